What follows belongs to an exercise in optimizing a design on an open flow for small area and few clock cycles per item; a production flow would make more cautious choices.
The RTL was checked by simulation tests, not by an equivalence proof against the original design.
The runs stand in the order in which they began. Some may have run side by side, so a run need not build on the results above it, and the first need not be the original design.
Some runs may be left out. An edit can pass the tests and still lose a function that they never use.
In runs 11 to 17 the design's own scripts or RTL, not TritonCTS, make the clock network.
The clock port is modelled as an ideal driver, which makes a skipped or thinned clock tree look cheaper than it is; a real chip needs a root buffer or a tree.
Power and IR drop assume default switching activity.

$ cat flow/design.v
package uer_pkg;
  localparam int RANGE_W    = 13;
  localparam int CM_W       = 9;
  localparam int TRIG_W     = 8;
  localparam int HOLD_W     = 17;
  localparam int CFG_IDX_W  = 3;
  localparam int CFG_DATA_W = 17;
  localparam logic [CFG_IDX_W-1:0] REG_TRIG_PULSE = 3'd0;
  localparam logic [CFG_IDX_W-1:0] REG_HOLDOFF    = 3'd1;
  localparam logic [CFG_IDX_W-1:0] REG_MIN_CM     = 3'd2;
  localparam logic [CFG_IDX_W-1:0] REG_MAX_CM     = 3'd3;
  localparam logic [CFG_IDX_W-1:0] REG_NEAR_CM    = 3'd4;
  localparam logic [TRIG_W-1:0] TRIG_PULSE_RST = 8'd10;
  localparam logic [HOLD_W-1:0] HOLDOFF_RST    = 17'd101000;
  localparam logic [CM_W-1:0]   MIN_CM_RST     = 9'd2;
  localparam logic [CM_W-1:0]   MAX_CM_RST     = 9'd400;
  localparam logic [CM_W-1:0]   NEAR_CM_RST    = 9'd5;
endpackage
module ultrasonic_echo_ranger (
  input  logic                           clk,
  input  logic                           rst,
  input  logic                           sample_valid,
  output logic                           sample_ready,
  input  logic                           sample_echo_level,
  output logic                           result_valid,
  input  logic                           result_ready,
  output logic                           result_trig_level,
  output logic                           result_result_valid,
  output logic [uer_pkg::RANGE_W-1:0]    result_range_sixteenths,
  output logic                           result_near,
  input  logic                           cfg_wr_en,
  input  logic [uer_pkg::CFG_IDX_W-1:0]  cfg_index,
  input  logic [uer_pkg::CFG_DATA_W-1:0] cfg_data
);
  logic [uer_pkg::TRIG_W-1:0] trig_cfg;
  logic [uer_pkg::HOLD_W-1:0] hold_cfg;
  logic [uer_pkg::CM_W-1:0]   min_cm, max_cm, near_cm;
  always_ff @(posedge clk) begin
    if (rst) begin
      trig_cfg <= uer_pkg::TRIG_PULSE_RST;
      hold_cfg <= uer_pkg::HOLDOFF_RST;
      min_cm   <= uer_pkg::MIN_CM_RST;
      max_cm   <= uer_pkg::MAX_CM_RST;
      near_cm  <= uer_pkg::NEAR_CM_RST;
    end else if (cfg_wr_en) begin
      case (cfg_index)
        uer_pkg::REG_TRIG_PULSE: trig_cfg <= cfg_data[uer_pkg::TRIG_W-1:0];
        uer_pkg::REG_HOLDOFF:    hold_cfg <= cfg_data[uer_pkg::HOLD_W-1:0];
        uer_pkg::REG_MIN_CM:     min_cm   <= cfg_data[uer_pkg::CM_W-1:0];
        uer_pkg::REG_MAX_CM:     max_cm   <= cfg_data[uer_pkg::CM_W-1:0];
        uer_pkg::REG_NEAR_CM:    near_cm  <= cfg_data[uer_pkg::CM_W-1:0];
        default: ;  
      endcase
    end
  end
  logic vld, accept;
  assign sample_ready = !vld || result_ready;
  assign accept       = sample_valid && sample_ready;
  assign result_valid = vld;
  localparam logic [2:0] PH_LOW1 = 3'd0;
  localparam logic [2:0] PH_HIGH = 3'd1;
  localparam logic [2:0] PH_LOW2 = 3'd2;
  localparam logic [2:0] PH_WAIT = 3'd3;
  localparam logic [2:0] PH_MEAS = 3'd4;
  localparam logic [2:0] PH_HOLD = 3'd5;
  logic [2:0]  phase, phase_n;
  logic [16:0] cnt, cnt_n, cnt_inc, limit;
  logic        done, fin;
  assign limit = (phase == PH_HOLD) ? hold_cfg : 17'(trig_cfg);
  assign done  = cnt >= limit;
  always_comb begin
    cnt_inc = cnt + 1'b1;
    if (phase == PH_MEAS && cnt[4:0] == 5'd31) cnt_inc[1:0] = 2'b11;
  end
  always_comb begin
    phase_n = phase;
    cnt_n   = cnt_inc;
    fin     = 1'b0;
    case (phase)
      PH_LOW1: if (done) begin phase_n = PH_HIGH; cnt_n = 17'd1; end
      PH_HIGH: if (done) begin phase_n = PH_LOW2; cnt_n = 17'd1; end
      PH_LOW2: if (done) begin phase_n = PH_WAIT; cnt_n = 17'd3; end
      PH_WAIT: begin
        if (sample_echo_level) phase_n = PH_MEAS;
        else                   cnt_n   = cnt;
      end
      PH_MEAS: begin
        if (!sample_echo_level) begin
          fin     = 1'b1;
          cnt_n   = 17'd1;
          phase_n = (hold_cfg == '0) ? PH_LOW1 : PH_HOLD;
        end else if (cnt[15]) begin
          cnt_n = cnt;
        end
      end
      default: if (done) begin phase_n = PH_LOW1; cnt_n = 17'd1; end
    endcase
  end
  always_ff @(posedge clk) begin
    if (rst) begin
      phase <= PH_LOW1;
      cnt   <= 17'd1;
    end else if (accept) begin
      phase <= phase_n;
      cnt   <= cnt_n;
    end
  end
  logic [10:0] ea;
  logic [4:0]  eb;
  logic [2:0]  ef;
  logic        ge_hi, lt_lo;
  logic [8:0]  top_hi, top;
  logic [3:0]  low_hi, low;
  assign ea = cnt[15:5];
  assign eb = cnt[4:0];
  always_comb begin
    case (eb)
      5'd3,  5'd4,  5'd5,  5'd6:  ef = 3'd0;
      5'd7,  5'd8,  5'd9,  5'd10: ef = 3'd1;
      5'd11, 5'd12, 5'd13:        ef = 3'd2;
      5'd14, 5'd15, 5'd16, 5'd17: ef = 3'd3;
      5'd18, 5'd19, 5'd20, 5'd21: ef = 3'd4;
      5'd22, 5'd23, 5'd24:        ef = 3'd5;
      5'd25, 5'd26, 5'd27, 5'd28: ef = 3'd6;
      default:                    ef = 3'd7;
    endcase
  end
  assign ge_hi  = ea[10:1] >= {1'b0, max_cm};
  assign top_hi = ge_hi ? max_cm : ea[9:1];
  assign low_hi = ge_hi ? 4'd0 : {ea[0], ef};
  assign lt_lo  = top_hi < min_cm;
  assign top    = lt_lo ? min_cm : top_hi;
  assign low    = lt_lo ? 4'd0 : low_hi;
  always_ff @(posedge clk) begin
    if (rst) begin
      vld                     <= 1'b0;
      result_range_sixteenths <= '0;
      result_near             <= 1'b0;
    end else begin
      if (sample_ready) vld <= sample_valid;
      if (accept && fin) begin
        result_range_sixteenths <= {top, low};
        if (top < near_cm) begin
          result_near <= 1'b1;
        end else if (top > near_cm || low != 4'd0) begin
          result_near <= 1'b0;
        end
      end
    end
  end
  always_ff @(posedge clk) begin
    if (accept) begin
      result_trig_level   <= (phase == PH_HIGH);
      result_result_valid <= fin;
    end
  end
endmodule
$ cat flow/run.sh
#!/bin/bash
# synth_recipe.tcl (not shown) runs the flow's synth.tcl, then flattens the netlist and writes it again
# the make line also repeats each setting of config.mk as NAME=value (left out here)
make -C /OpenROAD-flow-scripts/flow DESIGN_CONFIG=/design/flow/config.mk WORK_HOME=/design/flow/orfs CLKGATE_MAP_FILE= SYNTH_SCRIPT=/design/flow/synth_recipe.tcl finish
$ cat flow/config.mk
export PLATFORM = sky130hd
export DESIGN_NAME = ultrasonic_echo_ranger
export DESIGN_NICKNAME = ultrasonic_echo_ranger
export VERILOG_FILES = /design/flow/design.v
export SDC_FILE = /design/flow/constraint.sdc
export NUM_CORES = 4
export LEC_CHECK = 0
export CAP_MARGIN = 20
export CORE_MARGIN = 2
export CORE_UTILIZATION = 40
export SLEW_MARGIN = 20
$ cat flow/constraint.sdc
create_clock -name core_clock -period 7.0 [get_ports {clk}]
set_input_delay 1.4000 -clock core_clock [delete_from_list [all_inputs] [get_ports {clk}]]
set_output_delay 1.4000 -clock core_clock [all_outputs]
set_load 0.01 [all_outputs]
==> results of run 1 <==
-- registers in the layout (all words and copies together), names as in the netlist, 3 cells and up --
| name | count |
|---|---|
| phase | 3 |
| trig_cfg | 8 |
| near_cm | 9 |
| ef | 3 |
| result_range_sixteenths | 13 |
| cnt | 17 |
| min_cm | 9 |
| hold_cfg | 17 |
| max_cm | 9 |
-- layout by cell type (no fill, tap or decap), types with 11 or more instances in the layout --
cell type          n
nor2_1            52
o211ai_1          11
nand3b_1          24
nand3_1           15
dfxtp_1           90
a21oi_1           63
ha_1              48
nand2_1          151
o21ai_0           24
clkdlybuf4s50_1   42
inv_1             34
-- worst paths after layout --
path,endpoint,slack [ns],cells after the start
hold / removal,max_cm[1],0.45,2
setup reg to reg,result_near,1.21,26
hold reg to reg,max_cm[1],0.45,2
setup / recovery,result_near,1.21,26
-- area by class of cell --
type | count | area share
Clock buffer | 11 | 0.0380
Timing Repair Buffer | 46 | 0.0701
Multi-Input combinational cell | 532 | 0.535
Tap cell | 180 | 0.0352
Inverter | 36 | 0.0211
Sequential cell | 92 | 0.291
Clock inverter | 5 | 0.00940
-- metal layers --
layer | GRT usage | vias to the layer above | share of wire
met4 | 0.0668 | 0 | 0.018
met2 | 0.314 | 108 | 0.44
met5 | 0 | - | 0
li1 | - | 2482 | -
met3 | 0.0276 | 23 | 0.037
met1 | 0.281 | 2259 | 0.50
-- stage by stage --
stage / area (um^2) / hold slack, ns / cells
after floorplan: 5570 / 0.436 / 690
after global placement: 6080 / 0.445 / 886
after detailed placement: 6080 / 0.449 / 886
after CTS: 6390 / 0.458 / 902
after global routing: 6390 / 0.478 / 902
final: 6390 / 0.453 / 902
-- critical path: stages, from the launching register on --
cell,delay [ns]
dfxtp_1,0.45
inv_1,0.11
ha_1,0.27
nand2b_1,0.14
a21o_1,0.17
a2111oi_0,0.43
o31a_1,0.57
o21ai_0,0.27
ha_1,0.35
a21o_1,0.19
a21o_1,0.17
a21o_1,0.18
a211oi_1,0.22
o21ai_0,0.24
a21oi_2,0.17
buf_4,0.30
nor2_1,0.09
a21oi_1,0.14
ha_1,0.26
nor2b_1,0.13
o21ai_0,0.14
nand2b_1,0.07
a21oi_1,0.14
o21ai_0,0.10
a211oi_1,0.22
o21ai_0,0.12
nand3_1,0.09
-- power by group --
group	internal, W	switching [W]
clock network	0.000288	0.000206
registers	0.000539	0.0000151
logic	0.0000816	0.000113
total	0.000909	0.000334
-- logic make-up (layout without fill, tap and decap cells) --
| logic type | after synthesis | in the layout | share of synthesized area |
|---|---|---|---|
| simple gates | 307 | 307 | 0.273 |
| fa+ha+maj | 48 | 48 | 0.108 |
| xor+xnor | 15 | 15 | 0.0270 |
| compound gates | 152 | 152 | 0.187 |
| buf+inv | 66 | 98 | 0.0521 |
| mux | 10 | 10 | 0.0187 |
| flops | 92 | 92 | 0.334 |
==> results.py, run 1 <==
metrics = {
    "status": {
        "status": "complete, no violations",
    },
    "yosys": {
        "syn_area_um2": 5570,
        "avgSynthCellArea_um2": 8.07,
        "async_flop_share": 0,
        "yosysMostFrequentCell": "nand2_1",
        "syn_nets": 764,
        "yosysTopAreaCell": "dfxtp_1",
        "yosysSeqAreaShare": 0.334,
        "ys_ff_latch": 92,
        "synthesis.instances": 690,
        "synth_top_area_frac": 0.324,
        "synth_common_cells": "nand2_1, dfxtp_1, a21oi_1, nor2_1, ha_1",
        "synth-main-ff-cell": "dfxtp_1",
        "yosys_warnings": 1,
        "synth-edff-count": 2,
        "synth.distinct_cells": 79,
        "synth.area.top_cells": "dfxtp_1, ha_1, nand2_1",
    },
    "finish": {
        "fillers": 1389,
        "syn2layout_area_growth_pct": 14.8,
        "nNetsFinal": 791,
        "antenna_cells": 0,
        "regArea_um2": 1860,
        "post_route_cells_drive_above_1_share": 0.0706,
        "post-route-util": 0.466,
        "multi_input_area_um2": 3420,
    },
    "timing": {
        "min_period_over_period": 0.827,
        "clock.fmax_mhz": 173,
        "worst_pin_slew_ns": 0.815,
        "slew_violations": 0,
        "tns_ns": 0,
        "slew_headroom": 0.457,
        "clock_skew_ns": 0.00982,
        "min_period_ns": 5.79,
        "setup_slack_ns": 1.21,
        "rsz0062_at_grt": "false",
        "finalSetupViolCount": 0,
        "hold_viol": 0,
    },
    "global_routing": {
        "grt_antenna_before_repair": 0,
        "overflow": 0,
        "grt_first_pass_wirelength_mm": 23.3,
        "grt_max_degree": 89,
        "grt_pass1_vias": 4610,
        "grt.total_usage": 0.200,
    },
    "pwr": {
        "ir_worst_vdd_mv": 0.0995,
        "cellLeakagePower_nw": 2.47,
        "power_w": 0.00124,
        "p_per_area_nw_per_um2": 194,
    },
    "hold_path": {
        "hold_class": "reg2reg",
        "hp-start": "max_cm[1]",
    },
    "clocking": {
        "holdBufCountCts": 0,
        "cts_buffer_depth": 2,
        "root_buffer": "clkbuf_16",
        "postCtsSetupRepairBufs": 0,
        "clk_pin_slew_ns": 0.06,
        "cts.sink_count": 92,
        "tritoncts": "built",
        "clock_latency_ns": 0.35,
        "cts-resized-gates": 0,
        "h-tree-depth": 3,
        "numCtsBuffers": 9,
    },
    "placement": {
        "port_buffers": 43,
        "hpwl_mm": 10.8,
        "gp_congestion": 0.903,
        "dp_slack_ns": 1.29,
    },
    "worst_setup_path": {
        "r2r-start": "cnt[6]",
        "crit_required_ns": 7.29,
        "worstPathMaxFanout": 32,
        "worstPathArrival_ns": 6.08,
        "startpoint": "cnt[6]",
        "cp-start-kind": "flip-flop",
        "path_class": "reg2reg",
        "crit_path_end_kind": "flip-flop",
    },
    "route": {
        "drt-total-wl_mm": 14.2,
        "viasPerCell": 5.40,
        "wl_per_cell_um": 15.7,
        "vias": 4872,
        "first_pass_iters": 5,
        "ant_nets": 0,
        "drt_iter0_drc": 268,
        "drc": 0,
    },
    "floorplan": {
        "rows": 43,
        "coreArea_um2": 13700,
        "die_x_um": 122,
        "io_pins": 44,
        "dieHeight_um": 122,
        "dieArea_um2": 14900,
        "start_util": 0.406,
    },
    "job": {
        "max_cap_violations": 0,
    },
}
Testbench counts, summed over its fixed seeds: cycles 796,983, ticks 796,967.
==> run 2, diff against run 1 <==
==> flow/design.v (replaced) <==
package uer_pkg;
  localparam int RANGE_W    = 13;
  localparam int CM_W       = 9;
  localparam int TRIG_W     = 8;
  localparam int HOLD_W     = 17;
  localparam int CFG_IDX_W  = 3;
  localparam int CFG_DATA_W = 17;
  localparam logic [CFG_IDX_W-1:0] REG_TRIG_PULSE = 3'd0;
  localparam logic [CFG_IDX_W-1:0] REG_HOLDOFF    = 3'd1;
  localparam logic [CFG_IDX_W-1:0] REG_MIN_CM     = 3'd2;
  localparam logic [CFG_IDX_W-1:0] REG_MAX_CM     = 3'd3;
  localparam logic [CFG_IDX_W-1:0] REG_NEAR_CM    = 3'd4;
  localparam logic [TRIG_W-1:0] TRIG_PULSE_RST = 8'd10;
  localparam logic [HOLD_W-1:0] HOLDOFF_RST    = 17'd101000;
  localparam logic [CM_W-1:0]   MIN_CM_RST     = 9'd2;
  localparam logic [CM_W-1:0]   MAX_CM_RST     = 9'd400;
  localparam logic [CM_W-1:0]   NEAR_CM_RST    = 9'd5;
endpackage
module ultrasonic_echo_ranger (
  input  logic                           clk,
  input  logic                           rst,
  input  logic                           sample_valid,
  output logic                           sample_ready,
  input  logic                           sample_echo_level,
  output logic                           result_valid,
  input  logic                           result_ready,
  output logic                           result_trig_level,
  output logic                           result_result_valid,
  output logic [uer_pkg::RANGE_W-1:0]    result_range_sixteenths,
  output logic                           result_near,
  input  logic                           cfg_wr_en,
  input  logic [uer_pkg::CFG_IDX_W-1:0]  cfg_index,
  input  logic [uer_pkg::CFG_DATA_W-1:0] cfg_data
);
  function automatic logic ge17(input logic [16:0] a, input logic [16:0] b);
    ge17 = 1'b1;
    for (int i = 0; i < 17; i++) ge17 = (a[i] ^ b[i]) ? a[i] : ge17;
  endfunction
  function automatic logic ge8(input logic [7:0] a, input logic [7:0] b);
    ge8 = 1'b1;
    for (int i = 0; i < 8; i++) ge8 = (a[i] ^ b[i]) ? a[i] : ge8;
  endfunction
  function automatic logic lt9(input logic [8:0] a, input logic [8:0] b);
    lt9 = 1'b0;
    for (int i = 0; i < 9; i++) lt9 = (a[i] ^ b[i]) ? b[i] : lt9;
  endfunction
  logic [uer_pkg::TRIG_W-1:0] trig_cfg;
  logic [uer_pkg::HOLD_W-1:0] hold_cfg;
  logic [uer_pkg::CM_W-1:0]   min_cm, max_cm, near_cm;
  logic                       wr_trig, wr_hold, wr_min, wr_max, wr_near;
  logic [uer_pkg::CFG_DATA_W-1:0] rmask;
  assign rmask   = {uer_pkg::CFG_DATA_W{rst}};
  assign wr_trig = rst || (cfg_wr_en && cfg_index == uer_pkg::REG_TRIG_PULSE);
  assign wr_hold = rst || (cfg_wr_en && cfg_index == uer_pkg::REG_HOLDOFF);
  assign wr_min  = rst || (cfg_wr_en && cfg_index == uer_pkg::REG_MIN_CM);
  assign wr_max  = rst || (cfg_wr_en && cfg_index == uer_pkg::REG_MAX_CM);
  assign wr_near = rst || (cfg_wr_en && cfg_index == uer_pkg::REG_NEAR_CM);
  logic [uer_pkg::TRIG_W-1:0] trig_q;
  logic [uer_pkg::HOLD_W-1:0] hold_q;
  logic [uer_pkg::CM_W-1:0]   min_q, max_q, near_q;
  always_ff @(posedge clk) begin
    if (wr_trig)
      trig_q <= ~((cfg_data[7:0] & ~rmask[7:0]) | (uer_pkg::TRIG_PULSE_RST & rmask[7:0]));
    if (wr_hold)
      hold_q <= ~((cfg_data & ~rmask) | (uer_pkg::HOLDOFF_RST & rmask));
    if (wr_min)
      min_q  <= ~((cfg_data[8:0] & ~rmask[8:0]) | (uer_pkg::MIN_CM_RST & rmask[8:0]));
    if (wr_max)
      max_q  <= ~((cfg_data[8:0] & ~rmask[8:0]) | (uer_pkg::MAX_CM_RST & rmask[8:0]));
    if (wr_near)
      near_q <= ~((cfg_data[8:0] & ~rmask[8:0]) | (uer_pkg::NEAR_CM_RST & rmask[8:0]));
  end
  assign trig_cfg = ~trig_q;
  assign hold_cfg = ~hold_q;
  assign min_cm   = ~min_q;
  assign max_cm   = ~max_q;
  assign near_cm  = ~near_q;
  logic vld, accept;
  assign sample_ready = !vld || result_ready;
  assign accept       = sample_valid && sample_ready;
  assign result_valid = vld;
  always_ff @(posedge clk) begin
    vld <= !rst && (sample_valid || (vld && !result_ready));
  end
  localparam logic [2:0] PH_LOW1 = 3'd0;
  localparam logic [2:0] PH_HIGH = 3'd1;
  localparam logic [2:0] PH_LOW2 = 3'd2;
  localparam logic [2:0] PH_WAIT = 3'd3;
  localparam logic [2:0] PH_MEAS = 3'd4;
  localparam logic [2:0] PH_HOLD = 3'd5;
  logic [2:0]  phase, phase_n;
  logic [16:0] cnt, cnt_n, cnt_inc;
  logic        done, fin, step, cnt_en, ph_en;
  logic        load1, load3;
  assign done = (phase == PH_HOLD) ? ge17(cnt, hold_cfg)
                                   : (|cnt[16:8] || ge8(cnt[7:0], trig_cfg));
  always_comb begin
    cnt_inc = cnt + 1'b1;
    if (phase == PH_MEAS && cnt[4:0] == 5'd31) cnt_inc[1:0] = 2'b11;
  end
  always_comb begin
    phase_n = phase;
    fin     = 1'b0;
    step    = 1'b1;    
    load1   = 1'b0;
    load3   = 1'b0;
    case (phase)
      PH_LOW1: if (done) begin phase_n = PH_HIGH; load1 = 1'b1; end
      PH_HIGH: if (done) begin phase_n = PH_LOW2; load1 = 1'b1; end
      PH_LOW2: if (done) begin phase_n = PH_WAIT; load3 = 1'b1; end
      PH_WAIT: begin
        step = sample_echo_level;
        if (sample_echo_level) phase_n = PH_MEAS;
      end
      PH_MEAS: begin
        if (!sample_echo_level) begin
          fin     = 1'b1;
          load1   = 1'b1;
          phase_n = (hold_cfg == '0) ? PH_LOW1 : PH_HOLD;
        end else begin
          step = !cnt[15];
        end
      end
      default: if (done) begin phase_n = PH_LOW1; load1 = 1'b1; end
    endcase
  end
  assign cnt_en = rst || (accept && step);
  assign cnt_n  = (rst || load1) ? 17'd1 : load3 ? 17'd3 : cnt_inc;
  assign ph_en  = rst || accept;
  always_ff @(posedge clk) begin
    if (ph_en)  phase <= phase_n & ~rmask[2:0];
    if (cnt_en) cnt   <= cnt_n;
  end
  logic [10:0] ea;
  logic [4:0]  eb;
  logic [2:0]  ef;
  logic        ge_hi, lt_lo, n_lt, n_gt;
  logic [8:0]  top_hi, top;
  logic [3:0]  low_hi, low;
  logic        rng_en, near_en;
  assign ea = cnt[15:5];
  assign eb = cnt[4:0];
  always_comb begin
    case (eb)
      5'd3,  5'd4,  5'd5,  5'd6:  ef = 3'd0;
      5'd7,  5'd8,  5'd9,  5'd10: ef = 3'd1;
      5'd11, 5'd12, 5'd13:        ef = 3'd2;
      5'd14, 5'd15, 5'd16, 5'd17: ef = 3'd3;
      5'd18, 5'd19, 5'd20, 5'd21: ef = 3'd4;
      5'd22, 5'd23, 5'd24:        ef = 3'd5;
      5'd25, 5'd26, 5'd27, 5'd28: ef = 3'd6;
      default:                    ef = 3'd7;
    endcase
  end
  assign ge_hi  = ea[10] || !lt9(ea[9:1], max_cm);
  assign top_hi = ge_hi ? max_cm : ea[9:1];
  assign low_hi = ge_hi ? 4'd0 : {ea[0], ef};
  assign lt_lo  = lt9(top_hi, min_cm);
  assign top    = lt_lo ? min_cm : top_hi;
  assign low    = lt_lo ? 4'd0 : low_hi;
  assign n_lt   = lt9(top, near_cm);
  assign n_gt   = !n_lt && (top != near_cm || low != 4'd0);
  assign rng_en  = rst || (accept && fin);
  assign near_en = rst || (accept && fin && (n_lt || n_gt));
  always_ff @(posedge clk) begin
    if (rng_en)  result_range_sixteenths <= {top, low} & ~rmask[12:0];
    if (near_en) result_near             <= n_lt && !rst;
    if (accept) begin
      result_trig_level   <= (phase == PH_HIGH);
      result_result_valid <= fin;
    end
  end
endmodule
==> flow/flow/run.sh (new file) <==
#!/bin/bash
# Standard layout, with the smallest buffer on each port instead of the
# delay buffer buffer_ports picks by default.
set -euo pipefail
export BUFFER_PORTS_ARGS="-buffer_cell sky130_fd_sc_hd__buf_1"
bash standard.sh > standard.log 2>&1
==> flow/standard.sh (new file) <==
#!/bin/bash
# synth_recipe.tcl (not shown) runs the flow's synth.tcl, then flattens the netlist and writes it again
# the make line also repeats each setting of config.mk as NAME=value (left out here)
make -C /OpenROAD-flow-scripts/flow DESIGN_CONFIG=/design/flow/config.mk WORK_HOME=/design/flow/orfs CLKGATE_MAP_FILE= SYNTH_SCRIPT=/design/flow/synth_recipe.tcl "${@:-finish}"
--- a/flow/config.mk
+++ b/flow/config.mk
@@ -6,6 +6,9 @@
 export NUM_CORES = 4
 export LEC_CHECK = 0
+export ABC_AREA = 1
 export CAP_MARGIN = 20
 export CORE_MARGIN = 2
-export CORE_UTILIZATION = 40
+export CORE_UTILIZATION = 75
+export CTS_BUF_LIST = sky130_fd_sc_hd__clkbuf_8
+export PLACE_DENSITY = 0.85
 export SLEW_MARGIN = 20
removed: flow/run.sh
==> run 2 against run 1 <==
Effect of this change: hold slack improved by 0.067 ns; highest routed layer unchanged; combinational power is 110% higher; synthesized area decreased by 12%; cell area down 16%; wire length fell by 23%; setup slack better by 2.1 ns; clock power fell by 34%.
==> results.py, run 2 <==
metrics = {
    "floorplan": {
        "rows": 29,
        "io_pins": 44,
        "dieHeight_um": 84.9,
        "dieArea_um2": 7210,
        "coreArea_um2": 6350,
        "die_x_um": 84.9,
        "start_util": 0.774,
    },
    "hold_path": {
        "hold_class": "reg2reg",
    },
    "placement": {
        "hpwl_mm": 7.91,
        "gp_congestion": 0.942,
        "port_buffers": 43,
    },
    "yosys": {
        "yosys_warnings": 1,
        "synth_mux_area_frac": 0,
        "synth-main-ff-cell": "edfxtp_1",
        "synth_compound_area_frac": 0.0881,
        "synth_common_cells": "nand2_1, inv_1, edfxtp_1, nor2_1, nand3_1",
        "synth-edff-count": 88,
        "yosysTopAreaCell": "edfxtp_1",
        "synth_top_area_frac": 0.538,
        "yosysSeqAreaShare": 0.542,
        "syn_area_um2": 4910,
        "async_flop_share": 0,
        "synth_comb_area_leader": "simple AND/OR/NAND/NOR gates",
        "synth.area.top_cells": "edfxtp_1, nand2_1, inv_1",
        "yosysMostFrequentCell": "nand2_1",
        "synthAdderAreaFrac": 0.0229,
        "synthesis.instances": 557,
        "ys_ff_latch": 89,
        "synth.distinct_cells": 37,
        "syn_nets": 592,
        "synth_xor_area_frac": 0.0232,
        "avgSynthCellArea_um2": 8.82,
        "synthSimpleGateAreaFrac": 0.234,
    },
    "pwr": {
        "ir_worst_vdd_mv": 0.209,
        "cellLeakagePower_nw": 2.34,
        "p_per_area_nw_per_um2": 268,
    },
    "worst_setup_path": {
        "cp-start-kind": "flip-flop",
        "worst-path-buf-inv": 2,
        "worstPathArrival_ns": 3.84,
        "path_delay_family": "simple AND/OR/NAND/NOR gates",
        "crit_path_end_kind": "flip-flop",
        "slowest_stage": "edfxtp_1",
        "path_class": "reg2reg",
        "worstPathMaxFanout": 12,
        "crit_top_cell": "nand2_1",
        "crit_required_ns": 7.15,
        "max_stage_delay_ns": 0.51,
    },
    "global_routing": {
        "grt_max_degree": 31,
        "grt_first_pass_wirelength_mm": 17.3,
        "grt.total_usage": 0.311,
        "overflow": 0,
        "grt_antenna_before_repair": 0,
        "grt_pass1_vias": 3713,
    },
    "finish": {
        "final_cell_mix": "nand2_1, inv_1, edfxtp_1, nor2_1, buf_1",
        "post_route_cells_drive_above_1_share": 0.0735,
        "antenna_cells": 0,
        "fillers": 395,
        "nNetsFinal": 642,
        "syn2layout_area_growth_pct": 8.73,
        "top_regs": "cnt (17), hold_q (17), result_range_sixteenths (13)",
        "post-route-util": 0.841,
        "final_common_cell": "nand2_1",
    },
    "timing": {
        "finalSetupViolCount": 0,
        "hold_viol": 0,
        "tns_ns": 0,
        "worst_pin_slew_ns": 0.685,
        "clock.fmax_mhz": 271,
        "min_period_ns": 3.69,
        "slew_violations": 0,
        "clock_skew_ns": 0.0113,
        "rsz0062_at_grt": "false",
        "min_period_over_period": 0.527,
        "slew_headroom": 0.543,
    },
    "clocking": {
        "tritoncts": "built",
        "clock_latency_ns": 0.37,
        "numCtsBuffers": 9,
        "holdBufCountCts": 0,
        "postCtsSetupRepairBufs": 0,
        "root_buffer": "clkbuf_8",
        "h-tree-depth": 3,
        "clk_pin_slew_ns": 0.10,
        "cts.sink_count": 89,
        "cts-resized-gates": 0,
        "cts_buffer_depth": 2,
    },
    "route": {
        "first_pass_iters": 5,
        "ant_nets": 0,
        "wl_per_cell_um": 15.7,
        "drc": 0,
        "viasPerCell": 5.90,
        "drt_iter0_drc": 490,
        "vias": 4065,
        "drt-total-wl_mm": 10.9,
    },
    "job": {
        "max_cap_violations": 0,
    },
    "status": {
        "status": "complete, no violations",
    },
}
[run 2: metal layers]
| layer | GRT usage | part of all wire | vias to the layer above |
|---|---|---|---|
| li1 | - | - | 1948 |
| met1 | 0.441 | 0.42 | 1853 |
| met4 | 0.128 | 0.023 | 0 |
| met2 | 0.489 | 0.47 | 241 |
| met5 | 0 | 0 | - |
| met3 | 0.0467 | 0.085 | 23 |
[run 2: worst reg2reg max path: cells and delay by family (launching register included)]
| family | cells | cell delay, ns |
|---|---|---|
| AND/OR/NAND/NOR | 26 | 2.28 |
| flip-flops | 1 | 0.51 |
| adder cells (fa/ha/maj) | 1 | 0.29 |
| AO/OA/AOI/OAI | 3 | 0.24 |
| buffers and inverters | 2 | 0.15 |
[run 2: layout make-up]
cell class | instances | area, um^2 | area share
Sequential cell | 89 | 2660 | 0.498
Multi-Input combinational cell | 357 | 1810 | 0.340
Inverter | 99 | 372 | 0.0696
Timing Repair Buffer | 51 | 221 | 0.0415
Clock buffer | 9 | 124 | 0.0232
Tap cell | 77 | 96.3 | 0.0180
Clock inverter | 7 | 52.6 | 0.00984
[run 2: cells by family (layout without fill, tap and decap cells)]
logic type | after synthesis | after routing
AO/OA/AOI/OAI | 69 | 69
flip-flops | 89 | 89
adder cells (fa/ha/maj) | 9 | 9
XOR/XNOR | 13 | 13
buffers and inverters | 111 | 166
AND/OR/NAND/NOR | 266 | 266
[run 2: through the flow]
step	total power (W)	hold WS (ns)	std cells	setup slack [ns]	area (um^2)
floorplan	0.00101	0.589	557	3.72	4910
global placement	0.00109	0.487	673	3.56	5170
detailed placement	0.00111	0.507	673	3.41	5170
CTS	0.00143	0.522	689	3.35	5340
global route	0.00151	0.589	689	2.87	5340
finish	0.00143	0.520	689	3.31	5340
[run 2: path summary, 6_finish.rpt]
| kind | from | to | slack, ns | cells past startpoint |
|---|---|---|---|---|
| worst max-delay path | cnt[7] | result_near | 3.31 | 32 |
| worst max register to register | cnt[7] | result_near | 3.31 | 32 |
| worst min-delay path | vld | vld | 0.52 | 2 |
| worst min register to register | vld | vld | 0.52 | 2 |
[run 2: where the power goes]
group          switching [W]  internal (W)  total, W
sequential         0.0000493      0.000660  0.000709
clock               0.000193      0.000131  0.000324
combinational       0.000269      0.000131  0.000400
total               0.000511      0.000922   0.00143
Testbench counts for the RTL of run 2, summed over its fixed seeds: cycles 796,983, ticks 796,967.
==> run 3, diff against run 2 <==
==> flow/flow/run.sh (replaced) <==
#!/bin/bash
# The standard layout with two changes:
#  - synthesis maps the logic with an area-oriented ABC script (flow/abc_area.script,
#    read through ABC_AREA=1); everything else in synthesis is the standard one, so
#    the registers are the standard synthesis's;
#  - each port gets the smallest buffer (buf_1) instead of the delay buffer
#    that buffer_ports picks by default.
set -euo pipefail
rm -rf scripts_abc
cp -r "$FLOW_HOME/scripts" scripts_abc
cp flow/abc_area.script scripts_abc/abc_area.script
SCRIPTS_DIR="$PWD/scripts_abc" bash standard.sh synth > synth.log 2>&1
export BUFFER_PORTS_ARGS="-buffer_cell sky130_fd_sc_hd__buf_1"
bash standard.sh > layout.log 2>&1
==> flow/flow/abc_area.script (new file) <==
strash
&get -n
&st
&dch -f
&nf -R 1000
&st
&syn2
&dch -f
&nf -R 1000
&put
topo
==> run 3 against run 2 <==
Effect of this change: still clean on timing, DRC and antenna; clock power rose by 5%; count of clock-buffer cells in the layout did not move; sequential cell count did not move; synthesized area fell by 11%; synthesized cell count fell by 30%; die area fell by 10%; clock skew fell by 0.00083 ns; maximum frequency fell by 28%; via count fell by 11%; critical path type unchanged; critical endpoint unchanged.
==> results.py, run 3 <==
metrics = {
    "yosys": {
        "async_flop_share": 0,
        "yosysTopAreaCell": "edfxtp_1",
        "synthAdderAreaFrac": 0.0257,
        "synth-edff-count": 88,
        "synth-main-ff-cell": "edfxtp_1",
        "synth_comb_area_leader": "simple AND/OR/NAND/NOR gates",
        "ys_ff_latch": 89,
        "synth_mux_area_frac": 0.00514,
        "synthSimpleGateAreaFrac": 0.165,
        "synth_top_area_frac": 0.603,
        "syn_area_um2": 4380,
        "avgSynthCellArea_um2": 11.2,
        "synth_common_cells": "edfxtp_1, nor2_1, nand2_1, a21oi_1, o21ai_0",
        "synth_xor_area_frac": 0.0260,
        "synth.distinct_cells": 39,
        "yosys_warnings": 1,
        "synth_compound_area_frac": 0.158,
        "synthesis.instances": 391,
        "synth.area.top_cells": "edfxtp_1, nor2_1, a21oi_1",
        "yosysMostFrequentCell": "edfxtp_1",
        "yosysSeqAreaShare": 0.608,
        "syn_nets": 426,
    },
    "placement": {
        "hpwl_mm": 7.12,
        "gp_congestion": 0.940,
        "port_buffers": 43,
    },
    "worst_setup_path": {
        "path_class": "reg2reg",
        "max_stage_delay_ns": 0.52,
        "crit_top_cell": "a21oi_1",
        "worstPathMaxFanout": 18,
        "crit_required_ns": 7.12,
        "worstPathArrival_ns": 5.28,
        "cp-start-kind": "flip-flop",
        "slowest_stage": "edfxtp_1",
        "rrSetupSlack_ns": 1.84,
        "crit_path_end_kind": "flip-flop",
    },
    "finish": {
        "final_cell_mix": "edfxtp_1, nor2_1, buf_1, nand2_1, a21oi_1",
        "fillers": 275,
        "multi_input_area_um2": 1670,
        "nNetsFinal": 483,
        "antenna_cells": 0,
        "top_regs": "cnt (17), hold_q (17), result_range_sixteenths (13)",
        "final_common_cell": "edfxtp_1",
        "syn2layout_area_growth_pct": 10.6,
        "regArea_um2": 2660,
        "post_route_cells_drive_above_1_share": 0.0397,
    },
    "job": {
        "max_cap_violations": 0,
    },
    "route": {
        "wl_per_cell_um": 20.7,
        "drt-total-wl_mm": 10.8,
        "vias": 3614,
        "drc": 0,
        "drt_iter0_drc": 542,
        "first_pass_iters": 5,
        "ant_nets": 0,
        "viasPerCell": 6.88,
    },
    "timing": {
        "clock_skew_ns": 0.0105,
        "slew_headroom": 0.417,
        "min_period_over_period": 0.737,
        "rsz0062_at_grt": "false",
        "hold_ws_ns": 0.547,
        "tns_ns": 0,
        "finalSetupViolCount": 0,
        "hold_viol": 0,
        "slew_violations": 0,
        "min_period_ns": 5.16,
        "worst_pin_slew_ns": 0.875,
        "clock.fmax_mhz": 194,
    },
    "pwr": {
        "ir_worst_vdd_mv": 0.210,
        "p_per_area_nw_per_um2": 273,
        "cellLeakagePower_nw": 1.66,
    },
    "clocking": {
        "clock_latency_ns": 0.36,
        "root_buffer": "clkbuf_8",
        "h-tree-depth": 3,
        "clk_pin_slew_ns": 0.09,
        "numCtsBuffers": 9,
        "cts.sink_count": 89,
        "postCtsSetupRepairBufs": 0,
        "tritoncts": "built",
        "holdBufCountCts": 0,
        "cts_buffer_depth": 2,
        "cts-resized-gates": 0,
    },
    "hold_path": {
        "hold_class": "reg2reg",
    },
    "floorplan": {
        "rows": 27,
        "dieArea_um2": 6470,
        "die_x_um": 80.4,
        "io_pins": 44,
        "coreArea_um2": 5570,
        "start_util": 0.786,
        "dieHeight_um": 80.4,
    },
    "global_routing": {
        "grt_max_degree": 30,
        "grt_antenna_before_repair": 0,
        "overflow": 0,
        "grt.total_usage": 0.358,
        "grt_first_pass_wirelength_mm": 16.6,
        "grt_pass1_vias": 3368,
    },
    "status": {
        "status": "complete, no violations",
    },
}
run 3: cell count changes in the layout (fill, tap and decap cells not counted), sizes merged, moves of 11 or more:
cell / delta
a21oi: +18
inv: -100
nand3: -25
nand2: -96
and2: +11
clkinv: +14
run 3: logic make-up after synthesis:
group / after synthesis
XOR/XNOR: 13
AO/OA/AOI/OAI: 109
adder cells (fa/ha/maj): 9
flip-flops: 89
buffers and inverters: 14
AND/OR/NAND/NOR: 156
multiplexers: 1
run 3: critical path: cells and delay by family (launching register included):
kind | cells | cell delay [ns]
AOI/OAI and AO/OA | 20 | 3.40
buffers and inverters | 1 | 0.20
DFF | 1 | 0.52
and+or+nand+nor | 5 | 0.80
run 3: where the power goes:
part / internal, W / switching (W) / leakage, nW / total (W)
sequential: 0.000653 / 0.0000627 / 0.901 / 0.000715
combinational: 0.000101 / 0.000167 / 0.662 / 0.000268
clock: 0.000161 / 0.000179 / 0.0955 / 0.000340
total: 0.000915 / 0.000409 / 1.66 / 0.00132
run 3: per-layer routing:
layer	global-route usage	up-vias	routed length (um)
met5	0	-	0
met4	0.151	0	293
met3	0.0618	31	1190
met2	0.595	290	5310
met1	0.471	1683	4050
li1	-	1610	-
run 3: final cells by class:
| type | count | area share |
|---|---|---|
| inverter | 14 | 0.0108 |
| clock inverter | 7 | 0.0129 |
| multi-input combinational | 288 | 0.345 |
| clock buffer | 9 | 0.0256 |
| tap | 72 | 0.0186 |
| sequential | 89 | 0.550 |
| timing repair buffer | 46 | 0.0380 |
run 3: path summary, 6_finish.rpt:
kind	start	endpoint	cells past startpoint
max	cnt[7]	result_near	26
max reg2reg	cnt[7]	result_near	26
min reg2reg	vld	vld	2
min	vld	vld	2
run 3: stage by stage:
stage                     total power [W]  utilization  cells  area, um^2  worst slack [ns]
after global routing              0.00137        0.869    525        4840              1.22
after CTS                         0.00131        0.868    525        4840              1.66
after floorplan                  0.000887            -    391        4380              1.80
after global placement           0.000957        0.835    509        4650              2.12
final                             0.00132        0.869    525        4840              1.84
after detailed placement         0.000974        0.835    509        4650              1.89
==> run 4, diff against run 3 <==
--- a/flow/config.mk
+++ b/flow/config.mk
@@ -10,5 +10,7 @@
 export CORE_MARGIN = 2
 export CORE_UTILIZATION = 75
-export CTS_BUF_LIST = sky130_fd_sc_hd__clkbuf_8
+export CTS_BUF_LIST = sky130_fd_sc_hd__clkbuf_16
+export CTS_CLUSTER_DIAMETER = 100
+export CTS_CLUSTER_SIZE = 50
 export PLACE_DENSITY = 0.85
 export SLEW_MARGIN = 20
==> run 4 against run 3 <==
Effect of this change: still clean on timing, DRC and antenna; die area did not move; via count increased by 0.55%; global-route usage rose by 0.98 points; synthesized cell count unchanged; count of clock-buffer cells in the layout stayed put; critical path type unchanged; largest power group unchanged.
==> results.py, run 4 <==
metrics = {
    "status": {
        "status": "complete, no violations",
    },
    "global_routing": {
        "overflow": 0,
        "grt_max_degree": 30,
        "grt_pass1_vias": 3433,
        "grt_first_pass_wirelength_mm": 17.2,
        "grt_antenna_before_repair": 0,
        "grt.total_usage": 0.368,
    },
    "floorplan": {
        "start_util": 0.786,
        "coreArea_um2": 5570,
        "die_x_um": 80.4,
        "io_pins": 44,
        "dieArea_um2": 6470,
        "rows": 27,
        "dieHeight_um": 80.4,
    },
    "clocking": {
        "numCtsBuffers": 9,
        "holdBufCountCts": 0,
        "cts-resized-gates": 0,
        "cts_buffer_depth": 2,
        "postCtsSetupRepairBufs": 0,
        "cts.sink_count": 89,
        "root_buffer": "clkbuf_16",
        "clock_latency_ns": 0.33,
        "h-tree-depth": 3,
        "clk_pin_slew_ns": 0.06,
        "tritoncts": "built",
    },
    "yosys": {
        "yosys_warnings": 1,
        "yosysMostFrequentCell": "edfxtp_1",
        "syn_area_um2": 4380,
        "synth.area.top_cells": "edfxtp_1, nor2_1, a21oi_1",
        "synth.distinct_cells": 39,
        "synth_top_area_frac": 0.603,
        "yosysTopAreaCell": "edfxtp_1",
        "yosysSeqAreaShare": 0.608,
        "synth-main-ff-cell": "edfxtp_1",
        "synth_common_cells": "edfxtp_1, nor2_1, nand2_1, a21oi_1, o21ai_0",
        "ys_ff_latch": 89,
        "async_flop_share": 0,
        "syn_nets": 426,
        "synth-edff-count": 88,
        "avgSynthCellArea_um2": 11.2,
        "synthesis.instances": 391,
    },
    "finish": {
        "antenna_cells": 0,
        "final_common_cell": "edfxtp_1",
        "fillers": 244,
        "final_cell_mix": "edfxtp_1, nor2_1, buf_1, nand2_1, a21oi_1",
        "syn2layout_area_growth_pct": 12.9,
        "regArea_um2": 2660,
        "post_route_cells_drive_above_1_share": 0.0397,
        "top_regs": "cnt (17), hold_q (17), result_range_sixteenths (13)",
        "multi_input_area_um2": 1670,
        "nNetsFinal": 483,
    },
    "timing": {
        "min_period_over_period": 0.736,
        "hold_viol": 0,
        "slew_headroom": 0.427,
        "finalSetupViolCount": 0,
        "worst_pin_slew_ns": 0.853,
        "clock_skew_ns": 0.00437,
        "tns_ns": 0,
        "min_period_ns": 5.15,
        "rsz0062_at_grt": "false",
        "clock.fmax_mhz": 194,
        "slew_violations": 0,
    },
    "route": {
        "wl_per_cell_um": 20.8,
        "vias": 3634,
        "drt_iter0_drc": 542,
        "drc": 0,
        "ant_nets": 0,
        "drt-total-wl_mm": 10.9,
        "viasPerCell": 6.92,
        "first_pass_iters": 7,
    },
    "pwr": {
        "swShare": 0.292,
        "power.internal_w": 0.00103,
        "ir_worst_vdd_mv": 0.217,
        "clkPwrFrac": 0.319,
        "switchingPower_w": 0.000423,
        "p_seq_frac": 0.494,
        "p_per_area_nw_per_um2": 293,
        "power_w": 0.00145,
        "cellLeakagePower_nw": 1.70,
        "combPwrFrac": 0.186,
    },
    "placement": {
        "hpwl_mm": 7.12,
        "gp_congestion": 0.940,
        "port_buffers": 43,
    },
    "worst_setup_path": {
        "worstPathMaxFanout": 18,
        "cp-start-kind": "flip-flop",
        "crit_path_end_kind": "flip-flop",
        "worst-path-buf-inv": 1,
        "path_delay_family": "compound AO/OA/AOI/OAI gates",
        "slowest_stage": "a21oi_2",
        "max_stage_delay_ns": 0.52,
        "path_class": "reg2reg",
        "crit_required_ns": 7.03,
        "worstPathArrival_ns": 5.18,
        "crit_top_cell": "a21oi_1",
    },
    "job": {
        "max_cap_violations": 0,
    },
    "hold_path": {
        "hold_class": "reg2reg",
    },
}
[run 4: cell counts after synthesis]
No cell type changed its count.
[run 4: cell families (layout without fill, tap and decap cells)]
kind of cell | after synthesis | after routing | share of synthesized area
and+or+nand+nor | 156 | 156 | 0.165
AOI/OAI and AO/OA | 109 | 109 | 0.158
DFF | 89 | 89 | 0.608
buffers and inverters | 14 | 76 | 0.0120
xor gates and xnor gates | 13 | 13 | 0.0260
adders and majority gates | 9 | 9 | 0.0257
muxes | 1 | 1 | 0.00514
[run 4: power groups by stage]
stage / Combinational, W / Clock (W) / Sequential (W)
after floorplan: 0.000179 / 0 / 0.000708
after global placement: 0.000239 / 0 / 0.000717
after detailed placement: 0.000253 / 0 / 0.000721
after CTS: 0.000262 / 0.000458 / 0.000713
after global routing: 0.000297 / 0.000478 / 0.000722
final: 0.000270 / 0.000463 / 0.000717
[run 4: final cells by class]
| type | count | area share |
|---|---|---|
| flip-flops and latches | 89 | 0.538 |
| well taps | 72 | 0.0182 |
| clock buffers | 9 | 0.0455 |
| clock inverters | 7 | 0.0126 |
| inverters | 14 | 0.0106 |
| repair buffers | 46 | 0.0372 |
| multi-input cells | 288 | 0.337 |
[run 4: stage by stage]
stage          setup slack, ns  hold WS (ns)  utilization  cells  cell area [um^2]
3_5_place_dp              1.89         0.542        0.835    509              4650
4_1_cts                   1.65         0.551        0.887    525              4940
6_report                  1.85         0.544        0.887    525              4950
2_1_floorplan             1.80         0.587            -    391              4380
3_3_place_gp              2.12         0.496        0.835    509              4650
5_1_grt                   1.16         0.585        0.887    525              4950
[run 4: metal layers]
metal | GRT usage | vias up | share of wire
li1 | - | 1610 | -
met1 | 0.488 | 1655 | 0.36
met4 | 0.159 | 0 | 0.038
met2 | 0.608 | 316 | 0.49
met3 | 0.0584 | 53 | 0.12
met5 | 0 | - | 0
[run 4: final timing paths]
kind | from | end | slack [ns] | cells past startpoint
hold / removal | vld | vld | 0.54 | 2
hold reg to reg | vld | vld | 0.54 | 2
setup / recovery | cnt[7] | result_near | 1.85 | 25
setup reg to reg | cnt[7] | result_near | 1.85 | 25
[run 4: worst reg2reg max path, stage by stage, from the launching register on]
cell and delay, ns:
edfxtp_1 0.51, a211oi_1 0.30, o21ai_0 0.13, o221ai_1 0.08, a21oi_1 0.11, a221oi_1 0.26, o21ai_0 0.14, buf_4 0.20
nor2_1 0.10, a21oi_1 0.08, a211oi_1 0.24, o21ai_0 0.12, o221ai_1 0.08, a21oi_1 0.09, a221oi_1 0.21, nor2_1 0.11
a21oi_2 0.52, a21oi_1 0.22, o22a_1 0.26, o221ai_1 0.12, a21oi_1 0.07, a211oi_1 0.18, o21ai_0 0.12, a22oi_1 0.30
nor4_1 0.10, nor2b_1 0.21
==> run 5, diff against run 4 <==
--- a/flow/config.mk
+++ b/flow/config.mk
@@ -10,7 +10,7 @@
 export CORE_MARGIN = 2
 export CORE_UTILIZATION = 75
-export CTS_BUF_LIST = sky130_fd_sc_hd__clkbuf_16
+export CTS_BUF_LIST = sky130_fd_sc_hd__clkbuf_8
 export CTS_CLUSTER_DIAMETER = 100
-export CTS_CLUSTER_SIZE = 50
+export CTS_CLUSTER_SIZE = 24
 export PLACE_DENSITY = 0.85
 export SLEW_MARGIN = 20
==> run 5 against run 4 <==
Effect of this change: synthesized area unchanged; critical path depth increased by 1; clock skew increased by 0.0061 ns; clock power decreased by 27%; critical path type unchanged; critical endpoint unchanged; largest cell class unchanged.
==> results.py, run 5 <==
metrics = {
    "global_routing": {
        "grt_antenna_before_repair": 0,
        "grt_first_pass_wirelength_mm": 16.6,
        "grt_max_degree": 30,
        "grt_pass1_vias": 3368,
        "overflow": 0,
        "grt.total_usage": 0.358,
    },
    "yosys": {
        "yosysMostFrequentCell": "edfxtp_1",
        "async_flop_share": 0,
        "synth-edff-count": 88,
        "avgSynthCellArea_um2": 11.2,
        "synthesis.instances": 391,
        "yosys_warnings": 1,
        "synth.distinct_cells": 39,
        "synth-main-ff-cell": "edfxtp_1",
        "synth_top_area_frac": 0.603,
        "syn_area_um2": 4380,
        "yosysTopAreaCell": "edfxtp_1",
        "syn_nets": 426,
        "synth.area.top_cells": "edfxtp_1, nor2_1, a21oi_1",
        "synth_common_cells": "edfxtp_1, nor2_1, nand2_1, a21oi_1, o21ai_0",
        "ys_ff_latch": 89,
        "yosysSeqAreaShare": 0.608,
    },
    "timing": {
        "slew_headroom": 0.417,
        "clock_skew_ns": 0.0105,
        "slew_violations": 0,
        "rsz0062_at_grt": "false",
        "hold_viol": 0,
        "min_period_ns": 5.16,
        "setup_slack_ns": 1.84,
        "finalSetupViolCount": 0,
        "min_period_over_period": 0.737,
        "clock.fmax_mhz": 194,
        "worst_pin_slew_ns": 0.875,
        "tns_ns": 0,
    },
    "finish": {
        "fillers": 275,
        "final_common_cell": "edfxtp_1",
        "top_regs": "cnt (17), hold_q (17), result_range_sixteenths (13)",
        "syn2layout_area_growth_pct": 10.6,
        "antenna_cells": 0,
        "post_route_cells_drive_above_1_share": 0.0397,
        "nNetsFinal": 483,
        "final_cell_mix": "edfxtp_1, nor2_1, buf_1, nand2_1, a21oi_1",
    },
    "floorplan": {
        "die_x_um": 80.4,
        "coreArea_um2": 5570,
        "dieArea_um2": 6470,
        "dieHeight_um": 80.4,
        "rows": 27,
        "io_pins": 44,
        "start_util": 0.786,
    },
    "pwr": {
        "cellLeakagePower_nw": 1.66,
        "power_w": 0.00132,
        "ir_worst_vdd_mv": 0.210,
        "p_per_area_nw_per_um2": 273,
    },
    "placement": {
        "gp_congestion": 0.940,
        "hpwl_mm": 7.12,
        "port_buffers": 43,
        "dp_slack_ns": 1.89,
    },
    "clocking": {
        "holdBufCountCts": 0,
        "h-tree-depth": 3,
        "root_buffer": "clkbuf_8",
        "clk_pin_slew_ns": 0.09,
        "cts.sink_count": 89,
        "cts-resized-gates": 0,
        "postCtsSetupRepairBufs": 0,
        "numCtsBuffers": 9,
        "cts_buffer_depth": 2,
        "clock_latency_ns": 0.36,
        "tritoncts": "built",
    },
    "route": {
        "vias": 3614,
        "drt-total-wl_mm": 10.8,
        "first_pass_iters": 5,
        "viasPerCell": 6.88,
        "ant_nets": 0,
        "drc": 0,
        "wl_per_cell_um": 20.7,
        "drt_iter0_drc": 542,
    },
    "worst_setup_path": {
        "crit_required_ns": 7.12,
        "worstPathArrival_ns": 5.28,
        "rr_worst_depth": 26,
        "cp-start-kind": "flip-flop",
        "worstPathMaxFanout": 18,
        "crit_path_end_kind": "flip-flop",
        "path_class": "reg2reg",
    },
    "status": {
        "status": "complete, no violations",
    },
    "job": {
        "max_cap_violations": 0,
    },
    "hold_path": {
        "hold_class": "reg2reg",
        "worstHoldPathCells": 2,
    },
}
-- run 5: final timing paths --
path                              from     endpoint  slack (ns)
worst max-delay path            cnt[7]  result_near        1.84
worst min-delay path               vld          vld        0.55
worst max register to register  cnt[7]  result_near        1.84
worst min register to register     vld          vld        0.55
-- run 5: through the flow --
| stage | instances | utilization | area [um^2] | hold slack (ns) |
|---|---|---|---|---|
| 6_report | 525 | 0.869 | 4840 | 0.547 |
| 5_1_grt | 525 | 0.869 | 4840 | 0.589 |
| 4_1_cts | 525 | 0.868 | 4840 | 0.555 |
| 3_5_place_dp | 509 | 0.835 | 4650 | 0.542 |
| 3_3_place_gp | 509 | 0.835 | 4650 | 0.496 |
| 2_1_floorplan | 391 | - | 4380 | 0.587 |
-- run 5: layout make-up --
class	instances	area, um^2	area share
flip-flops and latches	89	2660	0.550
multi-input cells	288	1670	0.345
repair buffers	46	184	0.0380
clock buffers	9	124	0.0256
well taps	72	90.1	0.0186
clock inverters	7	62.6	0.0129
inverters	14	52.6	0.0108
-- run 5: power by group --
group	switching, W	internal [W]	total, W
logic	0.000167	0.000101	0.000268
registers	0.0000627	0.000653	0.000715
clock network	0.000179	0.000161	0.000340
-- run 5: kinds of logic (layout without fill, tap and decap cells) --
family                     count (synthesis)  count (layout)  share of synthesized area
adders and majority gates                  9               9                     0.0257
buffers and inverters                     14              76                     0.0120
and+or+nand+nor                          156             156                      0.165
DFF                                       89              89                      0.608
muxes                                      1               1                    0.00514
xor gates and xnor gates                  13              13                     0.0260
AOI/OAI and AO/OA                        109             109                      0.158
-- run 5: layer usage --
metal  part of all wire  global-route usage  routed length [um]  vias up
met3               0.11              0.0618                1190       31
met5                  0                   0                   0        -
met4              0.027               0.151                 293        0
met2               0.49               0.595                5310      290
met1               0.37               0.471                4050     1683
li1                   -                   -                   -     1610
-- run 5: critical path, stage by stage, from the launching register on --
cell and delay [ns]:
edfxtp_1 0.52, a211oi_1 0.29, o21ai_0 0.13, o221ai_1 0.08, a21oi_1 0.10, a221oi_1 0.23
o21ai_0 0.13, buf_4 0.20, nor2_1 0.09, a21oi_1 0.08, a211oi_1 0.24, o21ai_0 0.12
o221ai_1 0.08, a21oi_1 0.09, a221oi_1 0.21, nor2_1 0.10, a21oi_2 0.51, nor2_1 0.09
a21oi_1 0.23, o22a_1 0.21, o221ai_1 0.16, a21oi_1 0.15, a211oi_1 0.06, o21ai_0 0.17
a22oi_1 0.13, nor4_1 0.42, nor2b_1 0.10
==> run 6, diff against run 5 <==
==> flow/flow/run.sh (replaced) <==
#!/bin/bash
# The standard layout with three changes:
#  - synthesis maps the logic with an area-oriented ABC script (flow/abc_area.script,
#    read through ABC_AREA=1); everything else in synthesis is the standard one, so
#    the registers are the standard synthesis's;
#  - each port gets the smallest buffer (buf_1) instead of the delay buffer
#    that buffer_ports picks by default;
#  - clock tree synthesis takes the arguments in flow/cts_args (no dummy loads).
set -euo pipefail
rm -rf scripts_abc
cp -r "$FLOW_HOME/scripts" scripts_abc
cp flow/abc_area.script scripts_abc/abc_area.script
SCRIPTS_DIR="$PWD/scripts_abc" bash standard.sh synth > synth.log 2>&1
export BUFFER_PORTS_ARGS="-buffer_cell sky130_fd_sc_hd__buf_1"
export CTS_ARGS="$(cat flow/cts_args)"
bash standard.sh > layout.log 2>&1
==> flow/flow/cts_args (new file) <==
-sink_clustering_enable -repair_clock_nets -buf_list sky130_fd_sc_hd__clkbuf_8 -dont_use_dummy_load
--- a/flow/config.mk
+++ b/flow/config.mk
@@ -11,6 +11,4 @@
 export CORE_UTILIZATION = 75
 export CTS_BUF_LIST = sky130_fd_sc_hd__clkbuf_8
-export CTS_CLUSTER_DIAMETER = 100
-export CTS_CLUSTER_SIZE = 24
 export PLACE_DENSITY = 0.85
 export SLEW_MARGIN = 20
==> run 6 against run 5 <==
Effect of this change: global-route usage decreased by 0.40 points; largest power group unchanged; sequential share of layout area up 0.72 points; via count decreased by 2.4%; largest cell class unchanged; clock skew grew 0.016 ns.
==> results.py, run 6 <==
metrics = {
    "clocking": {
        "root_buffer": "clkbuf_8",
        "cts-resized-gates": 0,
        "clk_pin_slew_ns": 0.09,
        "cts.sink_count": 89,
        "tritoncts": "built",
        "postCtsSetupRepairBufs": 0,
        "h-tree-depth": 3,
        "holdBufCountCts": 0,
        "cts_buffer_depth": 2,
        "numCtsBuffers": 9,
        "clock_latency_ns": 0.36,
    },
    "global_routing": {
        "grt_pass1_vias": 3340,
        "overflow": 0,
        "grt_first_pass_wirelength_mm": 16.5,
        "grt_max_degree": 30,
        "grt_antenna_before_repair": 0,
        "grt.total_usage": 0.354,
    },
    "worst_setup_path": {
        "crit_top_cell": "a21oi_1",
        "worst-path-stages": 26,
        "cp-start-kind": "flip-flop",
        "crit_path_end_kind": "flip-flop",
        "path_class": "reg2reg",
        "reg2reg_to": "result_near",
        "rrSetupSlack_ns": 2.06,
        "slowest_stage": "a21oi_2",
        "worstPathArrival_ns": 5.06,
        "max_stage_delay_ns": 0.52,
        "rr_worst_depth": 26,
        "path_delay_family": "compound AO/OA/AOI/OAI gates",
        "startpoint": "cnt[7]",
        "crit_end": "result_near",
        "worst-path-buf-inv": 1,
        "worstPathMaxFanout": 18,
        "crit_required_ns": 7.12,
        "r2r-start": "cnt[7]",
    },
    "timing": {
        "clock.fmax_mhz": 203,
        "tns_ns": 0,
        "slew_headroom": 0.391,
        "rsz0062_at_grt": "false",
        "slew_violations": 0,
        "min_period_ns": 4.94,
        "clock_skew_ns": 0.0269,
        "hold_viol": 0,
        "min_period_over_period": 0.705,
        "hold_ws_ns": 0.551,
        "finalSetupViolCount": 0,
        "worst_pin_slew_ns": 0.905,
    },
    "placement": {
        "port_buffers": 43,
        "gp_congestion": 0.940,
        "hpwl_mm": 7.12,
    },
    "pwr": {
        "p_per_area_nw_per_um2": 261,
        "cellLeakagePower_nw": 1.63,
        "ir_worst_vdd_mv": 0.240,
    },
    "route": {
        "drt_iter0_drc": 558,
        "vias": 3526,
        "ant_nets": 0,
        "wl_per_cell_um": 20.3,
        "drt-total-wl_mm": 10.5,
        "first_pass_iters": 5,
        "viasPerCell": 6.81,
        "drc": 0,
    },
    "finish": {
        "nNetsFinal": 483,
        "final_common_cell": "edfxtp_1",
        "top_regs": "cnt (17), hold_q (17), result_range_sixteenths (13)",
        "post_route_cells_drive_above_1_share": 0.0314,
        "final_cell_mix": "edfxtp_1, nor2_1, buf_1, nand2_1, a21oi_1",
        "antenna_cells": 0,
        "syn2layout_area_growth_pct": 9.17,
    },
    "floorplan": {
        "dieHeight_um": 80.4,
        "coreArea_um2": 5570,
        "start_util": 0.786,
        "io_pins": 44,
        "rows": 27,
        "dieArea_um2": 6470,
        "die_x_um": 80.4,
    },
    "yosys": {
        "avgSynthCellArea_um2": 11.2,
        "yosysMostFrequentCell": "edfxtp_1",
        "synth_top_area_frac": 0.603,
        "synth-main-ff-cell": "edfxtp_1",
        "yosysTopAreaCell": "edfxtp_1",
        "syn_area_um2": 4380,
        "synth_common_cells": "edfxtp_1, nor2_1, nand2_1, a21oi_1, o21ai_0",
        "synth-edff-count": 88,
        "synthesis.instances": 391,
        "synth.distinct_cells": 39,
        "ys_ff_latch": 89,
        "synth.area.top_cells": "edfxtp_1, nor2_1, a21oi_1",
        "async_flop_share": 0,
        "yosysSeqAreaShare": 0.608,
        "yosys_warnings": 1,
        "syn_nets": 426,
    },
    "job": {
        "max_cap_violations": 0,
    },
    "hold_path": {
        "hold_class": "reg2reg",
    },
    "status": {
        "status": "complete, no violations",
    },
}
-- run 6: cell counts after synthesis --
Identical to the previous run, type by type.
-- run 6: final cells by class --
type	instances	area, um^2
Clock buffer	9	124
Fill cell	295	792
Inverter	14	52.6
Multi-Input combinational cell	288	1670
Sequential cell	89	2660
Tap cell	72	90.1
Timing Repair Buffer	46	184
-- run 6: power breakdown --
part           internal, W  leakage (nW)  total, W  switching, W
registers         0.000653         0.901  0.000715     0.0000617
logic             0.000101         0.662  0.000266      0.000165
clock network     0.000115        0.0647  0.000269      0.000154
-- run 6: metrics by stage --
stage               cell area (um^2)   util  power [W]  worst slack, ns  cells
finish                          4780  0.858    0.00125             2.06    518
global route                    4780  0.858    0.00130             1.39    518
CTS                             4780  0.857    0.00124             1.83    518
detailed placement              4650  0.835   0.000974             1.89    509
global placement                4650  0.835   0.000957             2.12    509
floorplan                       4380      -   0.000887             1.80    391
-- run 6: worst min-delay path by stage --
stage / slack, ns / start / cells past startpoint / endpoint
5_1_grt: 0.59 / vld / 2 / vld
3_3_place_gp: 0.50 / vld / 2 / vld
2_1_floorplan: 0.59 / min_q[8] / 1 / result_range_sixteenths[12]
3_5_place_dp: 0.54 / vld / 2 / vld
4_1_cts: 0.55 / vld / 2 / vld
6_report: 0.55 / vld / 2 / vld
-- run 6: logic make-up after synthesis --
group	after synthesis	synth area share
AO/OA/AOI/OAI	109	0.158
XOR/XNOR	13	0.0260
adder cells (fa/ha/maj)	9	0.0257
buffers and inverters	14	0.0120
flip-flops	89	0.608
multiplexers	1	0.00514
AND/OR/NAND/NOR	156	0.165
-- run 6: layer usage --
layer / global-route usage / up-vias / routed length [um]
li1: - / 1602 / -
met1: 0.477 / 1623 / 4030
met2: 0.561 / 258 / 5020
met3: 0.0708 / 43 / 1100
met4: 0.164 / 0 / 358
met5: 0 / - / 0
-- run 6: worst register-to-register path, cell delays in order (launching register included) --
cell and delay, ns:
edfxtp_1 0.51, a211oi_1 0.30, o21ai_0 0.13, o221ai_1 0.08
a21oi_1 0.10, a221oi_1 0.23, o21ai_0 0.13, buf_4 0.20
nor2_1 0.10, a21oi_1 0.08, a211oi_1 0.24, o21ai_0 0.12
o221ai_1 0.08, a21oi_1 0.09, a221oi_1 0.23, nor2_1 0.10
a21oi_2 0.52, nor2_1 0.09, a21oi_1 0.23, o22a_1 0.21
o221ai_1 0.13, a21oi_1 0.14, a211oi_1 0.06, o21ai_0 0.17
a22oi_1 0.11, nor4_1 0.29, nor2b_1 0.09
==> run 7, diff against run 6 <==
--- a/flow/design.v
+++ b/flow/design.v
@@ -41,11 +41,7 @@
     for (int i = 0; i < 8; i++) ge8 = (a[i] ^ b[i]) ? a[i] : ge8;
   endfunction
-  function automatic logic lt9(input logic [8:0] a, input logic [8:0] b);
-    lt9 = 1'b0;
-    for (int i = 0; i < 9; i++) lt9 = (a[i] ^ b[i]) ? b[i] : lt9;
-  endfunction
-  logic [uer_pkg::TRIG_W-1:0] trig_cfg;
-  logic [uer_pkg::HOLD_W-1:0] hold_cfg;
-  logic [uer_pkg::CM_W-1:0]   min_cm, max_cm, near_cm;
+  logic [uer_pkg::TRIG_W-1:0] trig_cfg, trig_q;
+  logic [uer_pkg::HOLD_W-1:0] hold_cfg, hold_q;
+  logic [uer_pkg::CM_W-1:0]   min_cm, max_cm, near_cm, min_q, max_q, near_q;
   logic                       wr_trig, wr_hold, wr_min, wr_max, wr_near;
   logic [uer_pkg::CFG_DATA_W-1:0] rmask;
@@ -56,7 +52,4 @@
   assign wr_max  = rst || (cfg_wr_en && cfg_index == uer_pkg::REG_MAX_CM);
   assign wr_near = rst || (cfg_wr_en && cfg_index == uer_pkg::REG_NEAR_CM);
-  logic [uer_pkg::TRIG_W-1:0] trig_q;
-  logic [uer_pkg::HOLD_W-1:0] hold_q;
-  logic [uer_pkg::CM_W-1:0]   min_q, max_q, near_q;
   always_ff @(posedge clk) begin
     if (wr_trig)
@@ -76,23 +69,23 @@
   assign max_cm   = ~max_q;
   assign near_cm  = ~near_q;
-  logic vld, accept;
-  assign sample_ready = !vld || result_ready;
+  logic vld, accept, fin_hold;
+  assign sample_ready = (!vld || result_ready) && !fin_hold;
   assign accept       = sample_valid && sample_ready;
   assign result_valid = vld;
   always_ff @(posedge clk) begin
-    vld <= !rst && (sample_valid || (vld && !result_ready));
+    vld <= !rst && (accept || (vld && !result_ready));
   end
   localparam logic [2:0] PH_LOW1 = 3'd0;
-  localparam logic [2:0] PH_HIGH = 3'd1;
-  localparam logic [2:0] PH_LOW2 = 3'd2;
-  localparam logic [2:0] PH_WAIT = 3'd3;
-  localparam logic [2:0] PH_MEAS = 3'd4;
-  localparam logic [2:0] PH_HOLD = 3'd5;
+  localparam logic [2:0] PH_HIGH = 3'd2;
+  localparam logic [2:0] PH_LOW2 = 3'd3;
+  localparam logic [2:0] PH_WAIT = 3'd1;
+  localparam logic [2:0] PH_MEAS = 3'd5;
+  localparam logic [2:0] PH_HOLD = 3'd4;
   logic [2:0]  phase, phase_n;
   logic [16:0] cnt, cnt_n, cnt_inc;
   logic        done, fin, step, cnt_en, ph_en;
   logic        load1, load3;
-  assign done = (phase == PH_HOLD) ? ge17(cnt, hold_cfg)
-                                   : (|cnt[16:8] || ge8(cnt[7:0], trig_cfg));
+  logic        fin_pend, f_load, f_step;
+  assign done = (phase == PH_HOLD) ? ge17(cnt, hold_cfg) : ge8(cnt[7:0], trig_cfg);
   always_comb begin
     cnt_inc = cnt + 1'b1;
@@ -119,5 +112,5 @@
           phase_n = (hold_cfg == '0) ? PH_LOW1 : PH_HOLD;
         end else begin
-          step = !cnt[15];
+          step = !(&cnt[14:0]);
         end
       end
@@ -125,6 +118,11 @@
     endcase
   end
-  assign cnt_en = rst || (accept && step);
-  assign cnt_n  = (rst || load1) ? 17'd1 : load3 ? 17'd3 : cnt_inc;
+  assign fin_pend = (phase == PH_MEAS) && sample_valid && !sample_echo_level;
+  assign fin_hold = fin_pend && !(cnt[15] && cnt[1:0] == 2'd3);
+  assign f_load   = fin_pend && !cnt[15] && !vld;
+  assign f_step   = fin_pend && cnt[15] && cnt[1:0] != 2'd3;
+  assign cnt_en = rst || (accept && step) || f_load || f_step;
+  assign cnt_n  = rst ? 17'd1 : f_load ? 17'h08000 : f_step ? cnt_inc
+                : load1 ? 17'd1 : load3 ? 17'd3 : cnt_inc;
   assign ph_en  = rst || accept;
   always_ff @(posedge clk) begin
@@ -132,15 +130,10 @@
     if (cnt_en) cnt   <= cnt_n;
   end
-  logic [10:0] ea;
-  logic [4:0]  eb;
   logic [2:0]  ef;
-  logic        ge_hi, lt_lo, n_lt, n_gt;
-  logic [8:0]  top_hi, top;
-  logic [3:0]  low_hi, low;
-  logic        rng_en, near_en;
-  assign ea = cnt[15:5];
-  assign eb = cnt[4:0];
+  logic [8:0]  ysel;
+  logic        c0, cmp_lt, rng_en, near_en;
+  logic [12:0] rng_n;
   always_comb begin
-    case (eb)
+    case (cnt[4:0])
       5'd3,  5'd4,  5'd5,  5'd6:  ef = 3'd0;
       5'd7,  5'd8,  5'd9,  5'd10: ef = 3'd1;
@@ -153,17 +146,19 @@
     endcase
   end
-  assign ge_hi  = ea[10] || !lt9(ea[9:1], max_cm);
-  assign top_hi = ge_hi ? max_cm : ea[9:1];
-  assign low_hi = ge_hi ? 4'd0 : {ea[0], ef};
-  assign lt_lo  = lt9(top_hi, min_cm);
-  assign top    = lt_lo ? min_cm : top_hi;
-  assign low    = lt_lo ? 4'd0 : low_hi;
-  assign n_lt   = lt9(top, near_cm);
-  assign n_gt   = !n_lt && (top != near_cm || low != 4'd0);
-  assign rng_en  = rst || (accept && fin);
-  assign near_en = rst || (accept && fin && (n_lt || n_gt));
+  assign ysel = cnt[1] ? near_cm : cnt[0] ? min_cm : max_cm;
+  assign c0   = !(cnt[1] ^ cnt[0]);
+  always_comb begin
+    cmp_lt = c0 && result_range_sixteenths[3:0] == 4'd0;
+    for (int i = 0; i < 9; i++)
+      cmp_lt = (result_range_sixteenths[i+4] ^ ysel[i]) ? ysel[i] : cmp_lt;
+  end
+  assign rng_en  = rst || f_load ||
+                   (f_step && cnt[1:0] == 2'd0 && !cmp_lt) ||
+                   (f_step && cnt[1:0] == 2'd1 && cmp_lt);
+  assign rng_n   = f_load ? {cnt[14:5], ef} : {ysel, 4'd0};
+  assign near_en = rst || (fin_pend && cnt[15] && cnt[1] && (cnt[0] ^ cmp_lt));
   always_ff @(posedge clk) begin
-    if (rng_en)  result_range_sixteenths <= {top, low} & ~rmask[12:0];
-    if (near_en) result_near             <= n_lt && !rst;
+    if (rng_en)  result_range_sixteenths <= rng_n & ~rmask[12:0];
+    if (near_en) result_near             <= !cnt[0] && !rst;
     if (accept) begin
       result_trig_level   <= (phase == PH_HIGH);
==> run 7 against run 6 <==
Effect of this change: via count decreased by 4.9%; die area fell by 4.4%; sequential share of layout area is 2.0 points higher; wire length down 3.3%; critical path type unchanged.
==> results.py, run 7 <==
metrics = {
    "worst_setup_path": {
        "rr_worst_depth": 16,
        "cp-start-kind": "flip-flop",
        "slowest_stage": "edfxtp_1",
        "worstPathArrival_ns": 5.31,
        "cp_cell_sequence": "clkinv_1 -> ha_1 -> nor2_1 -> a21oi_1 -> o21a_1 -> maj3_1 -> maj3_1 -> maj3_1 -> maj3_1 -> maj3_1 -> a21oi_1 -> o21ai_0 -> o21ai_0 -> mux2i_1 -> o21ai_0 -> buf_4",
        "max_stage_delay_ns": 0.91,
        "crit_top_cell": "maj3_1",
        "crit_required_ns": 7.03,
        "crit_path_end_kind": "flip-flop",
        "worstPathMaxFanout": 18,
        "path_class": "reg2reg",
    },
    "global_routing": {
        "grt_first_pass_wirelength_mm": 16.1,
        "grt_antenna_before_repair": 0,
        "overflow": 0,
        "grt.total_usage": 0.353,
        "grt_pass1_vias": 3150,
        "grt_max_degree": 27,
    },
    "clocking": {
        "cts-resized-gates": 0,
        "postCtsSetupRepairBufs": 0,
        "cts_buffer_depth": 2,
        "tritoncts": "built",
        "clock_latency_ns": 0.36,
        "h-tree-depth": 3,
        "root_buffer": "clkbuf_8",
        "holdBufCountCts": 0,
        "numCtsBuffers": 9,
        "cts.sink_count": 89,
        "clk_pin_slew_ns": 0.07,
    },
    "route": {
        "drt-total-wl_mm": 10.2,
        "drc": 0,
        "highest_layer": "met4",
        "first_pass_iters": 7,
        "route.met2.wl_mm": 5.06,
        "met1_length_mm": 3.66,
        "viasPerCell": 7.01,
        "wl_met3_um": 975,
        "vias": 3352,
        "ant_nets": 0,
        "drt_iter0_drc": 404,
        "wl_per_cell_um": 21.2,
    },
    "pwr": {
        "p_per_area_nw_per_um2": 274,
        "cellLeakagePower_nw": 1.59,
        "ir_worst_vdd_mv": 0.258,
    },
    "yosys": {
        "synth.area.top_cells": "edfxtp_1, nand2_1, o21ai_0",
        "synth_comb_area_leader": "compound AO/OA/AOI/OAI gates",
        "synth_mux_area_frac": 0.0239,
        "synth-edff-count": 88,
        "synth_xor_area_frac": 0.0251,
        "synth-main-ff-cell": "edfxtp_1",
        "syn_area_um2": 4180,
        "syn_nets": 382,
        "synth_common_cells": "edfxtp_1, nand2_1, o21ai_0, nor2_1, a21oi_1",
        "ys_ff_latch": 89,
        "yosysSeqAreaShare": 0.637,
        "yosys_warnings": 1,
        "async_flop_share": 0,
        "synthesis.instances": 347,
        "synth_top_area_frac": 0.632,
        "yosysTopAreaCell": "edfxtp_1",
        "avgSynthCellArea_um2": 12.0,
        "yosysMostFrequentCell": "edfxtp_1",
        "synthSimpleGateAreaFrac": 0.123,
        "synth_compound_area_frac": 0.140,
        "synthAdderAreaFrac": 0.0389,
        "synth.distinct_cells": 38,
    },
    "finish": {
        "fillers": 286,
        "syn2layout_area_growth_pct": 10.4,
        "antenna_cells": 0,
        "regArea_um2": 2660,
        "post_route_cells_drive_above_1_share": 0.0419,
        "multi_input_area_um2": 1480,
        "final_cell_mix": "edfxtp_1, nand2_1, buf_1, o21ai_0, nor2_1",
        "final_common_cell": "edfxtp_1",
        "nNetsFinal": 443,
        "post-route-util": 0.849,
        "top_regs": "cnt (17), hold_q (17), result_range_sixteenths (13)",
    },
    "placement": {
        "gp_congestion": 1.04,
        "port_buffers": 43,
        "hpwl_mm": 7.02,
    },
    "floorplan": {
        "start_util": 0.769,
        "dieArea_um2": 6190,
        "dieHeight_um": 78.7,
        "coreArea_um2": 5440,
        "io_pins": 44,
        "rows": 27,
        "die_x_um": 78.7,
    },
    "timing": {
        "min_period_ns": 5.27,
        "tns_ns": 0,
        "slew_violations": 0,
        "hold_viol": 0,
        "worst_pin_slew_ns": 0.856,
        "finalSetupViolCount": 0,
        "min_period_over_period": 0.753,
        "clock.fmax_mhz": 190,
        "clock_skew_ns": 0.0267,
        "slew_headroom": 0.429,
        "rsz0062_at_grt": "false",
        "hold_ws_ns": 0.527,
    },
    "hold_path": {
        "worstHoldPathCells": 2,
        "hold_class": "reg2reg",
    },
    "job": {
        "max_cap_violations": 0,
    },
    "status": {
        "status": "complete, no violations",
    },
}
-- run 7: kinds of logic after synthesis --
family | Yosys count
xor+xnor | 12
simple gates | 113
fa+ha+maj | 14
compound gates | 96
flops | 89
buf+inv | 13
mux | 10
-- run 7: report_power, final --
group	internal (W)	switching [W]	total (W)
Clock	0.000115	0.000157	0.000273
Combinational	0.0000995	0.000150	0.000249
Sequential	0.000659	0.0000822	0.000741
-- run 7: final timing paths --
| check | from | endpoint | slack (ns) |
|---|---|---|---|
| max | cnt[0] | result_range_sixteenths[11] | 1.73 |
| min | vld | vld | 0.53 |
| max reg2reg | cnt[0] | result_range_sixteenths[11] | 1.73 |
| min reg2reg | vld | vld | 0.53 |
-- run 7: metrics by stage --
step / instance area [um^2] / power (W) / setup slack [ns] / instances
CTS: 4620 / 0.00125 / 1.87 / 478
global route: 4620 / 0.00131 / 1.55 / 478
detailed placement: 4490 / 0.000983 / 1.94 / 469
global placement: 4490 / 0.000963 / 2.23 / 469
finish: 4620 / 0.00126 / 1.73 / 478
floorplan: 4180 / 0.000890 / 1.77 / 347
-- run 7: routing by layer --
| metal | track usage | vias to the layer above |
|---|---|---|
| met4 | 0.147 | 0 |
| met3 | 0.0621 | 53 |
| met2 | 0.599 | 286 |
| li1 | - | 1455 |
| met1 | 0.452 | 1558 |
| met5 | 0 | - |
-- run 7: worst max-delay path: cells and delay by family (launching register included) --
kind	cells	cell delay (ns)
compound gates	6	0.86
fa+ha+maj	6	2.28
buf+inv	2	0.59
flops	1	0.91
mux	1	0.17
simple gates	1	0.15
-- run 7: cell type report --
cell class | instances | share of cell area
Tap cell | 72 | 0.0195
Timing Repair Buffer | 50 | 0.0464
Sequential cell | 89 | 0.577
Inverter | 13 | 0.0106
Multi-Input combinational cell | 245 | 0.320
Clock buffer | 9 | 0.0268
Testbench counts for the RTL of run 7, summed over its fixed seeds: cycles 797,463, ticks 796,967.
==> run 8, diff against run 7 <==
--- a/flow/config.mk
+++ b/flow/config.mk
@@ -7,8 +7,8 @@
 export LEC_CHECK = 0
 export ABC_AREA = 1
-export CAP_MARGIN = 20
+export CAP_MARGIN = 0
 export CORE_MARGIN = 2
 export CORE_UTILIZATION = 75
 export CTS_BUF_LIST = sky130_fd_sc_hd__clkbuf_8
 export PLACE_DENSITY = 0.85
-export SLEW_MARGIN = 20
+export SLEW_MARGIN = 0
==> run 8 against run 7 <==
Effect of this change: synthesized cell count did not move; utilization unchanged; count of clock-buffer cells in the layout stayed put; wire length did not move; power did not move; sequential cell count did not move; critical endpoint unchanged; highest routed layer unchanged.
==> results.py, run 8 <==
metrics = {
    "status": {
        "status": "complete, no violations",
    },
    "placement": {
        "port_buffers": 43,
        "hpwl_mm": 7.02,
        "gp_congestion": 1.04,
    },
    "worst_setup_path": {
        "cp-start-kind": "flip-flop",
        "path_delay_family": "adder cells",
        "worst-path-stages": 16,
        "worst-path-buf-inv": 2,
        "slowest_stage": "edfxtp_1",
        "max_stage_delay_ns": 0.91,
        "rr_worst_depth": 16,
        "r2r-start": "cnt[0]",
        "cp_cell_sequence": "clkinv_1 -> ha_1 -> nor2_1 -> a21oi_1 -> o21a_1 -> maj3_1 -> maj3_1 -> maj3_1 -> maj3_1 -> maj3_1 -> a21oi_1 -> o21ai_0 -> o21ai_0 -> mux2i_1 -> o21ai_0 -> buf_4",
        "crit_end": "result_range_sixteenths[11]",
        "rrSetupSlack_ns": 1.73,
        "worstPathArrival_ns": 5.31,
        "crit_path_end_kind": "flip-flop",
        "reg2reg_to": "result_range_sixteenths[11]",
        "startpoint": "cnt[0]",
        "crit_required_ns": 7.03,
        "crit_top_cell": "maj3_1",
        "worstPathMaxFanout": 18,
        "path_class": "reg2reg",
    },
    "floorplan": {
        "io_pins": 44,
        "dieHeight_um": 78.7,
        "start_util": 0.769,
        "coreArea_um2": 5440,
        "dieArea_um2": 6190,
        "rows": 27,
        "die_x_um": 78.7,
    },
    "clocking": {
        "numCtsBuffers": 9,
        "h-tree-depth": 3,
        "root_buffer": "clkbuf_8",
        "cts_buffer_depth": 2,
        "clock_latency_ns": 0.36,
        "tritoncts": "built",
        "postCtsSetupRepairBufs": 0,
        "cts.sink_count": 89,
        "clk_pin_slew_ns": 0.07,
        "cts-resized-gates": 0,
        "holdBufCountCts": 0,
    },
    "global_routing": {
        "grt_max_degree": 27,
        "grt_pass1_vias": 3150,
        "overflow": 0,
        "grt.total_usage": 0.353,
        "grt_first_pass_wirelength_mm": 16.1,
        "grt_antenna_before_repair": 0,
    },
    "yosys": {
        "syn_nets": 382,
        "yosysTopAreaCell": "edfxtp_1",
        "synth_common_cells": "edfxtp_1, nand2_1, o21ai_0, nor2_1, a21oi_1",
        "synth.distinct_cells": 38,
        "ys_ff_latch": 89,
        "async_flop_share": 0,
        "synthesis.instances": 347,
        "synth-main-ff-cell": "edfxtp_1",
        "yosysMostFrequentCell": "edfxtp_1",
        "synth.area.top_cells": "edfxtp_1, nand2_1, o21ai_0",
        "yosysSeqAreaShare": 0.637,
        "avgSynthCellArea_um2": 12.0,
        "yosys_warnings": 1,
        "synth_top_area_frac": 0.632,
        "synth-edff-count": 88,
        "syn_area_um2": 4180,
    },
    "finish": {
        "fillers": 286,
        "post_route_cells_drive_above_1_share": 0.0419,
        "final_cell_mix": "edfxtp_1, nand2_1, buf_1, o21ai_0, nor2_1",
        "top_regs": "cnt (17), hold_q (17), result_range_sixteenths (13)",
        "antenna_cells": 0,
        "nNetsFinal": 443,
        "syn2layout_area_growth_pct": 10.4,
        "final_common_cell": "edfxtp_1",
    },
    "timing": {
        "rsz0062_at_grt": "false",
        "hold_viol": 0,
        "worst_pin_slew_ns": 0.856,
        "slew_violations": 0,
        "clock.fmax_mhz": 190,
        "finalSetupViolCount": 0,
        "min_period_over_period": 0.753,
        "min_period_ns": 5.27,
        "tns_ns": 0,
        "clock_skew_ns": 0.0267,
        "hold_ws_ns": 0.527,
        "slew_headroom": 0.429,
    },
    "pwr": {
        "ir_worst_vdd_mv": 0.258,
        "cellLeakagePower_nw": 1.59,
        "p_per_area_nw_per_um2": 274,
    },
    "route": {
        "vias": 3352,
        "ant_nets": 0,
        "drc": 0,
        "wl_per_cell_um": 21.2,
        "viasPerCell": 7.01,
        "drt_iter0_drc": 404,
        "first_pass_iters": 7,
        "drt-total-wl_mm": 10.2,
    },
    "hold_path": {
        "hold_class": "reg2reg",
    },
    "job": {
        "max_cap_violations": 0,
    },
}
run 8: worst min-delay path by stage:
stage               startpoint  endpoint  slack [ns]  cells after the start
CTS                        vld       vld        0.52                      2
detailed placement         vld       vld        0.52                      2
global placement           vld       vld        0.49                      2
floorplan                  vld       vld        0.51                      2
finish                     vld       vld        0.53                      2
global route               vld       vld        0.56                      2
run 8: area by class of cell:
| type | instances | area (um^2) | share of cell area |
|---|---|---|---|
| flip-flops and latches | 89 | 2660 | 0.577 |
| inverters | 13 | 48.8 | 0.0106 |
| multi-input cells | 245 | 1480 | 0.320 |
| repair buffers | 50 | 214 | 0.0464 |
| clock buffers | 9 | 124 | 0.0268 |
| well taps | 72 | 90.1 | 0.0195 |
run 8: cell families after synthesis:
family,after synthesis,share of synthesized area
and+or+nand+nor,113,0.123
AOI/OAI and AO/OA,96,0.140
muxes,10,0.0239
buffers and inverters,13,0.0117
xor gates and xnor gates,12,0.0251
adders and majority gates,14,0.0389
DFF,89,0.637
run 8: tightest hold or removal path, delay by kind of cell (launching register included):
| kind | cells | cell delay [ns] |
|---|---|---|
| and+or+nand+nor | 1 | 0.07 |
| AOI/OAI and AO/OA | 1 | 0.06 |
| DFF | 1 | 0.35 |
run 8: report_power, final:
part | total, W | switching, W | internal (W) | leakage, nW
sequential | 0.000741 | 0.0000822 | 0.000659 | 0.900
clock | 0.000273 | 0.000157 | 0.000115 | 0.0647
combinational | 0.000249 | 0.000150 | 0.0000995 | 0.621
total | 0.00126 | 0.000389 | 0.000874 | 1.59
run 8: metrics by stage:
step	utilization	power, W	area (um^2)	setup slack [ns]	cells
global route	0.849	0.00131	4620	1.55	478
detailed placement	0.826	0.000983	4490	1.94	469
global placement	0.826	0.000963	4490	2.23	469
CTS	0.849	0.00125	4620	1.87	478
finish	0.849	0.00126	4620	1.73	478
floorplan	-	0.000890	4180	1.77	347
run 8: metal layers:
layer / GRT usage / share of wire
met4: 0.147 / 0.045
met2: 0.599 / 0.50
met3: 0.0621 / 0.096
met5: 0 / 0
met1: 0.452 / 0.36
==> run 9, diff against run 8 <==
--- a/flow/config.mk
+++ b/flow/config.mk
@@ -11,4 +11,5 @@
 export CORE_UTILIZATION = 75
 export CTS_BUF_LIST = sky130_fd_sc_hd__clkbuf_8
+export GPL_TIMING_DRIVEN = 0
 export PLACE_DENSITY = 0.85
 export SLEW_MARGIN = 0
==> run 9 against run 8 <==
Effect of this change: synthesized cell count did not move; sequential power barely moved; critical path depth did not move; global-route usage fell by 1.8 points; utilization fell by 0.32 points; count of clock-buffer cells in the layout did not move; largest cell class unchanged; largest power group unchanged.
==> results.py, run 9 <==
metrics = {
    "worst_setup_path": {
        "worstPathMaxFanout": 26,
        "startpoint": "cnt[1]",
        "r2r-start": "cnt[1]",
        "rrSetupSlack_ns": 1.56,
        "cp-start-kind": "flip-flop",
        "crit_top_cell": "maj3_1",
        "crit_required_ns": 7.06,
        "slowest_stage": "edfxtp_1",
        "max_stage_delay_ns": 0.95,
        "cp_cell_sequence": "clkinv_1 -> ha_1 -> nor2_1 -> a21oi_1 -> o21a_1 -> maj3_1 -> maj3_1 -> maj3_1 -> maj3_1 -> maj3_1 -> a21oi_1 -> o21ai_0 -> o21ai_0 -> mux2i_1 -> o21ai_1 -> buf_4",
        "worstPathArrival_ns": 5.49,
        "path_class": "reg2reg",
        "reg2reg_to": "result_range_sixteenths[9]",
        "rr_worst_depth": 16,
        "path_delay_family": "adder cells",
        "worst-path-buf-inv": 2,
        "crit_path_end_kind": "flip-flop",
    },
    "route": {
        "wl_per_cell_um": 20.0,
        "drt-total-wl_mm": 9.48,
        "vias": 3168,
        "viasPerCell": 6.67,
        "drc": 0,
        "ant_nets": 0,
        "drt_iter0_drc": 475,
        "first_pass_iters": 6,
    },
    "clocking": {
        "cts.sink_count": 89,
        "holdBufCountCts": 0,
        "clock_latency_ns": 0.36,
        "root_buffer": "clkbuf_8",
        "cts_buffer_depth": 2,
        "postCtsSetupRepairBufs": 0,
        "clk_pin_slew_ns": 0.09,
        "cts-resized-gates": 0,
        "tritoncts": "built",
        "numCtsBuffers": 9,
        "h-tree-depth": 3,
    },
    "hold_path": {
        "worstHoldPathCells": 2,
        "holdPathEnd": "vld",
        "hold_class": "reg2reg",
        "hp-start": "vld",
    },
    "global_routing": {
        "grt_antenna_before_repair": 0,
        "overflow": 0,
        "grt_first_pass_wirelength_mm": 15.3,
        "grt_pass1_vias": 3035,
        "grt_max_degree": 27,
        "grt.total_usage": 0.335,
    },
    "yosys": {
        "synth_top_area_frac": 0.632,
        "yosysMostFrequentCell": "edfxtp_1",
        "synth_common_cells": "edfxtp_1, nand2_1, o21ai_0, nor2_1, a21oi_1",
        "synth-main-ff-cell": "edfxtp_1",
        "syn_nets": 382,
        "yosys_warnings": 1,
        "synth.area.top_cells": "edfxtp_1, nand2_1, o21ai_0",
        "ys_ff_latch": 89,
        "synthesis.instances": 347,
        "syn_area_um2": 4180,
        "avgSynthCellArea_um2": 12.0,
        "synth.distinct_cells": 38,
        "async_flop_share": 0,
        "yosysSeqAreaShare": 0.637,
        "yosysTopAreaCell": "edfxtp_1",
        "synth-edff-count": 88,
    },
    "timing": {
        "slew_headroom": 0.351,
        "clock.fmax_mhz": 184,
        "finalSetupViolCount": 0,
        "min_period_ns": 5.44,
        "rsz0062_at_grt": "false",
        "clock_skew_ns": 0.0226,
        "hold_viol": 0,
        "min_period_over_period": 0.777,
        "worst_pin_slew_ns": 0.974,
        "tns_ns": 0,
        "setup_slack_ns": 1.56,
        "slew_violations": 0,
    },
    "finish": {
        "fillers": 306,
        "post-route-util": 0.845,
        "regArea_um2": 2660,
        "final_common_cell": "edfxtp_1",
        "syn2layout_area_growth_pct": 10.0,
        "antenna_cells": 0,
        "final_cell_mix": "edfxtp_1, nand2_1, buf_1, nor2_1, o21ai_0",
        "top_regs": "cnt (17), hold_q (17), result_range_sixteenths (13)",
        "multi_input_area_um2": 1480,
        "post_route_cells_drive_above_1_share": 0.0372,
        "nNetsFinal": 440,
    },
    "floorplan": {
        "start_util": 0.769,
        "dieArea_um2": 6190,
        "coreArea_um2": 5440,
        "io_pins": 44,
        "die_x_um": 78.7,
        "dieHeight_um": 78.7,
        "rows": 27,
    },
    "placement": {
        "dp_slack_ns": 1.66,
        "port_buffers": 43,
        "gp_congestion": 0.820,
        "hpwl_mm": 6.52,
    },
    "status": {
        "status": "complete, no violations",
    },
    "pwr": {
        "cellLeakagePower_nw": 1.58,
        "ir_worst_vdd_mv": 0.198,
        "p_per_area_nw_per_um2": 273,
    },
    "job": {
        "max_cap_violations": 0,
    },
}
==> run 9: cell counts after synthesis <==
Identical to the previous run, type by type.
==> run 9: tightest hold or removal path: stages (launching register included) <==
cell	delay [ns]
dfxtp_1	0.35
nand2_1	0.07
a21oi_1	0.05
==> run 9: report_power, final <==
group	switching, W	internal, W
registers	0.0000791	0.000659
clock network	0.000158	0.000115
logic	0.000146	0.0000981
==> run 9: final cells by class <==
class                   instances  share of cell area
repair buffers                 47              0.0411
clock buffers                   9              0.0269
inverters                      13              0.0106
well taps                      72              0.0196
flip-flops and latches         89               0.579
multi-input cells             245               0.323
==> run 9: worst max path at each step <==
stage                                       endpoint  slack, ns  cells past startpoint
after floorplan           result_range_sixteenths[0]       1.77                     15
after CTS                 result_range_sixteenths[9]       1.64                     16
after detailed placement  result_range_sixteenths[6]       1.66                     16
final                     result_range_sixteenths[9]       1.56                     16
after global placement    result_range_sixteenths[7]       0.91                     15
after global routing      result_range_sixteenths[9]       1.27                     16
==> run 9: kinds of logic (layout without fill, tap and decap cells) <==
group / after synthesis / count (layout) / synth area share
flip-flops: 89 / 89 / 0.637
multiplexers: 10 / 10 / 0.0239
buffers and inverters: 13 / 69 / 0.0117
AO/OA/AOI/OAI: 96 / 96 / 0.140
XOR/XNOR: 12 / 12 / 0.0251
adder cells (fa/ha/maj): 14 / 14 / 0.0389
AND/OR/NAND/NOR: 113 / 113 / 0.123
==> run 9: per-layer routing <==
| layer | vias up | routed length (um) | GRT usage | share of wire |
|---|---|---|---|---|
| met5 | - | 0 | 0 | 0 |
| met4 | 0 | 206 | 0.116 | 0.022 |
| met3 | 21 | 727 | 0.0414 | 0.077 |
| met2 | 186 | 4820 | 0.566 | 0.51 |
| met1 | 1516 | 3730 | 0.458 | 0.39 |
| li1 | 1445 | - | - | - |
==> run 9: metrics by stage <==
step	total power (W)	std cells	hold slack (ns)	cell area [um^2]
final	0.00126	475	0.514	4600
after global routing	0.00131	475	0.547	4600
after CTS	0.00124	475	0.509	4600
after detailed placement	0.000982	466	0.497	4470
after global placement	0.000963	462	0.487	4430
after floorplan	0.000890	347	0.505	4180
==> run 10, diff against run 9 <==
--- a/flow/design.v
+++ b/flow/design.v
@@ -82,4 +82,6 @@
   localparam logic [2:0] PH_MEAS = 3'd5;
   localparam logic [2:0] PH_HOLD = 3'd4;
+  localparam logic [2:0] PH_LOW1F = 3'd7;
+  localparam logic [2:0] PH_HOLDF = 3'd6;
   logic [2:0]  phase, phase_n;
   logic [16:0] cnt, cnt_n, cnt_inc;
@@ -87,5 +89,6 @@
   logic        load1, load3;
   logic        fin_pend, f_load, f_step;
-  assign done = (phase == PH_HOLD) ? ge17(cnt, hold_cfg) : ge8(cnt[7:0], trig_cfg);
+  assign done = (phase == PH_HOLD || phase == PH_HOLDF) ? ge17(cnt, hold_cfg)
+                                                       : ge8(cnt[7:0], trig_cfg);
   always_comb begin
     cnt_inc = cnt + 1'b1;
@@ -99,5 +102,8 @@
     load3   = 1'b0;
     case (phase)
-      PH_LOW1: if (done) begin phase_n = PH_HIGH; load1 = 1'b1; end
+      PH_LOW1, PH_LOW1F: begin
+        phase_n = PH_LOW1;
+        if (done) begin phase_n = PH_HIGH; load1 = 1'b1; end
+      end
       PH_HIGH: if (done) begin phase_n = PH_LOW2; load1 = 1'b1; end
       PH_LOW2: if (done) begin phase_n = PH_WAIT; load3 = 1'b1; end
@@ -110,10 +116,13 @@
           fin     = 1'b1;
           load1   = 1'b1;
-          phase_n = (hold_cfg == '0) ? PH_LOW1 : PH_HOLD;
+          phase_n = (hold_cfg == '0) ? PH_LOW1F : PH_HOLDF;
         end else begin
           step = !(&cnt[14:0]);
         end
       end
-      default: if (done) begin phase_n = PH_LOW1; load1 = 1'b1; end
+      default: begin
+        phase_n = PH_HOLD;
+        if (done) begin phase_n = PH_LOW1; load1 = 1'b1; end
+      end
     endcase
   end
@@ -158,11 +167,9 @@
   assign rng_n   = f_load ? {cnt[14:5], ef} : {ysel, 4'd0};
   assign near_en = rst || (fin_pend && cnt[15] && cnt[1] && (cnt[0] ^ cmp_lt));
+  assign result_result_valid = (phase == PH_LOW1F) || (phase == PH_HOLDF);
   always_ff @(posedge clk) begin
     if (rng_en)  result_range_sixteenths <= rng_n & ~rmask[12:0];
     if (near_en) result_near             <= !cnt[0] && !rst;
-    if (accept) begin
-      result_trig_level   <= (phase == PH_HIGH);
-      result_result_valid <= fin;
-    end
+    if (accept) result_trig_level <= (phase == PH_HIGH);
   end
 endmodule
==> flow/flow/run.sh (replaced) <==
#!/bin/bash
# The standard layout with three changes:
#  - synthesis maps the logic with an area-oriented ABC script: each
#    flow/abc_*.script is tried (read through ABC_AREA=1, everything else in
#    synthesis the standard one, so the registers are the standard synthesis's)
#    and the one giving the smallest cell area is used;
#  - each port gets the smallest buffer (buf_1) instead of the delay buffer
#    that buffer_ports picks by default;
#  - clock tree synthesis takes the arguments in flow/cts_args (no dummy loads).
# Each tool's output goes to a log in this folder (trial_*/synth.log,
# synth.log, layout.log) and ORFS's own logs under orfs/logs.
set -euo pipefail
W=$PWD
names=()
for s in flow/abc_*.script; do
  n=$(basename "$s" .script)
  names+=("$n")
  rm -rf "trial_$n"
  mkdir -p "trial_$n"
  cp -r "$FLOW_HOME/scripts" "trial_$n/scripts"
  cp "$s" "trial_$n/scripts/abc_area.script"
  sed "s#WORK_HOME=$W/orfs #WORK_HOME=$W/trial_$n/orfs #" standard.sh > "trial_$n/standard.sh"
  grep -q "WORK_HOME=$W/trial_$n/orfs " "trial_$n/standard.sh"
  ( SCRIPTS_DIR="$W/trial_$n/scripts" bash "trial_$n/standard.sh" synth > "trial_$n/synth.log" 2>&1 ) &
done
wait
best=""
besta=""
for n in "${names[@]}"; do
  f="trial_$n/orfs/reports/sky130hd/ultrasonic_echo_ranger/base/synth_stat.txt"
  [[ -f $f ]] || continue
  a=$(grep "Chip area for module" "$f" | awk '{print $NF}')
  echo "$n $a" >> abc_choice.txt
  if [[ -z $best ]] || awk -v a="$a" -v b="$besta" 'BEGIN{exit !(a < b)}'; then
    best=$n
    besta=$a
  fi
done
echo "chosen $best $besta" >> abc_choice.txt
SCRIPTS_DIR="$W/trial_$best/scripts" bash standard.sh synth > synth.log 2>&1
export BUFFER_PORTS_ARGS="-buffer_cell sky130_fd_sc_hd__buf_1"
export CTS_ARGS="$(cat flow/cts_args)"
bash standard.sh > layout.log 2>&1
==> flow/flow/abc_nf1.script (new file) <==
strash
&get -n
&st
&dch -f
&nf -R 1000
&put
topo
==> flow/flow/abc_nf2.script (new file) <==
strash
&get -n
&st
&dch -f
&nf -R 1000
&st
&syn2
&dch -f
&nf -R 1000
&put
topo
==> flow/flow/abc_s4.script (new file) <==
strash
&get -n
&st
&dch -f
&nf -R 1000
&st
&syn4
&dch -f
&nf -R 1000
&put
topo
--- a/flow/config.mk
+++ b/flow/config.mk
@@ -7,5 +7,5 @@
 export LEC_CHECK = 0
 export ABC_AREA = 1
-export CAP_MARGIN = 0
+export CAP_MARGIN = 20
 export CORE_MARGIN = 2
 export CORE_UTILIZATION = 75
@@ -13,3 +13,3 @@
 export GPL_TIMING_DRIVEN = 0
 export PLACE_DENSITY = 0.85
-export SLEW_MARGIN = 0
+export SLEW_MARGIN = 20
removed: flow/flow/abc_area.script
==> run 10 against run 9 <==
Effect of this change: still clean; sequential power decreased by 4.1%; clock power decreased by 1%; maximum frequency increased by 7.0%; die area decreased by 1.2%; synthesized cell count increased by 3.5%; register-to-register slack improved by 0.36 ns; hold slack improved by 0.017 ns; count of clock-buffer cells in the layout unchanged; cell area decreased by 1.3%; critical path type unchanged.
==> results.py, run 10 <==
metrics = {
    "yosys": {
        "yosys_warnings": 1,
        "synth_common_cells": "edfxtp_1, nor2_1, nand2_1, o21ai_0, o22ai_1",
        "synth-edff-count": 87,
        "synth-main-ff-cell": "edfxtp_1",
        "ys_ff_latch": 88,
        "yosysMostFrequentCell": "edfxtp_1",
        "synth_top_area_frac": 0.633,
        "async_flop_share": 0,
        "syn_nets": 394,
        "synth.area.top_cells": "edfxtp_1, nor2_1, nand2_1",
        "synthesis.instances": 359,
        "avgSynthCellArea_um2": 11.5,
        "synth.distinct_cells": 36,
        "yosysTopAreaCell": "edfxtp_1",
        "yosysSeqAreaShare": 0.638,
        "syn_area_um2": 4130,
    },
    "clocking": {
        "cts.sink_count": 88,
        "root_buffer": "clkbuf_8",
        "h-tree-depth": 3,
        "holdBufCountCts": 0,
        "cts-resized-gates": 0,
        "cts_buffer_depth": 2,
        "tritoncts": "built",
        "clk_pin_slew_ns": 0.07,
        "postCtsSetupRepairBufs": 0,
        "numCtsBuffers": 9,
        "clock_latency_ns": 0.35,
    },
    "timing": {
        "worst_pin_slew_ns": 1.17,
        "hold_viol": 0,
        "tns_ns": 0,
        "slew_headroom": 0.221,
        "finalSetupViolCount": 0,
        "clock.fmax_mhz": 197,
        "clock_skew_ns": 0.0211,
        "min_period_over_period": 0.726,
        "min_period_ns": 5.08,
        "rsz0062_at_grt": "false",
        "slew_violations": 0,
    },
    "global_routing": {
        "grt.total_usage": 0.323,
        "grt_max_degree": 23,
        "overflow": 0,
        "grt_antenna_before_repair": 0,
        "grt_pass1_vias": 3049,
        "grt_first_pass_wirelength_mm": 14.6,
    },
    "worst_setup_path": {
        "path_class": "reg2reg",
        "worstPathArrival_ns": 5.13,
        "worstPathMaxFanout": 17,
        "cp_cell_sequence": "clkinv_1 -> ha_1 -> or3_1 -> o31ai_1 -> o21ai_0 -> o21ai_0 -> a21oi_1 -> a221oi_1 -> o22ai_1 -> maj3_1 -> maj3_1 -> maj3_1 -> mux2i_1 -> o21ai_1 -> buf_4",
        "path_delay_family": "adder cells",
        "worst-path-buf-inv": 2,
        "crit_top_cell": "maj3_1",
        "max_stage_delay_ns": 0.52,
        "slowest_stage": "ha_1",
        "crit_path_end_kind": "flip-flop",
        "crit_required_ns": 7.05,
        "cp-start-kind": "flip-flop",
    },
    "finish": {
        "stdcell_area_um2": 4540,
        "post-route-util": 0.839,
        "fillers": 315,
        "post_route_cells_drive_above_1_share": 0.0338,
        "syn2layout_area_growth_pct": 9.91,
        "antenna_cells": 0,
        "top_regs": "cnt (17), hold_q (17), result_range_sixteenths (13)",
        "final_cell_mix": "edfxtp_1, nor2_1, nand2_1, buf_1, o21ai_0",
        "nNetsFinal": 451,
        "final_common_cell": "edfxtp_1",
    },
    "route": {
        "drt_iter0_drc": 297,
        "ant_nets": 0,
        "viasPerCell": 6.55,
        "drt-total-wl_mm": 9.25,
        "drc": 0,
        "first_pass_iters": 6,
        "wl_per_cell_um": 19.0,
        "vias": 3184,
    },
    "floorplan": {
        "rows": 27,
        "dieHeight_um": 78.2,
        "die_x_um": 78.2,
        "start_util": 0.764,
        "dieArea_um2": 6110,
        "io_pins": 44,
        "coreArea_um2": 5410,
    },
    "placement": {
        "hpwl_mm": 6.48,
        "port_buffers": 43,
        "gp_congestion": 0.907,
        "post_dp_cell_area_um2": 4410,
    },
    "pwr": {
        "cellLeakagePower_nw": 1.54,
        "ir_worst_vdd_mv": 0.198,
        "p_per_area_nw_per_um2": 268,
        "power_w": 0.00122,
    },
    "hold_path": {
        "hold_class": "reg2reg",
    },
    "status": {
        "status": "complete, no violations",
    },
    "job": {
        "max_cap_violations": 0,
    },
}
## run 10: cell count changes in the layout (fill, tap and decap cells not counted), moves of 3 or more
cell,before,now
mux2i_1,10,1
a31oi_1,2,7
clkinv_1,13,16
nand3_1,4,9
nor2_1,31,53
o21ai_0,30,25
o22ai_1,9,17
a21oi_1,23,15
## run 10: layer usage
| layer | up-vias | GRT usage | part of all wire |
|---|---|---|---|
| met3 | 22 | 0.0678 | 0.078 |
| met4 | 0 | 0.133 | 0.024 |
| met2 | 168 | 0.552 | 0.51 |
| met1 | 1523 | 0.407 | 0.39 |
| met5 | - | 0 | 0 |
| li1 | 1471 | - | - |
## run 10: final timing paths
path,end,cells after the start,from,slack [ns]
max,result_range_sixteenths[8],15,cnt[1],1.92
min,vld,2,vld,0.53
max reg2reg,result_range_sixteenths[8],15,cnt[1],1.92
min reg2reg,vld,2,vld,0.53
## run 10: cell type report
| cell class | count | area, um^2 | share of cell area |
|---|---|---|---|
| clock buffer | 9 | 124 | 0.0273 |
| timing repair buffer | 46 | 185 | 0.0408 |
| inverter | 16 | 60.1 | 0.0132 |
| multi-input combinational | 255 | 1450 | 0.319 |
| sequential | 88 | 2630 | 0.580 |
| tap | 72 | 90.1 | 0.0199 |
## run 10: worst reg2reg max path, cell delays in order, from the launching register on
cell	delay, ns
edfxtp_1	0.45
clkinv_1	0.50
ha_1	0.52
or3_1	0.41
o31ai_1	0.19
o21ai_0	0.14
o21ai_0	0.10
a21oi_1	0.08
a221oi_1	0.21
o22ai_1	0.14
maj3_1	0.38
maj3_1	0.37
maj3_1	0.41
mux2i_1	0.14
o21ai_1	0.50
buf_4	0.27
## run 10: kinds of logic after synthesis
group	share of synthesized area
AND/OR/NAND/NOR	0.148
multiplexers	0.00243
XOR/XNOR	0.0276
AO/OA/AOI/OAI	0.135
flip-flops	0.638
buffers and inverters	0.0146
adder cells (fa/ha/maj)	0.0346
## run 10: power by group
group          total [W]  switching, W  internal (W)
clock network   0.000269      0.000153      0.000115
registers       0.000709     0.0000607      0.000649
logic           0.000238      0.000148     0.0000901
## run 10: through the flow
| stage | cells | hold WS [ns] | worst slack, ns |
|---|---|---|---|
| 4_1_cts | 486 | 0.532 | 1.98 |
| 6_report | 486 | 0.531 | 1.92 |
| 2_1_floorplan | 359 | 0.505 | 2.22 |
| 3_3_place_gp | 474 | 0.492 | 1.40 |
| 5_1_grt | 486 | 0.576 | 1.50 |
| 3_5_place_dp | 477 | 0.521 | 2.01 |
Testbench counts for the RTL of run 10, summed over its fixed seeds: cycles 797,463, ticks 796,967.
==> run 11, diff against run 10 <==
--- a/flow/flow/run.sh
+++ b/flow/flow/run.sh
@@ -7,5 +7,7 @@
 #  - each port gets the smallest buffer (buf_1) instead of the delay buffer
 #    that buffer_ports picks by default;
-#  - clock tree synthesis takes the arguments in flow/cts_args (no dummy loads).
+#  - the clock tree is built by flow/mcts.tcl (one root buffer and six leaf
+#    buffers) in place of clock_tree_synthesis; the rest of the CTS step
+#    (placement legalisation, timing repair) is ORFS's own.
 # Each tool's output goes to a log in this folder (trial_*/synth.log,
 # synth.log, layout.log) and ORFS's own logs under orfs/logs.
@@ -40,4 +42,16 @@
 SCRIPTS_DIR="$W/trial_$best/scripts" bash standard.sh synth > synth.log 2>&1
 export BUFFER_PORTS_ARGS="-buffer_cell sky130_fd_sc_hd__buf_1"
-export CTS_ARGS="$(cat flow/cts_args)"
-bash standard.sh > layout.log 2>&1
+bash standard.sh place > layout.log 2>&1
+rm -rf scripts_cts
+cp -r "$FLOW_HOME/scripts" scripts_cts
+python3 - "$W" <<'PY'
+import sys
+p = 'scripts_cts/cts.tcl'
+s = open(p).read()
+old = 'log_cmd clock_tree_synthesis {*}$cts_args'
+assert s.count(old) == 1
+s = s.replace(old, 'source {%s/flow/mcts.tcl}' % sys.argv[1])
+open(p, 'w').write(s)
+PY
+SCRIPTS_DIR="$W/scripts_cts" bash standard.sh cts >> layout.log 2>&1
+bash standard.sh >> layout.log 2>&1
==> flow/flow/mcts.tcl (new file) <==
# Clock tree built by hand, sourced by cts.tcl in place of clock_tree_synthesis:
# the clock port drives one root buffer, which drives one leaf buffer per
# group of flip-flops; the groups split the flip-flops into MCTS_KX columns by
# x and each column into MCTS_KY rows by y, and each buffer sits at the centre
# of what it drives. Every flip-flop is two buffers from the port.
set mcts_kx 3
set mcts_ky 2
set mcts_leaf sky130_fd_sc_hd__clkbuf_8
set mcts_root sky130_fd_sc_hd__clkbuf_4

set block [ord::get_db_block]
set clknet [$block findNet clk]
set sinks {}
foreach it [$clknet getITerms] {
  set loc [[$it getInst] getLocation]
  lappend sinks [list [lindex $loc 0] [lindex $loc 1] $it]
}
set n [llength $sinks]
set sinks [lsort -integer -index 0 $sinks]
set groups {}
for {set gx 0} {$gx < $mcts_kx} {incr gx} {
  set col [lrange $sinks [expr {$gx * $n / $mcts_kx}] [expr {($gx + 1) * $n / $mcts_kx - 1}]]
  set col [lsort -integer -index 1 $col]
  set m [llength $col]
  for {set gy 0} {$gy < $mcts_ky} {incr gy} {
    lappend groups [lrange $col [expr {$gy * $m / $mcts_ky}] [expr {($gy + 1) * $m / $mcts_ky - 1}]]
  }
}
set sx 0
set sy 0
foreach s $sinks {
  set sx [expr {$sx + [lindex $s 0]}]
  set sy [expr {$sy + [lindex $s 1]}]
}
set ri [odb::dbInst_create $block [[ord::get_db] findMaster $mcts_root] clkbuf_root]
set rootnet [odb::dbNet_create $block clknet_root]
$rootnet setSigType CLOCK
[$ri findITerm A] connect $clknet
[$ri findITerm X] connect $rootnet
$ri setLocation [expr {$sx / $n}] [expr {$sy / $n}]
$ri setPlacementStatus PLACED
set g 0
foreach grp $groups {
  set sx 0
  set sy 0
  foreach s $grp {
    set sx [expr {$sx + [lindex $s 0]}]
    set sy [expr {$sy + [lindex $s 1]}]
  }
  set bi [odb::dbInst_create $block [[ord::get_db] findMaster $mcts_leaf] clkbuf_leaf_$g]
  set nn [odb::dbNet_create $block clknet_leaf_$g]
  $nn setSigType CLOCK
  foreach s $grp {
    set it [lindex $s 2]
    $it disconnect
    $it connect $nn
  }
  [$bi findITerm A] connect $rootnet
  [$bi findITerm X] connect $nn
  $bi setLocation [expr {$sx / [llength $grp]}] [expr {$sy / [llength $grp]}]
  $bi setPlacementStatus PLACED
  incr g
}
$clknet setSigType CLOCK
puts "mcts: $n flip-flops, [llength $groups] leaf buffers"
set_propagated_clock [all_clocks]
removed: flow/flow/cts_args
==> run 11 against run 10 <==
Effect of this change: still clean on timing, DRC and antenna; clock skew decreased by 0.0065 ns; combinational power about the same; utilization is 0.62 points lower; first-iteration DRC count fell by 12%; die area is the same; register-to-register slack about the same; wire length fell by 1.9%; synthesized area unchanged; critical path type unchanged; largest cell class unchanged; highest routed layer unchanged.
==> results.py, run 11 <==
metrics = {
    "hold_path": {
        "hold_class": "reg2reg",
        "hp-start": "vld",
    },
    "finish": {
        "final_cell_mix": "edfxtp_1, nor2_1, nand2_1, buf_1, o21ai_0",
        "syn2layout_area_growth_pct": 9.09,
        "fillers": 317,
        "top_regs": "cnt (17), hold_q (17), result_range_sixteenths (13)",
        "nNetsFinal": 449,
        "post-route-util": 0.833,
        "multi_input_area_um2": 1450,
        "final_common_cell": "edfxtp_1",
        "post_route_cells_drive_above_1_share": 0.0291,
        "regArea_um2": 2630,
        "antenna_cells": 0,
    },
    "timing": {
        "min_period_over_period": 0.726,
        "min_period_ns": 5.08,
        "finalSetupViolCount": 0,
        "hold_viol": 0,
        "worst_pin_slew_ns": 1.11,
        "clock_skew_ns": 0.0145,
        "clock.fmax_mhz": 197,
        "setup_slack_ns": 1.92,
        "tns_ns": 0,
        "slew_violations": 0,
        "rsz0062_at_grt": "false",
        "slew_headroom": 0.262,
    },
    "floorplan": {
        "rows": 27,
        "dieHeight_um": 78.2,
        "start_util": 0.764,
        "dieArea_um2": 6110,
        "die_x_um": 78.2,
        "io_pins": 44,
        "coreArea_um2": 5410,
    },
    "global_routing": {
        "grt.total_usage": 0.305,
        "grt_pass1_vias": 3000,
        "grt_first_pass_wirelength_mm": 14.5,
        "overflow": 0,
        "grt_max_degree": 23,
        "grt_antenna_before_repair": 0,
    },
    "worst_setup_path": {
        "crit_path_end_kind": "flip-flop",
        "path_class": "reg2reg",
        "r2r-start": "cnt[1]",
        "crit_required_ns": 7.12,
        "worstPathArrival_ns": 5.21,
        "worstPathMaxFanout": 17,
        "cp-start-kind": "flip-flop",
        "startpoint": "cnt[1]",
    },
    "route": {
        "vias": 3199,
        "wl_per_cell_um": 18.8,
        "viasPerCell": 6.61,
        "ant_nets": 0,
        "first_pass_iters": 7,
        "drt_iter0_drc": 262,
        "drc": 0,
        "drt-total-wl_mm": 9.08,
    },
    "placement": {
        "hpwl_mm": 6.48,
        "dp_slack_ns": 2.01,
        "gp_congestion": 0.907,
        "port_buffers": 43,
    },
    "yosys": {
        "synthesis.instances": 359,
        "synth-edff-count": 87,
        "synth_top_area_frac": 0.633,
        "syn_area_um2": 4130,
        "ys_ff_latch": 88,
        "syn_nets": 394,
        "synth.distinct_cells": 36,
        "yosysSeqAreaShare": 0.638,
        "yosysTopAreaCell": "edfxtp_1",
        "yosysMostFrequentCell": "edfxtp_1",
        "synth.area.top_cells": "edfxtp_1, nor2_1, nand2_1",
        "avgSynthCellArea_um2": 11.5,
        "synth_common_cells": "edfxtp_1, nor2_1, nand2_1, o21ai_0, o22ai_1",
        "yosys_warnings": 1,
        "synth-main-ff-cell": "edfxtp_1",
        "async_flop_share": 0,
    },
    "clocking": {
        "holdBufCountCts": 0,
        "clock_latency_ns": 0.41,
        "postCtsSetupRepairBufs": 0,
        "clk_pin_slew_ns": 0.10,
        "cts-resized-gates": 0,
    },
    "status": {
        "status": "complete, no violations",
    },
    "job": {
        "max_cap_violations": 0,
    },
    "pwr": {
        "ir_worst_vdd_mv": 0.242,
        "p_per_area_nw_per_um2": 261,
        "cellLeakagePower_nw": 1.53,
    },
}
-- run 11: changes by cell type in the layout (fill, tap and decap cells not counted) --
cell | before | now
clkbuf_8 | 9 | 6
clkbuf_4 | 0 | 1
-- run 11: cells by family (layout without fill, tap and decap cells) --
logic type / Yosys count / in the layout / share of synthesized area
adder cells (fa/ha/maj): 12 / 12 / 0.0346
flip-flops: 88 / 88 / 0.638
AO/OA/AOI/OAI: 90 / 90 / 0.135
buffers and inverters: 16 / 69 / 0.0146
XOR/XNOR: 13 / 13 / 0.0276
AND/OR/NAND/NOR: 139 / 139 / 0.148
multiplexers: 1 / 1 / 0.00243
-- run 11: path summary, 6_finish.rpt --
path         slack, ns                         end  cells after the start
min reg2reg       0.54                         vld                      2
max               1.92  result_range_sixteenths[8]                     15
max reg2reg       1.92  result_range_sixteenths[8]                     15
min               0.54                         vld                      2
-- run 11: report_power, final --
part,internal [W],leakage (nW),switching (W)
sequential,0.000648,0.891,0.0000601
combinational,0.0000900,0.588,0.000146
clock,0.0000836,0.0477,0.000146
-- run 11: critical path, cell delays in order, from the launching register on --
cell and delay (ns):
edfxtp_1 0.47, clkinv_1 0.46, ha_1 0.51, or3_1 0.41
o31ai_1 0.19, o21ai_0 0.14, o21ai_0 0.10, a21oi_1 0.08
a221oi_1 0.21, o22ai_1 0.14, maj3_1 0.38, maj3_1 0.37
maj3_1 0.41, mux2i_1 0.14, o21ai_1 0.52, buf_4 0.27
-- run 11: final cells by class --
cell class	instances	area share
well taps	72	0.0200
repair buffers	46	0.0411
inverters	16	0.0133
flip-flops and latches	88	0.585
plain buffers	7	0.0200
multi-input cells	255	0.321
-- run 11: metal layers --
| layer | global-route usage | up-vias | part of all wire |
|---|---|---|---|
| met5 | 0 | - | 0 |
| met4 | 0.0754 | 0 | 0.022 |
| met3 | 0.0287 | 24 | 0.084 |
| met2 | 0.539 | 181 | 0.51 |
| met1 | 0.414 | 1526 | 0.39 |
| li1 | - | 1468 | - |
-- run 11: stage by stage --
step	std cells	cell area, um^2	total power [W]	hold slack [ns]
2_1_floorplan	359	4130	0.000867	0.505
3_3_place_gp	474	4380	0.000935	0.492
3_5_place_dp	477	4410	0.000949	0.521
4_1_cts	484	4500	0.00117	0.535
5_1_grt	484	4500	0.00123	0.580
6_report	484	4500	0.00117	0.536
==> run 12, diff against run 11 <==
--- a/flow/flow/run.sh
+++ b/flow/flow/run.sh
@@ -7,5 +7,5 @@
 #  - each port gets the smallest buffer (buf_1) instead of the delay buffer
 #    that buffer_ports picks by default;
-#  - the clock tree is built by flow/mcts.tcl (one root buffer and six leaf
+#  - the clock tree is built by flow/mcts.tcl (one root buffer and five leaf
 #    buffers) in place of clock_tree_synthesis; the rest of the CTS step
 #    (placement legalisation, timing repair) is ORFS's own.
--- a/flow/flow/mcts.tcl
+++ b/flow/flow/mcts.tcl
@@ -4,8 +4,8 @@
 # x and each column into MCTS_KY rows by y, and each buffer sits at the centre
 # of what it drives. Every flip-flop is two buffers from the port.
-set mcts_kx 3
-set mcts_ky 2
+set mcts_kx 5
+set mcts_ky 1
 set mcts_leaf sky130_fd_sc_hd__clkbuf_8
-set mcts_root sky130_fd_sc_hd__clkbuf_4
+set mcts_root sky130_fd_sc_hd__clkbuf_2
 
 set block [ord::get_db_block]
==> run 12 against run 11 <==
Effect of this change: still clean on timing, DRC and antenna; clock power fell by 8%; die area did not move; sequential cell count did not move; register-to-register slack improved by 0.02 ns; combinational power barely moved; utilization fell by 0.30 points.
==> results.py, run 12 <==
metrics = {
    "status": {
        "status": "complete, no violations",
    },
    "timing": {
        "slew_violations": 0,
        "hold_ws_ns": 0.534,
        "clock.fmax_mhz": 198,
        "finalSetupViolCount": 0,
        "clock_skew_ns": 0.0125,
        "worst_pin_slew_ns": 1.08,
        "min_period_ns": 5.06,
        "tns_ns": 0,
        "hold_viol": 0,
        "min_period_over_period": 0.723,
        "slew_headroom": 0.277,
        "rsz0062_at_grt": "false",
        "setup_slack_ns": 1.94,
    },
    "finish": {
        "nNetsFinal": 448,
        "fillers": 326,
        "syn2layout_area_growth_pct": 8.70,
        "final_common_cell": "edfxtp_1",
        "top_regs": "cnt (17), hold_q (17), result_range_sixteenths (13)",
        "antenna_cells": 0,
        "stdcell_area_um2": 4490,
        "final_cell_mix": "edfxtp_1, nor2_1, nand2_1, buf_1, o21ai_0",
        "post_route_cells_drive_above_1_share": 0.0268,
    },
    "yosys": {
        "yosysTopAreaCell": "edfxtp_1",
        "synth-main-ff-cell": "edfxtp_1",
        "async_flop_share": 0,
        "yosysSeqAreaShare": 0.638,
        "synth_top_area_frac": 0.633,
        "synth-edff-count": 87,
        "yosysMostFrequentCell": "edfxtp_1",
        "syn_area_um2": 4130,
        "synth_common_cells": "edfxtp_1, nor2_1, nand2_1, o21ai_0, o22ai_1",
        "yosys_warnings": 1,
        "synth.area.top_cells": "edfxtp_1, nor2_1, nand2_1",
        "syn_nets": 394,
        "synth.distinct_cells": 36,
        "ys_ff_latch": 88,
        "synthesis.instances": 359,
        "avgSynthCellArea_um2": 11.5,
    },
    "floorplan": {
        "coreArea_um2": 5410,
        "rows": 27,
        "dieHeight_um": 78.2,
        "die_x_um": 78.2,
        "dieArea_um2": 6110,
        "io_pins": 44,
        "start_util": 0.764,
    },
    "pwr": {
        "p_seq_frac": 0.614,
        "clkPwrFrac": 0.183,
        "switchingPower_w": 0.000348,
        "p_per_area_nw_per_um2": 257,
        "power.internal_w": 0.000806,
        "cellLeakagePower_nw": 1.52,
        "power_w": 0.00115,
        "combPwrFrac": 0.204,
        "ir_worst_vdd_mv": 0.230,
        "swShare": 0.302,
    },
    "global_routing": {
        "overflow": 0,
        "grt.total_usage": 0.295,
        "grt_max_degree": 23,
        "grt_antenna_before_repair": 0,
        "grt_pass1_vias": 2965,
        "grt_first_pass_wirelength_mm": 14.1,
    },
    "route": {
        "first_pass_iters": 4,
        "wl_per_cell_um": 18.2,
        "drt-total-wl_mm": 8.77,
        "viasPerCell": 6.50,
        "ant_nets": 0,
        "drc": 0,
        "vias": 3141,
        "drt_iter0_drc": 304,
    },
    "worst_setup_path": {
        "worstPathMaxFanout": 17,
        "worstPathArrival_ns": 5.24,
        "crit_path_end_kind": "flip-flop",
        "rrSetupSlack_ns": 1.94,
        "r2r-start": "cnt[1]",
        "cp-start-kind": "flip-flop",
        "path_class": "reg2reg",
        "crit_required_ns": 7.18,
        "crit_end": "result_range_sixteenths[12]",
        "reg2reg_to": "result_range_sixteenths[12]",
        "startpoint": "cnt[1]",
        "rr_worst_depth": 15,
    },
    "job": {
        "max_cap_violations": 0,
    },
    "clocking": {
        "clk_pin_slew_ns": 0.11,
        "holdBufCountCts": 0,
        "cts-resized-gates": 0,
        "postCtsSetupRepairBufs": 0,
        "clock_latency_ns": 0.45,
    },
    "hold_path": {
        "hold_class": "reg2reg",
    },
    "placement": {
        "port_buffers": 43,
        "hpwl_mm": 6.48,
        "post_dp_cell_area_um2": 4410,
        "dp_slack_ns": 2.01,
        "gp_congestion": 0.907,
    },
}
## run 12: power by group through the flow
stage	combinational, W	sequential [W]	clock, W
after detailed placement	0.000232	0.000718	0
after CTS	0.000233	0.000705	0.000208
after global placement	0.000221	0.000714	0
final	0.000235	0.000708	0.000211
after floorplan	0.000163	0.000704	0
after global routing	0.000264	0.000715	0.000225
## run 12: per-layer routing
| layer | wire, um | vias up | track usage |
|---|---|---|---|
| met5 | 0 | - | 0 |
| met4 | 166 | 0 | 0.0702 |
| met3 | 595 | 16 | 0.0218 |
| met2 | 4550 | 134 | 0.532 |
| met1 | 3460 | 1529 | 0.399 |
| li1 | - | 1462 | - |
## run 12: area by class of cell
type                       instances  area, um^2  share of cell area
tap                               72        90.1              0.0201
sequential                        88        2630               0.587
buffer                             6        73.8              0.0165
multi-input combinational        255        1450               0.322
inverter                          16        60.1              0.0134
timing repair buffer              46         185              0.0413
## run 12: worst min path at each step
stage / end / from / cells after the start / slack, ns
after detailed placement: vld / vld / 2 / 0.52
after floorplan: vld / vld / 2 / 0.51
after global routing: vld / vld / 2 / 0.58
after CTS: vld / vld / 2 / 0.54
final: vld / vld / 2 / 0.53
after global placement: vld / vld / 2 / 0.49
## run 12: per-stage QoR
step / std cells / util
after global placement: 474 / 0.810
after floorplan: 359 / -
after CTS: 483 / 0.830
after detailed placement: 477 / 0.816
final: 483 / 0.830
after global routing: 483 / 0.830
## run 12: critical path, stage by stage (launching register included)
cell and delay, ns:
edfxtp_1 0.48, clkinv_1 0.46, ha_1 0.50, or3_1 0.41
o31ai_1 0.19, o21ai_0 0.14, o21ai_0 0.10, a21oi_1 0.08
a221oi_1 0.21, o22ai_1 0.14, maj3_1 0.38, maj3_1 0.37
maj3_1 0.41, mux2i_1 0.14, o21ai_1 0.50, buf_4 0.27
## run 12: cells by family (layout without fill, tap and decap cells)
group,count (synthesis),after routing,synth area share
simple gates,139,139,0.148
compound gates,90,90,0.135
flops,88,88,0.638
buf+inv,16,68,0.0146
xor+xnor,13,13,0.0276
fa+ha+maj,12,12,0.0346
mux,1,1,0.00243
==> run 13, diff against run 12 <==
--- a/flow/config.mk
+++ b/flow/config.mk
@@ -9,7 +9,7 @@
 export CAP_MARGIN = 20
 export CORE_MARGIN = 2
-export CORE_UTILIZATION = 75
+export CORE_UTILIZATION = 85
 export CTS_BUF_LIST = sky130_fd_sc_hd__clkbuf_8
 export GPL_TIMING_DRIVEN = 0
-export PLACE_DENSITY = 0.85
+export PLACE_DENSITY = 0.92
 export SLEW_MARGIN = 20
==> run 13 against run 12 <==
Effect of this change: utilization grew 12 points; synthesized area is the same; power grew 4.1%; wire length grew 35%; clock skew grew 0.0060 ns; die area shrank 11%; register-to-register slack lost 0.58 ns; critical path depth grew 6; critical endpoint is now cnt[2].
==> results.py, run 13 <==
metrics = {
    "finish": {
        "final_common_cell": "edfxtp_1",
        "fillers": 130,
        "instances_no_fill": 464,
        "post_route_cells_drive_above_1_share": 0.0244,
        "syn2layout_area_growth_pct": 8.03,
        "nNetsFinal": 447,
        "regArea_um2": 2630,
        "antenna_cells": 0,
        "top_regs": "cnt (17), hold_q (17), result_range_sixteenths (13)",
        "multi_input_area_um2": 1450,
        "stdcell_area_um2": 4460,
        "final_cell_mix": "edfxtp_1, nor2_1, nand2_1, buf_1, o21ai_0",
    },
    "timing": {
        "clock.fmax_mhz": 177,
        "tns_ns": 0,
        "slew_violations": 0,
        "min_period_over_period": 0.806,
        "worst_pin_slew_ns": 1.12,
        "rsz0062_at_grt": "false",
        "finalSetupViolCount": 0,
        "slew_headroom": 0.249,
        "setup_slack_ns": 1.36,
        "min_period_ns": 5.64,
        "hold_viol": 0,
        "clock_skew_ns": 0.0185,
    },
    "yosys": {
        "synthesis.instances": 359,
        "yosysSeqAreaShare": 0.638,
        "synth.distinct_cells": 36,
        "yosysTopAreaCell": "edfxtp_1",
        "synth_top_area_frac": 0.633,
        "synth-edff-count": 87,
        "yosys_warnings": 1,
        "ys_ff_latch": 88,
        "async_flop_share": 0,
        "synth-main-ff-cell": "edfxtp_1",
        "yosysMostFrequentCell": "edfxtp_1",
        "synth_common_cells": "edfxtp_1, nor2_1, nand2_1, o21ai_0, o22ai_1",
        "avgSynthCellArea_um2": 11.5,
        "syn_area_um2": 4130,
        "syn_nets": 394,
        "synth.area.top_cells": "edfxtp_1, nor2_1, nand2_1",
    },
    "floorplan": {
        "dieArea_um2": 5430,
        "die_x_um": 73.7,
        "io_pins": 44,
        "rows": 25,
        "start_util": 0.880,
        "dieHeight_um": 73.7,
        "coreArea_um2": 4690,
    },
    "route": {
        "wl_per_cell_um": 25.5,
        "viasPerCell": 7.84,
        "vias": 3639,
        "first_pass_iters": 8,
        "drt_iter0_drc": 602,
        "drt-total-wl_mm": 11.8,
        "ant_nets": 0,
        "drc": 0,
    },
    "global_routing": {
        "grt_antenna_before_repair": 0,
        "grt_first_pass_wirelength_mm": 18.0,
        "grt_pass1_vias": 3415,
        "grt_max_degree": 23,
        "grt.total_usage": 0.459,
        "overflow": 0,
    },
    "job": {
        "max_cap_violations": 0,
    },
    "pwr": {
        "ir_worst_vdd_mv": 0.251,
        "cellLeakagePower_nw": 1.51,
        "power_w": 0.00120,
        "p_per_area_nw_per_um2": 269,
    },
    "worst_setup_path": {
        "worstPathArrival_ns": 5.87,
        "cp-start-kind": "flip-flop",
        "crit_path_end_kind": "flip-flop",
        "crit_required_ns": 7.23,
        "worstPathMaxFanout": 17,
        "path_class": "reg2reg",
    },
    "placement": {
        "port_buffers": 43,
        "gp_congestion": 0.915,
        "dp.cells": 458,
        "post_dp_cell_area_um2": 4390,
        "dp_slack_ns": 1.98,
        "hpwl_mm": 7.41,
    },
    "clocking": {
        "clock_latency_ns": 0.47,
        "holdBufCountCts": 0,
        "postCtsSetupRepairBufs": 0,
        "clk_pin_slew_ns": 0.11,
        "cts-resized-gates": 0,
    },
    "status": {
        "status": "complete, no violations",
    },
    "hold_path": {
        "hold_class": "reg2reg",
    },
}
run 13: logic make-up after synthesis:
kind of cell             share of synthesized area
AO/OA/AOI/OAI                                0.135
XOR/XNOR                                    0.0276
adder cells (fa/ha/maj)                     0.0346
buffers and inverters                       0.0146
flip-flops                                   0.638
multiplexers                               0.00243
AND/OR/NAND/NOR                              0.148
run 13: where the power goes:
group,internal (W),leakage [nW],switching (W)
Clock,0.0000677,0.0401,0.000146
Combinational,0.0000916,0.582,0.000174
Sequential,0.000648,0.891,0.0000736
run 13: final timing paths:
check                           cells past startpoint  endpoint   start  slack (ns)
worst max-delay path                               21    cnt[2]  cnt[1]        1.36
worst max register to register                     21    cnt[2]  cnt[1]        1.36
worst min register to register                      2       vld     vld        0.55
worst min-delay path                                2       vld     vld        0.55
run 13: worst max-delay path: stages (launching register included):
cell,delay (ns)
edfxtp_1,0.48
clkinv_1,0.50
nand2_1,0.55
o22ai_1,0.15
a21oi_1,0.22
a221oi_1,0.12
o21ai_0,0.26
o221ai_1,0.21
a21oi_1,0.19
a221oi_1,0.07
o21ai_0,0.25
o221ai_1,0.16
a21oi_1,0.22
a221oi_1,0.09
o21ai_0,0.24
o211ai_1,0.15
o21a_1,0.19
a21oi_1,0.20
o21ai_0,0.15
nand3_1,0.49
clkinv_1,0.26
and2_0,0.23
run 13: through the flow:
stage,hold slack (ns),utilization
final,0.553,0.950
after CTS,0.536,0.950
after global routing,0.564,0.950
after global placement,0.489,0.929
after floorplan,0.505,-
after detailed placement,0.521,0.935
run 13: routing by layer:
layer,routed length [um],track usage,share of wire,vias to the layer above
li1,-,-,-,1463
met1,3600,0.552,0.30,1622
met2,5640,0.732,0.48,438
met3,1660,0.137,0.14,116
met4,928,0.275,0.078,0
met5,0,0,0,-
run 13: final cells by class:
cell class                      count  share of cell area
Sequential cell                    88               0.590
Timing Repair Buffer               45              0.0404
Tap cell                           54              0.0152
Inverter                           16              0.0135
Buffer                              6              0.0166
Multi-Input combinational cell    255               0.324
==> run 14, diff against run 13 <==
--- a/flow/flow/run.sh
+++ b/flow/flow/run.sh
@@ -7,6 +7,6 @@
 #  - each port gets the smallest buffer (buf_1) instead of the delay buffer
 #    that buffer_ports picks by default;
-#  - the clock tree is built by flow/mcts.tcl (one root buffer and five leaf
-#    buffers) in place of clock_tree_synthesis; the rest of the CTS step
+#  - the clock tree is built by flow/mcts.tcl (one root inverter and three
+#    leaf inverters) in place of clock_tree_synthesis; the rest of the CTS step
 #    (placement legalisation, timing repair) is ORFS's own.
 # Each tool's output goes to a log in this folder (trial_*/synth.log,
--- a/flow/flow/mcts.tcl
+++ b/flow/flow/mcts.tcl
@@ -1,13 +1,21 @@
 # Clock tree built by hand, sourced by cts.tcl in place of clock_tree_synthesis:
-# the clock port drives one root buffer, which drives one leaf buffer per
-# group of flip-flops; the groups split the flip-flops into MCTS_KX columns by
-# x and each column into MCTS_KY rows by y, and each buffer sits at the centre
-# of what it drives. Every flip-flop is two buffers from the port.
-set mcts_kx 5
+# the clock port drives one root inverter, which drives one leaf inverter per
+# group of flip-flops; the groups split the flip-flops into mcts_kx columns by
+# x and each column into mcts_ky rows by y, and each cell sits at the centre
+# of what it drives. Every flip-flop is two inverters from the port, so it
+# sees the clock itself, and all flip-flops see it through the same depth.
+set mcts_kx 3
 set mcts_ky 1
-set mcts_leaf sky130_fd_sc_hd__clkbuf_8
-set mcts_root sky130_fd_sc_hd__clkbuf_2
+set mcts_leaf sky130_fd_sc_hd__inv_12
+set mcts_root sky130_fd_sc_hd__inv_4
 
 set block [ord::get_db_block]
+proc mcts_outpin {inst} {
+  foreach it [$inst getITerms] {
+    if {[$it isOutputSignal]} {
+      return $it
+    }
+  }
+}
 set clknet [$block findNet clk]
 set sinks {}
@@ -37,5 +45,5 @@
 $rootnet setSigType CLOCK
 [$ri findITerm A] connect $clknet
-[$ri findITerm X] connect $rootnet
+[mcts_outpin $ri] connect $rootnet
 $ri setLocation [expr {$sx / $n}] [expr {$sy / $n}]
 $ri setPlacementStatus PLACED
@@ -57,5 +65,5 @@
   }
   [$bi findITerm A] connect $rootnet
-  [$bi findITerm X] connect $nn
+  [mcts_outpin $bi] connect $nn
   $bi setLocation [expr {$sx / [llength $grp]}] [expr {$sy / [llength $grp]}]
   $bi setPlacementStatus PLACED
@@ -63,4 +71,4 @@
 }
 $clknet setSigType CLOCK
-puts "mcts: $n flip-flops, [llength $groups] leaf buffers"
+puts "mcts: $n flip-flops, [llength $groups] leaf inverters"
 set_propagated_clock [all_clocks]
--- a/flow/config.mk
+++ b/flow/config.mk
@@ -9,7 +9,7 @@
 export CAP_MARGIN = 20
 export CORE_MARGIN = 2
-export CORE_UTILIZATION = 85
+export CORE_UTILIZATION = 75
 export CTS_BUF_LIST = sky130_fd_sc_hd__clkbuf_8
 export GPL_TIMING_DRIVEN = 0
-export PLACE_DENSITY = 0.92
+export PLACE_DENSITY = 0.85
 export SLEW_MARGIN = 20
==> run 14 against run 13 <==
Effect of this change: utilization shrank 12 points; clock power shrank 13%; clock skew shrank 0.0029 ns; wire length shrank 27%; hold slack lost 0.014 ns; combinational power shrank 11%; critical path depth shrank 6; die area grew 13%; maximum frequency grew 12%; sequential share of layout area shrank 0.12 points; power shrank 5.9%; critical endpoint is now result_range_sixteenths[8]; highest routed layer unchanged.
==> results.py, run 14 <==
metrics = {
    "finish": {
        "instances_no_fill": 481,
        "antenna_cells": 0,
        "final_common_cell": "edfxtp_1",
        "final_cell_mix": "edfxtp_1, nor2_1, nand2_1, buf_1, o21ai_0",
        "fillers": 319,
        "nNetsFinal": 446,
        "post_route_cells_drive_above_1_share": 0.0220,
        "syn2layout_area_growth_pct": 8.25,
        "top_regs": "cnt (17), hold_q (17), result_range_sixteenths (13)",
    },
    "worst_setup_path": {
        "crit_path_end_kind": "flip-flop",
        "cp-start-kind": "flip-flop",
        "worstPathMaxFanout": 17,
        "crit_required_ns": 6.95,
        "rr_worst_depth": 15,
        "reg2reg_to": "result_range_sixteenths[8]",
        "r2r-start": "cnt[1]",
        "worstPathArrival_ns": 4.99,
        "rrSetupSlack_ns": 1.96,
        "startpoint": "cnt[1]",
        "path_class": "reg2reg",
    },
    "placement": {
        "hpwl_mm": 6.48,
        "gp_congestion": 0.907,
        "dp.cells": 477,
        "port_buffers": 43,
    },
    "timing": {
        "tns_ns": 0,
        "min_period_over_period": 0.720,
        "hold_ws_ns": 0.539,
        "finalSetupViolCount": 0,
        "clock_skew_ns": 0.0156,
        "min_period_ns": 5.04,
        "hold_viol": 0,
        "slew_headroom": 0.282,
        "worst_pin_slew_ns": 1.08,
        "rsz0062_at_grt": "false",
        "slew_violations": 0,
        "clock.fmax_mhz": 198,
    },
    "floorplan": {
        "coreArea_um2": 5410,
        "die_x_um": 78.2,
        "dieArea_um2": 6110,
        "dieHeight_um": 78.2,
        "rows": 27,
        "io_pins": 44,
        "start_util": 0.764,
    },
    "yosys": {
        "yosys_warnings": 1,
        "yosysSeqAreaShare": 0.638,
        "ys_ff_latch": 88,
        "yosysMostFrequentCell": "edfxtp_1",
        "syn_area_um2": 4130,
        "yosysTopAreaCell": "edfxtp_1",
        "syn_nets": 394,
        "synth_common_cells": "edfxtp_1, nor2_1, nand2_1, o21ai_0, o22ai_1",
        "synth.area.top_cells": "edfxtp_1, nor2_1, nand2_1",
        "synth-main-ff-cell": "edfxtp_1",
        "avgSynthCellArea_um2": 11.5,
        "synthesis.instances": 359,
        "async_flop_share": 0,
        "synth_top_area_frac": 0.633,
        "synth-edff-count": 87,
        "synth.distinct_cells": 36,
    },
    "global_routing": {
        "grt_first_pass_wirelength_mm": 14.0,
        "overflow": 0,
        "grt_max_degree": 31,
        "grt_antenna_before_repair": 0,
        "grt_pass1_vias": 2937,
        "grt.total_usage": 0.293,
    },
    "route": {
        "first_pass_iters": 5,
        "drt-total-wl_mm": 8.66,
        "drt_iter0_drc": 290,
        "drc": 0,
        "wl_per_cell_um": 18.0,
        "vias": 3149,
        "ant_nets": 0,
        "viasPerCell": 6.55,
    },
    "job": {
        "max_cap_violations": 0,
    },
    "pwr": {
        "power.internal_w": 0.000763,
        "swShare": 0.325,
        "p_per_area_nw_per_um2": 253,
        "cellLeakagePower_nw": 1.50,
        "p_seq_frac": 0.626,
        "clkPwrFrac": 0.166,
        "combPwrFrac": 0.208,
        "switchingPower_w": 0.000367,
        "ir_worst_vdd_mv": 0.212,
    },
    "hold_path": {
        "worstHoldPathCells": 2,
        "holdPathEnd": "vld",
        "hold_class": "reg2reg",
        "hp-start": "vld",
    },
    "status": {
        "status": "complete, no violations",
    },
    "clocking": {
        "postCtsSetupRepairBufs": 0,
        "clk_pin_slew_ns": 0.11,
        "holdBufCountCts": 0,
        "cts-resized-gates": 0,
        "clock_latency_ns": 0.22,
    },
}
run 14: kinds of logic (layout without fill, tap and decap cells):
family	Yosys count	in the layout	share of synthesized area
simple gates	139	139	0.148
compound gates	90	90	0.135
flops	88	88	0.638
buf+inv	16	66	0.0146
xor+xnor	13	13	0.0276
fa+ha+maj	12	12	0.0346
mux	1	1	0.00243
run 14: worst max path at each step:
stage | endpoint | slack (ns) | depth (start not counted)
final | result_range_sixteenths[8] | 1.96 | 15
after detailed placement | result_range_sixteenths[8] | 2.01 | 15
after floorplan | result_range_sixteenths[0] | 2.22 | 14
after global routing | cnt[4] | 1.54 | 21
after global placement | result_range_sixteenths[7] | 1.40 | 14
after CTS | result_range_sixteenths[8] | 1.99 | 15
run 14: cell type report:
type / count / area (um^2) / area share
inverters: 20 / 115 / 0.0258
multi-input cells: 255 / 1450 / 0.323
flip-flops and latches: 88 / 2630 / 0.589
well taps: 72 / 90.1 / 0.0202
repair buffers: 46 / 185 / 0.0414
run 14: per-stage QoR:
stage	setup WS [ns]	total power, W	area [um^2]	utilization
2_1_floorplan	2.22	0.000867	4130	-
5_1_grt	1.54	0.00118	4470	0.827
4_1_cts	1.99	0.00112	4470	0.827
3_5_place_dp	2.01	0.000949	4410	0.816
3_3_place_gp	1.40	0.000935	4380	0.810
6_report	1.96	0.00113	4470	0.827
run 14: critical path, stage by stage (launching register included):
cell and delay (ns):
edfxtp_1 0.47, clkinv_1 0.47, ha_1 0.51, or3_1 0.41, o31ai_1 0.19, o21ai_0 0.14, o21ai_0 0.10, a21oi_1 0.08
a221oi_1 0.21, o22ai_1 0.14, maj3_1 0.38, maj3_1 0.37, maj3_1 0.40, mux2i_1 0.14, o21ai_1 0.49, buf_4 0.27
run 14: per-layer routing:
metal	global-route usage	wire length, um
met4	0.0737	225
met5	0	0
met1	0.407	3490
met2	0.516	4370
met3	0.0172	577
run 14: power groups by stage:
stage,Clock [W],Combinational (W),Sequential [W]
after floorplan,0,0.000163,0.000704
after global placement,0,0.000221,0.000714
after detailed placement,0,0.000232,0.000718
after CTS,0.000187,0.000232,0.000705
after global routing,0.000205,0.000264,0.000715
final,0.000187,0.000235,0.000707
==> run 15, diff against run 14 <==
--- a/flow/flow/run.sh
+++ b/flow/flow/run.sh
@@ -1,8 +1,10 @@
 #!/bin/bash
-# The standard layout with three changes:
-#  - synthesis maps the logic with an area-oriented ABC script: each
-#    flow/abc_*.script is tried (read through ABC_AREA=1, everything else in
-#    synthesis the standard one, so the registers are the standard synthesis's)
-#    and the one giving the smallest cell area is used;
+# The standard layout with these changes:
+#  - synthesis leaves the adders to ABC (ADDER_MAP_FILE empty, so no half or
+#    full adder cells are extracted before it) and maps the logic with an
+#    area-oriented ABC script: each flow/abc_*.script is tried (read through
+#    ABC_AREA=1; everything else in synthesis is the standard one, so the
+#    registers are the standard synthesis's) and the one giving the smallest
+#    cell area is used;
 #  - each port gets the smallest buffer (buf_1) instead of the delay buffer
 #    that buffer_ports picks by default;
@@ -14,4 +16,5 @@
 set -euo pipefail
 W=$PWD
+export ADDER_MAP_FILE=
 names=()
 for s in flow/abc_*.script; do
@@ -25,4 +28,7 @@
   grep -q "WORK_HOME=$W/trial_$n/orfs " "trial_$n/standard.sh"
   ( SCRIPTS_DIR="$W/trial_$n/scripts" bash "trial_$n/standard.sh" synth > "trial_$n/synth.log" 2>&1 ) &
+  if (( ${#names[@]} % 3 == 0 )); then
+    wait
+  fi
 done
 wait
==> flow/flow/abc_a4.script (new file) <==
strash
&get -n
&st
&dch
&nf -R 1000
&st
&syn4
&dch
&nf -R 1000
&put
topo
==> flow/flow/abc_dc2.script (new file) <==
strash
&get -n
&st
&dc2
&dch -f
&nf -R 1000
&st
&syn4
&dch -f
&nf -R 1000
&put
topo
==> flow/flow/abc_s4b.script (new file) <==
strash
&get -n
&st
&dch -f
&nf -R 1000
&st
&syn4
&dch -f
&nf -R 1000
&st
&syn4
&dch -f
&nf -R 1000
&put
topo
==> run 15 against run 14 <==
Effect of this change: maximum frequency is 5.2% higher; critical endpoint is now result_range_sixteenths[11]; wire length is 2.5% lower; utilization is 2.1 points higher; still clean.
==> results.py, run 15 <==
metrics = {
    "status": {
        "status": "complete, no violations",
    },
    "clocking": {
        "postCtsSetupRepairBufs": 0,
        "clk_pin_slew_ns": 0.10,
        "holdBufCountCts": 0,
        "clock_latency_ns": 0.22,
        "cts-resized-gates": 0,
    },
    "job": {
        "max_cap_violations": 0,
    },
    "global_routing": {
        "grt.total_usage": 0.289,
        "grt_antenna_before_repair": 0,
        "grt_pass1_vias": 2752,
        "overflow": 0,
        "grt_first_pass_wirelength_mm": 13.4,
        "grt_max_degree": 40,
    },
    "yosys": {
        "synthSimpleGateAreaFrac": 0.142,
        "synth-edff-count": 87,
        "syn_area_um2": 3980,
        "yosysMostFrequentCell": "edfxtp_1",
        "yosysTopAreaCell": "edfxtp_1",
        "synthAdderAreaFrac": 0.00503,
        "synth_comb_area_leader": "compound AO/OA/AOI/OAI gates",
        "synth_xor_area_frac": 0.0198,
        "synth.area.top_cells": "edfxtp_1, nor2_1, a21oi_1",
        "synth_compound_area_frac": 0.162,
        "synth.distinct_cells": 39,
        "synth_top_area_frac": 0.656,
        "yosys_warnings": 1,
        "avgSynthCellArea_um2": 12.4,
        "synth_common_cells": "edfxtp_1, nor2_1, nand2_1, a21oi_1, nand2b_1",
        "synthesis.instances": 320,
        "synth_mux_area_frac": 0,
        "ys_ff_latch": 88,
        "synth-main-ff-cell": "edfxtp_1",
        "async_flop_share": 0,
        "syn_nets": 346,
        "yosysSeqAreaShare": 0.661,
    },
    "pwr": {
        "p_seq_frac": 0.638,
        "ir_worst_vdd_mv": 0.246,
        "power.internal_w": 0.000763,
        "switchingPower_w": 0.000364,
        "swShare": 0.323,
        "combPwrFrac": 0.199,
        "p_per_area_nw_per_um2": 260,
        "cellLeakagePower_nw": 1.44,
        "clkPwrFrac": 0.163,
    },
    "finish": {
        "regArea_um2": 2630,
        "nNetsFinal": 397,
        "post-route-util": 0.847,
        "multi_input_area_um2": 1330,
        "final_common_cell": "edfxtp_1",
        "top_regs": "cnt (17), hold_q (17), result_range_sixteenths (13)",
        "post_route_cells_drive_above_1_share": 0.0271,
        "antenna_cells": 0,
        "syn2layout_area_growth_pct": 8.74,
        "final_cell_mix": "edfxtp_1, buf_1, nor2_1, nand2_1, a21oi_1",
        "fillers": 277,
    },
    "worst_setup_path": {
        "crit_path_end_kind": "flip-flop",
        "cp-start-kind": "flip-flop",
        "path_class": "reg2reg",
        "crit_required_ns": 6.84,
        "worstPathArrival_ns": 4.63,
        "worstPathMaxFanout": 23,
    },
    "timing": {
        "rsz0062_at_grt": "false",
        "clock_skew_ns": 0.0168,
        "min_period_ns": 4.79,
        "min_period_over_period": 0.684,
        "slew_headroom": 0.301,
        "slew_violations": 0,
        "hold_viol": 0,
        "worst_pin_slew_ns": 1.04,
        "clock.fmax_mhz": 209,
        "tns_ns": 0,
        "finalSetupViolCount": 0,
    },
    "hold_path": {
        "hold_class": "reg2reg",
    },
    "placement": {
        "hpwl_mm": 6.04,
        "port_buffers": 43,
        "gp_congestion": 0.830,
    },
    "route": {
        "drt-total-wl_mm": 8.44,
        "drt_iter0_drc": 326,
        "ant_nets": 0,
        "first_pass_iters": 7,
        "drc": 0,
        "vias": 2979,
        "viasPerCell": 6.79,
        "wl_per_cell_um": 19.2,
    },
    "floorplan": {
        "dieArea_um2": 5910,
        "dieHeight_um": 76.8,
        "die_x_um": 76.8,
        "coreArea_um2": 5110,
        "io_pins": 44,
        "rows": 26,
        "start_util": 0.779,
    },
}
## run 15: cell count changes in the layout (fill, tap and decap cells not counted), moves of 8 or more
cell	previous run	this run
o22ai_1	17	9
o21ai_0	25	13
nor2_1	53	36
nand2b_1	0	16
nand2_1	46	26
ha_1	9	0
## run 15: power groups by stage
stage / logic (W) / clock network [W] / registers [W]
6_report: 0.000225 / 0.000183 / 0.000719
5_1_grt: 0.000248 / 0.000205 / 0.000727
4_1_cts: 0.000221 / 0.000185 / 0.000716
3_5_place_dp: 0.000220 / 0 / 0.000728
3_3_place_gp: 0.000205 / 0 / 0.000723
2_1_floorplan: 0.000152 / 0 / 0.000710
## run 15: final timing paths
check | startpoint | end | slack, ns | depth (start not counted)
setup / recovery | cnt[1] | result_range_sixteenths[11] | 2.21 | 13
hold / removal | vld | vld | 0.56 | 2
setup reg to reg | cnt[1] | result_range_sixteenths[11] | 2.21 | 13
hold reg to reg | vld | vld | 0.56 | 2
## run 15: kinds of logic after synthesis
logic type                 after synthesis
and+or+nand+nor                        117
DFF                                     88
xor gates and xnor gates                 9
AOI/OAI and AO/OA                       94
adders and majority gates                2
buffers and inverters                   10
## run 15: critical path, stage by stage, from the launching register on
cell	delay [ns]
edfxtp_1	0.98
nor2_1	0.39
a222oi_1	0.59
a21oi_1	0.08
nor2_1	0.12
a31oi_1	0.06
a21oi_1	0.19
a221oi_1	0.07
o221ai_1	0.20
a21oi_1	0.10
maj3_1	0.37
maj3_1	0.38
xnor2_1	0.21
o31ai_4	0.67
## run 15: final cells by class
class	instances	share of cell area
Tap cell	70	0.0202
Timing Repair Buffer	45	0.0419
Sequential cell	88	0.608
Multi-Input combinational cell	222	0.308
Inverter	14	0.0214
## run 15: through the flow
stage,hold WS [ns],instances,area [um^2],power [W],setup slack [ns]
after floorplan,0.524,320,3980,0.000862,2.73
after CTS,0.556,439,4330,0.00112,2.33
after global routing,0.604,439,4330,0.00118,1.69
after global placement,0.512,433,4230,0.000928,1.62
after detailed placement,0.540,435,4270,0.000948,2.36
final,0.565,439,4330,0.00113,2.21
## run 15: routing by layer
| metal | up-vias | global-route usage | share of wire |
|---|---|---|---|
| met5 | - | 0 | 0 |
| met4 | 0 | 0.0327 | 0.011 |
| met3 | 11 | 0.0200 | 0.11 |
| met2 | 205 | 0.517 | 0.51 |
| met1 | 1399 | 0.409 | 0.37 |
| li1 | 1364 | - | - |
==> run 16, diff against run 15 <==
==> flow/flow/abc_b4.script (new file) <==
strash
&get -n
&st
&syn2
&dch
&nf -R 1000
&st
&syn4
&dch
&nf -R 1000
&put
topo
==> run 16 against run 15 <==
Effect of this change: largest power group unchanged; synthesized cell count increased by 1.3%; still clean; wire length increased by 1.2%; hold slack got worse by 0.011 ns; die area decreased by 0.44%; sequential cell count unchanged; first-iteration DRC count increased by 46%; cell area decreased by 0.14%.
==> results.py, run 16 <==
metrics = {
    "worst_setup_path": {
        "crit_top_cell": "maj3_1",
        "rrSetupSlack_ns": 2.01,
        "worstPathMaxFanout": 26,
        "crit_end": "result_range_sixteenths[6]",
        "r2r-start": "cnt[1]",
        "cp_cell_sequence": "nor2_1 -> a222oi_1 -> a22oi_1 -> o21ai_0 -> a21o_1 -> a21oi_1 -> maj3_1 -> maj3_1 -> maj3_1 -> xnor2_1 -> o31ai_2 -> buf_4",
        "path_class": "reg2reg",
        "max_stage_delay_ns": 0.97,
        "slowest_stage": "edfxtp_1",
        "crit_required_ns": 6.93,
        "crit_path_end_kind": "flip-flop",
        "cp-start-kind": "flip-flop",
        "rr_worst_depth": 12,
        "reg2reg_to": "result_range_sixteenths[6]",
        "worstPathArrival_ns": 4.92,
        "startpoint": "cnt[1]",
    },
    "timing": {
        "min_period_over_period": 0.713,
        "slew_headroom": 0.290,
        "hold_viol": 0,
        "rsz0062_at_grt": "false",
        "min_period_ns": 4.99,
        "clock_skew_ns": 0.00715,
        "tns_ns": 0,
        "slew_violations": 0,
        "clock.fmax_mhz": 200,
        "finalSetupViolCount": 0,
        "worst_pin_slew_ns": 1.07,
    },
    "placement": {
        "port_buffers": 43,
        "hpwl_mm": 6.22,
        "gp_congestion": 0.875,
    },
    "finish": {
        "top_regs": "cnt (17), hold_q (17), result_range_sixteenths (13)",
        "final_cell_mix": "edfxtp_1, buf_1, nand2_1, nor2_1, a21oi_1",
        "fillers": 277,
        "syn2layout_area_growth_pct": 9.10,
        "post_route_cells_drive_above_1_share": 0.0346,
        "final_common_cell": "edfxtp_1",
        "nNetsFinal": 404,
        "antenna_cells": 0,
    },
    "route": {
        "drt-total-wl_mm": 8.54,
        "drt_iter0_drc": 477,
        "vias": 2959,
        "first_pass_iters": 6,
        "viasPerCell": 6.63,
        "wl_per_cell_um": 19.2,
        "ant_nets": 0,
        "drc": 0,
    },
    "yosys": {
        "synth.area.top_cells": "edfxtp_1, nand2_1, nor2_1",
        "ys_ff_latch": 88,
        "async_flop_share": 0,
        "yosysMostFrequentCell": "edfxtp_1",
        "synth_common_cells": "edfxtp_1, nand2_1, nor2_1, a21oi_1, clkinv_1",
        "synth_top_area_frac": 0.660,
        "synth-edff-count": 87,
        "avgSynthCellArea_um2": 12.2,
        "syn_area_um2": 3960,
        "yosysTopAreaCell": "edfxtp_1",
        "yosys_warnings": 1,
        "synthesis.instances": 324,
        "synth-main-ff-cell": "edfxtp_1",
        "synth.distinct_cells": 39,
        "syn_nets": 350,
        "yosysSeqAreaShare": 0.665,
    },
    "pwr": {
        "ir_worst_vdd_mv": 0.164,
        "power_w": 0.00112,
        "p_per_area_nw_per_um2": 260,
        "cellLeakagePower_nw": 1.45,
    },
    "clocking": {
        "cts-resized-gates": 0,
        "clk_pin_slew_ns": 0.10,
        "holdBufCountCts": 0,
        "clock_latency_ns": 0.21,
        "postCtsSetupRepairBufs": 0,
    },
    "status": {
        "status": "complete, no violations",
    },
    "global_routing": {
        "overflow": 0,
        "grt_max_degree": 31,
        "grt_first_pass_wirelength_mm": 14.0,
        "grt_antenna_before_repair": 0,
        "grt.total_usage": 0.301,
        "grt_pass1_vias": 2821,
    },
    "hold_path": {
        "hold_class": "reg2reg",
    },
    "job": {
        "max_cap_violations": 0,
    },
    "floorplan": {
        "die_x_um": 76.7,
        "dieHeight_um": 76.7,
        "io_pins": 44,
        "rows": 26,
        "dieArea_um2": 5880,
        "start_util": 0.776,
        "coreArea_um2": 5110,
    },
}
==> run 16: cell count changes after synthesis, moves of 2 or more <==
cell      before  now
a31o_1         3    0
nand2b_1      16    2
nand2_1       26   41
nor3_1         9   11
a31oi_1        6    4
a22o_1         6    8
nand3_1        6    8
a21oi_1       22   24
o41ai_1        0    2
a22oi_1       11    9
clkinv_1      10   13
==> run 16: kinds of logic after synthesis <==
logic type | synth area share
buffers and inverters | 0.0123
adders and majority gates | 0.00758
DFF | 0.665
and+or+nand+nor | 0.135
xor gates and xnor gates | 0.0199
AOI/OAI and AO/OA | 0.160
==> run 16: how the worst min path moves through the flow <==
stage,from,end,slack [ns],cells after the start
finish,vld,vld,0.55,2
global placement,vld,vld,0.51,2
CTS,vld,vld,0.56,2
global route,vld,vld,0.59,2
detailed placement,vld,vld,0.54,2
floorplan,vld,vld,0.52,2
==> run 16: final cells by class <==
type                       count  area, um^2  area share
timing repair buffer          48         191      0.0443
tap                           70        87.6      0.0203
sequential                    88        2630       0.609
multi-input combinational    223        1310       0.302
inverter                      17         104      0.0240
==> run 16: critical path: cells and delay by family, from the launching register on <==
kind / cells / cell delay [ns]
buffers and inverters: 1 / 0.29
xor gates and xnor gates: 1 / 0.17
AOI/OAI and AO/OA: 6 / 1.74
adders and majority gates: 3 / 1.13
and+or+nand+nor: 1 / 0.39
DFF: 1 / 0.97
==> run 16: report_power, final <==
part / leakage (nW) / switching [W] / internal (W)
Combinational: 0.530 / 0.000134 / 0.0000869
Clock: 0.0263 / 0.000161 / 0.0000250
Sequential: 0.890 / 0.0000681 / 0.000649
Total: 1.45 / 0.000362 / 0.000761
==> run 16: metal layers <==
layer | routed length, um | vias to the layer above | GRT usage
li1 | - | 1381 | -
met1 | 3420 | 1387 | 0.433
met2 | 4220 | 175 | 0.511
met3 | 739 | 16 | 0.0294
met4 | 160 | 0 | 0.0655
met5 | 0 | - | 0
==> run 16: metrics by stage <==
stage | setup slack [ns] | hold slack [ns] | cells | utilization | cell area (um^2)
after floorplan | 2.57 | 0.524 | 324 | - | 3960
after global placement | 1.47 | 0.511 | 437 | 0.824 | 4210
after detailed placement | 2.08 | 0.538 | 442 | 0.835 | 4270
after CTS | 2.07 | 0.555 | 446 | 0.846 | 4320
after global routing | 1.81 | 0.588 | 446 | 0.846 | 4320
final | 2.01 | 0.554 | 446 | 0.846 | 4320
==> run 17, diff against run 16 <==
--- a/flow/design.v
+++ b/flow/design.v
@@ -129,5 +129,5 @@
   assign fin_pend = (phase == PH_MEAS) && sample_valid && !sample_echo_level;
   assign fin_hold = fin_pend && !(cnt[15] && cnt[1:0] == 2'd3);
-  assign f_load   = fin_pend && !cnt[15] && !vld;
+  assign f_load   = fin_pend && !cnt[15] && (!vld || result_ready);
   assign f_step   = fin_pend && cnt[15] && cnt[1:0] != 2'd3;
   assign cnt_en = rst || (accept && step) || f_load || f_step;
==> flow/flow/abc_b3.script (new file) <==
strash
&get -n
&st
&dc2
&dch -f
&nf -R 1000
&st
&dc2
&dch -f
&nf -R 1000
&put
topo
==> run 17 against run 16 <==
Effect of this change: final cell count rose by 2.2%; power rose by 0.19%; maximum frequency fell by 1.3%; synthesized cell count rose by 3.4%; wire length rose by 2.6%; clock power rose by 2%; synthesized area fell by 0.28%; hold slack improved by 0.13 ns.
==> results.py, run 17 <==
metrics = {
    "worst_setup_path": {
        "crit_required_ns": 6.94,
        "worstPathArrival_ns": 5.00,
        "cp-start-kind": "flip-flop",
        "worstPathMaxFanout": 25,
        "path_class": "reg2reg",
        "crit_path_end_kind": "flip-flop",
    },
    "placement": {
        "post_dp_cell_area_um2": 4250,
        "dp_slack_ns": 2.00,
        "port_buffers": 43,
        "hpwl_mm": 6.44,
        "gp_congestion": 0.906,
    },
    "global_routing": {
        "overflow": 0,
        "grt_first_pass_wirelength_mm": 14.1,
        "grt.total_usage": 0.307,
        "grt_pass1_vias": 2830,
        "grt_max_degree": 31,
        "grt_antenna_before_repair": 0,
    },
    "timing": {
        "slew_violations": 0,
        "setup_slack_ns": 1.94,
        "worst_pin_slew_ns": 1.11,
        "tns_ns": 0,
        "clock.fmax_mhz": 198,
        "rsz0062_at_grt": "false",
        "clock_skew_ns": 0.0131,
        "min_period_ns": 5.06,
        "min_period_over_period": 0.722,
        "slew_headroom": 0.257,
        "finalSetupViolCount": 0,
        "hold_viol": 0,
    },
    "route": {
        "ant_nets": 0,
        "drc": 0,
        "viasPerCell": 6.63,
        "vias": 3022,
        "wl_per_cell_um": 19.2,
        "drt-total-wl_mm": 8.76,
        "first_pass_iters": 5,
        "drt_iter0_drc": 297,
    },
    "yosys": {
        "yosys_warnings": 1,
        "async_flop_share": 0,
        "synth_common_cells": "edfxtp_1, nand2_1, nor2_1, a21oi_1, o21ai_0",
        "synth-main-ff-cell": "edfxtp_1",
        "synth-edff-count": 87,
        "syn_area_um2": 3950,
        "synthesis.instances": 335,
        "synth_top_area_frac": 0.661,
        "yosysTopAreaCell": "edfxtp_1",
        "ys_ff_latch": 88,
        "avgSynthCellArea_um2": 11.8,
        "synth.area.top_cells": "edfxtp_1, nand2_1, nor2_1",
        "yosysSeqAreaShare": 0.666,
        "yosysMostFrequentCell": "edfxtp_1",
        "synth.distinct_cells": 35,
        "syn_nets": 361,
    },
    "hold_path": {
        "hold_class": "reg2reg",
    },
    "finish": {
        "final_cell_mix": "edfxtp_1, nand2_1, buf_1, nor2_1, a21oi_1",
        "top_regs": "cnt (17), hold_q (17), result_range_sixteenths (13)",
        "stdcell_area_um2": 4310,
        "antenna_cells": 0,
        "final_common_cell": "edfxtp_1",
        "syn2layout_area_growth_pct": 9.00,
        "nNetsFinal": 414,
        "post_route_cells_drive_above_1_share": 0.0311,
    },
    "floorplan": {
        "coreArea_um2": 5110,
        "dieHeight_um": 76.6,
        "io_pins": 44,
        "die_x_um": 76.6,
        "start_util": 0.773,
        "dieArea_um2": 5860,
        "rows": 26,
    },
    "job": {
        "max_cap_violations": 0,
    },
    "clocking": {
        "postCtsSetupRepairBufs": 0,
        "clock_latency_ns": 0.22,
        "holdBufCountCts": 0,
        "cts-resized-gates": 0,
        "clk_pin_slew_ns": 0.11,
    },
    "pwr": {
        "power.internal_w": 0.000757,
        "clkPwrFrac": 0.168,
        "p_per_area_nw_per_um2": 261,
        "combPwrFrac": 0.194,
        "p_seq_frac": 0.638,
        "ir_worst_vdd_mv": 0.290,
        "cellLeakagePower_nw": 1.44,
        "switchingPower_w": 0.000369,
        "swShare": 0.328,
    },
    "status": {
        "status": "complete, no violations",
    },
}
==> run 17: worst paths after layout <==
path / from / end / slack (ns) / cells past startpoint
setup / recovery: cnt[1] / result_range_sixteenths[8] / 1.94 / 15
hold reg to reg: cnt[16] / cnt[16] / 0.68 / 2
setup reg to reg: cnt[1] / result_range_sixteenths[8] / 1.94 / 15
hold / removal: cnt[16] / cnt[16] / 0.68 / 2
==> run 17: layer usage <==
layer / global-route usage / up-vias / share of wire
met5: 0 / - / 0
met4: 0.0509 / 0 / 0.013
met3: 0.0201 / 8 / 0.077
met2: 0.533 / 174 / 0.51
met1: 0.444 / 1438 / 0.40
li1: - / 1402 / -
==> run 17: cell families after synthesis <==
group	share of synthesized area
AOI/OAI and AO/OA	0.149
xor gates and xnor gates	0.0200
adders and majority gates	0.00760
buffers and inverters	0.00760
DFF	0.666
and+or+nand+nor	0.149
==> run 17: per-stage QoR <==
step,power [W],cells,hold WS (ns),util
after floorplan,0.000855,335,0.584,-
after global routing,0.00118,456,0.720,0.843
final,0.00113,456,0.684,0.843
after detailed placement,0.000941,452,0.663,0.832
after global placement,0.000920,448,0.629,0.822
after CTS,0.00112,456,0.681,0.843
==> run 17: area by class of cell <==
type / instances / area, um^2
fill: 301 / 802
inverter: 12 / 85.1
multi-input combinational: 239 / 1310
sequential: 88 / 2630
tap: 70 / 87.6
timing repair buffer: 47 / 186
==> run 17: power by group through the flow <==
stage / Combinational (W) / Sequential, W / Clock, W
5_1_grt: 0.000244 / 0.000726 / 0.000206
2_1_floorplan: 0.000145 / 0.000711 / 0
6_report: 0.000218 / 0.000718 / 0.000189
3_3_place_gp: 0.000198 / 0.000722 / 0
4_1_cts: 0.000215 / 0.000715 / 0.000190
3_5_place_dp: 0.000214 / 0.000727 / 0
==> run 17: critical path, stage by stage, from the launching register on <==
cell and delay (ns):
edfxtp_1 0.95, nor2_1 0.40, a222oi_1 0.64, a21oi_1 0.12
nor2_1 0.12, a31oi_1 0.05, maj3_1 0.38, o21ai_0 0.09
a21oi_1 0.10, a221oi_1 0.20, o21ai_0 0.14, maj3_1 0.37
maj3_1 0.39, xnor2_1 0.17, o31ai_2 0.37, buf_4 0.26
Testbench counts for the RTL of run 17, summed over its fixed seeds: cycles 797,367, ticks 796,967.

==> re-timing with driven ports <==
No port has a modelled driver above. Below, the same layouts with a new extraction and two added sets of constraints.
Step 1, drivers: a clkbuf_16 drives clk and a buf_2 each remaining input, both assumed.
Step 2, shift: input delay + t, output delay - t, t = (earliest + latest rising clock arrival at the registers) / 2. This alone moves slack from input paths to output paths.
a / b / c = ideal ports / drivers / drivers and shift; a / b = the first two.
| run | t (ns) | setup WS [ns] | hold slack, ns | latest minus earliest clock arrival (ns) | cell pins on the clock port's net |
|---|---|---|---|---|---|
| run 1 | 0.386 | 1.208 / 1.208 / 1.208 | 0.453 / 0.453 / 0.453 | 0.009 / 0.010 | 1 |
| run 2 | 0.394 | 3.309 / 3.309 / 3.309 | 0.520 / 0.520 / 0.520 | 0.012 / 0.011 | 1 |
| run 3 | 0.392 | 1.842 / 1.842 / 1.842 | 0.547 / 0.547 / 0.547 | 0.011 / 0.011 | 1 |
| run 4 | 0.368 | 1.851 / 1.851 / 1.851 | 0.544 / 0.544 / 0.544 | 0.005 / 0.005 | 1 |
| run 5 | 0.392 | 1.842 / 1.842 / 1.842 | 0.547 / 0.547 / 0.547 | 0.011 / 0.011 | 1 |
| run 6 | 0.377 | 2.062 / 2.062 / 2.062 | 0.551 / 0.551 / 0.551 | 0.027 / 0.027 | 1 |
| run 7 | 0.370 | 1.726 / 1.726 / 1.726 | 0.527 / 0.527 / 0.527 | 0.026 / 0.027 | 1 |
| run 8 | 0.370 | 1.726 / 1.726 / 1.726 | 0.527 / 0.527 / 0.527 | 0.026 / 0.027 | 1 |
| run 9 | 0.384 | 1.564 / 1.564 / 1.564 | 0.514 / 0.514 / 0.514 | 0.023 / 0.023 | 1 |
| run 10 | 0.372 | 1.920 / 1.920 / 1.920 | 0.531 / 0.531 / 0.531 | 0.021 / 0.021 | 1 |
| run 11 | 0.425 | 1.916 / 1.916 / 1.916 | 0.536 / 0.536 / 0.536 | 0.015 / 0.015 | 1 |
| run 12 | 0.469 | 1.939 / 1.939 / 1.939 | 0.534 / 0.534 / 0.534 | 0.013 / 0.013 | 1 |
| run 13 | 0.488 | 1.357 / 1.357 / 1.357 | 0.553 / 0.553 / 0.553 | 0.018 / 0.019 | 1 |
| run 14 | 0.251 | 1.961 / 1.961 / 1.961 | 0.539 / 0.539 / 0.539 | 0.015 / 0.015 | 1 |
| run 15 | 0.242 | 2.210 / 2.210 / 2.210 | 0.565 / 0.565 / 0.565 | 0.017 / 0.017 | 1 |
| run 16 | 0.247 | 2.010 / 2.010 / 2.010 | 0.554 / 0.554 / 0.554 | 0.010 / 0.009 | 1 |
| run 17 | 0.249 | 1.943 / 1.943 / 1.943 | 0.684 / 0.684 / 0.684 | 0.013 / 0.013 | 1 |
After both steps setup and hold are still met in every run listed.
